Background: an optimization exercise with open tools, aiming at a short achievable clock period and few clock cycles. Do not read the settings as production practice.
Only simulation tests tie the RTL to the original design; equivalence was not proved.
The runs stand in the order in which they began. Some may have run side by side, so a run need not build on the results above it, and the first need not be the original design.
The series may have gaps, and a smaller design here may also do less where the tests do not look.

--- design/flow/constraint.sdc ---
create_clock -name core_clock -period 12.0 [get_ports {clk}]
set_input_delay 2.4000 -clock core_clock [delete_from_list [all_inputs] [get_ports {clk}]]
set_output_delay 2.4000 -clock core_clock [all_outputs]
set_load 0.01 [all_outputs]
--- design/flow/design.v ---
package core_pkg;
    typedef enum logic [3:0] {
        ALU_ADD,
        ALU_SUB,
        ALU_AND,
        ALU_OR,
        ALU_XOR,
        ALU_SLT,
        ALU_SLL,
        ALU_LUI,
        ALU_PASS
    } alu_op_e;
    typedef enum logic [2:0] {
        MEM_NONE,
        MEM_LW,
        MEM_LB,
        MEM_LBU,
        MEM_SW,
        MEM_SB
    } mem_op_e;
    typedef enum logic [1:0] {
        WB_ALU,
        WB_LOAD,
        WB_MUL
    } wb_src_e;
    typedef struct packed {
        logic [32-1:0] pc;
        logic [32-1:0] instr;
    } if_id_t;
    typedef struct packed {
        alu_op_e                     alu_op;
        logic [32-1:0]       opr1;
        logic [32-1:0]       opr2;
        logic [5-1:0] waddr;
        logic                        we;
        wb_src_e                     wb_src;
        mem_op_e                     mem_op;
        logic [1:0]                  addr_lo;
    } id_ex_t;
    typedef struct packed {
        logic [32-1:0]       result;
        logic [5-1:0] waddr;
        logic                        we;
        logic                        is_mul;
    } ex_mem_t;
endpackage
`timescale 1ns/1ps
module fetch_unit (
    input  logic                  clk,
    input  logic                  i_arst_n,
    input  logic                  i_stall,
    input  logic                  i_branch_taken,
    input  logic [32-1:0] i_branch_target,
    output logic [32-1:0] o_imem_raddr,
    input  logic [32-1:0] i_imem_rdata,
    output core_pkg::if_id_t       o_if_id
);
    logic [32-1:0] pc_q;
    logic [32-1:0] pc_next;
    assign pc_next = i_branch_taken ? i_branch_target : pc_q + 32'(4);
    always_ff @(posedge clk or negedge i_arst_n) begin
        if (!i_arst_n) begin
            pc_q    <= 32'h0040_0000;
            o_if_id <= '0;
        end else if (!i_stall) begin
            pc_q          <= pc_next;
            o_if_id.pc    <= pc_q;
            o_if_id.instr <= i_imem_rdata;
        end
    end
    assign o_imem_raddr = pc_q;
endmodule
`timescale 1ns/1ps
module reg_file (
    input  logic                        clk,
    input  logic                        i_arst_n,
    input  logic [5-1:0] i_raddr1,
    input  logic [5-1:0] i_raddr2,
    output logic [32-1:0]       o_rdata1,
    output logic [32-1:0]       o_rdata2,
    input  logic                        i_wr_we,
    input  logic [5-1:0] i_wr_waddr,
    input  logic [32-1:0]       i_wr_wdata
);
    logic [32-1:0] regs [32];
    always_ff @(posedge clk or negedge i_arst_n) begin
        if (!i_arst_n) begin
            for (int i = 0; i < 32; i++) regs[i] <= '0;
        end else if (i_wr_we && (i_wr_waddr != '0)) begin
            regs[i_wr_waddr] <= i_wr_wdata;
        end
    end
    assign o_rdata1 = (i_raddr1 == '0) ? '0 : regs[i_raddr1];
    assign o_rdata2 = (i_raddr2 == '0) ? '0 : regs[i_raddr2];
endmodule
`timescale 1ns/1ps
module instr_decoder (
    input  core_pkg::if_id_t                i_if_id,
    input  logic [32-1:0] i_rs_val,
    input  logic [32-1:0] i_rt_val,
    input  logic                  i_stall,
    output core_pkg::id_ex_t                o_id_ex,
    output logic                  o_branch_taken,
    output logic [32-1:0] o_branch_target,
    output logic [32-1:0] o_dmem_addr,
    output logic [32-1:0] o_dmem_wdata,
    output logic                  o_dmem_we,
    output logic [3:0]            o_dmem_sel
);
    localparam logic [5:0] OP_SPECIAL  = 6'h00;
    localparam logic [5:0] OP_SPECIAL2 = 6'h1c;
    localparam logic [5:0] OP_BEQ      = 6'h04;
    localparam logic [5:0] OP_BNE      = 6'h05;
    localparam logic [5:0] OP_ADDIU    = 6'h09;
    localparam logic [5:0] OP_ORI      = 6'h0d;
    localparam logic [5:0] OP_LUI      = 6'h0f;
    localparam logic [5:0] OP_LB       = 6'h20;
    localparam logic [5:0] OP_LW       = 6'h23;
    localparam logic [5:0] OP_LBU      = 6'h24;
    localparam logic [5:0] OP_SB       = 6'h28;
    localparam logic [5:0] OP_SW       = 6'h2b;
    localparam logic [5:0] FN_SLL  = 6'h00;
    localparam logic [5:0] FN_MUL  = 6'h02;
    localparam logic [5:0] FN_ADDU = 6'h21;
    localparam logic [5:0] FN_SUBU = 6'h23;
    localparam logic [5:0] FN_AND  = 6'h24;
    localparam logic [5:0] FN_OR   = 6'h25;
    localparam logic [5:0] FN_XOR  = 6'h26;
    localparam logic [5:0] FN_SLT  = 6'h2a;
    logic [5:0]                  opcode;
    logic [5:0]                  funct;
    logic [5-1:0] rt;
    logic [5-1:0] rd;
    logic [32-1:0]       shamt_ext;
    logic [32-1:0]       imm_sext;
    logic [32-1:0]       imm_zext;
    logic [32-1:0]       mem_addr;
    logic                        writes_reg;
    assign opcode    = i_if_id.instr[31:26];
    assign funct     = i_if_id.instr[5:0];
    assign rt        = i_if_id.instr[20:16];
    assign rd        = i_if_id.instr[15:11];
    assign shamt_ext = {{(32-5){1'b0}}, i_if_id.instr[10:6]};
    assign imm_sext  = {{(32-16){i_if_id.instr[15]}}, i_if_id.instr[15:0]};
    assign imm_zext  = {{(32-16){1'b0}}, i_if_id.instr[15:0]};
    always_comb begin
        o_id_ex         = '0;
        o_id_ex.alu_op  = core_pkg::ALU_PASS;
        o_id_ex.opr1    = i_rs_val;
        o_id_ex.opr2    = i_rt_val;
        o_id_ex.waddr   = rt;
        o_id_ex.wb_src  = core_pkg::WB_ALU;
        o_id_ex.mem_op  = core_pkg::MEM_NONE;
        o_id_ex.addr_lo = mem_addr[1:0];
        writes_reg      = 1'b0;
        case (opcode)
            OP_SPECIAL: begin
                o_id_ex.waddr = rd;
                writes_reg    = 1'b1;
                case (funct)
                    FN_ADDU: o_id_ex.alu_op = core_pkg::ALU_ADD;
                    FN_SUBU: o_id_ex.alu_op = core_pkg::ALU_SUB;
                    FN_AND:  o_id_ex.alu_op = core_pkg::ALU_AND;
                    FN_OR:   o_id_ex.alu_op = core_pkg::ALU_OR;
                    FN_XOR:  o_id_ex.alu_op = core_pkg::ALU_XOR;
                    FN_SLT:  o_id_ex.alu_op = core_pkg::ALU_SLT;
                    FN_SLL: begin
                        o_id_ex.alu_op = core_pkg::ALU_SLL;
                        o_id_ex.opr1   = shamt_ext;
                    end
                    default: writes_reg = 1'b0;
                endcase
            end
            OP_SPECIAL2: begin
                o_id_ex.waddr  = rd;
                o_id_ex.wb_src = core_pkg::WB_MUL;
                writes_reg     = (funct == FN_MUL);
            end
            OP_ADDIU: begin
                o_id_ex.alu_op = core_pkg::ALU_ADD;
                o_id_ex.opr2   = imm_sext;
                writes_reg     = 1'b1;
            end
            OP_ORI: begin
                o_id_ex.alu_op = core_pkg::ALU_OR;
                o_id_ex.opr2   = imm_zext;
                writes_reg     = 1'b1;
            end
            OP_LUI: begin
                o_id_ex.alu_op = core_pkg::ALU_LUI;
                o_id_ex.opr2   = imm_zext;
                writes_reg     = 1'b1;
            end
            OP_LW, OP_LB, OP_LBU: begin
                o_id_ex.wb_src = core_pkg::WB_LOAD;
                o_id_ex.mem_op = (opcode == OP_LW) ? core_pkg::MEM_LW :
                                 (opcode == OP_LB) ? core_pkg::MEM_LB : core_pkg::MEM_LBU;
                writes_reg     = 1'b1;
            end
            OP_SW:   o_id_ex.mem_op = core_pkg::MEM_SW;
            OP_SB:   o_id_ex.mem_op = core_pkg::MEM_SB;
            default: writes_reg = 1'b0;
        endcase
        o_id_ex.we = writes_reg && (o_id_ex.waddr != '0);
    end
    assign o_branch_taken = ((opcode == OP_BEQ) && (i_rs_val == i_rt_val))
                         || ((opcode == OP_BNE) && (i_rs_val != i_rt_val));
    assign o_branch_target = i_if_id.pc + 32'(4)
                           + {imm_sext[32-3:0], 2'b00};
    assign mem_addr     = i_rs_val + imm_sext;
    assign o_dmem_addr  = {mem_addr[32-1:2], 2'b00};
    assign o_dmem_wdata = (o_id_ex.mem_op == core_pkg::MEM_SB) ? {4{i_rt_val[7:0]}} : i_rt_val;
    assign o_dmem_we    = ((o_id_ex.mem_op == core_pkg::MEM_SW) || (o_id_ex.mem_op == core_pkg::MEM_SB))
                       && !i_stall;
    always_comb begin
        case (o_id_ex.mem_op)
            core_pkg::MEM_LW, core_pkg::MEM_SW:          o_dmem_sel = 4'b1111;
            core_pkg::MEM_LB, core_pkg::MEM_LBU, core_pkg::MEM_SB: o_dmem_sel = 4'b0001 << mem_addr[1:0];
            default:                 o_dmem_sel = 4'b0000;
        endcase
    end
endmodule
`timescale 1ns/1ps
module operand_bypass (
    input  logic [5-1:0] i_rs_addr,
    input  logic [5-1:0] i_rt_addr,
    input  logic [32-1:0]       i_rs_rf,
    input  logic [32-1:0]       i_rt_rf,
    input  logic                        i_exe_we,
    input  logic [5-1:0] i_exe_waddr,
    input  logic [32-1:0]       i_exe_wdata,
    input  logic                        i_exe_ready,
    input  logic                        i_mem_we,
    input  logic [5-1:0] i_mem_waddr,
    input  logic [32-1:0]       i_mem_wdata,
    input  logic                        i_mem_ready,
    output logic [32-1:0]       o_rs_val,
    output logic [32-1:0]       o_rt_val,
    output logic                        o_stall
);
    logic rs_exe_hit;
    logic rs_mem_hit;
    logic rt_exe_hit;
    logic rt_mem_hit;
    assign rs_exe_hit = i_exe_we && (i_exe_waddr == i_rs_addr) && (i_rs_addr != '0);
    assign rs_mem_hit = i_mem_we && (i_mem_waddr == i_rs_addr) && (i_rs_addr != '0);
    assign rt_exe_hit = i_exe_we && (i_exe_waddr == i_rt_addr) && (i_rt_addr != '0);
    assign rt_mem_hit = i_mem_we && (i_mem_waddr == i_rt_addr) && (i_rt_addr != '0);
    assign o_rs_val = rs_exe_hit ? i_exe_wdata : (rs_mem_hit ? i_mem_wdata : i_rs_rf);
    assign o_rt_val = rt_exe_hit ? i_exe_wdata : (rt_mem_hit ? i_mem_wdata : i_rt_rf);
    assign o_stall = ((rs_exe_hit || rt_exe_hit) && !i_exe_ready)
                  || (rs_mem_hit && !rs_exe_hit && !i_mem_ready)
                  || (rt_mem_hit && !rt_exe_hit && !i_mem_ready);
endmodule
`timescale 1ns/1ps
module mult_pipe (
    input  logic                  clk,
    input  logic                  i_arst_n,
    input  logic [32-1:0] i_a,
    input  logic [32-1:0] i_b,
    output logic [32-1:0] o_product_lo
);
    localparam int LANES = 32 / 8;
    logic [32-1:0] pp_d [LANES];
    logic [32-1:0] pp_q [LANES];
    always_comb begin
        for (int k = 0; k < LANES; k++) begin
            pp_d[k] = i_a * {{(32-8){1'b0}}, i_b[8*k +: 8]};
        end
    end
    always_ff @(posedge clk or negedge i_arst_n) begin
        if (!i_arst_n) begin
            for (int k = 0; k < LANES; k++) pp_q[k] <= '0;
        end else begin
            for (int k = 0; k < LANES; k++) pp_q[k] <= pp_d[k];
        end
    end
    always_comb begin
        o_product_lo = '0;
        for (int k = 0; k < LANES; k++) begin
            o_product_lo = o_product_lo + (pp_q[k] << (8 * k));
        end
    end
endmodule
`timescale 1ns/1ps
module execute_stage (
    input  logic                  clk,
    input  logic                  i_arst_n,
    input  core_pkg::id_ex_t                i_id_ex,
    input  logic                  i_stall,
    input  logic [32-1:0] i_dmem_rdata,
    output logic                  o_exe_we,
    output logic [5-1:0] o_exe_waddr,
    output logic [32-1:0] o_exe_wdata,
    output logic                  o_exe_ready,
    output logic                  o_mem_we,
    output logic [5-1:0] o_mem_waddr,
    output logic [32-1:0] o_mem_wdata,
    output logic                  o_mem_ready
);
    core_pkg::id_ex_t                ex_q;
    core_pkg::ex_mem_t               mem_q;
    logic [32-1:0] alu_result;
    logic [7:0]            load_byte;
    logic [32-1:0] load_data;
    logic [32-1:0] exe_wdata;
    logic [32-1:0] mul_lo;
    always_ff @(posedge clk or negedge i_arst_n) begin
        if (!i_arst_n) begin
            ex_q <= '0;
        end else if (i_stall) begin
            ex_q <= '0;
        end else begin
            ex_q <= i_id_ex;
        end
    end
    always_comb begin
        case (ex_q.alu_op)
            core_pkg::ALU_ADD: alu_result = ex_q.opr1 + ex_q.opr2;
            core_pkg::ALU_SUB: alu_result = ex_q.opr1 - ex_q.opr2;
            core_pkg::ALU_AND: alu_result = ex_q.opr1 & ex_q.opr2;
            core_pkg::ALU_OR:  alu_result = ex_q.opr1 | ex_q.opr2;
            core_pkg::ALU_XOR: alu_result = ex_q.opr1 ^ ex_q.opr2;
            core_pkg::ALU_SLT: alu_result = {{(32-1){1'b0}},
                                   $signed(ex_q.opr1) < $signed(ex_q.opr2)};
            core_pkg::ALU_SLL: alu_result = ex_q.opr2 << ex_q.opr1[4:0];
            core_pkg::ALU_LUI: alu_result = {ex_q.opr2[15:0], 16'h0000};
            default: alu_result = ex_q.opr2;
        endcase
    end
    assign load_byte = i_dmem_rdata[8*ex_q.addr_lo +: 8];
    always_comb begin
        case (ex_q.mem_op)
            core_pkg::MEM_LB:  load_data = {{(32-8){load_byte[7]}}, load_byte};
            core_pkg::MEM_LBU: load_data = {{(32-8){1'b0}}, load_byte};
            default: load_data = i_dmem_rdata;
        endcase
    end
    assign exe_wdata = (ex_q.wb_src == core_pkg::WB_LOAD) ? load_data : alu_result;
    mult_pipe u_mult (
        .clk          (clk),
        .i_arst_n     (i_arst_n),
        .i_a          (ex_q.opr1),
        .i_b          (ex_q.opr2),
        .o_product_lo (mul_lo)
    );
    always_ff @(posedge clk or negedge i_arst_n) begin
        if (!i_arst_n) begin
            mem_q <= '0;
        end else begin
            mem_q.result <= exe_wdata;
            mem_q.waddr  <= ex_q.waddr;
            mem_q.we     <= ex_q.we;
            mem_q.is_mul <= (ex_q.wb_src == core_pkg::WB_MUL);
        end
    end
    assign o_exe_we    = ex_q.we;
    assign o_exe_waddr = ex_q.waddr;
    assign o_exe_wdata = exe_wdata;
    assign o_exe_ready = (ex_q.wb_src != core_pkg::WB_MUL);
    assign o_mem_we    = mem_q.we;
    assign o_mem_waddr = mem_q.waddr;
    assign o_mem_wdata = mem_q.is_mul ? mul_lo : mem_q.result;
    assign o_mem_ready = 1'b1;
endmodule
`timescale 1ns/1ps
module core_top (
    input  logic                  clk,
    input  logic                  i_arst_n,
    output logic [32-1:0] o_imem_raddr,
    input  logic [32-1:0] i_imem_rdata,
    output logic [32-1:0] o_dmem_addr,
    output logic [32-1:0] o_dmem_wdata,
    output logic                  o_dmem_we,
    output logic [3:0]            o_dmem_sel,
    input  logic [32-1:0] i_dmem_rdata
);
    core_pkg::if_id_t                if_id;
    core_pkg::id_ex_t                id_ex;
    logic                  stall;
    logic                  branch_taken;
    logic [32-1:0] branch_target;
    logic [32-1:0] rs_rf;
    logic [32-1:0] rt_rf;
    logic [32-1:0] rs_val;
    logic [32-1:0] rt_val;
    logic                        exe_we;
    logic [5-1:0] exe_waddr;
    logic [32-1:0]       exe_wdata;
    logic                        exe_ready;
    logic                        mem_we;
    logic [5-1:0] mem_waddr;
    logic [32-1:0]       mem_wdata;
    logic                        mem_ready;
    fetch_unit u_fetch (
        .clk             (clk),
        .i_arst_n        (i_arst_n),
        .i_stall         (stall),
        .i_branch_taken  (branch_taken),
        .i_branch_target (branch_target),
        .o_imem_raddr    (o_imem_raddr),
        .i_imem_rdata    (i_imem_rdata),
        .o_if_id         (if_id)
    );
    reg_file u_reg_file (
        .clk      (clk),
        .i_arst_n (i_arst_n),
        .i_raddr1 (if_id.instr[25:21]),
        .i_raddr2 (if_id.instr[20:16]),
        .o_rdata1 (rs_rf),
        .o_rdata2 (rt_rf),
        .i_wr_we    (mem_we),
        .i_wr_waddr (mem_waddr),
        .i_wr_wdata (mem_wdata)
    );
    operand_bypass u_bypass (
        .i_rs_addr (if_id.instr[25:21]),
        .i_rt_addr (if_id.instr[20:16]),
        .i_rs_rf   (rs_rf),
        .i_rt_rf   (rt_rf),
        .i_exe_we    (exe_we),
        .i_exe_waddr (exe_waddr),
        .i_exe_wdata (exe_wdata),
        .i_exe_ready (exe_ready),
        .i_mem_we    (mem_we),
        .i_mem_waddr (mem_waddr),
        .i_mem_wdata (mem_wdata),
        .i_mem_ready (mem_ready),
        .o_rs_val  (rs_val),
        .o_rt_val  (rt_val),
        .o_stall   (stall)
    );
    instr_decoder u_decoder (
        .i_if_id         (if_id),
        .i_rs_val        (rs_val),
        .i_rt_val        (rt_val),
        .i_stall         (stall),
        .o_id_ex         (id_ex),
        .o_branch_taken  (branch_taken),
        .o_branch_target (branch_target),
        .o_dmem_addr     (o_dmem_addr),
        .o_dmem_wdata    (o_dmem_wdata),
        .o_dmem_we       (o_dmem_we),
        .o_dmem_sel      (o_dmem_sel)
    );
    execute_stage u_execute (
        .clk          (clk),
        .i_arst_n     (i_arst_n),
        .i_id_ex      (id_ex),
        .i_stall      (stall),
        .i_dmem_rdata (i_dmem_rdata),
        .o_exe_we     (exe_we),
        .o_exe_waddr  (exe_waddr),
        .o_exe_wdata  (exe_wdata),
        .o_exe_ready  (exe_ready),
        .o_mem_we     (mem_we),
        .o_mem_waddr  (mem_waddr),
        .o_mem_wdata  (mem_wdata),
        .o_mem_ready  (mem_ready)
    );
endmodule
--- design/flow/config.mk ---
export PLATFORM = sky130hd
export DESIGN_NAME = core_top
export DESIGN_NICKNAME = core_top
export VERILOG_FILES = /design/flow/design.v
export SDC_FILE = /design/flow/constraint.sdc
export NUM_CORES = 4
export LEC_CHECK = 0
export CAP_MARGIN = 20
export CORE_MARGIN = 2
export CORE_UTILIZATION = 30
export PLACE_DENSITY = 0.45
export SLEW_MARGIN = 20
--- design/flow/run.sh ---
#!/bin/bash
# synth_recipe.tcl (not shown) runs the flow's synth.tcl, then flattens the netlist and writes it again
# the make line also repeats each setting of config.mk as NAME=value (left out here)
make -C /OpenROAD-flow-scripts/flow DESIGN_CONFIG=/design/flow/config.mk WORK_HOME=/design/flow/orfs CLKGATE_MAP_FILE= SYNTH_SCRIPT=/design/flow/synth_recipe.tcl finish
==> flow_summary_export.csv, run 1 <==
group,metric,value,unit
status,outcome,"no timing/DRC/antenna violations",
clocking,clk_latency,0.92,ns
logic_synthesis,syn_area,0.0891,sq mm
global_route,grt_antenna_before_repair,51,
critical_path,end_kind,"output port",
global_route,track_usage,34.6,%
critical_path,r2r-start,"u_fetch.o_if_id[18]",
worst_hold_path,hp-class,"flip-flop to flip-flop",
timing,min_period,11.46,ns
timing,fin_tns_setup,0,ns
global_route,grt_pass1_vias,86375,
timing,rsz0062_at_grt,"false",
timing,drv_slew,0,
route,via_per_inst,6.20,
run,maxCapViolations,0,
floorplan,io_pins,167,
timing,final-hold-violation-count,0,
floorplan,std_cell_rows,200,
logic_synthesis,async_flop_share,100,%
final_layout,drive_gt1_share,9.22,%
floorplan,die_y,549,um
logic_synthesis,ys_warn_count,8,
logic_synthesis,netlist_instances,10505,
clocking,cts_tree,"done",
global_route,grt-ovfl-total,0,
timing,max_freq,0.0872,GHz
placed_design,dp_hpwl,367000,um
critical_path,required,9.60,ns
critical_path,cp-start-kind,"flip-flop",
critical_path,startpoint,"u_fetch.o_if_id[25]",
route,via_count,90068,
final_layout,layout.cells.most_common,"nand2_1",
final_layout,seqCellArea,0.0322,sq mm
logic_synthesis,ys_seq_area_share,36.2,%
route,drt-total-wl,536000,um
final_layout,fin_nets,11207,
route,avgRoutedWirePerCell,36.9,um
clocking,cts_htree_levels,4,
route,drc,0,
logic_synthesis,ys_ff_latch,1288,
worst_hold_path,hp-start,"u_execute.ex_q[7]",
logic_synthesis,yosys_most_used_dff,"dfrtp_1",
clocking,cts.clk_slew.worst_paths,0.06,ns
timing,clock_skew,0.108,ns
critical_path,crit_type,"flip-flop to output port",
floorplan,core,0.296,sq mm
final_layout,num-fill-cells,30826,
clocking,numCtsBuffers,162,
floorplan,die_x,549,um
global_route,grt_max_degree,160,
placed_design,port_buffers,164,
timing,fin_crit_sh,95.5,%
route,ant_nets,0,
final_layout,multi_input_area,0.0531,sq mm
critical_path,path_max_fanout,15,
critical_path,arrival,9.06,ns
placed_design,routabilityCongestion,1.02,
critical_path,crit_path_max_incr_delay,0.89,ns
timing,setup_viol,0,
logic_synthesis,synth.distinct_cells,109,
route,drtIter0Drc,13989,
critical_path,path_common_cell,"o21ai_0",
floorplan,start_util,30.1,%
critical_path,cpMaxStageDelayCell,"dfrtp_1",
logic_synthesis,synth_edf_count,0,
floorplan,die_area,0.302,sq mm
logic_synthesis,syn_avg_cell_area,8.49,sq um
timing,maxSlewHeadroom,13.4,%
timing,tightestPinTransition,1.29,ns
clocking,cts_root_buf,"clkbuf_16",
route,detail_route.first_pass.iterations,10,
global_route,grt_pass1_wl,730000,um
final_layout,syn2layout_area_growth,14.8,%
clocking,cts_num_sinks,1288,
final_layout,mostFrequentLayoutCells,"nand2_1, dfrtp_1, o21ai_0, nor2_1, a22oi_1",
clocking,ctsLongestPathBuffers,4,
## cell families (layout without fill, tap and decap cells)
group	Yosys count	in the layout	synth area share (%)
fa+ha+maj	711	711	13.0
xor+xnor	220	220	2.16
other cells	1	36	0.00421
buf+inv	1304	1349	5.70
flops	1288	1288	36.2
compound gates	2970	2970	21.5
mux	143	143	1.96
simple gates	3868	3868	19.5
## state kept, by name, summed over array words and instances, names as in the netlist
register / flops
u_execute.ex_q: 81
u_execute.mem_q: 39
u_execute.u_mult.pp_q: 80
u_fetch.o_if_id: 64
u_fetch.pc_q: 32
u_reg_file.regs: 992
## metrics by stage
stage | std cells | hold WS (ns) | area [sq um] | setup slack, ns | utilization [%]
6_report | 14524 | 0.451 | 102000 | 0.537 | 34.5
5_1_grt | 14500 | 0.466 | 102000 | 0.0773 | 34.5
4_1_cts | 14486 | 0.456 | 102000 | 0.505 | 34.5
3_5_place_dp | 14201 | 0.442 | 96900 | 1.11 | 32.7
3_3_place_gp | 14198 | 0.440 | 96800 | 0.842 | 32.7
2_1_floorplan | 10506 | 0.386 | 89100 | 2.00 | -
## synthesized netlist by cell type (17+ instances only)
| cell type | n | area (sq um) |
|---|---|---|
| and3_1 | 245 | 1530 |
| nor4_1 | 68 | 425 |
| o221ai_1 | 18 | 158 |
| ha_1 | 350 | 4380 |
| nor2b_1 | 52 | 325 |
| buf_1 | 98 | 368 |
| a21o_1 | 56 | 420 |
| nand2b_1 | 50 | 313 |
| xor2_1 | 57 | 499 |
| a21oi_1 | 447 | 2240 |
| o21ai_0 | 1089 | 5450 |
| nand2_1 | 1815 | 6810 |
| nor3_1 | 146 | 731 |
| a222oi_1 | 28 | 280 |
| nand3b_1 | 23 | 173 |
| a211o_1 | 25 | 219 |
| dfrtp_1 | 1287 | 32200 |
| nor3b_1 | 20 | 150 |
| or3_1 | 42 | 263 |
| xnor2_1 | 163 | 1430 |
| o21a_1 | 37 | 278 |
| mux2i_1 | 101 | 1010 |
| mux4_2 | 23 | 518 |
| buf_2 | 64 | 320 |
| a211oi_1 | 56 | 420 |
| or2_2 | 31 | 194 |
| a2111oi_0 | 81 | 709 |
| a22oi_1 | 663 | 4980 |
| inv_1 | 473 | 1780 |
| nor2_1 | 804 | 3020 |
| o2111ai_1 | 17 | 149 |
| a221oi_1 | 44 | 385 |
| a31oi_1 | 47 | 294 |
| a22o_1 | 32 | 280 |
| o31ai_1 | 19 | 143 |
| fa_1 | 361 | 7230 |
| o21bai_1 | 21 | 158 |
| nand3_1 | 267 | 1340 |
| clkbuf_1 | 635 | 2380 |
| o211ai_1 | 48 | 360 |
| o22ai_1 | 20 | 125 |
| o211a_1 | 18 | 180 |
| and2_1 | 50 | 313 |
| nand4_1 | 166 | 1040 |
## per-layer routing
layer / vias to the layer above / global-route usage, % / wire, um
met3: 1705 / 9.29 / 56300
met5: - / 0.142 / 346
met1: 45159 / 44.4 / 211000
li1: 36949 / - / -
met2: 6227 / 51.0 / 227000
met4: 28 / 22.9 / 41300
## worst max-delay path, delay by kind of cell, from the launching register on
family | cells | cell delay (ns)
compound gates | 15 | 3.18
simple gates | 10 | 2.61
buf+inv | 4 | 0.89
xor+xnor | 1 | 0.13
flops | 1 | 0.89
fa+ha+maj | 2 | 0.42
## path summary, 6_finish.rpt
kind,cells after the start,endpoint,slack [ns]
max in group asynchronous,3,u_fetch.o_if_id[21],8.11
max,32,o_dmem_addr[30],0.54
min,0,u_execute.mem_q[1],0.45
min in group asynchronous,1,u_reg_file.regs[5][18],1.46
min reg2reg,0,u_execute.mem_q[1],0.45
max reg2reg,18,u_fetch.pc_q[4],3.02
## cell type report
type,count,share of cell area [%]
clock inverters,58,0.644
repair buffers,578,4.77
clock buffers,227,4.51
diodes,34,0.0831
inverters,486,1.78
multi-input cells,7914,51.9
flip-flops and latches,1288,31.5
well taps,3939,4.81
## timing repair
item,4_1_cts,5_1_grt
hold buffers,0,0
setup buffers,0,0
endpoints found under the setup margin,0,1
resized for setup,0,1
Testbench counts, summed over its fixed seeds: cycles 35,247.
Power of run 1 is not shown: the default activity estimate is doubtful for this run.
==> run 2: too many edits to list; what changed since run 1 <==
design/flow/design.v: 461 -> 3339 lines; modules unchanged: 0
  mult_pipe: edited, 29 -> 2987 lines, shown in part
  core_top: edited, 95 -> 304 lines
  removed: fetch_unit, reg_file, instr_decoder, operand_bypass, execute_stage
  code outside the modules changed too, not shown
==> module mult_pipe, changes in run 2, first 71 of 3014 lines <==
@@ -1,29 +1,2987 @@
 module mult_pipe (
-    input  logic                  clk,
-    input  logic                  i_arst_n,
-    input  logic [32-1:0] i_a,
-    input  logic [32-1:0] i_b,
-    output logic [32-1:0] o_product_lo
+    input  logic [31:0] i_a,
+    input  logic [31:0] i_b,
+    output logic [31:0] o_s,
+    output logic [31:0] o_c
 );
-    localparam int LANES = 32 / 8;
-    logic [32-1:0] pp_d [LANES];
-    logic [32-1:0] pp_q [LANES];
-    always_comb begin
-        for (int k = 0; k < LANES; k++) begin
-            pp_d[k] = i_a * {{(32-8){1'b0}}, i_b[8*k +: 8]};
-        end
-    end
-    always_ff @(posedge clk or negedge i_arst_n) begin
-        if (!i_arst_n) begin
-            for (int k = 0; k < LANES; k++) pp_q[k] <= '0;
-        end else begin
-            for (int k = 0; k < LANES; k++) pp_q[k] <= pp_d[k];
-        end
-    end
-    always_comb begin
-        o_product_lo = '0;
-        for (int k = 0; k < LANES; k++) begin
-            o_product_lo = o_product_lo + (pp_q[k] << (8 * k));
-        end
-    end
+    logic pp_0_0;
+    logic pp_0_1;
+    logic pp_0_2;
+    logic pp_0_3;
+    logic pp_0_4;
+    logic pp_0_5;
+    logic pp_0_6;
+    logic pp_0_7;
+    logic pp_0_8;
+    logic pp_0_9;
+    logic pp_0_10;
+    logic pp_0_11;
+    logic pp_0_12;
+    logic pp_0_13;
+    logic pp_0_14;
+    logic pp_0_15;
+    logic pp_0_16;
+    logic pp_0_17;
+    logic pp_0_18;
+    logic pp_0_19;
+    logic pp_0_20;
+    logic pp_0_21;
+    logic pp_0_22;
+    logic pp_0_23;
+    logic pp_0_24;
+    logic pp_0_25;
+    logic pp_0_26;
+    logic pp_0_27;
+    logic pp_0_28;
+    logic pp_0_29;
+    logic pp_0_30;
+    logic pp_0_31;
+    logic pp_1_0;
+    logic pp_1_1;
+    logic pp_1_2;
+    logic pp_1_3;
+    logic pp_1_4;
+    logic pp_1_5;
==> module core_top as of run 2 <==
module core_top (
    input  logic                  clk,
    input  logic                  i_arst_n,
    output logic [32-1:0] o_imem_raddr,
    input  logic [32-1:0] i_imem_rdata,
    output logic [32-1:0] o_dmem_addr,
    output logic [32-1:0] o_dmem_wdata,
    output logic                  o_dmem_we,
    output logic [3:0]            o_dmem_sel,
    input  logic [32-1:0] i_dmem_rdata
);
    localparam logic [5:0] OP_SPECIAL  = 6'h00;
    localparam logic [5:0] OP_SPECIAL2 = 6'h1c;
    localparam logic [5:0] OP_BEQ      = 6'h04;
    localparam logic [5:0] OP_BNE      = 6'h05;
    localparam logic [5:0] OP_ADDIU    = 6'h09;
    localparam logic [5:0] OP_ORI      = 6'h0d;
    localparam logic [5:0] OP_LUI      = 6'h0f;
    localparam logic [5:0] OP_LB       = 6'h20;
    localparam logic [5:0] OP_LW       = 6'h23;
    localparam logic [5:0] OP_LBU      = 6'h24;
    localparam logic [5:0] OP_SB       = 6'h28;
    localparam logic [5:0] OP_SW       = 6'h2b;
    localparam logic [5:0] FN_SLL  = 6'h00;
    localparam logic [5:0] FN_MUL  = 6'h02;
    localparam logic [5:0] FN_ADDU = 6'h21;
    localparam logic [5:0] FN_SUBU = 6'h23;
    localparam logic [5:0] FN_AND  = 6'h24;
    localparam logic [5:0] FN_OR   = 6'h25;
    localparam logic [5:0] FN_XOR  = 6'h26;
    localparam logic [5:0] FN_SLT  = 6'h2a;
    localparam logic [1:0] K_ALU  = 2'd0;
    localparam logic [1:0] K_LOAD = 2'd1;
    localparam logic [1:0] K_MUL  = 2'd2;
    localparam logic [1:0] L_LW  = 2'd0;
    localparam logic [1:0] L_LB  = 2'd1;
    localparam logic [1:0] L_LBU = 2'd2;
    logic [31:2] pc_q;
    logic        d_v;
    logic [31:0] d_ir;
    logic [31:2] d_pc;
    logic        e_we;
    logic [4:0]  e_wa;
    logic [1:0]  e_kind;
    logic        e_br;
    logic        e_bne;
    logic        e_pred;
    logic [31:2] e_fix;
    logic        e_add, e_and, e_or, e_xor, e_slt, e_sll, e_passb;
    logic        e_sub;
    logic [31:0] e_a;
    logic [31:0] e_b;
    logic [31:0] e_bx;
    logic [4:0]  e_sh;
    logic [1:0]  e_ldt;
    logic [1:0]  e_lo;
    logic        m_we;
    logic [4:0]  m_wa;
    logic [1:0]  m_kind;
    logic [31:0] m_res;
    logic [31:0] m_ms;
    logic [31:0] m_mc;
    logic [1:0]  m_ldt;
    logic [1:0]  m_lo;
    logic        w_we;
    logic [4:0]  w_wa;
    logic [31:0] w_res;
    logic [31:1][31:0] rf_q;
    logic [31:0] dm_addr_q;
    logic [31:0] dm_wdata_q;
    logic        dm_we_q;
    logic [3:0]  dm_sel_q;
    logic [31:0] e_sum;
    logic [31:0] e_shl;
    logic        e_lt;
    logic [31:0] e_alu;
    logic        e_taken;
    logic        e_mispred;
    logic [31:0] e_ms;
    logic [31:0] e_mc;
    assign e_sum = e_a + e_bx + {31'b0, e_sub};
    assign e_shl = e_b << e_sh;
    assign e_lt  = (e_a[31] ^ e_b[31]) ? e_a[31] : e_sum[31];
    assign e_alu = ({32{e_add}}   & e_sum)
                 | ({32{e_and}}   & (e_a & e_b))
                 | ({32{e_or}}    & (e_a | e_b))
                 | ({32{e_xor}}   & (e_a ^ e_b))
                 | ({32{e_slt}}   & {31'b0, e_lt})
                 | ({32{e_sll}}   & e_shl)
                 | ({32{e_passb}} & e_b);
    assign e_taken   = (e_a == e_b) ^ e_bne;
    assign e_mispred = e_br && (e_taken != e_pred);
    mult_pipe u_mul (
        .i_a (e_a),
        .i_b (e_b),
        .o_s (e_ms),
        .o_c (e_mc)
    );
    logic [7:0]  m_byte;
    logic [31:0] m_load;
    logic [31:0] m_prod;
    logic [31:0] m_late;
    logic [31:0] m_val;
    always_comb begin
        case (m_lo)
            2'd0: m_byte = i_dmem_rdata[7:0];
            2'd1: m_byte = i_dmem_rdata[15:8];
            2'd2: m_byte = i_dmem_rdata[23:16];
            default: m_byte = i_dmem_rdata[31:24];
        endcase
    end
    always_comb begin
        case (m_ldt)
            L_LB:    m_load = {{24{m_byte[7]}}, m_byte};
            L_LBU:   m_load = {24'b0, m_byte};
            default: m_load = i_dmem_rdata;
        endcase
    end
    assign m_prod = m_ms + m_mc;
    assign m_late = (m_kind == K_LOAD) ? m_load : m_prod;
    assign m_val  = (m_kind == K_ALU) ? m_res : m_late;
    logic [5:0]  opcode;
    logic [5:0]  funct;
    logic [4:0]  rs;
    logic [4:0]  rt;
    logic [4:0]  rd;
    logic [15:0] imm;
    logic [31:0] imm_s;
    assign opcode = d_ir[31:26];
    assign funct  = d_ir[5:0];
    assign rs     = d_ir[25:21];
    assign rt     = d_ir[20:16];
    assign rd     = d_ir[15:11];
    assign imm    = d_ir[15:0];
    assign imm_s  = {{16{imm[15]}}, imm};
    logic is_r, is_mul, is_addiu, is_ori, is_lui, is_ld, is_st, is_br;
    logic f_addu, f_subu, f_and, f_or, f_xor, f_slt, f_sll;
    logic r_alu;
    logic writes;
    logic [4:0] wa;
    logic use_rs, use_rt;
    always_comb begin
        is_r     = (opcode == OP_SPECIAL);
        f_addu   = is_r && (funct == FN_ADDU);
        f_subu   = is_r && (funct == FN_SUBU);
        f_and    = is_r && (funct == FN_AND);
        f_or     = is_r && (funct == FN_OR);
        f_xor    = is_r && (funct == FN_XOR);
        f_slt    = is_r && (funct == FN_SLT);
        f_sll    = is_r && (funct == FN_SLL);
        r_alu    = f_addu | f_subu | f_and | f_or | f_xor | f_slt;
        is_mul   = (opcode == OP_SPECIAL2) && (funct == FN_MUL);
        is_addiu = (opcode == OP_ADDIU);
        is_ori   = (opcode == OP_ORI);
        is_lui   = (opcode == OP_LUI);
        is_ld    = (opcode == OP_LW) || (opcode == OP_LB) || (opcode == OP_LBU);
        is_st    = (opcode == OP_SW) || (opcode == OP_SB);
        is_br    = (opcode == OP_BEQ) || (opcode == OP_BNE);
        writes   = r_alu | f_sll | is_mul | is_addiu | is_ori | is_lui | is_ld;
        wa       = (is_r || is_mul) ? rd : rt;
        use_rs   = r_alu | is_mul | is_addiu | is_ori | is_ld | is_st | is_br;
        use_rt   = r_alu | f_sll | is_mul | is_st | is_br;
    end
    logic [31:0][31:0] rf_all;
    logic [31:0] rf_rs, rf_rt;
    logic e_hit_rs, m_hit_rs, w_hit_rs;
    logic e_hit_rt, m_hit_rt, w_hit_rt;
    logic [31:0] rs_early, rt_early;
    logic [31:0] rs_late, rt_late;
    assign rf_all = {rf_q, 32'b0};
    assign rf_rs  = rf_all[rs];
    assign rf_rt  = rf_all[rt];
    assign e_hit_rs = e_we && (e_wa == rs);
    assign m_hit_rs = m_we && (m_wa == rs);
    assign w_hit_rs = w_we && (w_wa == rs);
    assign e_hit_rt = e_we && (e_wa == rt);
    assign m_hit_rt = m_we && (m_wa == rt);
    assign w_hit_rt = w_we && (w_wa == rt);
    assign rs_early = (m_hit_rs && m_kind == K_ALU) ? m_res :
                      w_hit_rs ? w_res : rf_rs;
    assign rt_early = (m_hit_rt && m_kind == K_ALU) ? m_res :
                      w_hit_rt ? w_res : rf_rt;
    assign rs_late  = e_hit_rs ? e_alu :
                      (m_hit_rs && m_kind != K_ALU) ? m_late : rs_early;
    assign rt_late  = e_hit_rt ? e_alu :
                      (m_hit_rt && m_kind != K_ALU) ? m_late : rt_early;
    logic stall;
    assign stall = d_v && (
           (use_rs && e_hit_rs && ((is_ld || is_st) || e_kind != K_ALU))
        || ((is_ld || is_st) && m_hit_rs && m_kind != K_ALU)
        || (use_rt && e_hit_rt && e_kind != K_ALU));
    logic issue;
    assign issue = d_v && !stall;
    logic [31:2] br_tgt;
    logic [31:2] br_fall;
    logic        br_same;
    logic        pred;
    assign br_tgt  = d_pc + 30'd1 + {{14{imm[15]}}, imm};
    assign br_fall = d_pc + 30'd2;
    assign br_same = (rs == rt);
    assign pred    = br_same ? (opcode == OP_BEQ) : ((opcode == OP_BNE) || imm[15]);
    logic [31:0] dm_addr;
    assign dm_addr = rs_early + imm_s;
    always_ff @(posedge clk or negedge i_arst_n) begin
        if (!i_arst_n) begin
            pc_q <= 30'(32'h0040_0000 >> 2);
            d_v  <= 1'b0;
        end else begin
            if (e_mispred)                      pc_q <= e_fix;
            else if (stall)                     pc_q <= pc_q;
            else if (d_v && is_br && pred)      pc_q <= br_tgt;
            else                                pc_q <= pc_q + 30'd1;
            if (!stall) d_v <= !e_mispred;
        end
    end
    always_ff @(posedge clk) begin
        if (!stall) begin
            d_ir <= i_imem_rdata;
            d_pc <= pc_q;
        end
    end
    always_ff @(posedge clk or negedge i_arst_n) begin
        if (!i_arst_n) begin
            e_we   <= 1'b0;
            e_br   <= 1'b0;
        end else begin
            e_we   <= issue && writes && (wa != 5'd0);
            e_br   <= issue && is_br;
        end
    end
    always_ff @(posedge clk) begin
        e_wa    <= wa;
        e_kind  <= is_ld ? K_LOAD : is_mul ? K_MUL : K_ALU;
        e_bne   <= (opcode == OP_BNE);
        e_pred  <= pred;
        e_fix   <= pred ? br_fall : br_tgt;
        e_add   <= f_addu | f_subu | is_addiu;
        e_sub   <= f_subu | f_slt;
        e_and   <= f_and;
        e_or    <= f_or | is_ori;
        e_xor   <= f_xor;
        e_slt   <= f_slt;
        e_sll   <= f_sll;
        e_passb <= is_lui;
        e_sh    <= d_ir[10:6];
        e_ldt   <= (opcode == OP_LB) ? L_LB : (opcode == OP_LBU) ? L_LBU : L_LW;
        e_lo    <= dm_addr[1:0];
        e_a     <= rs_late;
        e_b     <= is_addiu ? imm_s :
                   is_ori   ? {16'b0, imm} :
                   is_lui   ? {imm, 16'b0} : rt_late;
        e_bx    <= is_addiu ? imm_s :
                   (f_subu | f_slt) ? ~rt_late : rt_late;
    end
    always_ff @(posedge clk or negedge i_arst_n) begin
        if (!i_arst_n) begin
            dm_we_q <= 1'b0;
        end else begin
            dm_we_q <= issue && is_st;
        end
    end
    always_ff @(posedge clk) begin
        dm_addr_q  <= {dm_addr[31:2], 2'b00};
        dm_sel_q   <= (opcode == OP_SW) ? 4'b1111 : (4'b0001 << dm_addr[1:0]);
        dm_wdata_q <= (opcode == OP_SW) ? rt_late : {4{rt_late[7:0]}};
    end
    always_ff @(posedge clk or negedge i_arst_n) begin
        if (!i_arst_n) begin
            m_we <= 1'b0;
        end else begin
            m_we <= e_we;
        end
    end
    always_ff @(posedge clk) begin
        m_wa   <= e_wa;
        m_kind <= e_kind;
        m_res  <= e_alu;
        m_ms   <= e_ms;
        m_mc   <= e_mc;
        m_ldt  <= e_ldt;
        m_lo   <= e_lo;
    end
    always_ff @(posedge clk or negedge i_arst_n) begin
        if (!i_arst_n) begin
            w_we <= 1'b0;
        end else begin
            w_we <= m_we;
        end
    end
    always_ff @(posedge clk) begin
        w_wa  <= m_wa;
        w_res <= m_val;
    end
    always_ff @(posedge clk) begin
        for (int i = 1; i < 32; i++) begin
            if (w_we && (w_wa == 5'(i))) rf_q[i] <= w_res;
        end
    end
    assign o_imem_raddr = {pc_q, 2'b00};
    assign o_dmem_addr  = dm_addr_q;
    assign o_dmem_wdata = dm_wdata_q;
    assign o_dmem_we    = dm_we_q;
    assign o_dmem_sel   = dm_sel_q;
endmodule
--- a/design/flow/config.mk
+++ b/design/flow/config.mk
@@ -5,6 +5,7 @@
 export SDC_FILE = /design/flow/constraint.sdc
 export NUM_CORES = 4
 export LEC_CHECK = 0
+export ABC_CLOCK_PERIOD_IN_PS = 3500
 export CAP_MARGIN = 20
 export CORE_MARGIN = 2
 export CORE_UTILIZATION = 30
==> flow_summary_export.csv, run 2 <==
group,metric,value,unit
logic_synthesis,yosys_most_used_dff,"edfxtp_1",
critical_path,path_depth,19,
critical_path,cp_cell_sequence,"buf_4 > buf_4 > mux4_2 > mux4_2 > mux2i_1 > nor2_1 > a21oi_1 > a21oi_1 > ha_1 > a21o_1 > a21o_1 > a21oi_1 > o21ai_0 > a31oi_1 > o22ai_1 > or4_1 > and3_1 > a221o_1 > xnor2_1",
clocking,cts_htree_levels,4,
critical_path,arrival,7.67,ns
timing,setup_viol,0,
clocking,cts_root_buf,"clkbuf_16",
logic_synthesis,ys_ff_latch,1451,
timing,tightestPinTransition,1.18,ns
route,ant_nets,0,
route,drt-total-wl,343000,um
clocking,numCtsBuffers,174,
run,maxCapViolations,0,
timing,clock_skew,0.0860,ns
floorplan,die_x,542,um
critical_path,reg2reg_slack,5.04,ns
logic_synthesis,ys_warn_count,1,
logic_synthesis,netlist_instances,6814,
logic_synthesis,synth_common_cells,"edfxtp_1, nor2_1, mux4_2",
timing,rsz0062_at_grt,"false",
global_route,grt-ovfl-total,0,
final_layout,mostFrequentLayoutCells,"edfxtp_1, mux4_2, nor2_1, inv_1, nand2_1",
route,via_count,59744,
floorplan,core,0.288,sq mm
critical_path,crit_type,"flip-flop to flip-flop",
critical_path,reg2reg_depth,19,
logic_synthesis,synth.distinct_cells,108,
clocking,cts_resized,0,
placed_design,routabilityCongestion,0.962,
floorplan,io_pins,167,
final_layout,largest_register,"rf_q",
critical_path,end_kind,"flip-flop",
final_layout,largest_reg_flops,992,
route,via_per_inst,5.50,
clocking,cts_tree,"done",
placed_design,port_buffers,162,
logic_synthesis,ys_seq_area_share,45.9,%
timing,maxSlewHeadroom,21.1,%
route,avgRoutedWirePerCell,31.6,um
logic_synthesis,synth_edf_count,1054,
logic_synthesis,synth_most_common_cell,"edfxtp_1",
placed_design,dp_hpwl,233000,um
floorplan,std_cell_rows,197,
route,drtIter0Drc,6265,
critical_path,startpoint,"d_ir[21]",
clocking,post-cts-setup-buffer-count,0,
status,outcome,"no timing/DRC/antenna violations",
logic_synthesis,syn_avg_cell_area,12.7,sq um
final_layout,layout.cells.most_common,"edfxtp_1",
logic_synthesis,async_flop_share,2.48,%
critical_path,cp-start-kind,"flip-flop",
logic_synthesis,synth_top_area_share,36.5,%
critical_path,path_common_cell,"a21oi_1",
worst_hold_path,hp-class,"flip-flop to flip-flop",
critical_path,endpoint,"dm_addr_q[31]",
critical_path,reg2reg_to,"dm_addr_q[31]",
clocking,cts.clk_slew.worst_paths,0.06,ns
critical_path,cpMaxStageDelayCell,"edfxtp_1",
clocking,ctsHoldBuffers,0,
global_route,grt_antenna_before_repair,16,
clocking,cts_num_sinks,1451,
final_layout,drive_gt1_share,17.8,%
final_layout,syn2layout_area_growth,13.8,%
clocking,ctsLongestPathBuffers,4,
timing,final-hold-violation-count,0,
route,drc,0,
logic_synthesis,yosysTopAreaCell,"edfxtp_1",
timing,min_period,6.96,ns
timing,max_freq,0.144,GHz
logic_synthesis,syn_area,0.0868,sq mm
global_route,grt_max_degree,107,
critical_path,r2r-start,"d_ir[21]",
critical_path,cp.buffers_inverters,2,
timing,fin_crit_sh,58.0,%
timing,fin_tns_setup,0,ns
global_route,grt_pass1_wl,479000,um
critical_path,cpLargestDelayFamily,"compound AO/OA/AOI/OAI gates",
floorplan,die_y,542,um
global_route,track_usage,23.0,%
critical_path,path_max_fanout,42,
critical_path,required,12.71,ns
critical_path,crit_path_max_incr_delay,0.79,ns
floorplan,start_util,30.1,%
floorplan,die_area,0.294,sq mm
final_layout,fin_nets,7616,
route,detail_route.first_pass.iterations,5,
clocking,clk_latency,0.89,ns
logic_synthesis,yosys-top-cells-area,"edfxtp_1, mux4_2, fa_1",
global_route,grt_pass1_vias,60518,
timing,drv_slew,0,
==> run 2: cell types whose count changed after synthesis, sizes merged, moves of 133 or more <==
cell / before / now
ha: 350 / 217
dfrtp: 1287 / 35
edfxtp: 0 / 1054
nor2: 808 / 610
a22oi: 663 / 24
mux4: 23 / 601
and3: 245 / 34
nand2: 1815 / 549
o21ai: 1101 / 263
clkbuf: 636 / 247
dfxtp: 0 / 361
nand3: 268 / 73
==> run 2: metrics by stage <==
stage	area (sq um)	std cells	utilization, %	hold WS [ns]	setup WS [ns]
after CTS	98600	10828	34.3	0.326	4.93
after global placement	93000	10524	32.3	0.318	4.84
after global routing	98700	10848	34.3	0.334	4.50
after detailed placement	93000	10526	32.3	0.317	4.94
after floorplan	86800	6817	-	0.310	6.86
final	98700	10853	34.3	0.326	5.04
==> run 2: logic make-up after synthesis <==
group / Yosys count / share of synthesized area (%)
muxes: 799 / 18.0
other: 1 / 0.00432
AOI/OAI and AO/OA: 1135 / 8.50
DFF: 1451 / 45.9
adders and majority gates: 628 / 12.6
buffers and inverters: 1024 / 4.90
and+or+nand+nor: 1525 / 7.56
xor gates and xnor gates: 251 / 2.53
==> run 2: worst register-to-register path, delay by kind of cell (launching register included) <==
kind                       cells  cell delay (ns)
AOI/OAI and AO/OA              9             1.65
xor gates and xnor gates       1             0.13
adders and majority gates      1             0.28
buffers and inverters          2             1.60
DFF                            1             0.79
muxes                          3             1.65
and+or+nand+nor                3             0.76
==> run 2: layer usage <==
layer	vias up	share of wire (%)	wire length [um]	GRT usage (%)
met5	-	0	0	0
li1	25231	-	-	-
met3	570	6.7	23100	4.01
met2	2463	47	160000	37.0
met1	31480	41	142000	30.2
met4	0	5.1	17500	10.1
==> run 2: how the worst min path moves through the flow <==
stage / from / end / slack [ns] / cells after the start
floorplan: e_ldt[0] / m_ldt[0] / 0.31 / 0
finish: e_lo[1] / m_lo[1] / 0.33 / 0
detailed placement: e_lo[0] / m_lo[0] / 0.32 / 0
CTS: e_lo[1] / m_lo[1] / 0.33 / 0
global placement: e_lo[0] / m_lo[0] / 0.32 / 0
global route: e_lo[1] / m_lo[1] / 0.33 / 0
==> run 2: cell type report <==
class,instances,area [sq um]
Clock buffer,213,4630
Tap cell,3781,4730
Inverter,583,2190
Multi-Input combinational cell,4342,43000
Clock inverter,89,973
Sequential cell,1451,39800
Antenna cell,24,60.1
Timing Repair Buffer,370,3310
Fill cell,28149,189000
Testbench counts for the RTL of run 2, summed over its fixed seeds: cycles 35,975.
Power of run 2 is not shown: the default activity estimate is doubtful for this run.
==> run 3: too many edits to list; what changed since run 2 <==
design/flow/design.v: 3339 -> 3505 lines; modules unchanged: 0
  mult_tree1: new, 2814 lines, shown in part
  mult_tree2: new, 306 lines
  core_top: edited, 304 -> 337 lines
  removed: mult_pipe
==> module mult_tree1 as of run 3, first 95 of 2814 lines <==
module mult_tree1 (
    input  logic [31:0] i_a,
    input  logic [31:0] i_b,
    output logic [127:0] o_r
);
    logic pp_0_0;
    logic pp_0_1;
    logic pp_0_2;
    logic pp_0_3;
    logic pp_0_4;
    logic pp_0_5;
    logic pp_0_6;
    logic pp_0_7;
    logic pp_0_8;
    logic pp_0_9;
    logic pp_0_10;
    logic pp_0_11;
    logic pp_0_12;
    logic pp_0_13;
    logic pp_0_14;
    logic pp_0_15;
    logic pp_0_16;
    logic pp_0_17;
    logic pp_0_18;
    logic pp_0_19;
    logic pp_0_20;
    logic pp_0_21;
    logic pp_0_22;
    logic pp_0_23;
    logic pp_0_24;
    logic pp_0_25;
    logic pp_0_26;
    logic pp_0_27;
    logic pp_0_28;
    logic pp_0_29;
    logic pp_0_30;
    logic pp_0_31;
    logic pp_1_0;
    logic pp_1_1;
    logic pp_1_2;
    logic pp_1_3;
    logic pp_1_4;
    logic pp_1_5;
    logic pp_1_6;
    logic pp_1_7;
    logic pp_1_8;
    logic pp_1_9;
    logic pp_1_10;
    logic pp_1_11;
    logic pp_1_12;
    logic pp_1_13;
    logic pp_1_14;
    logic pp_1_15;
    logic pp_1_16;
    logic pp_1_17;
    logic pp_1_18;
    logic pp_1_19;
    logic pp_1_20;
    logic pp_1_21;
    logic pp_1_22;
    logic pp_1_23;
    logic pp_1_24;
    logic pp_1_25;
    logic pp_1_26;
    logic pp_1_27;
    logic pp_1_28;
    logic pp_1_29;
    logic pp_1_30;
    logic pp_2_0;
    logic pp_2_1;
    logic pp_2_2;
    logic pp_2_3;
    logic pp_2_4;
    logic pp_2_5;
    logic pp_2_6;
    logic pp_2_7;
    logic pp_2_8;
    logic pp_2_9;
    logic pp_2_10;
    logic pp_2_11;
    logic pp_2_12;
    logic pp_2_13;
    logic pp_2_14;
    logic pp_2_15;
    logic pp_2_16;
    logic pp_2_17;
    logic pp_2_18;
    logic pp_2_19;
    logic pp_2_20;
    logic pp_2_21;
    logic pp_2_22;
    logic pp_2_23;
    logic pp_2_24;
    logic pp_2_25;
    logic pp_2_26;
==> module mult_tree2 as of run 3 <==
module mult_tree2 (
    input  logic [127:0] i_r,
    output logic [31:0] o_s,
    output logic [31:0] o_c
);
    logic hs_28;
    logic hc_28;
    logic fs_378;
    logic fc_378;
    logic fs_379;
    logic fc_379;
    logic fs_380;
    logic fc_380;
    logic fs_381;
    logic fc_381;
    logic fs_382;
    logic fc_382;
    logic fs_383;
    logic fc_383;
    logic fs_384;
    logic fc_384;
    logic fs_385;
    logic fc_385;
    logic fs_386;
    logic fc_386;
    logic fs_387;
    logic fc_387;
    logic fs_388;
    logic fc_388;
    logic fs_389;
    logic fc_389;
    logic fs_390;
    logic fc_390;
    logic fs_391;
    logic fc_391;
    logic fs_392;
    logic fc_392;
    logic fs_393;
    logic fc_393;
    logic fs_394;
    logic fc_394;
    logic fs_395;
    logic fc_395;
    logic fs_396;
    logic fc_396;
    logic fs_397;
    logic fc_397;
    logic fs_398;
    logic fc_398;
    logic fs_399;
    logic fc_399;
    logic fs_400;
    logic fc_400;
    logic fs_401;
    logic fc_401;
    logic fs_402;
    logic fc_402;
    logic fs_403;
    logic fc_403;
    logic fs_404;
    logic fc_404;
    logic fs_405;
    logic fc_405;
    logic hs_29;
    logic hc_29;
    logic fs_406;
    logic fc_406;
    logic fs_407;
    logic fc_407;
    logic fs_408;
    logic fc_408;
    logic fs_409;
    logic fc_409;
    logic fs_410;
    logic fc_410;
    logic fs_411;
    logic fc_411;
    logic fs_412;
    logic fc_412;
    logic fs_413;
    logic fc_413;
    logic fs_414;
    logic fc_414;
    logic fs_415;
    logic fc_415;
    logic fs_416;
    logic fc_416;
    logic fs_417;
    logic fc_417;
    logic fs_418;
    logic fc_418;
    logic fs_419;
    logic fc_419;
    logic fs_420;
    logic fc_420;
    logic fs_421;
    logic fc_421;
    logic fs_422;
    logic fc_422;
    logic fs_423;
    logic fc_423;
    logic fs_424;
    logic fc_424;
    logic fs_425;
    logic fc_425;
    logic fs_426;
    logic fc_426;
    logic fs_427;
    logic fc_427;
    logic fs_428;
    logic fc_428;
    logic fs_429;
    logic fc_429;
    logic fs_430;
    logic fc_430;
    logic fs_431;
    logic fc_431;
    logic fs_432;
    logic fc_432;
    logic fs_433;
    logic fc_433;
    logic fs_434;
    logic fc_434;
    assign hs_28 = i_r[3] ^ i_r[35];
    assign hc_28 = i_r[3] & i_r[35];
    assign fs_378 = i_r[4] ^ i_r[36] ^ i_r[68];
    assign fc_378 = (i_r[4] & i_r[36]) | (i_r[4] & i_r[68]) | (i_r[36] & i_r[68]);
    assign fs_379 = i_r[5] ^ i_r[37] ^ i_r[69];
    assign fc_379 = (i_r[5] & i_r[37]) | (i_r[5] & i_r[69]) | (i_r[37] & i_r[69]);
    assign fs_380 = i_r[6] ^ i_r[38] ^ i_r[70];
    assign fc_380 = (i_r[6] & i_r[38]) | (i_r[6] & i_r[70]) | (i_r[38] & i_r[70]);
    assign fs_381 = i_r[7] ^ i_r[39] ^ i_r[71];
    assign fc_381 = (i_r[7] & i_r[39]) | (i_r[7] & i_r[71]) | (i_r[39] & i_r[71]);
    assign fs_382 = i_r[8] ^ i_r[40] ^ i_r[72];
    assign fc_382 = (i_r[8] & i_r[40]) | (i_r[8] & i_r[72]) | (i_r[40] & i_r[72]);
    assign fs_383 = i_r[9] ^ i_r[41] ^ i_r[73];
    assign fc_383 = (i_r[9] & i_r[41]) | (i_r[9] & i_r[73]) | (i_r[41] & i_r[73]);
    assign fs_384 = i_r[10] ^ i_r[42] ^ i_r[74];
    assign fc_384 = (i_r[10] & i_r[42]) | (i_r[10] & i_r[74]) | (i_r[42] & i_r[74]);
    assign fs_385 = i_r[11] ^ i_r[43] ^ i_r[75];
    assign fc_385 = (i_r[11] & i_r[43]) | (i_r[11] & i_r[75]) | (i_r[43] & i_r[75]);
    assign fs_386 = i_r[12] ^ i_r[44] ^ i_r[76];
    assign fc_386 = (i_r[12] & i_r[44]) | (i_r[12] & i_r[76]) | (i_r[44] & i_r[76]);
    assign fs_387 = i_r[13] ^ i_r[45] ^ i_r[77];
    assign fc_387 = (i_r[13] & i_r[45]) | (i_r[13] & i_r[77]) | (i_r[45] & i_r[77]);
    assign fs_388 = i_r[14] ^ i_r[46] ^ i_r[78];
    assign fc_388 = (i_r[14] & i_r[46]) | (i_r[14] & i_r[78]) | (i_r[46] & i_r[78]);
    assign fs_389 = i_r[15] ^ i_r[47] ^ i_r[79];
    assign fc_389 = (i_r[15] & i_r[47]) | (i_r[15] & i_r[79]) | (i_r[47] & i_r[79]);
    assign fs_390 = i_r[16] ^ i_r[48] ^ i_r[80];
    assign fc_390 = (i_r[16] & i_r[48]) | (i_r[16] & i_r[80]) | (i_r[48] & i_r[80]);
    assign fs_391 = i_r[17] ^ i_r[49] ^ i_r[81];
    assign fc_391 = (i_r[17] & i_r[49]) | (i_r[17] & i_r[81]) | (i_r[49] & i_r[81]);
    assign fs_392 = i_r[18] ^ i_r[50] ^ i_r[82];
    assign fc_392 = (i_r[18] & i_r[50]) | (i_r[18] & i_r[82]) | (i_r[50] & i_r[82]);
    assign fs_393 = i_r[19] ^ i_r[51] ^ i_r[83];
    assign fc_393 = (i_r[19] & i_r[51]) | (i_r[19] & i_r[83]) | (i_r[51] & i_r[83]);
    assign fs_394 = i_r[20] ^ i_r[52] ^ i_r[84];
    assign fc_394 = (i_r[20] & i_r[52]) | (i_r[20] & i_r[84]) | (i_r[52] & i_r[84]);
    assign fs_395 = i_r[21] ^ i_r[53] ^ i_r[85];
    assign fc_395 = (i_r[21] & i_r[53]) | (i_r[21] & i_r[85]) | (i_r[53] & i_r[85]);
    assign fs_396 = i_r[22] ^ i_r[54] ^ i_r[86];
    assign fc_396 = (i_r[22] & i_r[54]) | (i_r[22] & i_r[86]) | (i_r[54] & i_r[86]);
    assign fs_397 = i_r[23] ^ i_r[55] ^ i_r[87];
    assign fc_397 = (i_r[23] & i_r[55]) | (i_r[23] & i_r[87]) | (i_r[55] & i_r[87]);
    assign fs_398 = i_r[24] ^ i_r[56] ^ i_r[88];
    assign fc_398 = (i_r[24] & i_r[56]) | (i_r[24] & i_r[88]) | (i_r[56] & i_r[88]);
    assign fs_399 = i_r[25] ^ i_r[57] ^ i_r[89];
    assign fc_399 = (i_r[25] & i_r[57]) | (i_r[25] & i_r[89]) | (i_r[57] & i_r[89]);
    assign fs_400 = i_r[26] ^ i_r[58] ^ i_r[90];
    assign fc_400 = (i_r[26] & i_r[58]) | (i_r[26] & i_r[90]) | (i_r[58] & i_r[90]);
    assign fs_401 = i_r[27] ^ i_r[59] ^ i_r[91];
    assign fc_401 = (i_r[27] & i_r[59]) | (i_r[27] & i_r[91]) | (i_r[59] & i_r[91]);
    assign fs_402 = i_r[28] ^ i_r[60] ^ i_r[92];
    assign fc_402 = (i_r[28] & i_r[60]) | (i_r[28] & i_r[92]) | (i_r[60] & i_r[92]);
    assign fs_403 = i_r[29] ^ i_r[61] ^ i_r[93];
    assign fc_403 = (i_r[29] & i_r[61]) | (i_r[29] & i_r[93]) | (i_r[61] & i_r[93]);
    assign fs_404 = i_r[30] ^ i_r[62] ^ i_r[94];
    assign fc_404 = (i_r[30] & i_r[62]) | (i_r[30] & i_r[94]) | (i_r[62] & i_r[94]);
    assign fs_405 = i_r[31] ^ i_r[63] ^ i_r[95];
    assign fc_405 = (i_r[31] & i_r[63]) | (i_r[31] & i_r[95]) | (i_r[63] & i_r[95]);
    assign hs_29 = i_r[2] ^ i_r[34];
    assign hc_29 = i_r[2] & i_r[34];
    assign fs_406 = i_r[67] ^ i_r[99] ^ hs_28;
    assign fc_406 = (i_r[67] & i_r[99]) | (i_r[67] & hs_28) | (i_r[99] & hs_28);
    assign fs_407 = i_r[100] ^ hc_28 ^ fs_378;
    assign fc_407 = (i_r[100] & hc_28) | (i_r[100] & fs_378) | (hc_28 & fs_378);
    assign fs_408 = i_r[101] ^ fc_378 ^ fs_379;
    assign fc_408 = (i_r[101] & fc_378) | (i_r[101] & fs_379) | (fc_378 & fs_379);
    assign fs_409 = i_r[102] ^ fc_379 ^ fs_380;
    assign fc_409 = (i_r[102] & fc_379) | (i_r[102] & fs_380) | (fc_379 & fs_380);
    assign fs_410 = i_r[103] ^ fc_380 ^ fs_381;
    assign fc_410 = (i_r[103] & fc_380) | (i_r[103] & fs_381) | (fc_380 & fs_381);
    assign fs_411 = i_r[104] ^ fc_381 ^ fs_382;
    assign fc_411 = (i_r[104] & fc_381) | (i_r[104] & fs_382) | (fc_381 & fs_382);
    assign fs_412 = i_r[105] ^ fc_382 ^ fs_383;
    assign fc_412 = (i_r[105] & fc_382) | (i_r[105] & fs_383) | (fc_382 & fs_383);
    assign fs_413 = i_r[106] ^ fc_383 ^ fs_384;
    assign fc_413 = (i_r[106] & fc_383) | (i_r[106] & fs_384) | (fc_383 & fs_384);
    assign fs_414 = i_r[107] ^ fc_384 ^ fs_385;
    assign fc_414 = (i_r[107] & fc_384) | (i_r[107] & fs_385) | (fc_384 & fs_385);
    assign fs_415 = i_r[108] ^ fc_385 ^ fs_386;
    assign fc_415 = (i_r[108] & fc_385) | (i_r[108] & fs_386) | (fc_385 & fs_386);
    assign fs_416 = i_r[109] ^ fc_386 ^ fs_387;
    assign fc_416 = (i_r[109] & fc_386) | (i_r[109] & fs_387) | (fc_386 & fs_387);
    assign fs_417 = i_r[110] ^ fc_387 ^ fs_388;
    assign fc_417 = (i_r[110] & fc_387) | (i_r[110] & fs_388) | (fc_387 & fs_388);
    assign fs_418 = i_r[111] ^ fc_388 ^ fs_389;
    assign fc_418 = (i_r[111] & fc_388) | (i_r[111] & fs_389) | (fc_388 & fs_389);
    assign fs_419 = i_r[112] ^ fc_389 ^ fs_390;
    assign fc_419 = (i_r[112] & fc_389) | (i_r[112] & fs_390) | (fc_389 & fs_390);
    assign fs_420 = i_r[113] ^ fc_390 ^ fs_391;
    assign fc_420 = (i_r[113] & fc_390) | (i_r[113] & fs_391) | (fc_390 & fs_391);
    assign fs_421 = i_r[114] ^ fc_391 ^ fs_392;
    assign fc_421 = (i_r[114] & fc_391) | (i_r[114] & fs_392) | (fc_391 & fs_392);
    assign fs_422 = i_r[115] ^ fc_392 ^ fs_393;
    assign fc_422 = (i_r[115] & fc_392) | (i_r[115] & fs_393) | (fc_392 & fs_393);
    assign fs_423 = i_r[116] ^ fc_393 ^ fs_394;
    assign fc_423 = (i_r[116] & fc_393) | (i_r[116] & fs_394) | (fc_393 & fs_394);
    assign fs_424 = i_r[117] ^ fc_394 ^ fs_395;
    assign fc_424 = (i_r[117] & fc_394) | (i_r[117] & fs_395) | (fc_394 & fs_395);
    assign fs_425 = i_r[118] ^ fc_395 ^ fs_396;
    assign fc_425 = (i_r[118] & fc_395) | (i_r[118] & fs_396) | (fc_395 & fs_396);
    assign fs_426 = i_r[119] ^ fc_396 ^ fs_397;
    assign fc_426 = (i_r[119] & fc_396) | (i_r[119] & fs_397) | (fc_396 & fs_397);
    assign fs_427 = i_r[120] ^ fc_397 ^ fs_398;
    assign fc_427 = (i_r[120] & fc_397) | (i_r[120] & fs_398) | (fc_397 & fs_398);
    assign fs_428 = i_r[121] ^ fc_398 ^ fs_399;
    assign fc_428 = (i_r[121] & fc_398) | (i_r[121] & fs_399) | (fc_398 & fs_399);
    assign fs_429 = i_r[122] ^ fc_399 ^ fs_400;
    assign fc_429 = (i_r[122] & fc_399) | (i_r[122] & fs_400) | (fc_399 & fs_400);
    assign fs_430 = i_r[123] ^ fc_400 ^ fs_401;
    assign fc_430 = (i_r[123] & fc_400) | (i_r[123] & fs_401) | (fc_400 & fs_401);
    assign fs_431 = i_r[124] ^ fc_401 ^ fs_402;
    assign fc_431 = (i_r[124] & fc_401) | (i_r[124] & fs_402) | (fc_401 & fs_402);
    assign fs_432 = i_r[125] ^ fc_402 ^ fs_403;
    assign fc_432 = (i_r[125] & fc_402) | (i_r[125] & fs_403) | (fc_402 & fs_403);
    assign fs_433 = i_r[126] ^ fc_403 ^ fs_404;
    assign fc_433 = (i_r[126] & fc_403) | (i_r[126] & fs_404) | (fc_403 & fs_404);
    assign fs_434 = i_r[127] ^ fc_404 ^ fs_405;
    assign fc_434 = (i_r[127] & fc_404) | (i_r[127] & fs_405) | (fc_404 & fs_405);
    assign o_s[0] = i_r[0];
    assign o_c[0] = 1'b0;
    assign o_s[1] = i_r[1];
    assign o_c[1] = i_r[33];
    assign o_s[2] = i_r[66];
    assign o_c[2] = hs_29;
    assign o_s[3] = hc_29;
    assign o_c[3] = fs_406;
    assign o_s[4] = fc_406;
    assign o_c[4] = fs_407;
    assign o_s[5] = fc_407;
    assign o_c[5] = fs_408;
    assign o_s[6] = fc_408;
    assign o_c[6] = fs_409;
    assign o_s[7] = fc_409;
    assign o_c[7] = fs_410;
    assign o_s[8] = fc_410;
    assign o_c[8] = fs_411;
    assign o_s[9] = fc_411;
    assign o_c[9] = fs_412;
    assign o_s[10] = fc_412;
    assign o_c[10] = fs_413;
    assign o_s[11] = fc_413;
    assign o_c[11] = fs_414;
    assign o_s[12] = fc_414;
    assign o_c[12] = fs_415;
    assign o_s[13] = fc_415;
    assign o_c[13] = fs_416;
    assign o_s[14] = fc_416;
    assign o_c[14] = fs_417;
    assign o_s[15] = fc_417;
    assign o_c[15] = fs_418;
    assign o_s[16] = fc_418;
    assign o_c[16] = fs_419;
    assign o_s[17] = fc_419;
    assign o_c[17] = fs_420;
    assign o_s[18] = fc_420;
    assign o_c[18] = fs_421;
    assign o_s[19] = fc_421;
    assign o_c[19] = fs_422;
    assign o_s[20] = fc_422;
    assign o_c[20] = fs_423;
    assign o_s[21] = fc_423;
    assign o_c[21] = fs_424;
    assign o_s[22] = fc_424;
    assign o_c[22] = fs_425;
    assign o_s[23] = fc_425;
    assign o_c[23] = fs_426;
    assign o_s[24] = fc_426;
    assign o_c[24] = fs_427;
    assign o_s[25] = fc_427;
    assign o_c[25] = fs_428;
    assign o_s[26] = fc_428;
    assign o_c[26] = fs_429;
    assign o_s[27] = fc_429;
    assign o_c[27] = fs_430;
    assign o_s[28] = fc_430;
    assign o_c[28] = fs_431;
    assign o_s[29] = fc_431;
    assign o_c[29] = fs_432;
    assign o_s[30] = fc_432;
    assign o_c[30] = fs_433;
    assign o_s[31] = fc_433;
    assign o_c[31] = fs_434;
endmodule
==> module core_top, changes in run 3 <==
@@ -39,6 +39,8 @@
     logic        d_v;
     logic [31:0] d_ir;
     logic [31:2] d_pc;
+    logic [31:0] d_rs_val;
+    logic [31:0] d_rt_val;
     logic        e_we;
     logic [4:0]  e_wa;
     logic [1:0]  e_kind;
@@ -58,13 +60,15 @@
     logic [4:0]  m_wa;
     logic [1:0]  m_kind;
     logic [31:0] m_res;
-    logic [31:0] m_ms;
-    logic [31:0] m_mc;
+    logic [127:0] m_mr;
     logic [1:0]  m_ldt;
     logic [1:0]  m_lo;
     logic        w_we;
     logic [4:0]  w_wa;
     logic [31:0] w_res;
+    logic        x_we;
+    logic [4:0]  x_wa;
+    logic [31:0] x_res;
     logic [31:1][31:0] rf_q;
     logic [31:0] dm_addr_q;
     logic [31:0] dm_wdata_q;
@@ -76,8 +80,7 @@
     logic [31:0] e_alu;
     logic        e_taken;
     logic        e_mispred;
-    logic [31:0] e_ms;
-    logic [31:0] e_mc;
+    logic [127:0] e_mr;
     assign e_sum = e_a + e_bx + {31'b0, e_sub};
     assign e_shl = e_b << e_sh;
     assign e_lt  = (e_a[31] ^ e_b[31]) ? e_a[31] : e_sum[31];
@@ -90,11 +93,10 @@
                  | ({32{e_passb}} & e_b);
     assign e_taken   = (e_a == e_b) ^ e_bne;
     assign e_mispred = e_br && (e_taken != e_pred);
-    mult_pipe u_mul (
+    mult_tree1 u_mul1 (
         .i_a (e_a),
         .i_b (e_b),
-        .o_s (e_ms),
-        .o_c (e_mc)
+        .o_r (e_mr)
     );
     logic [7:0]  m_byte;
     logic [31:0] m_load;
@@ -116,6 +118,13 @@
             default: m_load = i_dmem_rdata;
         endcase
     end
+    logic [31:0] m_ms;
+    logic [31:0] m_mc;
+    mult_tree2 u_mul2 (
+        .i_r (m_mr),
+        .o_s (m_ms),
+        .o_c (m_mc)
+    );
     assign m_prod = m_ms + m_mc;
     assign m_late = (m_kind == K_LOAD) ? m_load : m_prod;
     assign m_val  = (m_kind == K_ALU) ? m_res : m_late;
@@ -161,25 +170,22 @@
         use_rs   = r_alu | is_mul | is_addiu | is_ori | is_ld | is_st | is_br;
         use_rt   = r_alu | f_sll | is_mul | is_st | is_br;
     end
-    logic [31:0][31:0] rf_all;
-    logic [31:0] rf_rs, rf_rt;
-    logic e_hit_rs, m_hit_rs, w_hit_rs;
-    logic e_hit_rt, m_hit_rt, w_hit_rt;
+    logic e_hit_rs, m_hit_rs, w_hit_rs, x_hit_rs;
+    logic e_hit_rt, m_hit_rt, w_hit_rt, x_hit_rt;
     logic [31:0] rs_early, rt_early;
     logic [31:0] rs_late, rt_late;
-    assign rf_all = {rf_q, 32'b0};
-    assign rf_rs  = rf_all[rs];
-    assign rf_rt  = rf_all[rt];
     assign e_hit_rs = e_we && (e_wa == rs);
     assign m_hit_rs = m_we && (m_wa == rs);
     assign w_hit_rs = w_we && (w_wa == rs);
     assign e_hit_rt = e_we && (e_wa == rt);
     assign m_hit_rt = m_we && (m_wa == rt);
     assign w_hit_rt = w_we && (w_wa == rt);
+    assign x_hit_rs = x_we && (x_wa == rs);
+    assign x_hit_rt = x_we && (x_wa == rt);
     assign rs_early = (m_hit_rs && m_kind == K_ALU) ? m_res :
-                      w_hit_rs ? w_res : rf_rs;
+                      w_hit_rs ? w_res : x_hit_rs ? x_res : d_rs_val;
     assign rt_early = (m_hit_rt && m_kind == K_ALU) ? m_res :
-                      w_hit_rt ? w_res : rf_rt;
+                      w_hit_rt ? w_res : x_hit_rt ? x_res : d_rt_val;
     assign rs_late  = e_hit_rs ? e_alu :
                       (m_hit_rs && m_kind != K_ALU) ? m_late : rs_early;
     assign rt_late  = e_hit_rt ? e_alu :
@@ -213,10 +219,27 @@
             if (!stall) d_v <= !e_mispred;
         end
     end
+    logic [31:0] f_rs_oh, f_rt_oh;
+    logic [31:0] f_rs_val, f_rt_val;
+    assign f_rs_oh = 32'b1 << i_imem_rdata[25:21];
+    assign f_rt_oh = 32'b1 << i_imem_rdata[20:16];
+    always_comb begin
+        f_rs_val = '0;
+        f_rt_val = '0;
+        for (int i = 1; i < 32; i++) begin
+            f_rs_val = f_rs_val | ({32{f_rs_oh[i]}} & rf_q[i]);
+            f_rt_val = f_rt_val | ({32{f_rt_oh[i]}} & rf_q[i]);
+        end
+    end
     always_ff @(posedge clk) begin
         if (!stall) begin
-            d_ir <= i_imem_rdata;
-            d_pc <= pc_q;
+            d_ir     <= i_imem_rdata;
+            d_pc     <= pc_q;
+            d_rs_val <= f_rs_val;
+            d_rt_val <= f_rt_val;
+        end else begin
+            if (x_hit_rs) d_rs_val <= x_res;
+            if (x_hit_rt) d_rt_val <= x_res;
         end
     end
     always_ff @(posedge clk or negedge i_arst_n) begin
@@ -275,8 +298,7 @@
         m_wa   <= e_wa;
         m_kind <= e_kind;
         m_res  <= e_alu;
-        m_ms   <= e_ms;
-        m_mc   <= e_mc;
+        m_mr   <= e_mr;
         m_ldt  <= e_ldt;
         m_lo   <= e_lo;
     end
@@ -291,6 +313,17 @@
         w_wa  <= m_wa;
         w_res <= m_val;
     end
+    always_ff @(posedge clk or negedge i_arst_n) begin
+        if (!i_arst_n) begin
+            x_we <= 1'b0;
+        end else begin
+            x_we <= w_we;
+        end
+    end
+    always_ff @(posedge clk) begin
+        x_wa  <= w_wa;
+        x_res <= w_res;
+    end
     always_ff @(posedge clk) begin
         for (int i = 1; i < 32; i++) begin
             if (w_we && (w_wa == 5'(i))) rf_q[i] <= w_res;
removed: design/flow/run.sh
==> design/flow/flow/run.sh (new file) <==
#!/bin/bash
# Standard ORFS layout (standard.sh, unchanged synthesis, floorplan, power grid,
# placement, CTS and routing), with the timing repair steps asked to leave setup margin, so
# that the resizer keeps optimising paths well past the 12 ns constraint.
set -euo pipefail
export SETUP_SLACK_MARGIN=9
export TNS_END_PERCENT=100
bash standard.sh > standard_make.log 2>&1
==> design/flow/standard.sh (new file) <==
#!/bin/bash
# synth_recipe.tcl (not shown) runs the flow's synth.tcl, then flattens the netlist and writes it again
# the make line also repeats each setting of config.mk as NAME=value (left out here)
make -C /OpenROAD-flow-scripts/flow DESIGN_CONFIG=/design/flow/config.mk WORK_HOME=/design/flow/orfs CLKGATE_MAP_FILE= SYNTH_SCRIPT=/design/flow/synth_recipe.tcl "${@:-finish}"
--- a/design/flow/config.mk
+++ b/design/flow/config.mk
@@ -7,6 +7,8 @@
 export LEC_CHECK = 0
 export ABC_CLOCK_PERIOD_IN_PS = 3500
 export CAP_MARGIN = 20
+export CELL_PAD_IN_SITES_DETAIL_PLACEMENT = 1
+export CELL_PAD_IN_SITES_GLOBAL_PLACEMENT = 2
 export CORE_MARGIN = 2
 export CORE_UTILIZATION = 30
 export PLACE_DENSITY = 0.45
==> flow_summary_export.csv, run 3 <==
group,metric,value,unit
logic_synthesis,yosys_most_used_dff,"edfxtp_1",
route,drtIter0Drc,12361,
timing,rsz0062_at_grt,"true",
timing,final-hold-violation-count,0,
global_route,grt_max_degree,49,
critical_path,crit_type,"flip-flop to flip-flop",
final_layout,fin_nets,9592,
global_route,grt_pass1_wl,747000,um
floorplan,std_cell_rows,196,
final_layout,num-fill-cells,29121,
logic_synthesis,synth_most_common_cell,"edfxtp_1",
route,drt-total-wl,577000,um
final_layout,layout.cells.most_common,"edfxtp_1",
clocking,cts_htree_levels,4,
clocking,clk_latency,0.91,ns
global_route,track_usage,38.0,%
worst_hold_path,hp-start,"e_lo[1]",
final_layout,final_util,44.2,%
placed_design,dp_hpwl,327000,um
critical_path,cpLargestDelayFamily,"simple AND/OR/NAND/NOR gates",
global_route,grt_antenna_before_repair,52,
route,detail_route.first_pass.iterations,7,
timing,tightestPinTransition,1.33,ns
final_layout,mostFrequentLayoutCells,"edfxtp_1, buf_4, nor2_1, buf_6, dfxtp_1",
critical_path,r2r-start,"d_ir[22]",
timing,clock_skew,0.0851,ns
final_layout,stdcell_count,12848,
final_layout,drive_gt1_share,39.5,%
critical_path,reg2reg_slack,7.32,ns
run,maxCapViolations,0,
critical_path,reg2reg_depth,20,
critical_path,crit_path_max_incr_delay,0.44,ns
floorplan,io_pins,167,
clocking,ctsHoldBuffers,0,
logic_synthesis,async_flop_share,2.30,%
placed_design,port_buffers,162,
critical_path,cp-start-kind,"flip-flop",
logic_synthesis,synth.distinct_cells,104,
clocking,ctsLongestPathBuffers,4,
critical_path,path_max_fanout,6,
critical_path,reg2reg_to,"dm_addr_q[31]",
logic_synthesis,synth_common_cells,"edfxtp_1, nor2_1, dfxtp_1",
clocking,cts_num_sinks,1612,
worst_hold_path,whs_path_depth,0,
logic_synthesis,ys_ff_latch,1612,
timing,maxSlewHeadroom,11.6,%
route,via_per_inst,6.26,
critical_path,arrival,5.41,ns
floorplan,die_x,539,um
timing,fin_tns_setup,0,ns
final_layout,largest_register,"rf_q",
critical_path,cp_cell_sequence,"xor2_1 > nor4_2 > and3_4 > buf_16 > buf_4 > buf_12 > mux2_4 > nor2_4 > o31ai_2 > buf_4 > ha_4 > and3_4 > nand2_1 > o21ai_2 > a311o_1 > a31o_4 > a41oi_2 > nand2b_4 > o21ai_1 > xnor2_1",
clocking,numCtsBuffers,195,
floorplan,die_area,0.291,sq mm
final_layout,reg_top3,"rf_q: 992 flops, m_mr: 122 flops",
route,avgRoutedWirePerCell,44.9,um
floorplan,start_util,30.1,%
worst_hold_path,hp-class,"flip-flop to flip-flop",
status,outcome,"no timing/DRC/antenna violations",
worst_hold_path,hold_end,"m_lo[1]",
logic_synthesis,synth_edf_count,1054,
logic_synthesis,yosysTopAreaCell,"edfxtp_1",
placed_design,placed_cells,11266,
final_layout,syn2layout_area_growth,46.5,%
placed_design,routabilityCongestion,0.944,
clocking,cts_tree,"done",
route,via_count,80472,
floorplan,die_y,539,um
logic_synthesis,syn_area,0.0859,sq mm
final_layout,largest_reg_flops,992,
timing,drv_slew,0,
logic_synthesis,ys_seq_area_share,50.1,%
floorplan,core,0.285,sq mm
critical_path,cp.buffers_inverters,4,
clocking,cts_root_buf,"clkbuf_16",
global_route,grt_pass1_vias,79504,
logic_synthesis,synth_top_area_share,36.9,%
critical_path,end_kind,"flip-flop",
timing,fin_crit_sh,39.0,%
timing,max_freq,0.214,GHz
critical_path,required,12.73,ns
timing,setup_viol,0,
clocking,cts.clk_slew.worst_paths,0.06,ns
logic_synthesis,ys_warn_count,1,
logic_synthesis,syn_avg_cell_area,11.4,sq um
timing,min_period,4.68,ns
logic_synthesis,netlist_instances,7543,
critical_path,cpMaxStageDelayCell,"edfxtp_1",
route,ant_nets,0,
global_route,grt-ovfl-total,0,
route,drc,0,
logic_synthesis,yosys-top-cells-area,"edfxtp_1, dfxtp_1, fa_1",
[run 3: per-layer routing]
metal	global-route usage (%)	vias up	wire (um)
met5	0.362	-	574
met4	17.0	48	32900
met3	11.3	1482	66600
met2	55.2	5525	241000
met1	51.8	42430	236000
li1	-	30987	-
[run 3: layout make-up]
type,instances,area [sq um],share of cell area [%]
timing repair buffer,1633,20600,16.4
timing repair inverter,5,68.8,0.0547
tap,3762,4710,3.74
inverter,488,2350,1.87
multi-input combinational,4963,48100,38.3
clock buffer,263,5450,4.33
antenna,25,62.6,0.0497
sequential,1612,43200,34.4
clock inverter,97,1220,0.967
[run 3: worst max path at each step]
stage                startpoint       endpoint  slack (ns)  cells after the start
2_1_floorplan  i_dmem_rdata[31]        e_b[29]        7.71                     10
3_3_place_gp   i_dmem_rdata[23]        e_b[20]        5.44                     11
3_5_place_dp   i_imem_rdata[25]   d_rs_val[14]        5.53                     10
4_1_cts                d_ir[23]  dm_addr_q[31]        7.30                     19
5_1_grt                d_ir[22]  dm_addr_q[30]        7.22                     20
6_report               d_ir[22]  dm_addr_q[31]        7.32                     20
[run 3: cell families (layout without fill, tap and decap cells)]
family	after synthesis	in the layout	synth area share, %
buffers and inverters	976	2486	4.43
AND/OR/NAND/NOR	1833	1836	9.71
other	1	29	0.00437
adder cells (fa/ha/maj)	628	628	12.7
multiplexers	191	193	3.03
XOR/XNOR	267	267	2.72
AO/OA/AOI/OAI	2035	2035	17.3
flip-flops	1612	1612	50.1
[run 3: stage by stage]
step / hold WS, ns / instance area, sq um / setup WS (ns)
2_1_floorplan: 0.310 / 88700 / 7.71
3_3_place_gp: 0.315 / 94400 / 5.44
3_5_place_dp: 0.314 / 94400 / 5.53
4_1_cts: 0.330 / 120000 / 7.30
5_1_grt: 0.342 / 126000 / 7.22
6_report: 0.328 / 126000 / 7.32
[run 3: repair_timing]
item | 4_1_cts | 5_1_grt
resized for setup | 2776 | 650
pin swaps | 678 | 443
endpoints found under the hold margin | 0 | 0
endpoints found under the setup margin | 948 | 807
cloned | 79 | 13
setup buffers | 840 | 265
Testbench counts for the RTL of run 3, summed over its fixed seeds: cycles 35,975.
Power of run 3 is not shown: the default activity estimate is doubtful for this run.
==> run 4: changes to the inputs <==
--- a/design/flow/design.v
+++ b/design/flow/design.v
@@ -3223,14 +3223,17 @@
     logic [31:0] e_bx;
     logic [4:0]  e_sh;
     logic [1:0]  e_ldt;
-    logic [1:0]  e_lo;
+    logic [3:0]  e_lane;
     logic        m_we;
     logic [4:0]  m_wa;
-    logic [1:0]  m_kind;
     logic [31:0] m_res;
     logic [127:0] m_mr;
-    logic [1:0]  m_ldt;
-    logic [1:0]  m_lo;
+    logic        m_alu;
+    logic        m_lw;
+    logic        m_lbx;
+    logic        m_lb;
+    logic        m_mul;
+    logic [3:0]  m_lane;
     logic        w_we;
     logic [4:0]  w_wa;
     logic [31:0] w_res;
@@ -3267,25 +3270,15 @@
         .o_r (e_mr)
     );
     logic [7:0]  m_byte;
-    logic [31:0] m_load;
+    logic        m_sign;
     logic [31:0] m_prod;
     logic [31:0] m_late;
     logic [31:0] m_val;
-    always_comb begin
-        case (m_lo)
-            2'd0: m_byte = i_dmem_rdata[7:0];
-            2'd1: m_byte = i_dmem_rdata[15:8];
-            2'd2: m_byte = i_dmem_rdata[23:16];
-            default: m_byte = i_dmem_rdata[31:24];
-        endcase
-    end
-    always_comb begin
-        case (m_ldt)
-            L_LB:    m_load = {{24{m_byte[7]}}, m_byte};
-            L_LBU:   m_load = {24'b0, m_byte};
-            default: m_load = i_dmem_rdata;
-        endcase
-    end
+    assign m_byte = ({8{m_lane[0]}} & i_dmem_rdata[7:0])
+                  | ({8{m_lane[1]}} & i_dmem_rdata[15:8])
+                  | ({8{m_lane[2]}} & i_dmem_rdata[23:16])
+                  | ({8{m_lane[3]}} & i_dmem_rdata[31:24]);
+    assign m_sign = m_lb & m_byte[7];
     logic [31:0] m_ms;
     logic [31:0] m_mc;
     mult_tree2 u_mul2 (
@@ -3294,8 +3287,13 @@
         .o_c (m_mc)
     );
     assign m_prod = m_ms + m_mc;
-    assign m_late = (m_kind == K_LOAD) ? m_load : m_prod;
-    assign m_val  = (m_kind == K_ALU) ? m_res : m_late;
+    assign m_late[7:0]  = ({8{m_lw}}   & i_dmem_rdata[7:0])
+                        | ({8{m_lbx}}  & m_byte)
+                        | ({8{m_mul}}  & m_prod[7:0]);
+    assign m_late[31:8] = ({24{m_lw}}  & i_dmem_rdata[31:8])
+                        | {24{m_sign}}
+                        | ({24{m_mul}} & m_prod[31:8]);
+    assign m_val  = ({32{m_alu}} & m_res) | m_late;
     logic [5:0]  opcode;
     logic [5:0]  funct;
     logic [4:0]  rs;
@@ -3342,26 +3340,66 @@
     logic e_hit_rt, m_hit_rt, w_hit_rt, x_hit_rt;
     logic [31:0] rs_early, rt_early;
     logic [31:0] rs_late, rt_late;
-    assign e_hit_rs = e_we && (e_wa == rs);
-    assign m_hit_rs = m_we && (m_wa == rs);
-    assign w_hit_rs = w_we && (w_wa == rs);
-    assign e_hit_rt = e_we && (e_wa == rt);
-    assign m_hit_rt = m_we && (m_wa == rt);
-    assign w_hit_rt = w_we && (w_wa == rt);
-    assign x_hit_rs = x_we && (x_wa == rs);
-    assign x_hit_rt = x_we && (x_wa == rt);
-    assign rs_early = (m_hit_rs && m_kind == K_ALU) ? m_res :
+    logic [4:0] f_rs, f_rt;
+    logic       id_we;
+    assign f_rs  = i_imem_rdata[25:21];
+    assign f_rt  = i_imem_rdata[20:16];
+    assign id_we = d_v && writes && (wa != 5'd0);
+    always_ff @(posedge clk) begin
+        if (!stall) begin
+            e_hit_rs <= id_we && (wa == f_rs);
+            e_hit_rt <= id_we && (wa == f_rt);
+            m_hit_rs <= e_we && (e_wa == f_rs);
+            m_hit_rt <= e_we && (e_wa == f_rt);
+            w_hit_rs <= m_we && (m_wa == f_rs);
+            w_hit_rt <= m_we && (m_wa == f_rt);
+            x_hit_rs <= w_we && (w_wa == f_rs);
+            x_hit_rt <= w_we && (w_wa == f_rt);
+        end else begin
+            e_hit_rs <= 1'b0;
+            e_hit_rt <= 1'b0;
+            m_hit_rs <= e_we && (e_wa == rs);
+            m_hit_rt <= e_we && (e_wa == rt);
+            w_hit_rs <= m_we && (m_wa == rs);
+            w_hit_rt <= m_we && (m_wa == rt);
+            x_hit_rs <= w_we && (w_wa == rs);
+            x_hit_rt <= w_we && (w_wa == rt);
+        end
+    end
+    assign rs_early = (m_hit_rs && m_alu) ? m_res :
                       w_hit_rs ? w_res : x_hit_rs ? x_res : d_rs_val;
-    assign rt_early = (m_hit_rt && m_kind == K_ALU) ? m_res :
+    assign rt_early = (m_hit_rt && m_alu) ? m_res :
                       w_hit_rt ? w_res : x_hit_rt ? x_res : d_rt_val;
-    assign rs_late  = e_hit_rs ? e_alu :
-                      (m_hit_rs && m_kind != K_ALU) ? m_late : rs_early;
-    assign rt_late  = e_hit_rt ? e_alu :
-                      (m_hit_rt && m_kind != K_ALU) ? m_late : rt_early;
+    logic s_e_rs, s_m_rs, s_r_rs;
+    logic s_e_rt, s_m_rt, s_r_rt;
+    assign s_e_rs = e_hit_rs;
+    assign s_m_rs = !e_hit_rs && m_hit_rs && !m_alu;
+    assign s_r_rs = !s_e_rs && !s_m_rs;
+    assign s_e_rt = e_hit_rt;
+    assign s_m_rt = !e_hit_rt && m_hit_rt && !m_alu;
+    assign s_r_rt = !s_e_rt && !s_m_rt;
+    assign rs_late  = ({32{s_e_rs}} & e_alu) | ({32{s_m_rs}} & m_late) | ({32{s_r_rs}} & rs_early);
+    assign rt_late  = ({32{s_e_rt}} & e_alu) | ({32{s_m_rt}} & m_late) | ({32{s_r_rt}} & rt_early);
+    logic        b_imm;
+    logic [31:0] b_immv;
+    logic        b_inv;
+    logic [31:0] b_late;
+    logic [31:0] bx_late;
+    assign b_imm   = is_addiu | is_ori | is_lui;
+    assign b_immv  = is_addiu ? imm_s : is_ori ? {16'b0, imm} : {imm, 16'b0};
+    assign b_inv   = f_subu | f_slt;
+    assign b_late  = ({32{s_e_rt && !b_imm}} & e_alu)
+                   | ({32{s_m_rt && !b_imm}} & m_late)
+                   | ({32{s_r_rt && !b_imm}} & rt_early)
+                   | ({32{b_imm}} & b_immv);
+    assign bx_late = ({32{s_e_rt && !b_imm}} & (e_alu ^ {32{b_inv}}))
+                   | ({32{s_m_rt && !b_imm}} & (m_late ^ {32{b_inv}}))
+                   | ({32{s_r_rt && !b_imm}} & (rt_early ^ {32{b_inv}}))
+                   | ({32{b_imm}} & b_immv);
     logic stall;
     assign stall = d_v && (
            (use_rs && e_hit_rs && ((is_ld || is_st) || e_kind != K_ALU))
-        || ((is_ld || is_st) && m_hit_rs && m_kind != K_ALU)
+        || ((is_ld || is_st) && m_hit_rs && !m_alu)
         || (use_rt && e_hit_rt && e_kind != K_ALU));
     logic issue;
     assign issue = d_v && !stall;
@@ -3372,7 +3410,14 @@
     assign br_tgt  = d_pc + 30'd1 + {{14{imm[15]}}, imm};
     assign br_fall = d_pc + 30'd2;
     assign br_same = (rs == rt);
-    assign pred    = br_same ? (opcode == OP_BEQ) : ((opcode == OP_BNE) || imm[15]);
+    logic br_known;
+    logic br_eq;
+    assign br_known = !(e_hit_rs || e_hit_rt
+                        || (m_hit_rs && !m_alu) || (m_hit_rt && !m_alu));
+    assign br_eq    = (rs_early == rt_early);
+    assign pred    = br_same  ? (opcode == OP_BEQ) :
+                     br_known ? (br_eq ^ (opcode == OP_BNE)) :
+                                ((opcode == OP_BNE) || imm[15]);
     logic [31:0] dm_addr;
     assign dm_addr = rs_early + imm_s;
     always_ff @(posedge clk or negedge i_arst_n) begin
@@ -3387,18 +3432,11 @@
             if (!stall) d_v <= !e_mispred;
         end
     end
-    logic [31:0] f_rs_oh, f_rt_oh;
+    logic [31:0][31:0] rf_all;
     logic [31:0] f_rs_val, f_rt_val;
-    assign f_rs_oh = 32'b1 << i_imem_rdata[25:21];
-    assign f_rt_oh = 32'b1 << i_imem_rdata[20:16];
-    always_comb begin
-        f_rs_val = '0;
-        f_rt_val = '0;
-        for (int i = 1; i < 32; i++) begin
-            f_rs_val = f_rs_val | ({32{f_rs_oh[i]}} & rf_q[i]);
-            f_rt_val = f_rt_val | ({32{f_rt_oh[i]}} & rf_q[i]);
-        end
-    end
+    assign rf_all   = {rf_q, 32'b0};
+    assign f_rs_val = rf_all[i_imem_rdata[25:21]];
+    assign f_rt_val = rf_all[i_imem_rdata[20:16]];
     always_ff @(posedge clk) begin
         if (!stall) begin
             d_ir     <= i_imem_rdata;
@@ -3435,13 +3473,10 @@
         e_passb <= is_lui;
         e_sh    <= d_ir[10:6];
         e_ldt   <= (opcode == OP_LB) ? L_LB : (opcode == OP_LBU) ? L_LBU : L_LW;
-        e_lo    <= dm_addr[1:0];
+        e_lane  <= 4'b0001 << dm_addr[1:0];
         e_a     <= rs_late;
-        e_b     <= is_addiu ? imm_s :
-                   is_ori   ? {16'b0, imm} :
-                   is_lui   ? {imm, 16'b0} : rt_late;
-        e_bx    <= is_addiu ? imm_s :
-                   (f_subu | f_slt) ? ~rt_late : rt_late;
+        e_b     <= b_late;
+        e_bx    <= bx_late;
     end
     always_ff @(posedge clk or negedge i_arst_n) begin
         if (!i_arst_n) begin
@@ -3464,11 +3499,14 @@
     end
     always_ff @(posedge clk) begin
         m_wa   <= e_wa;
-        m_kind <= e_kind;
+        m_alu  <= (e_kind == K_ALU);
+        m_lw   <= (e_kind == K_LOAD) && (e_ldt == L_LW);
+        m_lbx  <= (e_kind == K_LOAD) && (e_ldt != L_LW);
+        m_lb   <= (e_kind == K_LOAD) && (e_ldt == L_LB);
+        m_mul  <= (e_kind == K_MUL);
         m_res  <= e_alu;
         m_mr   <= e_mr;
-        m_ldt  <= e_ldt;
-        m_lo   <= e_lo;
+        m_lane <= e_lane;
     end
     always_ff @(posedge clk or negedge i_arst_n) begin
         if (!i_arst_n) begin
==> design/flow/flow/run.sh (replaced) <==
#!/bin/bash
# The standard ORFS layout (standard.sh: unchanged synthesis, floorplan, power grid,
# placement, CTS and routing) with two changes to how it is optimised:
#  - the port buffers that global placement adds on every input and output are buf_4
#    cells instead of the delay cell the resizer otherwise picks;
#  - the timing repair steps are asked to leave setup margin, so that the resizer keeps
#    optimising paths well past the 12 ns constraint.
# make's output goes to standard_make.log; ORFS keeps each tool's log under orfs/logs.
set -euo pipefail
export BUFFER_PORTS_ARGS="-buffer_cell sky130_fd_sc_hd__buf_4"
export SETUP_SLACK_MARGIN=9
export TNS_END_PERCENT=100
bash standard.sh > standard_make.log 2>&1
--- a/design/flow/config.mk
+++ b/design/flow/config.mk
@@ -7,8 +7,6 @@
 export LEC_CHECK = 0
 export ABC_CLOCK_PERIOD_IN_PS = 3500
 export CAP_MARGIN = 20
-export CELL_PAD_IN_SITES_DETAIL_PLACEMENT = 1
-export CELL_PAD_IN_SITES_GLOBAL_PLACEMENT = 2
 export CORE_MARGIN = 2
 export CORE_UTILIZATION = 30
 export PLACE_DENSITY = 0.45
==> flow_summary_export.csv, run 4 <==
group,metric,value,unit
critical_path,arrival,5.30,ns
timing,maxSlewHeadroom,23.9,%
timing,fin_crit_sh,37.9,%
critical_path,crit_type,"flip-flop to flip-flop",
route,via_count,69522,
floorplan,die_area,0.313,sq mm
worst_hold_path,hp-start,"e_lane[0]",
final_layout,syn2layout_area_growth,32.9,%
logic_synthesis,async_flop_share,2.22,%
timing,rsz0062_at_grt,"true",
logic_synthesis,synth_common_cells,"edfxtp_1, nor2_1, mux4_2",
worst_hold_path,whs_path_depth,0,
clocking,cts_root_buf,"clkbuf_16",
logic_synthesis,ys_warn_count,1,
final_layout,reg_top3,"rf_q: 992 flops, m_mr: 122 flops",
placed_design,routabilityCongestion,0.946,
route,drtIter0Drc,8097,
floorplan,std_cell_rows,204,
global_route,grt_pass1_wl,561000,um
global_route,grt_antenna_before_repair,25,
global_route,grt_max_degree,70,
clocking,cts.clk_slew.worst_paths,0.06,ns
timing,tightestPinTransition,1.14,ns
timing,drv_slew,0,
timing,setup_viol,0,
floorplan,core,0.308,sq mm
logic_synthesis,synth.distinct_cells,89,
logic_synthesis,yosys_most_used_dff,"edfxtp_1",
route,ant_nets,0,
critical_path,required,12.75,ns
route,avgRoutedWirePerCell,32.9,um
route,via_per_inst,5.59,
logic_synthesis,synth_edf_count,1054,
final_layout,largest_register,"rf_q",
global_route,track_usage,25.4,%
global_route,grt_pass1_vias,69453,
critical_path,cp-start-kind,"flip-flop",
timing,clock_skew,0.0898,ns
status,outcome,"no timing/DRC/antenna violations",
floorplan,io_pins,167,
route,drt-total-wl,409000,um
clocking,cts_num_sinks,1619,
clocking,numCtsBuffers,190,
timing,final-hold-violation-count,0,
final_layout,mostFrequentLayoutCells,"edfxtp_1, mux4_2, nor2_1, inv_1, nand2_1",
critical_path,r2r-start,"m_mr[5]",
logic_synthesis,netlist_instances,7387,
floorplan,die_y,560,um
clocking,ctsLongestPathBuffers,4,
critical_path,cp_cell_sequence,"fa_1 > inv_1 > fa_1 > inv_2 > ha_4 > or4_4 > o21ai_4 > nand3b_1 > a211oi_4 > buf_6 > o21ai_4 > o221a_4 > a31oi_4 > mux2i_2 > buf_6 > o31a_1 > o211ai_1 > nand2_1",
placed_design,port_buffers,162,
placed_design,dp_hpwl,240000,um
timing,max_freq,0.220,GHz
clocking,clk_latency,0.91,ns
logic_synthesis,synth_most_common_cell,"edfxtp_1",
logic_synthesis,yosysTopAreaCell,"edfxtp_1",
critical_path,path_max_fanout,4,
critical_path,cpMaxStageDelayCell,"or4_4",
route,drc,0,
logic_synthesis,ys_seq_area_share,46.6,%
logic_synthesis,yosys-top-cells-area,"edfxtp_1, mux4_2, dfxtp_1",
logic_synthesis,syn_avg_cell_area,12.5,sq um
floorplan,start_util,30.1,%
critical_path,reg2reg_depth,18,
run,maxCapViolations,0,
final_layout,layout.cells.most_common,"edfxtp_1",
critical_path,end_kind,"flip-flop",
clocking,cts_htree_levels,4,
critical_path,crit_path_max_incr_delay,0.56,ns
critical_path,startpoint,"m_mr[5]",
final_layout,largest_reg_flops,992,
worst_hold_path,hp-class,"flip-flop to flip-flop",
final_layout,fin_nets,8849,
floorplan,die_x,560,um
logic_synthesis,synth_top_area_share,34.2,%
timing,min_period,4.55,ns
route,detail_route.first_pass.iterations,9,
final_layout,drive_gt1_share,38.3,%
logic_synthesis,ys_ff_latch,1619,
clocking,cts_tree,"done",
timing,fin_tns_setup,0,ns
logic_synthesis,syn_area,0.0926,sq mm
global_route,grt-ovfl-total,0,
==> run 4: cell type report <==
| type | count | area, sq um |
|---|---|---|
| Antenna cell | 4 | 10.0 |
| Timing Repair Buffer | 1008 | 13500 |
| Clock inverter | 87 | 970 |
| Fill cell | 28714 | 185000 |
| Sequential cell | 1619 | 43400 |
| Multi-Input combinational cell | 4729 | 51900 |
| Tap cell | 4120 | 5150 |
| Timing Repair inverter | 10 | 160 |
| Inverter | 599 | 2620 |
| Clock buffer | 258 | 5380 |
==> run 4: routing by layer <==
layer	track usage (%)	share of wire, %	vias up
met5	0	0.012	-
met4	12.2	6.0	8
met3	3.37	6.9	829
met2	41.6	47	3405
met1	33.1	40	36649
li1	-	-	28631
==> run 4: critical path, delay by kind of cell, from the launching register on <==
family	cells	cell delay (ns)
adder cells (fa/ha/maj)	3	1.20
AND/OR/NAND/NOR	3	0.83
multiplexers	1	0.27
buffers and inverters	4	0.47
flip-flops	1	0.32
AO/OA/AOI/OAI	7	1.36
==> run 4: through the flow <==
| stage | worst slack (ns) | instances | cell area (sq um) | hold WS [ns] | utilization (%) |
|---|---|---|---|---|---|
| floorplan | 7.77 | 7390 | 95600 | 0.310 | - |
| finish | 7.45 | 12434 | 123000 | 0.315 | 40.0 |
| detailed placement | 5.65 | 11395 | 100000 | 0.314 | 32.6 |
| global placement | 5.68 | 11390 | 100000 | 0.312 | 32.6 |
| global route | 7.34 | 12432 | 123000 | 0.328 | 40.0 |
| CTS | 7.47 | 12271 | 120000 | 0.318 | 38.8 |
==> run 4: final timing paths <==
path / end / slack, ns
hold reg to reg: m_lane[0] / 0.32
max in group asynchronous: pc_q[8] / 9.90
setup / recovery: e_b[29] / 7.45
setup reg to reg: e_b[29] / 7.45
hold / removal: m_lane[0] / 0.32
min in group asynchronous: pc_q[21] / 1.57
==> run 4: cells by family (layout without fill, tap and decap cells) <==
kind of cell	count (synthesis)	after routing	share of synthesized area, %
other	1	8	0.00405
DFF	1619	1619	46.6
and+or+nand+nor	1696	1696	7.90
AOI/OAI and AO/OA	1164	1164	8.11
muxes	906	906	18.1
xor gates and xnor gates	333	333	3.15
buffers and inverters	1042	1962	4.35
adders and majority gates	626	626	11.8
==> run 4: repair_timing <==
action,CTS,global route
gates cloned,113,13
resized for setup,1439,429
hold buffers,0,0
endpoints found under the setup margin,627,563
setup buffers,418,146
pin swaps,268,234
Testbench counts for the RTL of run 4, summed over its fixed seeds: cycles 35,875.
Power of run 4 is not shown: the default activity estimate is doubtful for this run.
==> run 5: changes to the inputs <==
--- a/design/flow/design.v
+++ b/design/flow/design.v
@@ -3234,6 +3234,9 @@
     logic        m_lb;
     logic        m_mul;
     logic [3:0]  m_lane;
+    logic        w_mul;
+    logic [31:0] w_ms;
+    logic [31:0] w_mc;
     logic        w_we;
     logic [4:0]  w_wa;
     logic [31:0] w_res;
@@ -3271,7 +3274,6 @@
     );
     logic [7:0]  m_byte;
     logic        m_sign;
-    logic [31:0] m_prod;
     logic [31:0] m_late;
     logic [31:0] m_val;
     assign m_byte = ({8{m_lane[0]}} & i_dmem_rdata[7:0])
@@ -3286,14 +3288,15 @@
         .o_s (m_ms),
         .o_c (m_mc)
     );
-    assign m_prod = m_ms + m_mc;
     assign m_late[7:0]  = ({8{m_lw}}   & i_dmem_rdata[7:0])
-                        | ({8{m_lbx}}  & m_byte)
-                        | ({8{m_mul}}  & m_prod[7:0]);
+                        | ({8{m_lbx}}  & m_byte);
     assign m_late[31:8] = ({24{m_lw}}  & i_dmem_rdata[31:8])
-                        | {24{m_sign}}
-                        | ({24{m_mul}} & m_prod[31:8]);
+                        | {24{m_sign}};
     assign m_val  = ({32{m_alu}} & m_res) | m_late;
+    logic [31:0] w_prod;
+    logic [31:0] w_val;
+    assign w_prod = w_ms + w_mc;
+    assign w_val  = w_mul ? w_prod : w_res;
     logic [5:0]  opcode;
     logic [5:0]  funct;
     logic [4:0]  rs;
@@ -3346,40 +3349,53 @@
     assign f_rt  = i_imem_rdata[20:16];
     assign id_we = d_v && writes && (wa != 5'd0);
     always_ff @(posedge clk) begin
-        if (!stall) begin
-            e_hit_rs <= id_we && (wa == f_rs);
-            e_hit_rt <= id_we && (wa == f_rt);
-            m_hit_rs <= e_we && (e_wa == f_rs);
-            m_hit_rt <= e_we && (e_wa == f_rt);
-            w_hit_rs <= m_we && (m_wa == f_rs);
-            w_hit_rt <= m_we && (m_wa == f_rt);
-            x_hit_rs <= w_we && (w_wa == f_rs);
-            x_hit_rt <= w_we && (w_wa == f_rt);
-        end else begin
-            e_hit_rs <= 1'b0;
-            e_hit_rt <= 1'b0;
-            m_hit_rs <= e_we && (e_wa == rs);
-            m_hit_rt <= e_we && (e_wa == rt);
-            w_hit_rs <= m_we && (m_wa == rs);
-            w_hit_rt <= m_we && (m_wa == rt);
-            x_hit_rs <= w_we && (w_wa == rs);
-            x_hit_rt <= w_we && (w_wa == rt);
-        end
-    end
-    assign rs_early = (m_hit_rs && m_alu) ? m_res :
-                      w_hit_rs ? w_res : x_hit_rs ? x_res : d_rs_val;
-    assign rt_early = (m_hit_rt && m_alu) ? m_res :
-                      w_hit_rt ? w_res : x_hit_rt ? x_res : d_rt_val;
-    logic s_e_rs, s_m_rs, s_r_rs;
-    logic s_e_rt, s_m_rt, s_r_rt;
-    assign s_e_rs = e_hit_rs;
-    assign s_m_rs = !e_hit_rs && m_hit_rs && !m_alu;
-    assign s_r_rs = !s_e_rs && !s_m_rs;
-    assign s_e_rt = e_hit_rt;
-    assign s_m_rt = !e_hit_rt && m_hit_rt && !m_alu;
-    assign s_r_rt = !s_e_rt && !s_m_rt;
-    assign rs_late  = ({32{s_e_rs}} & e_alu) | ({32{s_m_rs}} & m_late) | ({32{s_r_rs}} & rs_early);
-    assign rt_late  = ({32{s_e_rt}} & e_alu) | ({32{s_m_rt}} & m_late) | ({32{s_r_rt}} & rt_early);
+        e_hit_rs <= n_e_rs;
+        e_hit_rt <= n_e_rt;
+        m_hit_rs <= n_m_rs;
+        m_hit_rt <= n_m_rt;
+        w_hit_rs <= n_w_rs;
+        w_hit_rt <= n_w_rt;
+        x_hit_rs <= n_x_rs;
+        x_hit_rt <= n_x_rt;
+    end
+    logic em_rs, ew_rs, ex_rs, ed_rs, le_rs, lm_rs, lw_rs, lr_rs;
+    logic em_rt, ew_rt, ex_rt, ed_rt, le_rt, lm_rt, lw_rt, lr_rt;
+    logic n_e_rs, n_m_rs, n_w_rs, n_x_rs;
+    logic n_e_rt, n_m_rt, n_w_rt, n_x_rt;
+    assign n_e_rs = !stall && id_we && (wa == f_rs);
+    assign n_e_rt = !stall && id_we && (wa == f_rt);
+    assign n_m_rs = e_we && (e_wa == (stall ? rs : f_rs));
+    assign n_m_rt = e_we && (e_wa == (stall ? rt : f_rt));
+    assign n_w_rs = m_we && (m_wa == (stall ? rs : f_rs));
+    assign n_w_rt = m_we && (m_wa == (stall ? rt : f_rt));
+    assign n_x_rs = w_we && (w_wa == (stall ? rs : f_rs));
+    assign n_x_rt = w_we && (w_wa == (stall ? rt : f_rt));
+    always_ff @(posedge clk) begin
+        em_rs <= n_m_rs && (e_kind == K_ALU);
+        ew_rs <= !n_m_rs && n_w_rs && !m_mul;
+        ex_rs <= !n_m_rs && !n_w_rs && n_x_rs;
+        ed_rs <= !n_m_rs && !n_w_rs && !n_x_rs;
+        le_rs <= n_e_rs;
+        lm_rs <= !n_e_rs && n_m_rs && (e_kind == K_LOAD);
+        lw_rs <= !n_e_rs && !n_m_rs && n_w_rs && m_mul;
+        lr_rs <= !n_e_rs && !(n_m_rs && (e_kind == K_LOAD)) && !(!n_m_rs && n_w_rs && m_mul);
+        em_rt <= n_m_rt && (e_kind == K_ALU);
+        ew_rt <= !n_m_rt && n_w_rt && !m_mul;
+        ex_rt <= !n_m_rt && !n_w_rt && n_x_rt;
+        ed_rt <= !n_m_rt && !n_w_rt && !n_x_rt;
+        le_rt <= n_e_rt;
+        lm_rt <= !n_e_rt && n_m_rt && (e_kind == K_LOAD);
+        lw_rt <= !n_e_rt && !n_m_rt && n_w_rt && m_mul;
+        lr_rt <= !n_e_rt && !(n_m_rt && (e_kind == K_LOAD)) && !(!n_m_rt && n_w_rt && m_mul);
+    end
+    assign rs_early = ({32{em_rs}} & m_res) | ({32{ew_rs}} & w_res)
+                    | ({32{ex_rs}} & x_res) | ({32{ed_rs}} & d_rs_val);
+    assign rt_early = ({32{em_rt}} & m_res) | ({32{ew_rt}} & w_res)
+                    | ({32{ex_rt}} & x_res) | ({32{ed_rt}} & d_rt_val);
+    assign rs_late  = ({32{le_rs}} & e_alu) | ({32{lm_rs}} & m_late)
+                    | ({32{lw_rs}} & w_prod) | ({32{lr_rs}} & rs_early);
+    assign rt_late  = ({32{le_rt}} & e_alu) | ({32{lm_rt}} & m_late)
+                    | ({32{lw_rt}} & w_prod) | ({32{lr_rt}} & rt_early);
     logic        b_imm;
     logic [31:0] b_immv;
     logic        b_inv;
@@ -3388,19 +3404,23 @@
     assign b_imm   = is_addiu | is_ori | is_lui;
     assign b_immv  = is_addiu ? imm_s : is_ori ? {16'b0, imm} : {imm, 16'b0};
     assign b_inv   = f_subu | f_slt;
-    assign b_late  = ({32{s_e_rt && !b_imm}} & e_alu)
-                   | ({32{s_m_rt && !b_imm}} & m_late)
-                   | ({32{s_r_rt && !b_imm}} & rt_early)
+    assign b_late  = ({32{le_rt && !b_imm}} & e_alu)
+                   | ({32{lm_rt && !b_imm}} & m_late)
+                   | ({32{lw_rt && !b_imm}} & w_prod)
+                   | ({32{lr_rt && !b_imm}} & rt_early)
                    | ({32{b_imm}} & b_immv);
-    assign bx_late = ({32{s_e_rt && !b_imm}} & (e_alu ^ {32{b_inv}}))
-                   | ({32{s_m_rt && !b_imm}} & (m_late ^ {32{b_inv}}))
-                   | ({32{s_r_rt && !b_imm}} & (rt_early ^ {32{b_inv}}))
+    assign bx_late = ({32{le_rt && !b_imm}} & (e_alu ^ {32{b_inv}}))
+                   | ({32{lm_rt && !b_imm}} & (m_late ^ {32{b_inv}}))
+                   | ({32{lw_rt && !b_imm}} & (w_prod ^ {32{b_inv}}))
+                   | ({32{lr_rt && !b_imm}} & (rt_early ^ {32{b_inv}}))
                    | ({32{b_imm}} & b_immv);
     logic stall;
     assign stall = d_v && (
            (use_rs && e_hit_rs && ((is_ld || is_st) || e_kind != K_ALU))
-        || ((is_ld || is_st) && m_hit_rs && !m_alu)
-        || (use_rt && e_hit_rt && e_kind != K_ALU));
+        || (use_rt && e_hit_rt && e_kind != K_ALU)
+        || (use_rs && m_hit_rs && (m_mul || ((is_ld || is_st) && !m_alu)))
+        || (use_rt && m_hit_rt && m_mul)
+        || ((is_ld || is_st) && w_hit_rs && w_mul));
     logic issue;
     assign issue = d_v && !stall;
     logic [31:2] br_tgt;
@@ -3413,7 +3433,8 @@
     logic br_known;
     logic br_eq;
     assign br_known = !(e_hit_rs || e_hit_rt
-                        || (m_hit_rs && !m_alu) || (m_hit_rt && !m_alu));
+                        || (m_hit_rs && !m_alu) || (m_hit_rt && !m_alu)
+                        || (w_hit_rs && w_mul) || (w_hit_rt && w_mul));
     assign br_eq    = (rs_early == rt_early);
     assign pred    = br_same  ? (opcode == OP_BEQ) :
                      br_known ? (br_eq ^ (opcode == OP_BNE)) :
@@ -3518,6 +3539,9 @@
     always_ff @(posedge clk) begin
         w_wa  <= m_wa;
         w_res <= m_val;
+        w_mul <= m_mul;
+        w_ms  <= m_ms;
+        w_mc  <= m_mc;
     end
     always_ff @(posedge clk or negedge i_arst_n) begin
         if (!i_arst_n) begin
@@ -3528,11 +3552,11 @@
     end
     always_ff @(posedge clk) begin
         x_wa  <= w_wa;
-        x_res <= w_res;
+        x_res <= w_val;
     end
     always_ff @(posedge clk) begin
         for (int i = 1; i < 32; i++) begin
-            if (w_we && (w_wa == 5'(i))) rf_q[i] <= w_res;
+            if (w_we && (w_wa == 5'(i))) rf_q[i] <= w_val;
         end
     end
     assign o_imem_raddr = {pc_q, 2'b00};
==> flow_summary_export.csv, run 5 <==
group,metric,value,unit
clocking,cts_num_sinks,1697,
timing,fin_crit_sh,33.3,%
logic_synthesis,ys_ff_latch,1697,
floorplan,io_pins,167,
placed_design,routabilityCongestion,0.933,
logic_synthesis,yosys_most_used_dff,"edfxtp_1",
critical_path,cpLargestDelayFamily,"flip-flops",
timing,min_period,3.99,ns
route,via_per_inst,5.73,
critical_path,cp-start-kind,"flip-flop",
final_layout,largest_reg_flops,992,
logic_synthesis,synth_common_cells,"edfxtp_1, nor2_1, nand2_1",
final_layout,layout.cells.most_common,"edfxtp_1",
final_layout,largest_register,"rf_q",
final_layout,drive_gt1_share,40.8,%
global_route,track_usage,26.4,%
clocking,cts.clk_slew.worst_paths,0.07,ns
critical_path,required,9.60,ns
timing,rsz0062_at_grt,"true",
floorplan,die_x,565,um
final_layout,fin_nets,8999,
route,detail_route.first_pass.iterations,6,
global_route,grt_max_degree,66,
floorplan,core,0.312,sq mm
status,outcome,"no timing/DRC/antenna violations",
final_layout,mostFrequentLayoutCells,"edfxtp_1, mux4_2, buf_4, nand2_1, nor2_1",
logic_synthesis,synth_top_area_share,35.6,%
placed_design,port_buffers,162,
clocking,cts_htree_levels,4,
logic_synthesis,ys_seq_area_share,48.1,%
critical_path,reg2reg_slack,8.16,ns
timing,drv_slew,0,
logic_synthesis,synth_most_common_cell,"edfxtp_1",
logic_synthesis,syn_avg_cell_area,12.9,sq um
clocking,ctsLongestPathBuffers,4,
critical_path,cp_cell_sequence,"buf_6",
route,avgRoutedWirePerCell,34.3,um
global_route,grt_pass1_vias,72399,
timing,tightestPinTransition,1.18,ns
clocking,cts_tree,"done",
critical_path,path_max_fanout,2,
global_route,grt_antenna_before_repair,19,
logic_synthesis,async_flop_share,2.12,%
global_route,grt-ovfl-total,0,
timing,setup_viol,0,
logic_synthesis,yosys-top-cells-area,"edfxtp_1, mux4_2, dfxtp_1",
logic_synthesis,netlist_instances,7299,
critical_path,crit_type,"flip-flop to output port",
logic_synthesis,yosysTopAreaCell,"edfxtp_1",
route,ant_nets,0,
route,drtIter0Drc,8736,
critical_path,crit_path_max_incr_delay,0.60,ns
final_layout,reg_top3,"rf_q: 992 flops, m_mr: 122 flops",
floorplan,die_area,0.319,sq mm
route,via_count,72239,
logic_synthesis,ys_warn_count,1,
floorplan,die_y,565,um
logic_synthesis,syn_area,0.0943,sq mm
run,maxCapViolations,0,
worst_hold_path,hp-class,"flip-flop to flip-flop",
critical_path,arrival,1.59,ns
critical_path,cp.buffers_inverters,1,
clocking,cts_root_buf,"clkbuf_16",
placed_design,dp_hpwl,247000,um
critical_path,cpMaxStageDelayCell,"dfstp_2",
clocking,clk_latency,0.93,ns
logic_synthesis,synth.distinct_cells,100,
timing,fin_tns_setup,0,ns
floorplan,start_util,30.2,%
timing,clock_skew,0.119,ns
timing,max_freq,0.251,GHz
final_layout,syn2layout_area_growth,34.9,%
floorplan,std_cell_rows,205,
route,drc,0,
route,drt-total-wl,433000,um
global_route,grt_pass1_wl,587000,um
timing,maxSlewHeadroom,21.6,%
timing,final-hold-violation-count,0,
clocking,numCtsBuffers,196,
logic_synthesis,synth_edf_count,1118,
critical_path,end_kind,"output port",
[run 5: cell types whose count changed after synthesis, moves of 64 or more]
cell      previous run  this run
edfxtp_1          1054      1118
a21oi_1            361       194
inv_1              573       472
a22oi_1             23       151
nor2_1             756       648
nand2_1            527       629
[run 5: layout make-up]
type                       instances  area [sq um]
fill                           28763        185000
inverter                         498          2300
clock inverter                    87           769
clock buffer                     262          5460
antenna                            6          15.0
timing repair buffer            1200         15400
timing repair inverter             7          71.3
sequential                      1697         45700
tap                             4140          5180
multi-input combinational       4707         52300
[run 5: metal layers]
metal / global-route usage, % / part of all wire, % / vias to the layer above
met2: 42.8 / 47 / 3930
met3: 4.46 / 8.1 / 1097
met5: 0 / 0.069 / -
met1: 32.8 / 38 / 37768
li1: - / - / 29440
met4: 16.1 / 7.6 / 4
[run 5: path summary, 6_finish.rpt]
kind | endpoint | depth (start not counted) | start
worst max-delay path | o_imem_raddr[22] | 1 | pc_q[22]
worst min-delay path | w_ms[2] | 0 | m_mr[66]
worst max register to register | pc_q[18] | 16 | ed_rs
worst min register to register | w_ms[2] | 0 | m_mr[66]
max in group asynchronous | pc_q[19] | 1 | i_arst_n
min in group asynchronous | w_we | 1 | i_arst_n
[run 5: per-stage QoR]
stage | std cells | worst slack, ns | util, % | hold slack [ns] | instance area, sq um
2_1_floorplan | 7302 | 7.74 | - | 0.310 | 96800
3_3_place_gp | 11319 | 5.78 | 32.6 | 0.310 | 102000
3_5_place_dp | 11327 | 5.75 | 32.6 | 0.314 | 102000
4_1_cts | 12415 | 7.97 | 39.5 | 0.319 | 124000
5_1_grt | 12601 | 7.99 | 40.7 | 0.324 | 127000
6_report | 12604 | 8.01 | 40.7 | 0.318 | 127000
[run 5: timing repair]
item                                    in CTS  in global routing
hold buffers                                 0                  0
endpoints found under the setup margin    1450               1188
setup buffers                              580                159
resized for setup                         1682                460
pin swaps                                  411                332
gates cloned                               159                 24
[run 5: cell families (layout without fill, tap and decap cells)]
kind of cell	count (synthesis)	count (layout)	share of synthesized area, %
flip-flops	1697	1697	48.1
buffers and inverters	947	2054	3.84
AO/OA/AOI/OAI	1228	1229	9.17
other	1	10	0.00398
adder cells (fa/ha/maj)	626	626	11.6
XOR/XNOR	273	273	2.54
AND/OR/NAND/NOR	1694	1699	7.82
multiplexers	833	876	17.0
Testbench counts for the RTL of run 5, summed over its fixed seeds: cycles 36,163.
Power of run 5 is not shown: the default activity estimate is doubtful for this run.
==> run 6: changes to the inputs <==
--- a/design/flow/design.v
+++ b/design/flow/design.v
@@ -3443,16 +3443,18 @@
     assign dm_addr = rs_early + imm_s;
     always_ff @(posedge clk or negedge i_arst_n) begin
         if (!i_arst_n) begin
-            pc_q <= 30'(32'h0040_0000 >> 2);
             d_v  <= 1'b0;
         end else begin
-            if (e_mispred)                      pc_q <= e_fix;
-            else if (stall)                     pc_q <= pc_q;
-            else if (d_v && is_br && pred)      pc_q <= br_tgt;
-            else                                pc_q <= pc_q + 30'd1;
             if (!stall) d_v <= !e_mispred;
         end
     end
+    always_ff @(posedge clk) begin
+        if (!i_arst_n)                      pc_q <= 30'(32'h0040_0000 >> 2);
+        else if (e_mispred)                 pc_q <= e_fix;
+        else if (stall)                     pc_q <= pc_q;
+        else if (d_v && is_br && pred)      pc_q <= br_tgt;
+        else                                pc_q <= pc_q + 30'd1;
+    end
     logic [31:0][31:0] rf_all;
     logic [31:0] f_rs_val, f_rt_val;
     assign rf_all   = {rf_q, 32'b0};
@@ -3499,12 +3501,8 @@
         e_b     <= b_late;
         e_bx    <= bx_late;
     end
-    always_ff @(posedge clk or negedge i_arst_n) begin
-        if (!i_arst_n) begin
-            dm_we_q <= 1'b0;
-        end else begin
-            dm_we_q <= issue && is_st;
-        end
+    always_ff @(posedge clk) begin
+        dm_we_q <= i_arst_n && issue && is_st;
     end
     always_ff @(posedge clk) begin
         dm_addr_q  <= {dm_addr[31:2], 2'b00};
--- a/design/flow/config.mk
+++ b/design/flow/config.mk
@@ -8,6 +8,6 @@
 export ABC_CLOCK_PERIOD_IN_PS = 3500
 export CAP_MARGIN = 20
 export CORE_MARGIN = 2
-export CORE_UTILIZATION = 30
-export PLACE_DENSITY = 0.45
+export CORE_UTILIZATION = 45
+export PLACE_DENSITY = 0.55
 export SLEW_MARGIN = 20
==> flow_summary_export.csv, run 6 <==
group,metric,value,unit
placed_design,port_buffers,162,
final_layout,drive_gt1_share,41.3,%
final_layout,final_util,60.6,%
timing,rsz0062_at_grt,"true",
timing,fin_crit_sh,31.9,%
timing,min_period,3.83,ns
critical_path,path_max_fanout,4,
logic_synthesis,synth_common_cells,"edfxtp_1, nor2_1, mux4_2",
clocking,numCtsBuffers,184,
route,avgRoutedWirePerCell,37.6,um
final_layout,largest_reg_flops,992,
clocking,cts.clk_slew.worst_paths,0.06,ns
logic_synthesis,synth_top_area_share,35.8,%
final_layout,layout.cells.most_common,"edfxtp_1",
global_route,track_usage,38.8,%
critical_path,required,12.68,ns
worst_hold_path,hp-class,"flip-flop to flip-flop",
logic_synthesis,yosysTopAreaCell,"edfxtp_1",
route,drt-total-wl,422000,um
critical_path,crit_path_max_incr_delay,0.54,ns
logic_synthesis,ys_seq_area_share,48.2,%
logic_synthesis,syn_area,0.0938,sq mm
timing,maxSlewHeadroom,14.0,%
status,outcome,"no timing/DRC/antenna violations",
global_route,grt_pass1_vias,71788,
floorplan,die_x,461,um
logic_synthesis,netlist_instances,7267,
route,detail_route.first_pass.iterations,13,
clocking,cts_num_sinks,1697,
clocking,cts_root_buf,"clkbuf_16",
global_route,grt-ovfl-total,0,
timing,drv_slew,0,
critical_path,cp-start-kind,"flip-flop",
critical_path,reg2reg_slack,8.17,ns
critical_path,crit_type,"flip-flop to flip-flop",
floorplan,core,0.207,sq mm
run,maxCapViolations,0,
route,drc,0,
floorplan,std_cell_rows,167,
floorplan,start_util,45.3,%
floorplan,io_pins,167,
timing,clock_skew,0.0821,ns
floorplan,die_y,461,um
route,via_count,74549,
logic_synthesis,async_flop_share,0.295,%
logic_synthesis,synth.distinct_cells,102,
final_layout,largest_register,"rf_q",
global_route,grt_antenna_before_repair,15,
route,ant_nets,0,
final_layout,syn2layout_area_growth,33.9,%
final_layout,mostFrequentLayoutCells,"edfxtp_1, mux4_2, buf_4, nor2_1, nand2_1",
timing,max_freq,0.261,GHz
logic_synthesis,yosys-top-cells-area,"edfxtp_1, mux4_2, dfxtp_1",
logic_synthesis,ys_warn_count,1,
timing,fin_tns_setup,0,ns
logic_synthesis,synth_edf_count,1118,
final_layout,reg_top3,"rf_q: 992 flops, m_mr: 122 flops",
timing,tightestPinTransition,1.28,ns
floorplan,die_area,0.212,sq mm
critical_path,cpMaxStageDelayCell,"a221oi_4",
logic_synthesis,syn_avg_cell_area,12.9,sq um
final_layout,num-fill-cells,15781,
logic_synthesis,yosys_most_used_dff,"edfxtp_1",
route,drtIter0Drc,11068,
clocking,ctsLongestPathBuffers,3,
global_route,grt_max_degree,48,
global_route,grt_pass1_wl,570000,um
clocking,cts_tree,"done",
clocking,clk_latency,0.89,ns
critical_path,end_kind,"flip-flop",
placed_design,routabilityCongestion,1.03,
clocking,cts_htree_levels,4,
critical_path,arrival,4.51,ns
final_layout,fin_nets,8969,
clocking,ctsHoldBuffers,0,
critical_path,cp_cell_sequence,"buf_12 > clkinv_16 > buf_16 > fa_2 > nand2b_4 > a21o_4 > a21oi_4 > o31ai_4 > buf_6 > o211a_4 > a21boi_4 > o21a_4 > o211ai_1 > buf_4 > a221oi_4 > nor2_1",
logic_synthesis,synth_most_common_cell,"edfxtp_1",
logic_synthesis,ys_ff_latch,1697,
route,via_per_inst,6.64,
timing,final-hold-violation-count,0,
placed_design,dp_hpwl,229000,um
timing,setup_viol,0,
==> run 6: cell count changes after synthesis, sizes merged, moves of 25 or more <==
cell | before | now
a21oi | 194 | 284
clkbuf | 340 | 315
dfrtp | 35 | 5
dfxtp | 543 | 574
nand2 | 630 | 561
nor2 | 648 | 689
o21ai | 255 | 213
xor2 | 91 | 62
==> run 6: stage by stage <==
stage	hold slack [ns]	worst slack [ns]	instance area, sq um	instances
after global placement	0.312	5.78	99400	9930
after detailed placement	0.318	5.70	99400	9931
final	0.329	8.17	126000	11233
after floorplan	0.310	7.72	96400	7270
after global routing	0.335	8.11	126000	11227
after CTS	0.330	8.16	121000	10997
==> run 6: path summary, 6_finish.rpt <==
check	start	end	cells after the start
worst max-delay path	e_a[1]	dm_wdata_q[30]	16
worst min-delay path	e_lane[3]	m_lane[3]	0
worst max register to register	e_a[1]	dm_wdata_q[30]	16
worst min register to register	e_lane[3]	m_lane[3]	0
max in group asynchronous	i_arst_n	m_we	1
min in group asynchronous	i_arst_n	d_v	1
==> run 6: critical path, delay by kind of cell (launching register included) <==
| family | cells | cell delay (ns) |
|---|---|---|
| AO/OA/AOI/OAI | 8 | 1.85 |
| adder cells (fa/ha/maj) | 1 | 0.41 |
| buffers and inverters | 5 | 0.74 |
| flip-flops | 1 | 0.34 |
| AND/OR/NAND/NOR | 2 | 0.26 |
==> run 6: cells by family after synthesis <==
kind of cell	count (synthesis)	share of synthesized area [%]
other cells	1	0.00400
simple gates	1656	7.70
mux	828	17.0
fa+ha+maj	626	11.6
xor+xnor	254	2.37
flops	1697	48.2
compound gates	1258	9.24
buf+inv	947	3.90
==> run 6: layout make-up <==
class / instances / area [sq um] / area share (%)
Clock buffer: 243 / 5010 / 3.99
Multi-Input combinational cell: 4676 / 52100 / 41.5
Clock inverter: 102 / 1240 / 0.988
Tap cell: 2788 / 3490 / 2.78
Antenna cell: 9 / 22.5 / 0.0179
Inverter: 502 / 2410 / 1.92
Timing Repair Buffer: 1208 / 15700 / 12.5
Timing Repair inverter: 8 / 70.1 / 0.0558
Sequential cell: 1697 / 45600 / 36.3
==> run 6: metal layers <==
layer	wire, um	part of all wire, %	up-vias	GRT usage (%)
met3	50400	12	1464	9.94
met2	186000	44	5654	58.7
met4	36000	8.5	12	25.0
met1	150000	35	38111	49.7
li1	-	-	29308	-
met5	197	0.047	-	0
==> run 6: timing repair <==
item,4_1_cts,5_1_grt
setup buffers,548,209
endpoints found under the setup margin,1420,1319
cloned,173,18
resized for setup,1695,520
pin swaps,465,369
Testbench counts for the RTL of run 6, summed over its fixed seeds: cycles 36,163.
Power of run 6 is not shown: the default activity estimate is doubtful for this run.
==> run 7: changes to the inputs <==
--- a/design/flow/design.v
+++ b/design/flow/design.v
@@ -3215,6 +3215,8 @@
     logic        e_br;
     logic        e_bne;
     logic        e_pred;
+    logic [31:2] e_tgt;
+    logic [31:2] e_fall;
     logic [31:2] e_fix;
     logic        e_add, e_and, e_or, e_xor, e_slt, e_sll, e_passb;
     logic        e_sub;
@@ -3265,6 +3267,7 @@
                  | ({32{e_slt}}   & {31'b0, e_lt})
                  | ({32{e_sll}}   & e_shl)
                  | ({32{e_passb}} & e_b);
+    assign e_fix     = e_pred ? e_fall : e_tgt;
     assign e_taken   = (e_a == e_b) ^ e_bne;
     assign e_mispred = e_br && (e_taken != e_pred);
     mult_tree1 u_mul1 (
@@ -3485,7 +3488,8 @@
         e_kind  <= is_ld ? K_LOAD : is_mul ? K_MUL : K_ALU;
         e_bne   <= (opcode == OP_BNE);
         e_pred  <= pred;
-        e_fix   <= pred ? br_fall : br_tgt;
+        e_tgt   <= br_tgt;
+        e_fall  <= br_fall;
         e_add   <= f_addu | f_subu | is_addiu;
         e_sub   <= f_subu | f_slt;
         e_and   <= f_and;
--- a/design/flow/flow/run.sh
+++ b/design/flow/flow/run.sh
@@ -8,6 +8,6 @@
 # make's output goes to standard_make.log; ORFS keeps each tool's log under orfs/logs.
 set -euo pipefail
 export BUFFER_PORTS_ARGS="-buffer_cell sky130_fd_sc_hd__buf_4"
-export SETUP_SLACK_MARGIN=9
+export SETUP_SLACK_MARGIN=10
 export TNS_END_PERCENT=100
 bash standard.sh > standard_make.log 2>&1
==> flow_summary_export.csv, run 7 <==
group,metric,value,unit
final_layout,layout.cells.most_common,"edfxtp_1",
final_layout,stdcell_count,11447,
logic_synthesis,async_flop_share,0.290,%
floorplan,io_pins,167,
critical_path,path_depth,15,
critical_path,reg2reg_to,"dm_addr_q[31]",
clocking,ctsHoldBuffers,0,
logic_synthesis,synth_most_common_cell,"edfxtp_1",
final_layout,largest_register,"rf_q",
route,drt-total-wl,431000,um
final_layout,fin_nets,9160,
critical_path,cp_cell_sequence,"buf_12 > a22oi_2 > nand2_4 > ha_4 > a21oi_4 > o211ai_1 > o221a_4 > a41o_1 > o41a_1 > a221oi_2 > a21oi_2 > o21a_1 > or4_1 > a31oi_1 > xnor2_1",
clocking,cts_htree_levels,4,
logic_synthesis,synth.distinct_cells,95,
global_route,grt_pass1_vias,73966,
logic_synthesis,synth_edf_count,1118,
critical_path,reg2reg_depth,15,
timing,maxSlewHeadroom,28.0,%
logic_synthesis,syn_avg_cell_area,12.9,sq um
route,drtIter0Drc,11658,
route,drc,0,
clocking,clk_latency,0.89,ns
floorplan,die_x,462,um
critical_path,startpoint,"ex_rs",
critical_path,cp.buffers_inverters,1,
run,maxCapViolations,0,
route,detail_route.first_pass.iterations,9,
logic_synthesis,ys_seq_area_share,48.4,%
timing,tightestPinTransition,1.08,ns
floorplan,die_area,0.214,sq mm
placed_design,dp_hpwl,228000,um
route,via_count,76273,
clocking,ctsLongestPathBuffers,3,
global_route,grt_max_degree,84,
critical_path,r2r-start,"ex_rs",
logic_synthesis,yosys-top-cells-area,"edfxtp_1, mux4_2, dfxtp_1",
logic_synthesis,ys_ff_latch,1727,
timing,final-hold-violation-count,0,
critical_path,path_max_fanout,4,
clocking,cts_tree,"done",
critical_path,required,12.78,ns
floorplan,core,0.209,sq mm
critical_path,cpLargestDelayFamily,"compound AO/OA/AOI/OAI gates",
route,ant_nets,0,
logic_synthesis,yosys_most_used_dff,"edfxtp_1",
placed_design,routabilityCongestion,1.02,
final_layout,largest_reg_flops,992,
final_layout,mostFrequentLayoutCells,"edfxtp_1, mux4_2, nand2_1, buf_4, nor2_1",
timing,rsz0062_at_grt,"true",
final_layout,drive_gt1_share,44.2,%
clocking,cts.clk_slew.worst_paths,0.06,ns
critical_path,cp-start-kind,"flip-flop",
final_layout,reg_top3,"rf_q: 992 flops, m_mr: 122 flops",
timing,max_freq,0.228,GHz
timing,min_period,4.38,ns
placed_design,placed_cells,9978,
placed_design,port_buffers,162,
worst_hold_path,hp-class,"flip-flop to flip-flop",
logic_synthesis,yosysTopAreaCell,"edfxtp_1",
timing,whs,0.329,ns
floorplan,std_cell_rows,168,
floorplan,start_util,45.2,%
timing,fin_crit_sh,36.5,%
logic_synthesis,netlist_instances,7346,
route,avgRoutedWirePerCell,37.7,um
critical_path,crit_path_max_incr_delay,0.51,ns
floorplan,die_y,462,um
logic_synthesis,synth_common_cells,"edfxtp_1, nor2_1, dfxtp_1",
global_route,grt-ovfl-total,0,
final_layout,syn2layout_area_growth,37.5,%
logic_synthesis,ys_warn_count,1,
logic_synthesis,syn_area,0.0945,sq mm
critical_path,endpoint,"dm_addr_q[31]",
route,via_per_inst,6.66,
global_route,grt_antenna_before_repair,16,
global_route,grt_pass1_wl,583000,um
critical_path,cpMaxStageDelayCell,"o41a_1",
timing,drv_slew,0,
timing,fin_tns_setup,0,ns
global_route,track_usage,38.9,%
critical_path,arrival,5.16,ns
clocking,cts_root_buf,"clkbuf_16",
critical_path,reg2reg_slack,7.62,ns
timing,setup_viol,0,
clocking,cts_num_sinks,1727,
status,outcome,"no timing/DRC/antenna violations",
critical_path,end_kind,"flip-flop",
critical_path,crit_type,"flip-flop to flip-flop",
clocking,numCtsBuffers,190,
logic_synthesis,synth_top_area_share,35.5,%
timing,clock_skew,0.0643,ns
-- run 7: cell types whose count changed after synthesis, sizes merged, moves of 18 or more --
cell and delta:
mux2 +30, nor2 -24, mux2i -34, nand2 +34
a31oi +33, dfxtp +30, a21oi +19, or3 -18
-- run 7: cells by family after synthesis --
group / after synthesis / share of synthesized area [%]
DFF: 1727 / 48.4
and+or+nand+nor: 1645 / 7.57
AOI/OAI and AO/OA: 1312 / 9.56
buffers and inverters: 959 / 3.90
muxes: 809 / 16.5
adders and majority gates: 626 / 11.6
xor gates and xnor gates: 267 / 2.47
other: 1 / 0.00397
-- run 7: stage by stage --
step                      setup slack, ns  util [%]  cell area (sq um)
after floorplan                      7.71         -              99400
after global placement               5.80      48.5             101000
after detailed placement             5.81      48.5             101000
after CTS                            7.78      59.9             125000
after global routing                 7.64      62.1             130000
final                                7.62      62.1             130000
-- run 7: timing repair --
action / in CTS / in global routing
pin swaps: 453 / 397
setup buffers: 648 / 227
gates resized for setup: 1720 / 513
setup endpoints to repair: 2701 / 2050
gates cloned: 204 / 24
-- run 7: worst min path at each step --
stage	startpoint	endpoint	slack, ns	cells after the start
final	e_lane[3]	m_lane[3]	0.33	0
after CTS	m_mr[66]	w_ms[2]	0.33	0
after floorplan	e_lane[0]	m_lane[0]	0.31	0
after global routing	m_mr[1]	w_ms[1]	0.33	0
after detailed placement	m_mr[66]	w_ms[2]	0.31	0
after global placement	m_mr[66]	w_ms[2]	0.31	0
-- run 7: cell type report --
| cell class | instances | area (sq um) |
|---|---|---|
| antenna | 8 | 20.0 |
| clock buffer | 260 | 5320 |
| clock inverter | 98 | 1290 |
| fill | 15590 | 79200 |
| inverter | 501 | 2380 |
| multi-input combinational | 4754 | 54000 |
| sequential | 1727 | 46200 |
| tap | 2805 | 3510 |
| timing repair buffer | 1283 | 17100 |
| timing repair inverter | 11 | 231 |
-- run 7: metal layers --
layer  vias to the layer above  share of wire (%)  track usage, %
met5                         -              0.017               0
met4                        10                8.8            26.2
met3                      1545                 12            11.1
met2                      5684                 44            58.2
met1                     39136                 35            49.2
li1                      29898                  -               -
Testbench counts for the RTL of run 7, summed over its fixed seeds: cycles 36,163.
Power of run 7 is not shown: the default activity estimate is doubtful for this run.
==> run 8: changes to the inputs <==
--- a/design/flow/config.mk
+++ b/design/flow/config.mk
@@ -8,6 +8,6 @@
 export ABC_CLOCK_PERIOD_IN_PS = 3500
 export CAP_MARGIN = 20
 export CORE_MARGIN = 2
-export CORE_UTILIZATION = 45
-export PLACE_DENSITY = 0.55
+export CORE_UTILIZATION = 55
+export PLACE_DENSITY = 0.65
 export SLEW_MARGIN = 20
==> flow_summary_export.csv, run 8 <==
group,metric,value,unit
final_layout,largest_reg_flops,992,
final_layout,fin_nets,9097,
clocking,cts_root_buf,"clkbuf_16",
critical_path,path_max_fanout,5,
clocking,cts_num_sinks,1727,
timing,clock_skew,0.0687,ns
critical_path,path_common_cell,"o211ai_1",
timing,fin_crit_sh,34.8,%
logic_synthesis,yosys-top-cells-area,"edfxtp_1, mux4_2, dfxtp_1",
logic_synthesis,synth_edf_count,1118,
critical_path,cpLargestDelayFamily,"compound AO/OA/AOI/OAI gates",
logic_synthesis,synth_top_area_share,35.5,%
status,outcome,"no timing/DRC/antenna violations",
clocking,cts.clk_slew.worst_paths,0.07,ns
logic_synthesis,async_flop_share,0.290,%
route,drc,0,
logic_synthesis,synth_compound_area_share,9.56,%
logic_synthesis,syn_area,0.0945,sq mm
critical_path,cpMaxStageDelayCell,"a311o_1",
route,via_count,78868,
final_layout,syn2layout_area_growth,35.6,%
global_route,grt_pass1_vias,75477,
logic_synthesis,yosysTopAreaCell,"edfxtp_1",
logic_synthesis,synth.distinct_cells,95,
floorplan,core,0.171,sq mm
placed_design,dp_hpwl,220000,um
critical_path,crit_path_max_incr_delay,0.43,ns
floorplan,start_util,55.2,%
global_route,grt_pass1_wl,578000,um
floorplan,die_y,419,um
logic_synthesis,ys_seq_area_share,48.4,%
critical_path,cp_cell_sequence,"buf_8 > a22oi_2 > nand2_4 > ha_4 > inv_2 > fa_2 > nor2b_2 > o31a_1 > o41a_1 > a311o_1 > a31o_4 > a21oi_4 > o211ai_1 > o211ai_1 > buf_4 > o21bai_1 > a21oi_1 > xnor2_1",
global_route,grt-ovfl-total,0,
timing,maxSlewHeadroom,33.4,%
global_route,track_usage,47.7,%
placed_design,routabilityCongestion,1.04,
timing,drv_slew,0,
critical_path,crit_type,"flip-flop to flip-flop",
logic_synthesis,synth_common_cells,"edfxtp_1, nor2_1, dfxtp_1",
floorplan,die_area,0.175,sq mm
timing,rsz0062_at_grt,"true",
logic_synthesis,synthXorXnorAreaFrac,2.47,%
critical_path,end_kind,"flip-flop",
timing,min_period,4.17,ns
clocking,clk_latency,0.94,ns
global_route,grt_antenna_before_repair,25,
logic_synthesis,synth_most_common_cell,"edfxtp_1",
clocking,numCtsBuffers,178,
logic_synthesis,muxShareOfSynthArea,16.5,%
timing,final-hold-violation-count,0,
clocking,cts_htree_levels,4,
logic_synthesis,syn_avg_cell_area,12.9,sq um
final_layout,drive_gt1_share,43.6,%
clocking,ctsLongestPathBuffers,3,
final_layout,largest_register,"rf_q",
route,via_per_inst,7.30,
timing,whs,0.326,ns
timing,fin_tns_setup,0,ns
route,avgRoutedWirePerCell,40.1,um
critical_path,cp.buffers_inverters,3,
final_layout,layout.cells.most_common,"edfxtp_1",
clocking,cts_tree,"done",
route,drt-total-wl,433000,um
run,maxCapViolations,0,
logic_synthesis,synth-simple-area-share,7.57,%
logic_synthesis,ys_ff_latch,1727,
critical_path,required,12.82,ns
clocking,ctsHoldBuffers,0,
critical_path,cp-start-kind,"flip-flop",
timing,setup_viol,0,
logic_synthesis,yosys.area_share.adder,11.6,%
floorplan,die_x,419,um
floorplan,io_pins,167,
final_layout,num-fill-cells,10377,
route,ant_nets,0,
timing,tightestPinTransition,0.999,ns
route,detail_route.first_pass.iterations,12,
logic_synthesis,netlist_instances,7346,
logic_synthesis,synth_comb_area_leader,"multiplexers",
final_layout,reg_top3,"rf_q: 992 flops, m_mr: 122 flops",
global_route,grt_max_degree,70,
floorplan,std_cell_rows,152,
worst_hold_path,hp-class,"flip-flop to flip-flop",
route,drtIter0Drc,14001,
timing,max_freq,0.240,GHz
placed_design,port_buffers,162,
critical_path,arrival,4.99,ns
logic_synthesis,ys_warn_count,1,
logic_synthesis,yosys_most_used_dff,"edfxtp_1",
final_layout,mostFrequentLayoutCells,"edfxtp_1, mux4_2, nand2_1, nor2_1, buf_4",
run 8: changes by cell type in the layout (fill, tap and decap cells not counted), sizes merged, moves of 4 or more:
| cell | before | now |
|---|---|---|
| clkinvlp | 19 | 15 |
| buf | 1247 | 1190 |
| clkinv | 88 | 97 |
| clkbuf | 279 | 250 |
| diode | 8 | 16 |
| inv | 479 | 485 |
run 8: layout make-up:
type	count	area (sq um)	area share, %
repair buffers	1228	16400	12.8
flip-flops and latches	1727	46200	36.1
well taps	2233	2790	2.18
clock inverters	102	1320	1.03
clock buffers	232	4850	3.78
multi-input cells	4754	54000	42.1
diodes	16	40.0	0.0312
repair inverters	15	245	0.191
inverters	501	2360	1.84
run 8: per-stage QoR:
step           std cells  instance area, sq um  setup slack, ns  util [%]
6_report           10808                128000             7.83      74.9
4_1_cts            10530                123000             7.87      72.0
3_3_place_gp        9407                101000             5.77      58.9
2_1_floorplan       7349                 99400             7.71         -
3_5_place_dp        9407                101000             5.77      58.9
5_1_grt            10794                128000             7.79      74.9
run 8: metal layers:
layer | vias up | GRT usage (%) | wire length [um]
met5 | - | 0 | 226
met4 | 26 | 37.2 | 44800
met3 | 2272 | 17.3 | 66600
met2 | 7562 | 69.2 | 184000
met1 | 39233 | 57.9 | 138000
li1 | 29775 | - | -
run 8: worst reg2reg max path, cell delays in order (launching register included):
cell and delay [ns]:
dfxtp_4 0.41, buf_8 0.17, a22oi_2 0.41, nand2_4 0.23
ha_4 0.24, inv_2 0.05, fa_2 0.20, nor2b_2 0.05
o31a_1 0.27, o41a_1 0.40, a311o_1 0.43, a31o_4 0.24
a21oi_4 0.13, o211ai_1 0.11, o211ai_1 0.20, buf_4 0.18
o21bai_1 0.06, a21oi_1 0.16, xnor2_1 0.15
run 8: path summary, 6_finish.rpt:
path | slack [ns] | endpoint | cells after the start | start
max in group asynchronous | 10.39 | e_br | 1 | i_arst_n
worst min-delay path | 0.33 | w_ms[1] | 0 | m_mr[1]
worst max register to register | 7.83 | dm_addr_q[26] | 18 | ex_rs
worst min register to register | 0.33 | w_ms[1] | 0 | m_mr[1]
worst max-delay path | 7.83 | dm_addr_q[26] | 18 | ex_rs
min in group asynchronous | 1.35 | e_we | 1 | i_arst_n
run 8: cells by family after synthesis:
| kind of cell | Yosys count |
|---|---|
| other cells | 1 |
| simple gates | 1645 |
| compound gates | 1312 |
| flops | 1727 |
| xor+xnor | 267 |
| fa+ha+maj | 626 |
| mux | 809 |
| buf+inv | 959 |
run 8: timing repair:
item | 4_1_cts | 5_1_grt
gates resized for setup | 1635 | 573
pin swaps | 410 | 415
endpoints found under the setup margin | 2677 | 2520
setup buffers | 595 | 231
gates cloned | 194 | 31
Power of run 8 is not shown: the default activity estimate is doubtful for this run.

port drivers added, routing unchanged:
In the flow no input, the clock included, has a driving cell. The finished layouts below were timed again as built, in two steps.
Step 1 sets driving cells, clkbuf_16 on the clock port and buf_2 on the other inputs (assumed; they add their load-dependent delay and slew).
Step 2 also shifts input and output timing later by t, the mid clock arrival at the registers, as if the neighbouring blocks saw the same clock.
a / b / c = ideal ports / drivers / drivers and shift; a / b = the first two.
run	t (ns)	slack for setup (ns)	hold WS [ns]	worst setup path at the end	latest minus earliest clock arrival (ns)
run 1	0.982	0.537 / 0.421 / 0.986	0.451 / 0.451 / 0.451	input to output	0.110 / 0.111
run 2	0.926	5.035 / 5.035 / 5.035	0.326 / 0.326 / 0.326	register to register	0.108 / 0.108
run 3	0.981	7.321 / 7.321 / 6.747	0.328 / 0.328 / 0.328	input to register	0.099 / 0.099
run 4	0.959	7.447 / 7.447 / 6.725	0.315 / 0.315 / 0.315	input to register	0.092 / 0.091
run 5	0.961	8.010 / 7.917 / 6.982	0.318 / 0.318 / 0.318	input to register	0.120 / 0.120
run 6	0.941	8.173 / 7.723 / 6.782	0.329 / 0.329 / 0.329	input to register	0.084 / 0.083
run 7	0.962	7.618 / 7.618 / 7.069	0.329 / 0.329 / 0.329	input to register	0.070 / 0.070
run 8	1.006	7.825 / 7.825 / 6.836	0.326 / 0.326 / 0.326	input to register	0.069 / 0.070
After both steps setup and hold are still met in every run listed. The setup slack of run 6, which loses most, moves by -0.450 ns with the drivers and by -1.391 ns with both steps.
